This is an optimization exercise on Yosys and OpenROAD, whose aim is small area, not a production implementation. At most, simulation tests tie the RTL to the original design; equivalence was not proved. Order is by start time. A run may have started before the one above it ended, and the first run may already hold edits. The series may have gaps, and a smaller design here may also do less where the tests do not look. No functional check of the RTL was part of runs 7 and 9.

===== flow/run.sh =====
#!/bin/bash
# synth_recipe.tcl (not shown) runs the flow's synth.tcl, then flattens the netlist and writes it again
# the make line also repeats each setting of config.mk as NAME=value (left out here)
make -C /OpenROAD-flow-scripts/flow DESIGN_CONFIG=/design/flow/config.mk WORK_HOME=/design/flow/orfs CLKGATE_MAP_FILE= SYNTH_SCRIPT=/design/flow/synth_recipe.tcl finish

===== flow/config.mk =====
export PLATFORM = sky130hd
export DESIGN_NAME = dcache
export DESIGN_NICKNAME = dcache
export VERILOG_FILES = /design/flow/design.v
export SDC_FILE = /design/flow/constraint.sdc
export NUM_CORES = 4
export LEC_CHECK = 0
export CAP_MARGIN = 20
export CORE_MARGIN = 2
export CORE_UTILIZATION = 40
export PLACE_DENSITY = 0.6
export SLEW_MARGIN = 20

===== flow/constraint.sdc =====
create_clock -name core_clock -period 10.0 [get_ports {CLK}]
set_input_delay 2.0000 -clock core_clock [delete_from_list [all_inputs] [get_ports {CLK}]]
set_output_delay 2.0000 -clock core_clock [all_outputs]
set_load 0.01 [all_outputs]

===== flow/design.v =====
package cachePkg;
    typedef logic [31:0] word_t;
    typedef logic [31:0] addr_t;
    typedef logic [25:0] tag_t;    
    typedef logic [2:0] index_t;   
    typedef struct packed {
        logic ren;
        logic wen;
        addr_t addr;
        word_t store;
    } cpuReq_t;
    typedef struct packed {
        logic hit;       
        word_t load;
    } cpuResp_t;
    typedef struct packed {
        logic ren;
        logic wen;
        addr_t addr;
        word_t store;
    } memReq_t;
    typedef struct packed {
        logic busy;      
        word_t load;
    } memResp_t;
    typedef enum logic [2:0] {
        compareTag,
        writeBack0,
        writeBack1,
        allocate0,
        allocate1
    } ctrlState_t;
endpackage
`timescale 1ns/1ns
module dcache (
    input  logic        CLK,
    input  logic        nRST,
    input  logic        cpu_ren,
    input  logic        cpu_wen,
    input  logic [31:0] cpu_addr,
    input  logic [31:0] cpu_store,
    output logic        cpu_hit,
    output logic [31:0] cpu_load,
    output logic        mem_ren,
    output logic        mem_wen,
    output logic [31:0] mem_addr,
    output logic [31:0] mem_store,
    input  logic        mem_busy,
    input  logic [31:0] mem_load
);
    localparam logic [3:0] S_CMP = 4'd0;    
    localparam logic [3:0] S_VIC = 4'd1;    
    localparam logic [3:0] S_WB0 = 4'd2;    
    localparam logic [3:0] S_WBW = 4'd3;    
    localparam logic [3:0] S_WB1 = 4'd4;    
    localparam logic [3:0] S_RD0 = 4'd5;    
    localparam logic [3:0] S_FW0 = 4'd6;    
    localparam logic [3:0] S_RD1 = 4'd7;    
    localparam logic [3:0] S_FW1 = 4'd8;    
    logic [3:0]  state;
    logic [4:0]  t;
    logic        seen;       
    logic        vway;       
    logic        wbWord;     
    logic [25:0] vtag;       
    logic [31:0] buffer;     
    logic [25:0] tags  [16];
    logic [15:0] valid;
    logic [15:0] dirty;
    logic [7:0]  lru;
    logic [31:0] words [32];
    logic [25:0] reqTag;
    logic [2:0]  reqIndex;
    logic        reqWord;
    logic        request;
    assign reqTag = cpu_addr[31:6];
    assign reqIndex = cpu_addr[5:3];
    assign reqWord = cpu_addr[2];
    assign request = cpu_ren || cpu_wen;
    logic [25:0] tagOut;
    logic        validOut;
    logic        dirtyOut;
    logic        lruOut;
    logic [31:0] wordOut;
    assign tagOut = tags[15];
    assign validOut = valid[15];
    assign dirtyOut = dirty[15];
    assign lruOut = lru[7];
    assign wordOut = words[31];
    logic setHere;       
    logic victimHere;    
    logic fill;
    logic lineMatch;
    logic hit;
    logic fillOther;
    logic writeData;
    logic [31:0] newWord;
    assign setHere = (t[2:0] == reqIndex);
    assign victimHere = setHere && (t[3] == vway);
    assign fillOther = (state == S_FW0) && victimHere && (t[4] != reqWord);
    assign fill = (state == S_FW1) && victimHere && (t[4] == reqWord);
    assign lineMatch = fill || (validOut && (tagOut == reqTag));
    assign hit = request && setHere && lineMatch && (t[4] == reqWord);
    assign writeData = fillOther || fill || (hit && cpu_wen);
    assign newWord = !writeData ? wordOut
                   : (cpu_wen && !fillOther) ? cpu_store : buffer;
    assign cpu_hit = hit;
    assign cpu_load = newWord;
    always_ff @(posedge CLK) begin
        words[0] <= newWord;
        for (int i = 1; i < 32; i++) words[i] <= words[i-1];
        tags[0] <= fill ? reqTag : tagOut;
        for (int i = 1; i < 16; i++) tags[i] <= tags[i-1];
        dirty <= {dirty[14:0], (hit && cpu_wen) || (!fill && dirtyOut)};
    end
    always_ff @(posedge CLK, negedge nRST) begin
        if (!nRST) begin
            valid <= '0;
            lru <= '0;
        end else begin
            valid <= {valid[14:0], fill || validOut};
            lru <= {lru[6:0], hit ? !t[3] : lruOut};
        end
    end
    logic memDone;
    assign memDone = !mem_busy;
    always_ff @(posedge CLK, negedge nRST) begin
        if (!nRST) begin
            state <= S_CMP;
            t <= '0;
            seen <= 1'b0;
            vway <= 1'b0;
            wbWord <= 1'b0;
        end else begin
            t <= t + 5'd1;
            seen <= 1'b0;
            case (state)
                S_CMP: begin
                    if (request) begin
                        seen <= setHere ? !lineMatch && !seen : seen;
                        if (setHere && !lineMatch && seen) begin
                            state <= S_VIC;
                            vway <= lruOut;
                        end
                    end
                end
                S_VIC: begin
                    if (victimHere) begin
                        state <= (validOut && dirtyOut) ? S_WB0 : S_RD0;
                        wbWord <= t[4];
                    end
                end
                S_WB0: begin
                    if (memDone) state <= (victimHere && t[4] != wbWord) ? S_WB1 : S_WBW;
                end
                S_WBW: begin
                    if (victimHere && t[4] != wbWord) state <= S_WB1;
                end
                S_WB1: begin
                    if (memDone) state <= S_RD0;
                end
                S_RD0: begin
                    if (memDone) state <= S_FW0;
                end
                S_FW0: begin
                    if (fillOther) state <= memDone ? S_FW1 : S_RD1;
                end
                S_RD1: begin
                    if (memDone) state <= S_FW1;
                end
                S_FW1: begin
                    if (fill) state <= S_CMP;
                end
                default: state <= S_CMP;
            endcase
        end
    end
    always_ff @(posedge CLK) begin
        if (state == S_VIC && victimHere) begin
            vtag <= tagOut;
        end
        if ((state == S_VIC && victimHere)
            || ((state == S_WBW || (state == S_WB0 && memDone)) && victimHere && t[4] != wbWord)) begin
            buffer <= wordOut;
        end else if ((state == S_RD0 || state == S_RD1 || fillOther) && memDone) begin
            buffer <= mem_load;
        end
    end
    logic writeBack;
    assign writeBack = (state == S_WB0) || (state == S_WB1);
    assign mem_wen = writeBack;
    assign mem_ren = (state == S_RD0) || (state == S_RD1) || fillOther;
    assign mem_addr = {writeBack ? vtag : reqTag, reqIndex,
                       writeBack ? (wbWord ^ (state == S_WB1)) : (reqWord ^ (state == S_RD0)),
                       2'b00};
    assign mem_store = buffer;
endmodule

==> results of run 1 <==
==> layout make-up <==
class | count | area, um^2 | share of cell area, %
sequential | 1550 | 31790 | 74.20
clock buffer | 207 | 4224 | 9.859
multi-input combinational | 338 | 2773 | 6.471
timing repair buffer | 200 | 2004 | 4.678
tap | 1155 | 1445 | 3.373
clock inverter | 53 | 579.3 | 1.352
inverter | 4 | 15.01 | 0.03504
antenna | 6 | 15.01 | 0.03504
==> per-layer routing <==
metal	global-route usage, %	routed length [um]
met5	0	0
met1	15.37	24260
met2	15.23	20270
met4	6.667	1753
met3	3.679	2651
==> worst reg2reg max path, delay by kind of cell, from the launching register on <==
kind	cells	cell delay, ns
flops	1	0.42
simple gates	2	1.08
compound gates	1	0.90
xor+xnor	1	0.28
==> worst max-delay path by stage <==
stage,endpoint,startpoint,slack (ns),depth (start not counted)
after global routing,cpu_load[0],cpu_addr[30],2.37,9
after floorplan,cpu_load[10],cpu_addr[3],4.46,7
after CTS,cpu_load[0],cpu_addr[10],2.49,8
after detailed placement,cpu_load[0],cpu_addr[21],2.49,8
after global placement,cpu_load[0],cpu_addr[21],2.50,8
final,cpu_load[0],cpu_addr[10],2.51,8
==> placed cells by master, fill, tap and decap left out, types with 14 or more instances in the layout <==
cell type / n
clkbuf_16: 147
xnor2_1: 23
clkdlybuf4s50_1: 194
mux2_2: 78
dfrtp_1: 36
nor2_1: 14
mux2_1: 19
clkinv_2: 25
clkbuf_1: 28
nand2_1: 90
mux2_4: 30
dfxtp_1: 1456
edfxtp_1: 58
clkbuf_8: 32
==> per-stage QoR <==
stage | std cells | cell area [um^2] | setup WS [ns] | util [%] | hold slack, ns
final | 3513 | 42850 | 2.512 | 49.54 | 0.3109
after global routing | 3511 | 42840 | 2.372 | 49.54 | 0.3163
after detailed placement | 3246 | 38000 | 2.493 | 43.94 | 0.3121
after floorplan | 1923 | 34760 | 4.457 | - | 0.3096
after global placement | 3246 | 38000 | 2.501 | 43.94 | 0.3097
after CTS | 3506 | 42800 | 2.491 | 49.49 | 0.3102
==> registers in the layout, summed over array words and instances, names as in the netlist, 4 cells and up <==
signal / count
valid: 16
tags: 416
vtag: 26
dirty: 16
state: 4
t: 5
lru: 8
buffer: 32
words: 1024
==> cell families (layout without fill, tap and decap cells) <==
| group | after synthesis | in the layout | synth area share (%) |
|---|---|---|---|
| XOR/XNOR | 37 | 37 | 0.9757 |
| multiplexers | 129 | 129 | 4.497 |
| adder cells (fa/ha/maj) | 1 | 1 | 0.03600 |
| other | 1 | 8 | 0.01079 |
| flip-flops | 1550 | 1550 | 91.48 |
| buffers and inverters | 35 | 464 | 0.5904 |
| AND/OR/NAND/NOR | 146 | 146 | 1.930 |
| AO/OA/AOI/OAI | 23 | 23 | 0.4824 |
==> impl_results.md, run 1 <==
- Status: timing/DRC/antenna clean
- Area Overhead vs Synth: 23.29%
- Hold Vio Cnt, Final: 0
- Post-synth EDFFs: 58
- Die ar.: roughly 0.09 mm^2
- Reg2reg path depth: 4
- CTS tree: done
- Worst-Margin Slew: around 1.1 ns
- Unrepaired setup endpoints after global routing: no
- CTS root buf: clkbuf_16
- Setup Crit Path Kind: input pin to output port
- Reg2reg start: t[0]$_DFF_PN0_
- CP delay by family, top: buffers and inverters
- # resized after CTS: 0
- YS warnings: 3
- Post-DP HPWL: 27580 um
- Fin crit share: 74.88%
- ANT nets after route: 0
- Initial core utilization: 40.18%
- Total Routed Length: around 49000 um
- Flip-flop and latch count after synthesis: between 1500 and 2000
- CP bufs+invs: 3
- Worst EP required: around 8.0 ns
- Port Buf Inserts: about 200
- Post-Syn Instances: 1922
- CTS Buf Count: ~140
- Count leader, synth: dfxtp_1
- Die Span X: 298.8 um
- F_max: between 0.1 and 0.15 GHz
- H-Tree Depth: 4
- Vias in the first global route: approximately 14000
- Clock Pin Slew Worst Setup and Hold Paths: 0.06 ns
- Sink of the worst hold path: words[4][3]$_DFF_P_
- Largest net degree at the start of global routing: 37
- Placer congestion estimate: ~0.8
- Syn Area/Cell: roughly 18 um^2
- Clk Latency, worst-skew pair: between 0.7 and 0.8 ns
- GRT Total Usage: approximately 11%
- Initial antenna violation count: 7
- Commonest cells in the netlist: dfxtp_1 (1456), nand2_1 (91), mux2_2 (78), edfxtp_1 (58), dfrtp_1 (36)
- Most used flip-flop cell after synthesis: dfxtp_1
- Flop-to-flop setup slack: 6.93 ns
- Fin nets: 2339
- Asr flop ratio synth: under 10%
- Grt total ovfl: 0
- Final setup TNS: 0 ns
- CP peak stage delay: 0.58 ns
- 1st-iter DRT viols: around 570
- Hold buffer count at cts: 0
- WL per Instance: around 14 um
- Crit path top cell by count: clkdlybuf4s50_1
- Clock skew: roughly 0.021 ns
- Drt pass-1 iters: 4
- Register area share after synthesis: about nine tenths
- Layout cell share with drive strength beyond 1: 15.31%
- Core box area: a little under 0.09 mm^2
- Max Buffers Root-to-Sink: 3
- Critical-path cell with the highest stage delay: clkdlybuf4s50_1
- Hold wc startpoint: words[3][3]$_DFF_P_
- Crit path max fanout: 32
- First-pass GRT wire length: slightly below 80000 um
- Fillcell total: roughly 7200
- WHS Path Cells: 0
- CTS sink cnt: ~1600
- Final Max Tran Viols: 0
- Vias: 13840
- Row Count: between 100 and 150
- Min Tclk post-route: ~7.5 ns
- Cell variety after synth: 51
- Min-delay worst type: flip-flop to flip-flop
- WP data arrival: about 5.5 ns
- Share of the synthesized area in the top cell type: between 80% and 90%
- Setup Buffers After CTS: 0
- Total of max-cap violations: 0
- Synth area leader: dfxtp_1
- IO Pins: 200
- Setup violations, final: 0
- # DRC: 0
- Top post-synthesis cells by area: dfxtp_1 (84%), edfxtp_1 (5.0%), dfrtp_1 (2.6%), mux2_2 (2.5%), mux2_4 (1.3%)
- Headroom to the max-slew limit: approximately 29%
- Worst r2r dst: buffer[11]$_DFFE_PP_
- Die span in y: around 300 um
- CP startpoint kind: input pin
- Area of the mapped netlist: around 0.035 mm^2
- Crit path cell chain: clkdlybuf4s50_1, xor2_1, nor4_1, nand4_1, o32a_2, buf_4, mux2_2, clkdlybuf4s50_1
- Vias per inst: 3.940
- CP Capture Type: output port
Power of run 1 is not shown: the default activity estimate is doubtful for this run.
==> inputs of run 2 (changes only) <==
--- a/flow/config.mk
+++ b/flow/config.mk
@@ -6,7 +6,10 @@
 export NUM_CORES = 4
 export LEC_CHECK = 0
+export ABC_AREA = 1
 export CAP_MARGIN = 20
 export CORE_MARGIN = 2
-export CORE_UTILIZATION = 40
-export PLACE_DENSITY = 0.6
+export CORE_UTILIZATION = 70
+export CTS_BUF_LIST = sky130_fd_sc_hd__clkbuf_4 sky130_fd_sc_hd__clkbuf_8
+export CTS_CLUSTER_DIAMETER = 60
+export PLACE_DENSITY = 0.85
 export SLEW_MARGIN = 20
==> run 2 against run 1 <==
  * Non-clock buffer count grew 4
  * Worst hold slack got worse by 0.014 ns
  * Count of clock-buffer cells in the layout up 126
  * First-iteration DRC count rose by 130%
  * Critical path depth is 6 higher
==> impl_results.md, run 2 <==
- Area Overhead vs Synth: 20.13%
- CP startpoint kind: input pin
- Critical-path cell with the highest stage delay: nand3_2
- Grt total ovfl: 0 (unchanged)
- Die span in y: 227.9 um (-24%)
- Setup Crit Path Kind: input pin to output port
- WL per Instance: 19.06 um (+37%)
- Reg2reg start: state[2]$_DFFE_PN0P_
- Most used flip-flop cell after synthesis: dfxtp_1
- Syn Area/Cell: 15.13 um^2 (-16%)
- Placed Cells: 3154 (-2.8%)
- Clk Latency, worst-skew pair: 0.86 ns (+0.15 ns)
- Min Tclk post-route: 8.241 ns (+0.7530 ns)
- Unrepaired setup endpoints after global routing: no
- Crit path max fanout: 34 (+6.3%)
- Total Routed Length: 67080 um (+37%)
- CP Capture Type: output port
- Worst-Margin Slew: 1.117 ns (+0.04854 ns)
- Total of max-cap violations: 0 (unchanged)
- Crit path top cell by count: nand2_1
- Max reg flops: 1024 (unchanged)
- # resized after CTS: 0 (unchanged)
- GRT Total Usage: 26.62% (+15 points)
- Post-DP HPWL: 35850 um (+30%)
- F_max: 0.1213 GHz (-9.1%)
- Vias in the first global route: 18490 (+29%)
- Hold buffer count at cts: 0 (unchanged)
- Fillcell total: 2134 (-70%)
- Flop-to-flop setup slack: 5.94 ns (-0.99 ns)
- Min-delay worst type: flip-flop to flip-flop
- Worst EP required: 8.00 ns (about the same)
- Most frequent cells in the layout: dfxtp_1 (1456), nand2_1 (424), clkbuf_8 (253)
- Largest net degree at the start of global routing: 58 (+57%)
- Worst r2r dst: buffer[15]$_DFFE_PP_
- WP data arrival: 6.24 ns (+0.75 ns)
- Row Count: 82 (-24%)
- GR Util met2: 44.25% (+29 points)
- Share of the synthesized area in the top cell type: 83.09% (-0.78 points)
- Flip-flop and latch count after synthesis: 1550 (unchanged)
- First-pass GRT wire length: 104100 um (+35%)
- CTS Buf Count: 200 (+40%)
- Drt pass-1 iters: 9 (+5)
- Final design utilization: 84.52% (+35 points)
- Most Crowded Layer GR: met2
- Met1 Usage GRT: 33.06% (+18 points)
- CTS sink cnt: 1550 (unchanged)
- Die Span X: 227.9 um (-24%)
- Post-Syn Instances: 2319 (+21%)
- IO Pins: 200 (unchanged)
- Initial antenna violation count: 6 (-1)
- Register area share after synthesis: 90.62% (-0.85 points)
- Leading cell type in the layout, fill and taps excluded: dfxtp_1
- Setup violations, final: 0 (unchanged)
- CP peak stage delay: 0.89 ns (+0.31 ns)
- YS warnings: 3 (unchanged)
- CP delay by family, top: simple AND/OR/NAND/NOR gates
- Cell depth of the worst setup path: 14 (+6)
- Most flops, register: words
- ANT nets after route: 0 (unchanged)
- Headroom to the max-slew limit: 25.42% (-3.3 points)
- H-Tree Depth: 4 (unchanged)
- Core box area: 0.04986 mm^2 (-42%)
- Setup Buffers After CTS: 0 (unchanged)
- Status: timing/DRC/antenna clean
- Commonest cells in the netlist: dfxtp_1 (1456), nand2_1 (424), inv_1 (86), nand3_1 (78), o21ai_0 (60)
- Top post-synthesis cells by area: dfxtp_1 (83%), edfxtp_1 (5.0%), nand2_1 (4.5%), dfrtp_1 (2.6%), nand3_1 (1.1%)
- Final setup TNS: 0 ns (unchanged)
- CP endpoint: cpu_load[31]
- Die ar.: 0.05192 mm^2 (-42%)
- Fin nets: 2786 (+19%)
- CTS root buf: clkbuf_8
- Placer congestion estimate: 0.8488 (+5.0%)
- Max Buffers Root-to-Sink: 3 (unchanged)
- Post-route insts no fill: 3520 (+0.20%)
- Layout cell share with drive strength beyond 1: 13.43% (-1.9 points)
- Final Max Tran Viols: 0 (unchanged)
- Reg2reg path depth: 9 (+5)
- Area of the mapped netlist: 0.03508 mm^2 (+0.94%)
- 1st-iter DRT viols: 1290 (+130%)
- M3 GR Usage: 6.725% (+3.0 points)
- Clock skew: 0.06190 ns (+0.04093 ns)
- Synth area leader: dfxtp_1
- Vias per inst: 4.789 (+22%)
- Hold Vio Cnt, Final: 0 (unchanged)
- Initial core utilization: 70.35% (+30 points)
- Cell variety after synth: 34 (-33%)
- Regs by FF count: words: 1024 flops, tags: 416 flops, buffer: 32 flops
- Vias: 16860 (+22%)
- Asr flop ratio synth: 2.323% (unchanged)
- Port Buf Inserts: 195 (unchanged)
- Post-synth EDFFs: 58 (unchanged)
- Fin crit share: 82.41% (+7.5 points)
- # DRC: 0 (unchanged)
- Crit. Startpoint: cpu_addr[22]
- Count leader, synth: dfxtp_1
- Crit path cell chain: clkdlybuf4s50_1, inv_1, nand2_1, nand2_1, nor2_1, nand2_1, nor2_1, nand2_1, o21ai_1, nand3_2, nand2_4, nand2_1, nand2_1, clkdlybuf4s50_1
- CP bufs+invs: 3 (unchanged)
- Clock Pin Slew Worst Setup and Hold Paths: 0.07 ns (about the same)
- CTS tree: done
run 2: changes by cell type in the layout (fill, tap and decap cells not counted), moves of 28 or more:
cell / previous run / this run
mux2_4: 30 / 0
o21ai_0: 2 / 60
clkbuf_8: 32 / 253
clkbuf_16: 147 / 0
clkbuf_4: 0 / 80
mux2_2: 78 / 0
nand2_1: 90 / 424
clkbuf_1: 28 / 0
inv_1: 3 / 86
nand3_1: 6 / 78
run 2: logic make-up after synthesis:
group / share of synthesized area (%)
AOI/OAI and AO/OA: 1.009
xor gates and xnor gates: 0.3246
adders and majority gates: 0.03566
buffers and inverters: 1.605
DFF: 90.62
other: 0.01069
and+or+nand+nor: 6.392
run 2: per-layer routing:
metal / wire, um / vias to the layer above / share of wire [%]
met5: 0 / - / 0
met4: 2452 / 0 / 3.7
met3: 3439 / 181 / 5.1
met2: 33330 / 581 / 50
met1: 27860 / 8122 / 42
li1: - / 7974 / -
run 2: per-stage QoR:
stage                     hold WS [ns]  setup WS (ns)  instance area [um^2]
after floorplan                 0.3096          4.773                 35080
after global placement          0.3101          2.022                 37710
after detailed placement        0.3121          1.905                 37710
after CTS                       0.2992          1.845                 42140
after global routing            0.3045          1.595                 42140
final                           0.2973          1.759                 42140
run 2: how the worst min path moves through the flow:
stage,slack [ns],end,cells after the start,start
3_5_place_dp,0.31,tags[14][20]$_DFF_P_,0,tags[13][20]$_DFF_P_
3_3_place_gp,0.31,tags[7][12]$_DFF_P_,0,tags[6][12]$_DFF_P_
2_1_floorplan,0.31,dirty[10]$_DFF_P_,0,dirty[9]$_DFF_P_
5_1_grt,0.30,words[1][11]$_DFF_P_,0,words[0][11]$_DFF_P_
6_report,0.30,words[6][5]$_DFF_P_,0,words[5][5]$_DFF_P_
4_1_cts,0.30,tags[7][7]$_DFF_P_,0,tags[6][7]$_DFF_P_
run 2: layout make-up:
type / count / area [um^2] / share of cell area [%]
inverter: 89 / 334.1 / 0.7927
sequential: 1550 / 31790 / 75.44
clock inverter: 30 / 342.8 / 0.8135
antenna: 3 / 7.507 / 0.01781
clock buffer: 333 / 4083 / 9.688
tap: 672 / 840.8 / 1.995
timing repair buffer: 204 / 2014 / 4.780
multi-input combinational: 639 / 2730 / 6.478
run 2: worst reg2reg max path, stage by stage, from the launching register on:
cell and delay [ns]:
dfrtp_1 0.41, nor2_1 0.25, inv_1 0.11, nor3_1 0.45, nand2_1 0.24, nand2_2 0.73
inv_1 0.48, buf_4 0.38, nand2_1 0.13, buf_4 0.50
Power of run 2 is not shown: the default activity estimate is doubtful for this run.
==> inputs of run 3 (changes only) <==
--- a/flow/config.mk
+++ b/flow/config.mk
@@ -9,7 +9,7 @@
 export CAP_MARGIN = 20
 export CORE_MARGIN = 2
-export CORE_UTILIZATION = 70
-export CTS_BUF_LIST = sky130_fd_sc_hd__clkbuf_4 sky130_fd_sc_hd__clkbuf_8
-export CTS_CLUSTER_DIAMETER = 60
-export PLACE_DENSITY = 0.85
+export CORE_UTILIZATION = 60
+export CTS_BUF_LIST = sky130_fd_sc_hd__clkbuf_8
+export CTS_CLUSTER_SIZE = 30
+export PLACE_DENSITY = 0.75
 export SLEW_MARGIN = 20
==> run 3 against run 2 <==
  * Still clean on timing, DRC and antenna
  * Maximum frequency up 7.4%
  * Global-route usage is 7.3 points lower
  * Sequential share of layout area is 0.098 points lower
  * Worst setup slack gained 0.57 ns
  * Register-to-register slack better by 0.44 ns
  * Critical path type unchanged
==> impl_results.md, run 3 <==
- # resized after CTS: 0 (unchanged)
- Vias: 16340 (-3.1%)
- CP startpoint kind: input pin
- Vias per inst: 4.502 (-6.0%)
- Fillcell total: 3405 (+60%)
- Syn Area/Cell: 15.13 um^2 (unchanged)
- Most frequent cells in the layout: dfxtp_1 (1456), nand2_1 (424), clkbuf_8 (274)
- Post-synth EDFFs: 58 (unchanged)
- Final hold slack: 0.2881 ns (-0.009224 ns)
- Drt pass-1 iters: 6 (-3)
- Post-Syn Instances: 2319 (unchanged)
- ANT nets after route: 0 (unchanged)
- Min-delay worst type: flip-flop to flip-flop
- Die ar.: 0.06042 mm^2 (+16%)
- CTS sink cnt: 1550 (unchanged)
- Layout cell share with drive strength beyond 1: 11.32% (-2.1 points)
- Multi-input gate area: 0.002730 mm^2 (unchanged)
- Reg area: 0.03179 mm^2 (unchanged)
- Crit path top cell by count: nand2_1
- CP peak stage delay: 0.60 ns (-0.29 ns)
- IO Pins: 200 (unchanged)
- 1st-iter DRT viols: 979 (-24%)
- Cell variety after synth: 34 (unchanged)
- Most flops, register: words
- Initial antenna violation count: 6 (unchanged)
- # DRC: 0 (unchanged)
- Setup violations, final: 0 (unchanged)
- Register area share after synthesis: 90.62% (unchanged)
- Placer congestion estimate: 0.8556 (+0.80%)
- Initial core utilization: 60.69% (-9.7 points)
- WP data arrival: 5.67 ns (-0.57 ns)
- Row Count: 88 (+7.3%)
- Share of the synthesized area in the top cell type: 83.09% (unchanged)
- Area of the mapped netlist: 0.03508 mm^2 (unchanged)
- Max Buffers Root-to-Sink: 3 (unchanged)
- Worst EP required: 8.00 ns (about the same)
- Port Buf Inserts: 195 (unchanged)
- Hold buffer count at cts: 0 (unchanged)
- Fin nets: 2790 (+0.14%)
- Count leader, synth: dfxtp_1
- Total Routed Length: 56700 um (-15%)
- Commonest cells in the netlist: dfxtp_1 (1456), nand2_1 (424), inv_1 (86), nand3_1 (78), o21ai_0 (60)
- Worst-Margin Slew: 0.9525 ns (-0.1649 ns)
- Min Tclk post-route: 7.670 ns (-0.5705 ns)
- Area Overhead vs Synth: 20.29%
- Die span in y: 245.8 um (+7.9%)
- Headroom to the max-slew limit: 36.50% (+11 points)
- Setup Buffers After CTS: 0 (unchanged)
- CTS Buf Count: 205 (+2.5%)
- Clock skew: 0.04784 ns (-0.01406 ns)
- Final setup TNS: 0 ns (unchanged)
- Vias in the first global route: 17120 (-7.4%)
- Leading cell type in the layout, fill and taps excluded: dfxtp_1
- CP Capture Type: output port
- Total of max-cap violations: 0 (unchanged)
- Unrepaired setup endpoints after global routing: no
- First-pass GRT wire length: 89040 um (-14%)
- Asr flop ratio synth: 2.323% (unchanged)
- F_max: 0.1304 GHz (+7.4%)
- Max reg flops: 1024 (unchanged)
- Fin crit share: 76.70% (-5.7 points)
- Routed met2 length: 25890 um (-22%)
- Synth area leader: dfxtp_1
- Core box area: 0.05781 mm^2 (+16%)
- Regs by FF count: words: 1024 flops, tags: 416 flops, buffer: 32 flops
- Clock Pin Slew Worst Setup and Hold Paths: 0.06 ns (about the same)
- CTS root buf: clkbuf_8
- CTS tree: done
- Highest routed layer: met5
- Final Max Tran Viols: 0 (unchanged)
- GRT Total Usage: 19.30% (-7.3 points)
- Die Span X: 245.8 um (+7.9%)
- WL per Instance: 15.62 um (-18%)
- Most used flip-flop cell after synthesis: dfxtp_1
- Top post-synthesis cells by area: dfxtp_1 (83%), edfxtp_1 (5.0%), nand2_1 (4.5%), dfrtp_1 (2.6%), nand3_1 (1.1%)
- Met3 WL: 3101 um (-9.8%)
- YS warnings: 3 (unchanged)
- Setup Crit Path Kind: input pin to output port
- Setup ws final: 2.330 ns (+0.5705 ns)
- Largest net degree at the start of global routing: 58 (unchanged)
- Post-DP HPWL: 31450 um (-12%)
- Grt total ovfl: 0 (unchanged)
- Post-place setup slack: 2.394 ns (+0.4890 ns)
- Crit path max fanout: 35 (+2.9%)
- Clk Latency, worst-skew pair: 0.83 ns (-0.03 ns)
- Critical-path cell with the highest stage delay: clkdlybuf4s50_1
- H-Tree Depth: 4 (unchanged)
- Flip-flop and latch count after synthesis: 1550 (unchanged)
- Status: timing/DRC/antenna clean
- Final design utilization: 73.00% (-12 points)
- Hold Vio Cnt, Final: 0 (unchanged)
- Crit path cell chain: clkdlybuf4s50_1, xnor2_1, nand2_1, nor2_4, nand2_2, inv_2, nand3_4, and2_1, buf_4, nand2_4, nand2_1, nand2_1, clkdlybuf4s50_1
- Met1 wire length: 26040 um (-6.5%)
-- run 3: cell counts after synthesis --
No cell type changed its count.
-- run 3: path summary, 6_finish.rpt --
check / from / endpoint / slack (ns) / cells past startpoint
min: words[19][24]$_DFF_P_ / words[20][24]$_DFF_P_ / 0.29 / 0
max: cpu_addr[5] / cpu_load[0] / 2.33 / 13
max reg2reg: state[2]$_DFFE_PN0P_ / buffer[18]$_DFFE_PP_ / 6.38 / 9
min in group asynchronous: nRST / valid[2]$_DFF_PN0_ / 1.26 / 1
min reg2reg: words[19][24]$_DFF_P_ / words[20][24]$_DFF_P_ / 0.29 / 0
max in group asynchronous: nRST / seen$_DFFE_PN0P_ / 8.21 / 1
-- run 3: kinds of logic (layout without fill, tap and decap cells) --
group,after synthesis,after routing,synth area share [%]
compound gates,69,69,1.009
xor+xnor,13,13,0.3246
fa+ha+maj,1,1,0.03566
buf+inv,131,672,1.605
flops,1550,1550,90.62
other cells,1,6,0.01069
simple gates,554,554,6.392
-- run 3: cell type report --
type	instances	area share, %
Timing Repair Buffer	203	4.744
Inverter	89	0.7917
Sequential cell	1550	75.34
Clock buffer	274	8.937
Multi-Input combinational cell	639	6.470
Clock inverter	106	1.429
Tap cell	765	2.268
Antenna cell	4	0.02372
-- run 3: stage by stage --
| step | cells | area, um^2 |
|---|---|---|
| final | 3630 | 42200 |
| after global routing | 3628 | 42190 |
| after CTS | 3626 | 42190 |
| after detailed placement | 3246 | 37810 |
| after global placement | 3246 | 37810 |
| after floorplan | 2320 | 35080 |
-- run 3: routing by layer --
layer	GRT usage, %	up-vias
met5	0	-
met4	9.822	4
met3	5.238	134
met2	29.38	511
met1	25.57	7696
li1	-	7996
-- run 3: critical path, delay by kind of cell --
family                    cells  cell delay (ns)
xor gates and xnor gates      1             0.14
buffers and inverters         4             1.55
and+or+nand+nor               8             1.93
Power of run 3 is not shown: the default activity estimate is doubtful for this run.
==> inputs of run 4 (changes only) <==
==> flow/flow/run.sh (new file) <==
#!/bin/bash
# Standard layout with two changes: port buffers are the smallest buffer,
# and clock tree synthesis adds no dummy loads.
set -euo pipefail
export BUFFER_PORTS_ARGS="-buffer_cell sky130_fd_sc_hd__buf_1"
export CTS_ARGS="-sink_clustering_enable -repair_clock_nets -dont_use_dummy_load"
bash standard.sh finish > standard_flow.log 2>&1
==> flow/standard.sh (new file) <==
#!/bin/bash
# synth_recipe.tcl (not shown) runs the flow's synth.tcl, then flattens the netlist and writes it again
# the make line also repeats each setting of config.mk as NAME=value (left out here)
make -C /OpenROAD-flow-scripts/flow DESIGN_CONFIG=/design/flow/config.mk WORK_HOME=/design/flow/orfs CLKGATE_MAP_FILE= SYNTH_SCRIPT=/design/flow/synth_recipe.tcl "${@:-finish}"
==> flow/config.mk (replaced) <==
export PLATFORM = sky130hd
export DESIGN_NAME = dcache
export DESIGN_NICKNAME = dcache
export VERILOG_FILES = /design/flow/design.v
export SDC_FILE = /design/flow/constraint.sdc
export NUM_CORES = 4
export LEC_CHECK = 0
export CAP_MARGIN = 20
export CORE_MARGIN = 2
export CORE_UTILIZATION = 40
export PLACE_DENSITY = 0.6
export SLEW_MARGIN = 20
removed: flow/run.sh
==> run 4 against run 3 <==
  * Sequential cell count did not move
  * Non-clock buffer count shrank 4
  * Still clean on timing, DRC and antenna
  * Clock skew rose by 0.023 ns
  * Critical path type unchanged
  * Design area fell by 4.2%
==> impl_results.md, run 4 <==
- Vias in the first global route: 14230 (-17%)
- Flip-flop and latch count after synthesis: 1550 (unchanged)
- Adder-Cell Fraction of Synth Area: 0.03600% (+0.00034 points)
- Commonest cells in the netlist: dfxtp_1 (1456), nand2_1 (91), mux2_2 (78), edfxtp_1 (58), dfrtp_1 (36)
- Min Tclk post-route: 6.765 ns (-0.9051 ns)
- 1st-iter DRT viols: 543 (-45%)
- Vias per inst: 4.035 (-10%)
- Final setup TNS: 0 ns (unchanged)
- Hold Vio Cnt, Final: 0 (unchanged)
- Max reg flops: 1024 (unchanged)
- Simple-gate share of the synthesized area: 1.930% (-4.5 points)
- Register area share after synthesis: 91.48% (+0.85 points)
- Final hold slack: 0.2684 ns (-0.01968 ns)
- Post-synth EDFFs: 58 (unchanged)
- Layout cell share with drive strength beyond 1: 12.16% (+0.84 points)
- Crit path max fanout: 32 (-8.6%)
- Initial antenna violation count: 7 (+1)
- WL per Instance: 14.08 um (-9.9%)
- ANT nets after route: 0 (unchanged)
- CTS tree: done
- Fin nets: 2340 (-16%)
- Area of the mapped netlist: 0.03475 mm^2 (-0.93%)
- Setup violations, final: 0 (unchanged)
- Worst EP required: 8.00 ns (about the same)
- Final design utilization: 46.74% (-26 points)
- Count leader, synth: dfxtp_1
- Multi-input gate area: 0.002773 mm^2 (+1.6%)
- CTS sink cnt: 1550 (unchanged)
- # DRC: 0 (unchanged)
- Highest routed layer: met5
- Die Span X: 298.8 um (+22%)
- Initial core utilization: 40.18% (-21 points)
- CP Capture Type: output port
- Most frequent cells in the layout: dfxtp_1 (1456), buf_1 (194), clkbuf_16 (145)
- H-Tree Depth: 4 (unchanged)
- Most flops, register: words
- Clock Pin Slew Worst Setup and Hold Paths: 0.05 ns (about the same)
- Core box area: 0.08648 mm^2 (+50%)
- Fillcell total: 7380 (+120%)
- # resized after CTS: 0 (unchanged)
- Largest net degree at the start of global routing: 37 (-36%)
- Cell variety after synth: 51 (+50%)
- Compound-gate portion of the synthesized area: 0.4824% (-0.53 points)
- Largest family of logic cells by synthesized area: multiplexers
- Post-synthesis mux area share: 4.497% (+4.5 points)
- Total of max-cap violations: 0 (unchanged)
- Synth area leader: dfxtp_1
- Setup Crit Path Kind: input pin to output port
- Min-delay worst type: flip-flop to flip-flop
- Row Count: 108 (+23%)
- Die span in y: 298.8 um (+22%)
- Final Max Tran Viols: 0 (unchanged)
- Post-DP HPWL: 27270 um (-13%)
- CTS root buf: clkbuf_16
- Grt total ovfl: 0 (unchanged)
- Unrepaired setup endpoints after global routing: no
- CP startpoint kind: input pin
- Share of the synthesized area in the top cell type: 83.87% (+0.78 points)
- Setup Buffers After CTS: 0 (unchanged)
- Clock skew: 0.07117 ns (+0.02333 ns)
- Leading cell type in the layout, fill and taps excluded: dfxtp_1
- Reg area: 0.03179 mm^2 (unchanged)
- Placer congestion estimate: 0.8470 (-1.0%)
- Drt pass-1 iters: 4 (-2)
- Clk Latency, worst-skew pair: 0.73 ns (-0.10 ns)
- Routed met2 length: 19710 um (-24%)
- GRT Total Usage: 10.98% (-8.3 points)
- Area Overhead vs Synth: 16.31%
- Syn Area/Cell: 18.08 um^2 (+20%)
- CTS Buf Count: 145 (-29%)
- Asr flop ratio synth: 2.323% (unchanged)
- WP data arrival: 4.77 ns (-0.90 ns)
- Fin crit share: 67.65% (-9.1 points)
- First-pass GRT wire length: 75780 um (-15%)
- Met3 WL: 2494 um (-20%)
- Status: timing/DRC/antenna clean
- Worst-Margin Slew: 1.093 ns (+0.1404 ns)
- YS warnings: 3 (unchanged)
- Post-Syn Instances: 1922 (-17%)
- Met1 wire length: 23430 um (-10%)
- Regs by FF count: words: 1024 flops, tags: 416 flops, buffer: 32 flops
- F_max: 0.1478 GHz (+13%)
- Vias: 13690 (-16%)
- Total Routed Length: 47760 um (-16%)
- Port Buf Inserts: 195 (unchanged)
- Die ar.: 0.08925 mm^2 (+48%)
- Hold buffer count at cts: 0 (unchanged)
- XOR/XNOR share of the synthesized area: 0.9757% (+0.65 points)
- Most used flip-flop cell after synthesis: dfxtp_1
- Top post-synthesis cells by area: dfxtp_1 (84%), edfxtp_1 (5.0%), dfrtp_1 (2.6%), mux2_2 (2.5%), mux2_4 (1.3%)
- Max Buffers Root-to-Sink: 3 (unchanged)
- IO Pins: 200 (unchanged)
- Headroom to the max-slew limit: 26.88% (-9.6 points)
[run 4: changes by cell type after synthesis, sizes merged, moves of 5 or more]
cell   before  now
mux2        0  127
nand3      80    6
o21ai      61    3
buf        30   22
nor4        0    5
xor2        6   13
nor2       36   14
nand2     427   91
xnor2       7   24
inv        88    3
[run 4: through the flow]
stage | cell area, um^2 | instances | setup WS (ns)
4_1_cts | 40410 | 3391 | 3.182
3_5_place_dp | 36780 | 3246 | 3.182
6_report | 40420 | 3393 | 3.235
3_3_place_gp | 36780 | 3246 | 3.231
5_1_grt | 40420 | 3392 | 3.064
2_1_floorplan | 34760 | 1923 | 4.457
[run 4: logic make-up after synthesis]
kind of cell,after synthesis
other cells,1
buf+inv,35
fa+ha+maj,1
compound gates,23
flops,1550
simple gates,146
mux,129
xor+xnor,37
[run 4: final cells by class]
class,instances,share of cell area [%]
inverters,4,0.03715
repair buffers,199,1.888
diodes,2,0.01238
flip-flops and latches,1550,78.65
clock buffers,145,8.977
multi-input cells,338,6.860
well taps,1155,3.575
[run 4: worst paths after layout]
path                                      startpoint                   end  slack [ns]  cells after the start
worst max-delay path                     cpu_addr[4]           cpu_load[0]        3.23                      8
worst max register to register  state[2]$_DFFE_PN0P_   words[0][0]$_DFF_P_        6.75                      5
worst min register to register  tags[13][25]$_DFF_P_  tags[14][25]$_DFF_P_        0.27                      0
worst min-delay path            tags[13][25]$_DFF_P_  tags[14][25]$_DFF_P_        0.27                      0
max in group asynchronous                       nRST        t[3]$_DFF_PN0_        8.00                      1
min in group asynchronous                       nRST  state[3]$_DFFE_PN0P_        1.43                      1
[run 4: per-layer routing]
metal / vias up / global-route usage (%)
met5: - / 0
met4: 4 / 6.798
met3: 150 / 3.482
met2: 297 / 15.20
met1: 6559 / 14.91
li1: 6682 / -
[run 4: worst max-delay path, cell delays in order]
cell     delay, ns
buf_1         0.32
xnor2_1       0.23
and4_4        0.32
nand3_1       0.13
nand2_2       0.83
mux2_2        0.42
mux2_2        0.35
buf_1         0.16
Power of run 4 is not shown: the default activity estimate is doubtful for this run.
==> inputs of run 5 (changes only) <==
==> flow/flow/run.sh (replaced) <==
#!/bin/bash
# Standard layout with two changes: port buffers are the smallest buffer,
# and clock tree synthesis adds no dummy loads.
set -euo pipefail
export BUFFER_PORTS_ARGS="-buffer_cell sky130_fd_sc_hd__buf_1"
export CTS_ARGS="-sink_clustering_enable -repair_clock_nets -dont_use_dummy_load -buf_list sky130_fd_sc_hd__clkbuf_8 -sink_clustering_size 20 -sink_clustering_max_diameter 60"
bash standard.sh finish > standard_flow.log 2>&1
==> run 5 against run 4 <==
  * Still clean on timing, DRC and antenna
  * Worst setup slack gained 0.011 ns
  * Register-to-register slack is essentially flat
  * Via count shrank 2.4%
  * Sequential cell count is the same
  * Highest routed layer unchanged
==> impl_results.md, run 5 <==
- H-Tree Depth: 3 (-1)
- Worst-Margin Slew: 1.091 ns (-0.001540 ns)
- CTS sink cnt: 1550 (unchanged)
- Row Count: 108 (unchanged)
- Post-DP HPWL: 27270 um (unchanged)
- Area of the mapped netlist: 0.03475 mm^2 (unchanged)
- Post-Syn Instances: 1922 (unchanged)
- Layout cell share with drive strength beyond 1: 10.20% (-2.0 points)
- Core box area: 0.08648 mm^2 (unchanged)
- Most flops, register: words
- Placer congestion estimate: 0.8470 (unchanged)
- Most frequent cells in the layout: dfxtp_1 (1456), buf_1 (194), clkbuf_8 (96)
- Hold buffer count at cts: 0 (unchanged)
- CTS tree: done
- WL per Instance: 13.73 um (-2.4%)
- CP peak stage delay: 0.83 ns (about the same)
- First-pass GRT wire length: 72580 um (-4.2%)
- Cell variety after synth: 51 (unchanged)
- Setup violations, final: 0 (unchanged)
- Max Buffers Root-to-Sink: 3 (unchanged)
- Synth area leader: dfxtp_1
- Post-place setup slack: 3.182 ns (unchanged)
- ANT nets after route: 0 (unchanged)
- YS warnings: 3 (unchanged)
- Initial antenna violation count: 9 (+2)
- Clock skew: 0.1001 ns (+0.02896 ns)
- Crit path max fanout: 32 (unchanged)
- Drt pass-1 iters: 4 (unchanged)
- Post-synth EDFFs: 58 (unchanged)
- Syn Area/Cell: 18.08 um^2 (unchanged)
- Final setup TNS: 0 ns (unchanged)
- Vias: 13360 (-2.4%)
- Hold Vio Cnt, Final: 0 (unchanged)
- Critical-path cell with the highest stage delay: nand2_2
- Clock Pin Slew Worst Setup and Hold Paths: 0.10 ns (+0.05 ns)
- Max reg flops: 1024 (unchanged)
- Asr flop ratio synth: 2.323% (unchanged)
- CP Capture Type: output port
- Flip-flop and latch count after synthesis: 1550 (unchanged)
- Count leader, synth: dfxtp_1
- Final Max Tran Viols: 0 (unchanged)
- 1st-iter DRT viols: 550 (+1.3%)
- Fin crit share: 67.54% (-0.11 points)
- # DRC: 0 (unchanged)
- Placed inst area: 0.03678 mm^2 (unchanged)
- Regs by FF count: words: 1024 flops, tags: 416 flops, buffer: 32 flops
- F_max: 0.1481 GHz (+0.17%)
- # resized after CTS: 0 (unchanged)
- Largest net degree at the start of global routing: 37 (unchanged)
- Min-delay worst type: flip-flop to flip-flop
- Clk Latency, worst-skew pair: 0.73 ns (about the same)
- Vias in the first global route: 13550 (-4.7%)
- Area Overhead vs Synth: 9.692%
- Leading cell type in the layout, fill and taps excluded: dfxtp_1
- Total Routed Length: 45970 um (-3.7%)
- Share of the synthesized area in the top cell type: 83.87% (unchanged)
- Total of max-cap violations: 0 (unchanged)
- CTS root buf: clkbuf_8
- Grt total ovfl: 0 (unchanged)
- Commonest cells in the netlist: dfxtp_1 (1456), nand2_1 (91), mux2_2 (78), edfxtp_1 (58), dfrtp_1 (36)
- Top post-synthesis cells by area: dfxtp_1 (84%), edfxtp_1 (5.0%), dfrtp_1 (2.6%), mux2_2 (2.5%), mux2_4 (1.3%)
- Unrepaired setup endpoints after global routing: no
- Crit. Startpoint: cpu_addr[4]
- GRT Total Usage: 10.33% (-0.64 points)
- Hold wc startpoint: words[8][0]$_DFF_P_
- Setup ws final: 3.246 ns (+0.01131 ns)
- Die ar.: 0.08925 mm^2 (unchanged)
- Final hold slack: 0.2616 ns (-0.006863 ns)
- Worst EP required: 8.00 ns (about the same)
- CTS Buf Count: 96 (-34%)
- Vias per inst: 3.993 (-1.1%)
- WP data arrival: 4.75 ns (-0.02 ns)
- Register area share after synthesis: 91.48% (unchanged)
- Headroom to the max-slew limit: 26.99% (+0.10 points)
- Final instance area: 0.03812 mm^2 (-5.7%)
- Setup Buffers After CTS: 0 (unchanged)
- Most used flip-flop cell after synthesis: dfxtp_1
- Die span in y: 298.8 um (unchanged)
- Setup Crit Path Kind: input pin to output port
- IO Pins: 200 (unchanged)
- Initial core utilization: 40.18% (unchanged)
- Reg2reg start: state[2]$_DFFE_PN0P_
- Min Tclk post-route: 6.754 ns (-0.01131 ns)
- Status: timing/DRC/antenna clean
- Fin nets: 2291 (-2.1%)
- Crit path cell chain: buf_1, xnor2_1, and4_4, nand3_1, nand2_2, mux2_2, mux2_2, buf_1
- CP startpoint kind: input pin
- Port Buf Inserts: 195 (unchanged)
- Die Span X: 298.8 um (unchanged)
## run 5: cell types whose count changed in the layout (fill, tap and decap cells not counted), sizes merged
cell,delta
clkbuf,-49
diode,+3
## run 5: cell families (layout without fill, tap and decap cells)
group	Yosys count	after routing	share of synthesized area (%)
other cells	1	7	0.01079
simple gates	146	146	1.930
xor+xnor	37	37	0.9757
buf+inv	35	299	0.5904
flops	1550	1550	91.48
mux	129	129	4.497
compound gates	23	23	0.4824
fa+ha+maj	1	1	0.03600
## run 5: routing by layer
layer / up-vias / wire length (um) / GRT usage, %
li1: 6561 / - / -
met1: 6440 / 22930 / 14.81
met2: 241 / 18750 / 14.46
met3: 118 / 2578 / 2.857
met4: 4 / 1688 / 4.845
met5: - / 23 / 0
## run 5: worst max-delay path: cells and delay by family
family	cells	cell delay, ns
buffers and inverters	2	0.46
muxes	2	0.77
and+or+nand+nor	3	1.28
xor gates and xnor gates	1	0.23
## run 5: worst paths after layout
check / endpoint / slack [ns] / cells past startpoint
worst min register to register: words[9][0]$_DFF_P_ / 0.26 / 0
min in group asynchronous: valid[2]$_DFF_PN0_ / 1.40 / 1
worst max-delay path: cpu_load[0] / 3.25 / 8
worst min-delay path: words[9][0]$_DFF_P_ / 0.26 / 0
max in group asynchronous: state[3]$_DFFE_PN0P_ / 7.98 / 1
worst max register to register: words[0][0]$_DFF_P_ / 6.75 / 5
## run 5: cell type report
cell class                      count  area [um^2]
Tap cell                         1155         1445
Sequential cell                  1550        31790
Timing Repair Buffer              199        763.2
Multi-Input combinational cell    338         2773
Inverter                            4        15.01
Clock buffer                       96         1321
Antenna cell                        5        12.51
Fill cell                        7594        48360
## run 5: stage by stage
step / utilization (%) / std cells
detailed placement: 42.53 / 3246
CTS: 44.06 / 3342
global placement: 42.53 / 3246
global route: 44.08 / 3346
finish: 44.08 / 3347
floorplan: - / 1923
Power of run 5 is not shown: the default activity estimate is doubtful for this run.
==> inputs of run 6 (changes only) <==
--- a/flow/flow/run.sh
+++ b/flow/flow/run.sh
@@ -1,5 +1,6 @@
 #!/bin/bash
 # Standard layout with two changes: port buffers are the smallest buffer,
-# and clock tree synthesis adds no dummy loads.
+# and clock tree synthesis adds no dummy loads and uses small clusters of
+# clkbuf_8 leaf buffers.
 set -euo pipefail
 export BUFFER_PORTS_ARGS="-buffer_cell sky130_fd_sc_hd__buf_1"
==> run 6 against run 5 <==
  * Still clean
  * Worst hold slack unchanged
  * Non-clock buffer count did not move
  * Largest cell class unchanged
  * Worst setup slack is the same
==> impl_results.md, run 6 <==
- Top post-synthesis cells by area: dfxtp_1 (84%), edfxtp_1 (5.0%), dfrtp_1 (2.6%), mux2_2 (2.5%), mux2_4 (1.3%)
- CP peak stage delay: 0.83 ns (about the same)
- WP data arrival: 4.75 ns (about the same)
- Hold wc startpoint: words[8][0]$_DFF_P_
- Layout cell share with drive strength beyond 1: 10.20% (unchanged)
- Final Max Tran Viols: 0 (unchanged)
- XOR/XNOR share of the synthesized area: 0.9757% (unchanged)
- Compound-gate portion of the synthesized area: 0.4824% (unchanged)
- Core box area: 0.08648 mm^2 (unchanged)
- Syn Area/Cell: 18.08 um^2 (unchanged)
- Placer congestion estimate: 0.8470 (unchanged)
- CTS tree: done
- Post-synthesis mux area share: 4.497% (unchanged)
- Setup violations, final: 0 (unchanged)
- H-Tree Depth: 3 (unchanged)
- Hold buffer count at cts: 0 (unchanged)
- Adder-Cell Fraction of Synth Area: 0.03600% (unchanged)
- Post-synth EDFFs: 58 (unchanged)
- Total Routed Length: 45970 um (unchanged)
- Die Span X: 298.8 um (unchanged)
- WL per Instance: 13.73 um (unchanged)
- Clock Pin Slew Worst Setup and Hold Paths: 0.10 ns (about the same)
- Highest routed layer: met5
- Setup Buffers After CTS: 0 (unchanged)
- Port Buf Inserts: 195 (unchanged)
- Post-DP HPWL: 27270 um (unchanged)
- Min Tclk post-route: 6.754 ns (unchanged)
- Reg2reg path depth: 5 (unchanged)
- Commonest cells in the netlist: dfxtp_1 (1456), nand2_1 (91), mux2_2 (78), edfxtp_1 (58), dfrtp_1 (36)
- Post-route insts no fill: 3347 (unchanged)
- # resized after CTS: 0 (unchanged)
- Leading cell type in the layout, fill and taps excluded: dfxtp_1
- Largest net degree at the start of global routing: 37 (unchanged)
- Share of the synthesized area in the top cell type: 83.87% (unchanged)
- Regs by FF count: words: 1024 flops, tags: 416 flops, buffer: 32 flops
- Status: timing/DRC/antenna clean
- Critical-path cell with the highest stage delay: nand2_2
- Synth area leader: dfxtp_1
- 1st-iter DRT viols: 550 (unchanged)
- Post-Syn Instances: 1922 (unchanged)
- Crit path cell chain: buf_1, xnor2_1, and4_4, nand3_1, nand2_2, mux2_2, mux2_2, buf_1
- Die span in y: 298.8 um (unchanged)
- Count leader, synth: dfxtp_1
- CP startpoint kind: input pin
- Flip-flop and latch count after synthesis: 1550 (unchanged)
- Vias: 13360 (unchanged)
- Fin crit share: 67.54% (unchanged)
- Vias in the first global route: 13550 (unchanged)
- Max reg flops: 1024 (unchanged)
- Simple-gate share of the synthesized area: 1.930% (unchanged)
- Clock skew: 0.1001 ns (unchanged)
- Worst r2r dst: words[0][0]$_DFF_P_
- GRT Total Usage: 10.33% (unchanged)
- Max Buffers Root-to-Sink: 3 (unchanged)
- Area Overhead vs Synth: 9.692% (unchanged)
- Total of max-cap violations: 0 (unchanged)
- Row Count: 108 (unchanged)
- WHS Path Cells: 0 (unchanged)
- Drt pass-1 iters: 4 (unchanged)
- Fin nets: 2291 (unchanged)
- CTS root buf: clkbuf_8
- Headroom to the max-slew limit: 26.99% (unchanged)
- Flop-to-flop setup slack: 6.75 ns (about the same)
- F_max: 0.1481 GHz (unchanged)
- CTS Buf Count: 96 (unchanged)
- Crit path max fanout: 32 (unchanged)
- Clk Latency, worst-skew pair: 0.73 ns (about the same)
- Asr flop ratio synth: 2.323% (unchanged)
- Met1 wire length: 22930 um (unchanged)
- YS warnings: 3 (unchanged)
- IO Pins: 200 (unchanged)
- # DRC: 0 (unchanged)
- First-pass GRT wire length: 72580 um (unchanged)
- Unrepaired setup endpoints after global routing: no
- Setup Crit Path Kind: input pin to output port
- CP Capture Type: output port
- Largest family of logic cells by synthesized area: multiplexers
- Most used flip-flop cell after synthesis: dfxtp_1
- Worst EP required: 8.00 ns (about the same)
- CTS sink cnt: 1550 (unchanged)
- Initial antenna violation count: 9 (unchanged)
- Most flops, register: words
- Met3 WL: 2578 um (unchanged)
- Grt total ovfl: 0 (unchanged)
- Worst-Margin Slew: 1.091 ns (unchanged)
- Reg2reg start: state[2]$_DFFE_PN0P_
- Min-delay worst type: flip-flop to flip-flop
- Most frequent cells in the layout: dfxtp_1 (1456), buf_1 (194), clkbuf_8 (96)
- Sink of the worst hold path: words[9][0]$_DFF_P_
- Fillcell total: 7594 (unchanged)
- Area of the mapped netlist: 0.03475 mm^2 (unchanged)
- Die ar.: 0.08925 mm^2 (unchanged)
- Final setup TNS: 0 ns (unchanged)
- Routed met2 length: 18750 um (unchanged)
- Placed Cells: 3246 (unchanged)
- Hold Vio Cnt, Final: 0 (unchanged)
- Register area share after synthesis: 91.48% (unchanged)
- Initial core utilization: 40.18% (unchanged)
- Vias per inst: 3.993 (unchanged)
- ANT nets after route: 0 (unchanged)
- Cell variety after synth: 51 (unchanged)
## run 6: cell counts in the layout (fill, tap and decap cells not counted)
No cell type changed its count.
## run 6: worst max-delay path, delay by kind of cell
kind | cells | cell delay, ns
xor+xnor | 1 | 0.23
buf+inv | 2 | 0.46
mux | 2 | 0.77
simple gates | 3 | 1.28
## run 6: area by class of cell
class / count / area (um^2) / area share (%)
diodes: 5 / 12.51 / 0.03282
repair buffers: 199 / 763.2 / 2.002
flip-flops and latches: 1550 / 31790 / 83.40
multi-input cells: 338 / 2773 / 7.273
clock buffers: 96 / 1321 / 3.466
inverters: 4 / 15.01 / 0.03939
well taps: 1155 / 1445 / 3.791
## run 6: metal layers
metal  vias up  global-route usage, %
met3       118                  2.857
li1       6561                      -
met4         4                  4.845
met2       241                  14.46
met1      6440                  14.81
met5         -                      0
## run 6: worst max-delay path by stage
| stage | start | to | depth (start not counted) |
|---|---|---|---|
| 3_5_place_dp | cpu_addr[21] | cpu_load[0] | 8 |
| 2_1_floorplan | cpu_addr[3] | cpu_load[10] | 7 |
| 5_1_grt | cpu_addr[3] | cpu_load[0] | 8 |
| 3_3_place_gp | cpu_addr[21] | cpu_load[0] | 8 |
| 4_1_cts | cpu_addr[21] | cpu_load[0] | 8 |
| 6_report | cpu_addr[4] | cpu_load[0] | 8 |
## run 6: stage by stage
step / hold WS, ns / cell area, um^2 / worst slack, ns / utilization [%]
finish: 0.2616 / 38120 / 3.246 / 44.08
detailed placement: 0.3121 / 36780 / 3.182 / 42.53
CTS: 0.2587 / 38110 / 3.182 / 44.06
global route: 0.2569 / 38120 / 3.063 / 44.08
global placement: 0.3095 / 36780 / 3.231 / 42.53
floorplan: 0.3096 / 34760 / 4.457 / -
## run 6: cells by family (layout without fill, tap and decap cells)
family,count (synthesis),after routing
adders and majority gates,1,1
DFF,1550,1550
muxes,129,129
and+or+nand+nor,146,146
xor gates and xnor gates,37,37
AOI/OAI and AO/OA,23,23
other,1,7
buffers and inverters,35,299
Power of run 6 is not shown: the default activity estimate is doubtful for this run.
==> inputs of run 7 (changes only) <==
--- a/flow/design.v
+++ b/flow/design.v
@@ -58,4 +58,5 @@
     localparam logic [3:0] S_RD1 = 4'd7;    
     localparam logic [3:0] S_FW1 = 4'd8;    
+    localparam logic [3:0] S_TAG = 4'd9;    
     logic [3:0]  state;
     logic [4:0]  t;
@@ -63,5 +64,5 @@
     logic        vway;       
     logic        wbWord;     
-    logic [25:0] vtag;       
+    logic [25:0] atag;       
     logic [31:0] buffer;     
     logic [25:0] tags  [16];
@@ -89,4 +90,6 @@
     assign wordOut = words[31];
     logic setHere;       
+    logic tagWrite;      
+    logic [25:0] newTag;
     logic victimHere;    
     logic fill;
@@ -100,9 +103,15 @@
     assign fillOther = (state == S_FW0) && victimHere && (t[4] != reqWord);
     assign fill = (state == S_FW1) && victimHere && (t[4] == reqWord);
+    assign tagWrite = victimHere
+                   && ((state == S_TAG) || (state == S_VIC && !(validOut && dirtyOut)));
+    assign newTag = tagWrite ? reqTag : tagOut;
     assign lineMatch = fill || (validOut && (tagOut == reqTag));
     assign hit = request && setHere && lineMatch && (t[4] == reqWord);
     assign writeData = fillOther || fill || (hit && cpu_wen);
-    assign newWord = !writeData ? wordOut
-                   : (cpu_wen && !fillOther) ? cpu_store : buffer;
+    logic takeStore;
+    assign takeStore = cpu_wen && !fillOther;
+    assign newWord = ({32{!writeData}} & wordOut)
+                   | ({32{writeData && takeStore}} & cpu_store)
+                   | ({32{writeData && !takeStore}} & buffer);
     assign cpu_hit = hit;
     assign cpu_load = newWord;
@@ -110,5 +119,5 @@
         words[0] <= newWord;
         for (int i = 1; i < 32; i++) words[i] <= words[i-1];
-        tags[0] <= fill ? reqTag : tagOut;
+        tags[0] <= newTag;
         for (int i = 1; i < 16; i++) tags[i] <= tags[i-1];
         dirty <= {dirty[14:0], (hit && cpu_wen) || (!fill && dirtyOut)};
@@ -119,5 +128,5 @@
             lru <= '0;
         end else begin
-            valid <= {valid[14:0], fill || validOut};
+            valid <= {valid[14:0], fill || (validOut && !tagWrite)};
             lru <= {lru[6:0], hit ? !t[3] : lruOut};
         end
@@ -130,6 +139,4 @@
             t <= '0;
             seen <= 1'b0;
-            vway <= 1'b0;
-            wbWord <= 1'b0;
         end else begin
             t <= t + 5'd1;
@@ -141,5 +148,4 @@
                         if (setHere && !lineMatch && seen) begin
                             state <= S_VIC;
-                            vway <= lruOut;
                         end
                     end
@@ -148,5 +154,4 @@
                     if (victimHere) begin
                         state <= (validOut && dirtyOut) ? S_WB0 : S_RD0;
-                        wbWord <= t[4];
                     end
                 end
@@ -158,5 +163,8 @@
                 end
                 S_WB1: begin
-                    if (memDone) state <= S_RD0;
+                    if (memDone) state <= S_TAG;
+                end
+                S_TAG: begin
+                    if (victimHere) state <= S_RD0;
                 end
                 S_RD0: begin
@@ -176,13 +184,21 @@
         end
     end
+    logic takeWord;
+    logic takeLoad;
+    assign takeWord = (state == S_VIC && victimHere)
+                   || ((state == S_WBW || (state == S_WB0 && memDone)) && victimHere && t[4] != wbWord);
+    assign takeLoad = (state == S_RD0 || state == S_RD1 || fillOther) && memDone;
     always_ff @(posedge CLK) begin
-        if (state == S_VIC && victimHere) begin
-            vtag <= tagOut;
-        end
-        if ((state == S_VIC && victimHere)
-            || ((state == S_WBW || (state == S_WB0 && memDone)) && victimHere && t[4] != wbWord)) begin
-            buffer <= wordOut;
-        end else if ((state == S_RD0 || state == S_RD1 || fillOther) && memDone) begin
-            buffer <= mem_load;
+        if (state == S_CMP) begin
+            vway <= lruOut;
+        end
+        if (state == S_VIC) begin
+            wbWord <= t[4];
+        end
+        if ((state == S_VIC || state == S_TAG) && victimHere) begin
+            atag <= newTag;
+        end
+        if (takeWord || takeLoad) begin
+            buffer <= ({32{takeWord}} & wordOut) | ({32{!takeWord}} & mem_load);
         end
     end
@@ -191,5 +207,5 @@
     assign mem_wen = writeBack;
     assign mem_ren = (state == S_RD0) || (state == S_RD1) || fillOther;
-    assign mem_addr = {writeBack ? vtag : reqTag, reqIndex,
+    assign mem_addr = {atag, reqIndex,
                        writeBack ? (wbWord ^ (state == S_WB1)) : (reqWord ^ (state == S_RD0)),
                        2'b00};
==> run 7 against run 6 <==
  * Worst hold slack lost 0.037 ns
  * Register-to-register slack gained 0.06 ns
  * Global-route usage shrank 0.37 points
  * Sequential cell count is the same
  * Count of clock-buffer cells in the layout grew 1
  * Area after synthesis shrank 1.8%
  * Die area shrank 1.7%
  * Non-clock buffer count grew 2
  * Routed wire length shrank 4.4%
  * Critical endpoint is now cpu_load[14]
  * Largest cell class unchanged
==> impl_results.md, run 7 <==
- Leading cell type in the layout, fill and taps excluded: dfxtp_1
- Synth area leader: dfxtp_1
- Vias in the first global route: 12800 (-5.6%)
- CP Capture Type: output port
- Port Buf Inserts: 195 (unchanged)
- Headroom to the max-slew limit: 28.92% (+1.9 points)
- CTS root buf: clkbuf_8
- Total of max-cap violations: 0 (unchanged)
- WP data arrival: 4.87 ns (+0.12 ns)
- Reg area: 0.03180 mm^2 (about the same)
- Die span in y: 296.2 um (-0.87%)
- Post-Syn Instances: 1847 (-3.9%)
- Setup violations, final: 0 (unchanged)
- Clk Latency, worst-skew pair: 0.77 ns (+0.04 ns)
- Hold buffer count at cts: 0 (unchanged)
- CTS sink cnt: 1550 (unchanged)
- Reg2reg path depth: 6 (+1)
- Hold Vio Cnt, Final: 0 (unchanged)
- Flop-to-flop setup slack: 6.81 ns (+0.06 ns)
- Setup Crit Path Kind: input pin to output port
- F_max: 0.1456 GHz (-1.6%)
- Max Buffers Root-to-Sink: 3 (unchanged)
- Die Span X: 296.2 um (-0.87%)
- Final hold slack: 0.2245 ns (-0.03705 ns)
- Min Tclk post-route: 6.867 ns (+0.1133 ns)
- CTS tree: done
- Met1 Usage GRT: 14.79% (-0.021 points)
- 1st-iter DRT viols: 606 (+10%)
- Worst r2r dst: atag[22]$_DFFE_PP_
- WL per Instance: 13.47 um (-1.9%)
- Drt pass-1 iters: 7 (+3)
- Largest net degree at the start of global routing: 35 (-5.4%)
- Total Routed Length: 43960 um (-4.4%)
- IO Pins: 200 (unchanged)
- Die ar.: 0.08771 mm^2 (-1.7%)
- Most flops, register: words
- H-Tree Depth: 3 (unchanged)
- Clock Pin Slew Worst Setup and Hold Paths: 0.11 ns (about the same)
- Multi-input gate area: 0.002196 mm^2 (-21%)
- Commonest cells in the netlist: dfxtp_1 (1456), edfxtp_1 (60), mux2_2 (38), a21o_1 (34), dfrtp_1 (34)
- First-pass GRT wire length: 67900 um (-6.5%)
- Initial antenna violation count: 4 (-5)
- Cell variety after synth: 46 (-9.8%)
- Hold wc startpoint: tags[2][18]$_DFF_P_
- CP startpoint kind: input pin
- CTS Buf Count: 97 (+1.0%)
- Status: timing/DRC/antenna clean
- Unrepaired setup endpoints after global routing: no
- Post-synth EDFFs: 60 (+3.4%)
- Flip-flop and latch count after synthesis: 1550 (unchanged)
- Initial core utilization: 40.23% (+0.042 points)
- WHS Path Cells: 0 (unchanged)
- Placed Cells: 3165 (-2.5%)
- Area of the mapped netlist: 0.03414 mm^2 (-1.8%)
- Count leader, synth: dfxtp_1
- # DRC: 0 (unchanged)
- Min-delay worst type: flip-flop to flip-flop
- Area Overhead vs Synth: 10.14%
- Max reg flops: 1024 (unchanged)
- Reg2reg start: t[0]$_DFF_PN0_
- Fillcell total: 7436 (-2.1%)
- Row Count: 107 (-0.93%)
- Setup Buffers After CTS: 0 (unchanged)
- Vias per inst: 3.956 (-0.93%)
- # resized after CTS: 0 (unchanged)
- Core box area: 0.08488 mm^2 (-1.9%)
- M3 GR Usage: 2.930% (+0.073 points)
- Regs by FF count: words: 1024 flops, tags: 416 flops, buffer: 32 flops
- GRT Total Usage: 9.959% (-0.37 points)
- Vias: 12910 (-3.4%)
- Worst-Margin Slew: 1.058 ns (-0.03329 ns)
- Placer congestion estimate: 0.7723 (-8.8%)
- Most frequent cells in the layout: dfxtp_1 (1456), buf_1 (194), clkbuf_8 (97)
- Final setup TNS: 0 ns (unchanged)
- Sink of the worst hold path: tags[3][18]$_DFF_P_
- Share of the synthesized area in the top cell type: 85.37% (+1.5 points)
- Asr flop ratio synth: 2.194% (-0.13 points)
- Grt total ovfl: 0 (unchanged)
- Fin crit share: 68.67% (+1.1 points)
- GR Util met2: 13.10% (-1.4 points)
- Clock skew: 0.1197 ns (+0.01956 ns)
- Register area share after synthesis: 93.14% (+1.7 points)
- Top post-synthesis cells by area: dfxtp_1 (85%), edfxtp_1 (5.3%), dfrtp_1 (2.5%), mux2_2 (1.3%), a22o_1 (0.82%)
- Layout cell share with drive strength beyond 1: 7.315% (-2.9 points)
- Final Max Tran Viols: 0 (unchanged)
- Worst EP required: 8.00 ns (about the same)
- Most Crowded Layer GR: met1
- Syn Area/Cell: 18.49 um^2 (+2.2%)
- Post-DP HPWL: 25790 um (-5.4%)
- Final design utilization: 44.31% (+0.23 points)
- Most used flip-flop cell after synthesis: dfxtp_1
- YS warnings: 3 (unchanged)
- ANT nets after route: 0 (unchanged)
- Post-route insts no fill: 3264 (-2.5%)
- Crit path max fanout: 22 (-31%)
- Fin nets: 2223 (-3.0%)
## run 7: cell count changes after synthesis, sizes merged, moves of 5 or more
| cell | delta |
|---|---|
| nand2 | -79 |
| mux2 | -66 |
| a21o | +33 |
| a22o | +32 |
| xor2 | -8 |
| xnor2 | +7 |
| o21ai | +6 |
| inv | +5 |
| nand3 | +5 |
## run 7: cell families after synthesis
logic type      after synthesis  share of synthesized area [%]
flops                      1550                          93.14
compound gates               97                          2.191
simple gates                 64                          1.066
mux                          63                          2.071
xor+xnor                     36                         0.9235
buf+inv                      35                         0.5607
fa+ha+maj                     1                        0.03664
other cells                   1                        0.01098
## run 7: how the worst max path moves through the flow
stage,startpoint,to,slack [ns],cells after the start
2_1_floorplan,cpu_addr[3],cpu_load[10],4.39,7
4_1_cts,cpu_addr[17],cpu_load[17],2.79,8
3_5_place_dp,cpu_addr[17],cpu_load[17],2.82,8
5_1_grt,cpu_addr[17],cpu_load[6],3.04,9
6_report,cpu_addr[17],cpu_load[14],3.13,9
3_3_place_gp,cpu_addr[19],cpu_load[17],2.89,8
## run 7: stage by stage
step	cell area [um^2]	setup slack (ns)
finish	37610	3.133
global route	37610	3.044
CTS	37570	2.788
detailed placement	36230	2.820
global placement	36210	2.885
floorplan	34150	4.395
## run 7: routing by layer
layer,up-vias,share of wire [%]
met1,6127,52
met5,-,0
li1,6380,-
met4,0,2.9
met2,320,39
met3,85,6.1
## run 7: worst max-delay path: stages
cell     delay [ns]
buf_1          0.09
xnor2_1        0.19
nand4_1        0.15
nor4_2         0.90
a21oi_1        0.36
nor2_4         0.55
buf_16         0.24
a21o_1         0.18
buf_1          0.16
## run 7: final cells by class
type | count | area share (%)
antenna | 1 | 0.006654
multi-input combinational | 263 | 5.839
timing repair buffer | 201 | 2.156
tap | 1144 | 3.806
inverter | 8 | 0.07985
sequential | 1550 | 84.56
clock buffer | 97 | 3.550
Power of run 7 is not shown: the default activity estimate is doubtful for this run.
==> inputs of run 8 (changes only) <==
--- a/flow/design.v
+++ b/flow/design.v
@@ -90,4 +90,6 @@
     assign wordOut = words[31];
     logic setHere;       
+    logic missNow;
+    logic vicNow;
     logic tagWrite;      
     logic [25:0] newTag;
@@ -103,6 +105,7 @@
     assign fillOther = (state == S_FW0) && victimHere && (t[4] != reqWord);
     assign fill = (state == S_FW1) && victimHere && (t[4] == reqWord);
-    assign tagWrite = victimHere
-                   && ((state == S_TAG) || (state == S_VIC && !(validOut && dirtyOut)));
+    assign missNow = (state == S_CMP) && request && setHere && !lineMatch && seen;
+    assign vicNow = (missNow && (t[3] == lruOut)) || ((state == S_VIC) && victimHere);
+    assign tagWrite = (vicNow && !(validOut && dirtyOut)) || ((state == S_TAG) && victimHere);
     assign newTag = tagWrite ? reqTag : tagOut;
     assign lineMatch = fill || (validOut && (tagOut == reqTag));
@@ -146,11 +149,11 @@
                     if (request) begin
                         seen <= setHere ? !lineMatch && !seen : seen;
-                        if (setHere && !lineMatch && seen) begin
-                            state <= S_VIC;
+                        if (missNow) begin
+                            state <= !vicNow ? S_VIC : (validOut && dirtyOut) ? S_WB0 : S_RD0;
                         end
                     end
                 end
                 S_VIC: begin
-                    if (victimHere) begin
+                    if (vicNow) begin
                         state <= (validOut && dirtyOut) ? S_WB0 : S_RD0;
                     end
@@ -186,5 +189,5 @@
     logic takeWord;
     logic takeLoad;
-    assign takeWord = (state == S_VIC && victimHere)
+    assign takeWord = vicNow
                    || ((state == S_WBW || (state == S_WB0 && memDone)) && victimHere && t[4] != wbWord);
     assign takeLoad = (state == S_RD0 || state == S_RD1 || fillOther) && memDone;
@@ -193,8 +196,8 @@
             vway <= lruOut;
         end
-        if (state == S_VIC) begin
+        if (state == S_CMP || state == S_VIC) begin
             wbWord <= t[4];
         end
-        if ((state == S_VIC || state == S_TAG) && victimHere) begin
+        if (vicNow || ((state == S_TAG) && victimHere)) begin
             atag <= newTag;
         end
==> flow/flow/run.sh (replaced) <==
#!/bin/bash
# Standard layout with three changes: after floorplanning, OpenROAD's
# restructure remaps the combinational logic for area; port buffers are the
# smallest buffer; clock tree synthesis adds no dummy loads and uses small
# clusters of clkbuf_8 leaf buffers.
set -euo pipefail
export BUFFER_PORTS_ARGS="-buffer_cell sky130_fd_sc_hd__buf_1"
export CTS_ARGS="-sink_clustering_enable -repair_clock_nets -dont_use_dummy_load -buf_list sky130_fd_sc_hd__clkbuf_8 -sink_clustering_size 20 -sink_clustering_max_diameter 50"
bash standard.sh floorplan > standard_floorplan.log 2>&1
R=orfs/results/$FLOW_PLATFORM/dcache/base
cp $R/2_floorplan.odb $R/2_floorplan_pre_restructure.odb
mkdir -p restructure_work
openroad -no_init -threads ${NUM_CORES:-4} -exit flow/restructure.tcl > restructure.log 2>&1
bash standard.sh finish > standard_finish.log 2>&1
==> flow/flow/restructure.tcl (new file) <==
# Remap the combinational logic of the floorplanned design for area.
set plat $::env(FLOW_HOME)/platforms/sky130hd
set lib $plat/lib/sky130_fd_sc_hd__tt_025C_1v80.lib
set r orfs/results/$::env(FLOW_PLATFORM)/dcache/base
read_liberty $lib
read_db $r/2_floorplan_pre_restructure.odb
read_sdc $r/2_floorplan.sdc
source $plat/setRC.tcl
set_dont_use {sky130_fd_sc_hd__probe_p_8 sky130_fd_sc_hd__probec_p_8 sky130_fd_sc_hd__lpflow_*}
report_design_area
report_worst_slack -max
restructure -target area -liberty_file $lib \
  -tielo_port sky130_fd_sc_hd__conb_1/LO -tiehi_port sky130_fd_sc_hd__conb_1/HI \
  -work_dir restructure_work -abc_logfile restructure_abc.log
report_design_area
report_worst_slack -max
write_db $r/2_floorplan.odb
==> run 8 against run 7 <==
  * Sequential share of layout area up 0.21 points
  * Global-route usage increased by 0.38 points
  * Sequential cell count stayed put
  * Synthesized cell count rose by 4.4%
  * Die area increased by 0.79%
  * First-iteration DRC count rose by 63%
  * Register-to-register slack worse by 1.6 ns
  * Non-clock buffer count rose by 1
  * Cell count rose by 2.3%
  * Count of clock-buffer cells in the layout increased by 8
  * Routed wire length rose by 3.9%
  * Worst hold slack gained 0.031 ns
  * Critical endpoint is now cpu_load[20]
==> impl_results.md, run 8 <==
- Status: timing/DRC/antenna clean
- Clock skew: 0.1031 ns (-0.01657 ns)
- Fin crit share: 78.82% (+10 points)
- Flip-flop and latch count after synthesis: 1550 (unchanged)
- # DRC: 0 (unchanged)
- Post-synth EDFFs: 60 (unchanged)
- Hold wc startpoint: words[15][11]$_DFF_P_
- Post-Syn Instances: 1929 (+4.4%)
- Grt total ovfl: 0 (unchanged)
- Setup violations, final: 0 (unchanged)
- Most flops, register: words
- Vias in the first global route: 13990 (+9.3%)
- H-Tree Depth: 3 (unchanged)
- Die Span X: 297.3 um (+0.39%)
- Register area share after synthesis: 92.40% (-0.74 points)
- Top post-synthesis cells by area: dfxtp_1 (85%), edfxtp_1 (5.2%), dfrtp_1 (2.5%), mux2_2 (1.9%), nand2_1 (0.82%)
- IO Pins: 200 (unchanged)
- Final Max Tran Viols: 0 (unchanged)
- GRT Total Usage: 10.34% (+0.38 points)
- Setup Crit Path Kind: input pin to output port
- CP startpoint kind: input pin
- Clock Pin Slew Worst Setup and Hold Paths: 0.10 ns (about the same)
- Area Overhead vs Synth: 9.005%
- 1st-iter DRT viols: 990 (+63%)
- Hold buffer count at cts: 0 (unchanged)
- Initial antenna violation count: 6 (+2)
- Final instance area: 0.03751 mm^2 (-0.24%)
- Placer congestion estimate: 0.8170 (+5.8%)
- WL per Instance: 13.68 um (+1.6%)
- Core box area: 0.08528 mm^2 (+0.47%)
- Most used flip-flop cell after synthesis: dfxtp_1
- Regs by FF count: words: 1024 flops, tags: 416 flops, buffer: 32 flops
- Clk Latency, worst-skew pair: 0.74 ns (-0.03 ns)
- Post-DP HPWL: 27010 um (+4.7%)
- YS warnings: 3 (unchanged)
- Count leader, synth: dfxtp_1
- CTS Buf Count: 105 (+8.2%)
- Unrepaired setup endpoints after global routing: no
- Hold Vio Cnt, Final: 0 (unchanged)
- WP data arrival: 5.88 ns (+1.01 ns)
- Post-place setup slack: 2.044 ns (-0.7759 ns)
- Crit path max fanout: 26 (+18%)
- Commonest cells in the netlist: dfxtp_1 (1456), nand2_1 (75), edfxtp_1 (60), mux2_2 (57), nand4_1 (36)
- Headroom to the max-slew limit: 29.05% (+0.13 points)
- Die ar.: 0.08840 mm^2 (+0.79%)
- CTS tree: done
- CTS root buf: clkbuf_8
- Placed inst area: 0.03606 mm^2 (-0.48%)
- CTS sink cnt: 1550 (unchanged)
- Worst EP required: 8.00 ns (about the same)
- Initial core utilization: 40.36% (+0.13 points)
- Total Routed Length: 45690 um (+3.9%)
- Syn Area/Cell: 17.84 um^2 (-3.5%)
- Max reg flops: 1024 (unchanged)
- Total of max-cap violations: 0 (unchanged)
- Vias: 13860 (+7.3%)
- Min Tclk post-route: 7.882 ns (+1.015 ns)
- Asr flop ratio synth: 2.194% (unchanged)
- Row Count: 107 (unchanged)
- First-pass GRT wire length: 73020 um (+7.5%)
- Share of the synthesized area in the top cell type: 84.69% (-0.68 points)
- Die span in y: 297.3 um (+0.39%)
- Reg2reg start: state[1]$_DFFE_PN0P_
- Final setup TNS: 0 ns (unchanged)
- Drt pass-1 iters: 14 (+7)
- Fin nets: 2295 (+3.2%)
- Worst-Margin Slew: 1.064 ns (+0.006207 ns)
- Crit. Startpoint: cpu_addr[31]
- # resized after CTS: 0 (unchanged)
- CP Capture Type: output port
- Min-delay worst type: flip-flop to flip-flop
- ANT nets after route: 0 (unchanged)
- Synth area leader: dfxtp_1
- Most frequent cells in the layout: dfxtp_1 (1456), buf_1 (194), clkinv_1 (108)
- Area of the mapped netlist: 0.03442 mm^2 (+0.80%)
- Layout cell share with drive strength beyond 1: 5.429% (-1.9 points)
- Port Buf Inserts: 195 (unchanged)
- Largest net degree at the start of global routing: 35 (unchanged)
- Vias per inst: 4.149 (+4.9%)
- Max Buffers Root-to-Sink: 3 (unchanged)
- Leading cell type in the layout, fill and taps excluded: dfxtp_1
- Setup ws final: 2.118 ns (-1.015 ns)
- F_max: 0.1269 GHz (-13%)
- Setup Buffers After CTS: 0 (unchanged)
- Fillcell total: 7395 (-0.55%)
- Cell variety after synth: 58 (+26%)
==> run 8: changes by cell type in the layout (fill, tap and decap cells not counted), sizes merged, moves of 9 or more <==
| cell | before | now |
|---|---|---|
| mux2 | 61 | 0 |
| o22ai | 1 | 40 |
| xnor2 | 31 | 0 |
| nand3 | 11 | 2 |
| nor2 | 13 | 27 |
| clkinv | 0 | 108 |
| a21o | 34 | 1 |
| a222oi | 0 | 34 |
| a22oi | 0 | 10 |
==> run 8: critical path, cell delays in order <==
cell      delay, ns
buf_1          0.12
clkinv_1       0.11
o22ai_1        0.13
nor4b_1        0.45
nand4_1        0.21
nor4b_2        0.72
nand2b_1       0.24
nand3_1        0.14
and3_2         0.39
buf_4          0.32
a222oi_1       0.63
clkinv_1       0.22
buf_1          0.17
==> run 8: path summary, 6_finish.rpt <==
kind	slack, ns	depth (start not counted)	to
worst min register to register	0.26	0	words[16][11]$_DFF_P_
min in group asynchronous	1.38	1	valid[9]$_DFF_PN0_
worst min-delay path	0.26	0	words[16][11]$_DFF_P_
worst max register to register	5.22	11	atag[0]$_DFFE_PP_
max in group asynchronous	8.03	1	valid[1]$_DFF_PN0_
worst max-delay path	2.12	13	cpu_load[20]
==> run 8: cells by family (layout without fill, tap and decap cells) <==
group	count (synthesis)	after routing	synth area share, %
simple gates	153	51	2.232
compound gates	75	172	1.607
fa+ha+maj	1	0	0.03635
buf+inv	48	415	0.6980
xor+xnor	38	0	0.9671
flops	1550	1550	92.40
other cells	1	8	0.01090
mux	63	0	2.047
==> run 8: per-layer routing <==
metal | vias to the layer above | global-route usage, % | routed length (um)
met1 | 6524 | 14.74 | 22310
met5 | - | 0 | 0
met2 | 489 | 14.56 | 18080
li1 | 6683 | - | -
met4 | 0 | 4.642 | 1904
met3 | 161 | 2.943 | 3393
==> run 8: cell type report <==
class	count	area (um^2)	area share, %
repair buffers	202	785.8	2.095
clock buffers	105	1445	3.852
multi-input cells	227	1637	4.362
diodes	4	10.01	0.02668
inverters	108	405.4	1.081
flip-flops and latches	1550	31800	84.77
well taps	1144	1431	3.815
==> run 8: stage by stage <==
step / util (%) / hold WS [ns] / instances
after floorplan: - / 0.3096 / 1930
after global placement: 42.28 / 0.3095 / 3231
after detailed placement: 42.28 / 0.3121 / 3231
after CTS: 43.98 / 0.2549 / 3336
after global routing: 43.98 / 0.2543 / 3337
final: 43.99 / 0.2557 / 3340
Power of run 8 is not shown: the default activity estimate is doubtful for this run.
==> inputs of run 9 (changes only) <==
--- a/flow/design.v
+++ b/flow/design.v
@@ -62,5 +62,5 @@
     logic [4:0]  t;
     logic        seen;       
-    logic        vway;       
+    logic        ready;      
     logic        wbWord;     
     logic [25:0] atag;       
@@ -85,7 +85,7 @@
     logic [31:0] wordOut;
     assign tagOut = tags[15];
-    assign validOut = valid[15];
+    assign validOut = valid[15] && ready;
     assign dirtyOut = dirty[15];
-    assign lruOut = lru[7];
+    assign lruOut = lru[7] && ready;
     assign wordOut = words[31];
     logic setHere;       
@@ -102,9 +102,9 @@
     logic [31:0] newWord;
     assign setHere = (t[2:0] == reqIndex);
-    assign victimHere = setHere && (t[3] == vway);
+    assign victimHere = setHere && (t[3] == lruOut);    
     assign fillOther = (state == S_FW0) && victimHere && (t[4] != reqWord);
     assign fill = (state == S_FW1) && victimHere && (t[4] == reqWord);
     assign missNow = (state == S_CMP) && request && setHere && !lineMatch && seen;
-    assign vicNow = (missNow && (t[3] == lruOut)) || ((state == S_VIC) && victimHere);
+    assign vicNow = (missNow || (state == S_VIC)) && victimHere;
     assign tagWrite = (vicNow && !(validOut && dirtyOut)) || ((state == S_TAG) && victimHere);
     assign newTag = tagWrite ? reqTag : tagOut;
@@ -126,12 +126,7 @@
         dirty <= {dirty[14:0], (hit && cpu_wen) || (!fill && dirtyOut)};
     end
-    always_ff @(posedge CLK, negedge nRST) begin
-        if (!nRST) begin
-            valid <= '0;
-            lru <= '0;
-        end else begin
-            valid <= {valid[14:0], fill || (validOut && !tagWrite)};
-            lru <= {lru[6:0], hit ? !t[3] : lruOut};
-        end
+    always_ff @(posedge CLK) begin
+        valid <= {valid[14:0], fill || (validOut && !tagWrite)};
+        lru <= {lru[6:0], hit ? !t[3] : lruOut};
     end
     logic memDone;
@@ -142,6 +137,8 @@
             t <= '0;
             seen <= 1'b0;
+            ready <= 1'b0;
         end else begin
             t <= t + 5'd1;
+            if (t == 5'd15) ready <= 1'b1;
             seen <= 1'b0;
             case (state)
@@ -193,7 +190,4 @@
     assign takeLoad = (state == S_RD0 || state == S_RD1 || fillOther) && memDone;
     always_ff @(posedge CLK) begin
-        if (state == S_CMP) begin
-            vway <= lruOut;
-        end
         if (state == S_CMP || state == S_VIC) begin
             wbWord <= t[4];
==> run 9 against run 8 <==
  * Clock skew rose by 0.026 ns
  * Non-clock buffer count rose by 2
  * Worst hold slack worse by 0.015 ns
  * First-iteration DRC count shrank 24%
  * Synthesized cell count down 1.2%
  * Largest cell class unchanged
==> impl_results.md, run 9 <==
- GRT Total Usage: 10.32% (-0.020 points)
- Core box area: 0.08515 mm^2 (-0.16%)
- Clk Latency, worst-skew pair: 0.73 ns (about the same)
- Vias in the first global route: 14010 (+0.10%)
- Leading cell type in the layout, fill and taps excluded: dfxtp_1
- Fin crit share: 79.66% (+0.84 points)
- Headroom to the max-slew limit: 21.97% (-7.1 points)
- ANT nets after route: 0 (unchanged)
- Crit path max fanout: 33 (+27%)
- Grt total ovfl: 0 (unchanged)
- Drt pass-1 iters: 6 (-8)
- Layout cell share with drive strength beyond 1: 5.333% (-0.095 points)
- Post-DP HPWL: 27270 um (+0.98%)
- Total Routed Length: 46190 um (+1.1%)
- Row Count: 107 (unchanged)
- Flip-flop and latch count after synthesis: 1550 (unchanged)
- IO Pins: 200 (unchanged)
- Final design utilization: 44.14% (+0.15 points)
- Register area share after synthesis: 92.17% (-0.24 points)
- Asr flop ratio synth: 0.7097% (-1.5 points)
- CTS tree: done
- Setup ws final: 2.034 ns (-0.08357 ns)
- Unrepaired setup endpoints after global routing: no
- Die Span X: 297.1 um (about the same)
- Max Buffers Root-to-Sink: 3 (unchanged)
- CTS sink cnt: 1550 (unchanged)
- Post-synth EDFFs: 59 (-1.7%)
- Area of the mapped netlist: 0.03437 mm^2 (-0.14%)
- Hold wc startpoint: words[17][12]$_DFF_P_
- # DRC: 0 (unchanged)
- Largest net degree at the start of global routing: 34 (-2.9%)
- Reg2reg start: tags[15][6]$_DFF_P_
- WP data arrival: 5.97 ns (+0.09 ns)
- Total of max-cap violations: 0 (unchanged)
- Clock skew: 0.1296 ns (+0.02645 ns)
- Clock Pin Slew Worst Setup and Hold Paths: 0.09 ns (about the same)
- Commonest cells in the netlist: dfxtp_1 (1480), edfxtp_1 (59), mux2_2 (58), nand3_1 (42), a221o_1 (33)
- CP Capture Type: output port
- Initial antenna violation count: 3 (-3)
- Placer congestion estimate: 0.8703 (+6.5%)
- Syn Area/Cell: 18.03 um^2 (+1.1%)
- Crit. Startpoint: cpu_addr[5]
- CP startpoint kind: input pin
- F_max: 0.1255 GHz (-1.0%)
- Top post-synthesis cells by area: dfxtp_1 (86%), edfxtp_1 (5.2%), mux2_2 (1.9%), a221o_1 (0.96%), dfrtp_1 (0.80%)
- Hold buffer count at cts: 0 (unchanged)
- WL per Instance: 13.59 um (-0.64%)
- H-Tree Depth: 3 (unchanged)
- 1st-iter DRT viols: 756 (-24%)
- Most frequent cells in the layout: dfxtp_1 (1480), buf_1 (195), clkinv_1 (137)
- YS warnings: 3 (unchanged)
- Most used flip-flop cell after synthesis: dfxtp_1
- First-pass GRT wire length: 73080 um (about the same)
- Post-place setup slack: 2.086 ns (+0.04269 ns)
- Regs by FF count: words: 1024 flops, tags: 416 flops, buffer: 32 flops
- Initial core utilization: 40.36% (about the same)
- # resized after CTS: 0 (unchanged)
- Critical-path cell with the highest stage delay: nand2_2
- Min-delay worst type: flip-flop to flip-flop
- Setup Crit Path Kind: input pin to output port
- Min Tclk post-route: 7.966 ns (+0.08357 ns)
- CTS Buf Count: 105 (unchanged)
- Setup Buffers After CTS: 0 (unchanged)
- Die ar.: 0.08828 mm^2 (-0.14%)
- Fin nets: 2353 (+2.5%)
- Crit path cell chain: buf_1, xor2_1, a221oi_1, o221ai_1, nand2b_1, nor4_1, nor2_1, nor3_1, nand2_2, o221ai_1, buf_1
- Status: timing/DRC/antenna clean
- CTS root buf: clkbuf_8
- Post-Syn Instances: 1906 (-1.2%)
- Count leader, synth: dfxtp_1
- Cell variety after synth: 56 (-3.4%)
- Area Overhead vs Synth: 9.353%
- CP peak stage delay: 0.74 ns (+0.02 ns)
- Final Max Tran Viols: 0 (unchanged)
- Hold Vio Cnt, Final: 0 (unchanged)
- Worst EP required: 8.00 ns (about the same)
- Die span in y: 297.1 um (about the same)
- Vias per inst: 4.155 (+0.14%)
- Final setup TNS: 0 ns (unchanged)
- Port Buf Inserts: 195 (unchanged)
- Max reg flops: 1024 (unchanged)
- Most flops, register: words
- Worst-Margin Slew: 1.171 ns (+0.1063 ns)
- Synth area leader: dfxtp_1
- Vias: 14120 (+1.9%)
- Setup violations, final: 0 (unchanged)
- Share of the synthesized area in the top cell type: 86.21% (+1.5 points)
[run 9: final timing paths]
kind	slack [ns]	end	depth (start not counted)
min reg2reg	0.24	words[18][12]$_DFF_P_	0
max in group asynchronous	8.27	t[4]$_DFF_PN0_	1
max reg2reg	5.69	atag[0]$_DFFE_PP_	13
min in group asynchronous	1.26	state[0]$_DFFE_PN0P_	1
min	0.24	words[18][12]$_DFF_P_	0
max	2.03	cpu_load[6]	11
[run 9: stage by stage]
stage | hold WS, ns | instances | instance area (um^2)
2_1_floorplan | 0.3096 | 1907 | 34370
3_3_place_gp | 0.3095 | 3289 | 36120
3_5_place_dp | 0.3121 | 3289 | 36120
4_1_cts | 0.2381 | 3394 | 37570
5_1_grt | 0.2359 | 3395 | 37570
6_report | 0.2404 | 3398 | 37580
[run 9: metal layers]
layer / vias to the layer above / global-route usage (%) / wire [um]
li1: 6820 / - / -
met1: 6720 / 14.82 / 22920
met2: 428 / 14.86 / 18940
met3: 150 / 2.520 / 2736
met4: 0 / 4.353 / 1595
met5: - / 0 / 0
[run 9: cell type report]
| type | count | area, um^2 |
|---|---|---|
| Timing Repair Buffer | 204 | 799.5 |
| Sequential cell | 1550 | 31680 |
| Fill cell | 7513 | 47560 |
| Clock buffer | 105 | 1445 |
| Tap cell | 1144 | 1431 |
| Antenna cell | 4 | 10.01 |
| Inverter | 137 | 514.2 |
| Multi-Input combinational cell | 254 | 1707 |
[run 9: critical path, delay by kind of cell]
family / cells / cell delay (ns)
compound gates: 3 / 1.02
xor+xnor: 1 / 0.16
buf+inv: 2 / 0.30
simple gates: 5 / 2.40
[run 9: cells by family (layout without fill, tap and decap cells)]
kind of cell / count (synthesis) / in the layout / synth area share, %
other: 1 / 8 / 0.01091
XOR/XNOR: 38 / 1 / 0.9684
AND/OR/NAND/NOR: 105 / 86 / 1.693
multiplexers: 59 / 0 / 1.930
buffers and inverters: 47 / 446 / 0.7864
adder cells (fa/ha/maj): 2 / 0 / 0.07280
flip-flops: 1550 / 1550 / 92.17
AO/OA/AOI/OAI: 104 / 163 / 2.374
Power of run 9 is not shown: the default activity estimate is doubtful for this run.
==> inputs of run 10 (changes only) <==
--- a/flow/design.v
+++ b/flow/design.v
@@ -62,5 +62,5 @@
     logic [4:0]  t;
     logic        seen;       
-    logic        ready;      
+    logic        vway;       
     logic        wbWord;     
     logic [25:0] atag;       
@@ -85,7 +85,7 @@
     logic [31:0] wordOut;
     assign tagOut = tags[15];
-    assign validOut = valid[15] && ready;
+    assign validOut = valid[15];
     assign dirtyOut = dirty[15];
-    assign lruOut = lru[7] && ready;
+    assign lruOut = lru[7];
     assign wordOut = words[31];
     logic setHere;       
@@ -102,9 +102,9 @@
     logic [31:0] newWord;
     assign setHere = (t[2:0] == reqIndex);
-    assign victimHere = setHere && (t[3] == lruOut);    
+    assign victimHere = setHere && (t[3] == vway);
     assign fillOther = (state == S_FW0) && victimHere && (t[4] != reqWord);
     assign fill = (state == S_FW1) && victimHere && (t[4] == reqWord);
     assign missNow = (state == S_CMP) && request && setHere && !lineMatch && seen;
-    assign vicNow = (missNow || (state == S_VIC)) && victimHere;
+    assign vicNow = (missNow && (t[3] == lruOut)) || ((state == S_VIC) && victimHere);
     assign tagWrite = (vicNow && !(validOut && dirtyOut)) || ((state == S_TAG) && victimHere);
     assign newTag = tagWrite ? reqTag : tagOut;
@@ -126,7 +126,12 @@
         dirty <= {dirty[14:0], (hit && cpu_wen) || (!fill && dirtyOut)};
     end
-    always_ff @(posedge CLK) begin
-        valid <= {valid[14:0], fill || (validOut && !tagWrite)};
-        lru <= {lru[6:0], hit ? !t[3] : lruOut};
+    always_ff @(posedge CLK, negedge nRST) begin
+        if (!nRST) begin
+            valid <= '0;
+            lru <= '0;
+        end else begin
+            valid <= {valid[14:0], fill || (validOut && !tagWrite)};
+            lru <= {lru[6:0], hit ? !t[3] : lruOut};
+        end
     end
     logic memDone;
@@ -137,8 +142,6 @@
             t <= '0;
             seen <= 1'b0;
-            ready <= 1'b0;
         end else begin
             t <= t + 5'd1;
-            if (t == 5'd15) ready <= 1'b1;
             seen <= 1'b0;
             case (state)
@@ -190,4 +193,7 @@
     assign takeLoad = (state == S_RD0 || state == S_RD1 || fillOther) && memDone;
     always_ff @(posedge CLK) begin
+        if (state == S_CMP) begin
+            vway <= lruOut;
+        end
         if (state == S_CMP || state == S_VIC) begin
             wbWord <= t[4];
--- a/flow/config.mk
+++ b/flow/config.mk
@@ -8,5 +8,5 @@
 export CAP_MARGIN = 20
 export CORE_MARGIN = 2
-export CORE_UTILIZATION = 40
-export PLACE_DENSITY = 0.6
+export CORE_UTILIZATION = 60
+export PLACE_DENSITY = 0.7
 export SLEW_MARGIN = 20
==> run 10 against run 9 <==
  * Non-clock buffer count is 2 lower
  * First-iteration DRC count is 37% higher
  * Still clean
  * Count of clock-buffer cells in the layout is 12 lower
  * Register-to-register slack worse by 0.06 ns
  * Critical path type unchanged
==> impl_results.md, run 10 <==
- Status: timing/DRC/antenna clean
- Post-synth EDFFs: 60 (+1.7%)
- Simple-gate share of the synthesized area: 2.232% (+0.54 points)
- CP peak stage delay: 1.01 ns (+0.27 ns)
- Port Buf Inserts: 195 (unchanged)
- Total of max-cap violations: 0 (unchanged)
- 1st-iter DRT viols: 1036 (+37%)
- YS warnings: 3 (unchanged)
- Asr flop ratio synth: 2.194% (+1.5 points)
- Share of the synthesized area in the top cell type: 84.69% (-1.5 points)
- Synth area leader: dfxtp_1
- Vias per inst: 4.677 (+13%)
- Die Span X: 243.5 um (-18%)
- Core box area: 0.05650 mm^2 (-34%)
- Total Routed Length: 45270 um (-2.0%)
- Clock skew: 0.06362 ns (-0.06594 ns)
- Most flops, register: words
- Compound-gate portion of the synthesized area: 1.607% (-0.77 points)
- Area Overhead vs Synth: 7.111%
- GRT Total Usage: 15.48% (+5.2 points)
- Initial antenna violation count: 4 (+1)
- ANT nets after route: 0 (unchanged)
- Worst EP required: 8.00 ns (about the same)
- H-Tree Depth: 3 (unchanged)
- Row Count: 87 (-19%)
- Grt total ovfl: 0 (unchanged)
- Max reg flops: 1024 (unchanged)
- CP startpoint kind: input pin
- Hold buffer count at cts: 0 (unchanged)
- Vias in the first global route: 13840 (-1.2%)
- Most frequent cells in the layout: dfxtp_1 (1456), buf_1 (194), clkinv_1 (108)
- CTS root buf: clkbuf_8
- Min-delay worst type: flip-flop to flip-flop
- Commonest cells in the netlist: dfxtp_1 (1456), nand2_1 (75), edfxtp_1 (60), mux2_2 (57), nand4_1 (36)
- Leading cell type in the layout, fill and taps excluded: dfxtp_1
- Unrepaired setup endpoints after global routing: no
- Setup Buffers After CTS: 0 (unchanged)
- Die ar.: 0.05929 mm^2 (-33%)
- # resized after CTS: 0 (unchanged)
- Post-synthesis mux area share: 2.047% (+0.12 points)
- Min Tclk post-route: 8.170 ns (+0.2046 ns)
- Max Buffers Root-to-Sink: 3 (unchanged)
- Syn Area/Cell: 17.84 um^2 (-1.1%)
- Crit path max fanout: 20 (-39%)
- Area of the mapped netlist: 0.03442 mm^2 (+0.14%)
- CTS tree: done
- Fin crit share: 81.70% (+2.0 points)
- Fillcell total: 3871 (-48%)
- Setup Crit Path Kind: input pin to output port
- Regs by FF count: words: 1024 flops, tags: 416 flops, buffer: 32 flops
- CTS Buf Count: 93 (-11%)
- CP Capture Type: output port
- Adder-Cell Fraction of Synth Area: 0.03636% (-0.036 points)
- Clk Latency, worst-skew pair: 0.69 ns (-0.04 ns)
- F_max: 0.1224 GHz (-2.5%)
- Hold Vio Cnt, Final: 0 (unchanged)
- Critical-path cell with the highest stage delay: nor4b_1
- Worst-Margin Slew: 1.116 ns (-0.05501 ns)
- Setup violations, final: 0 (unchanged)
- Fin nets: 2283 (-3.0%)
- Post-DP HPWL: 27450 um (+0.66%)
- Post-Syn Instances: 1929 (+1.2%)
- Placer congestion estimate: 0.9389 (+7.9%)
- Headroom to the max-slew limit: 24.59% (+2.6 points)
- CP delay by family, top: simple AND/OR/NAND/NOR gates
- Clock Pin Slew Worst Setup and Hold Paths: 0.11 ns (+0.02 ns)
- Top post-synthesis cells by area: dfxtp_1 (85%), edfxtp_1 (5.2%), dfrtp_1 (2.5%), mux2_2 (1.9%), nand2_1 (0.82%)
- Final setup TNS: 0 ns (unchanged)
- Vias: 13750 (-2.6%)
- Initial core utilization: 60.92% (+21 points)
- WP data arrival: 6.17 ns (+0.20 ns)
- # DRC: 0 (unchanged)
- Die span in y: 243.5 um (-18%)
- Final Max Tran Viols: 0 (unchanged)
- Largest net degree at the start of global routing: 35 (+2.9%)
- Drt pass-1 iters: 8 (+2)
- WL per Instance: 15.40 um (+13%)
- Flip-flop and latch count after synthesis: 1550 (unchanged)
- CTS sink cnt: 1550 (unchanged)
- IO Pins: 200 (unchanged)
- Count leader, synth: dfxtp_1
- Largest family of logic cells by synthesized area: simple AND/OR/NAND/NOR gates
- Crit path cell chain: buf_1, clkinv_1, o22ai_1, nor4b_1, nand4_1, nor4b_1, nand2b_1, nand3_1, and3_2, buf_4, a222oi_1, clkinv_1, buf_1
- First-pass GRT wire length: 72020 um (-1.5%)
- XOR/XNOR share of the synthesized area: 0.9671% (-0.0013 points)
- Register area share after synthesis: 92.40% (+0.24 points)
- CP bufs+invs: 5 (+3)
- Most used flip-flop cell after synthesis: dfxtp_1
- Cell variety after synth: 58 (+3.6%)
- Layout cell share with drive strength beyond 1: 4.862% (-0.47 points)
==> run 10: cell types whose count changed in the layout (fill, tap and decap cells not counted), moves of 7 or more <==
cell      previous run  this run
clkbuf_8           105        93
clkinv_1           137       108
a22oi_1              2        10
nand3_1             39         2
dfrtp_1             11        34
dfxtp_1           1480      1456
a222oi_1             3        34
nor2_1              17        27
o221ai_1            34         0
o22ai_1             47        40
==> run 10: area by class of cell <==
cell class	instances	area [um^2]	area share (%)
Inverter	108	405.4	1.100
Antenna cell	3	7.507	0.02037
Sequential cell	1550	31800	86.27
Clock buffer	93	1280	3.472
Timing Repair Buffer	202	793.3	2.152
Multi-Input combinational cell	227	1630	4.423
Tap cell	756	945.9	2.566
==> run 10: final timing paths <==
kind | from | endpoint | slack (ns) | depth (start not counted)
setup / recovery | cpu_addr[31] | cpu_load[10] | 1.83 | 13
hold / removal | tags[7][3]$_DFF_P_ | tags[8][3]$_DFF_P_ | 0.28 | 0
setup reg to reg | state[1]$_DFFE_PN0P_ | buffer[25]$_DFFE_PP_ | 5.63 | 12
hold reg to reg | tags[7][3]$_DFF_P_ | tags[8][3]$_DFF_P_ | 0.28 | 0
max in group asynchronous | nRST | lru[0]$_DFF_PN0_ | 8.04 | 1
min in group asynchronous | nRST | valid[0]$_DFF_PN0_ | 1.42 | 1
==> run 10: kinds of logic after synthesis <==
group	count (synthesis)
compound gates	75
xor+xnor	38
fa+ha+maj	1
buf+inv	48
flops	1550
mux	63
other cells	1
simple gates	153
==> run 10: through the flow <==
step	worst slack (ns)	cell area (um^2)	utilization, %	cells	hold slack [ns]
2_1_floorplan	4.037	34420	-	1930	0.3096
3_3_place_gp	1.939	35560	62.94	2842	0.3099
3_5_place_dp	1.867	35580	62.97	2843	0.3121
4_1_cts	1.838	36860	65.24	2936	0.2761
5_1_grt	1.627	36860	65.24	2938	0.2800
6_report	1.830	36860	65.25	2939	0.2769
==> run 10: per-layer routing <==
metal	up-vias	wire length, um	track usage [%]
met5	-	0	0
met4	0	1542	6.331
met3	144	2825	3.933
met2	435	18830	22.20
met1	6498	22070	22.66
li1	6668	-	-
Power of run 10 is not shown: the default activity estimate is doubtful for this run.
==> inputs of run 11 (changes only) <==
--- a/flow/design.v
+++ b/flow/design.v
@@ -49,18 +49,18 @@
     input  logic [31:0] mem_load
 );
-    localparam logic [3:0] S_CMP = 4'd0;    
-    localparam logic [3:0] S_VIC = 4'd1;    
-    localparam logic [3:0] S_WB0 = 4'd2;    
-    localparam logic [3:0] S_WBW = 4'd3;    
-    localparam logic [3:0] S_WB1 = 4'd4;    
-    localparam logic [3:0] S_RD0 = 4'd5;    
-    localparam logic [3:0] S_FW0 = 4'd6;    
-    localparam logic [3:0] S_RD1 = 4'd7;    
-    localparam logic [3:0] S_FW1 = 4'd8;    
-    localparam logic [3:0] S_TAG = 4'd9;    
+    localparam logic [3:0] S_CMP = 4'b0000;    
+    localparam logic [3:0] S_VIC = 4'b0001;    
+    localparam logic [3:0] S_WB0 = 4'b1000;    
+    localparam logic [3:0] S_WBW = 4'b0010;    
+    localparam logic [3:0] S_WB1 = 4'b1001;    
+    localparam logic [3:0] S_RD0 = 4'b1100;    
+    localparam logic [3:0] S_FW0 = 4'b0101;    
+    localparam logic [3:0] S_RD1 = 4'b1101;    
+    localparam logic [3:0] S_FW1 = 4'b0100;    
+    localparam logic [3:0] S_TAG = 4'b0011;    
     logic [3:0]  state;
     logic [4:0]  t;
     logic        seen;       
-    logic        vway;       
+    logic        ready;      
     logic        wbWord;     
     logic [25:0] atag;       
@@ -85,7 +85,7 @@
     logic [31:0] wordOut;
     assign tagOut = tags[15];
-    assign validOut = valid[15];
+    assign validOut = valid[15] && ready;
     assign dirtyOut = dirty[15];
-    assign lruOut = lru[7];
+    assign lruOut = lru[7] && ready;
     assign wordOut = words[31];
     logic setHere;       
@@ -102,9 +102,9 @@
     logic [31:0] newWord;
     assign setHere = (t[2:0] == reqIndex);
-    assign victimHere = setHere && (t[3] == vway);
+    assign victimHere = setHere && (t[3] == lruOut);    
     assign fillOther = (state == S_FW0) && victimHere && (t[4] != reqWord);
     assign fill = (state == S_FW1) && victimHere && (t[4] == reqWord);
     assign missNow = (state == S_CMP) && request && setHere && !lineMatch && seen;
-    assign vicNow = (missNow && (t[3] == lruOut)) || ((state == S_VIC) && victimHere);
+    assign vicNow = (missNow || (state == S_VIC)) && victimHere;
     assign tagWrite = (vicNow && !(validOut && dirtyOut)) || ((state == S_TAG) && victimHere);
     assign newTag = tagWrite ? reqTag : tagOut;
@@ -126,12 +126,7 @@
         dirty <= {dirty[14:0], (hit && cpu_wen) || (!fill && dirtyOut)};
     end
-    always_ff @(posedge CLK, negedge nRST) begin
-        if (!nRST) begin
-            valid <= '0;
-            lru <= '0;
-        end else begin
-            valid <= {valid[14:0], fill || (validOut && !tagWrite)};
-            lru <= {lru[6:0], hit ? !t[3] : lruOut};
-        end
+    always_ff @(posedge CLK) begin
+        valid <= {valid[14:0], fill || (validOut && !tagWrite)};
+        lru <= {lru[6:0], hit ? !t[3] : lruOut};
     end
     logic memDone;
@@ -142,6 +137,8 @@
             t <= '0;
             seen <= 1'b0;
+            ready <= 1'b0;
         end else begin
             t <= t + 5'd1;
+            if (t == 5'd15) ready <= 1'b1;
             seen <= 1'b0;
             case (state)
@@ -191,9 +188,6 @@
     assign takeWord = vicNow
                    || ((state == S_WBW || (state == S_WB0 && memDone)) && victimHere && t[4] != wbWord);
-    assign takeLoad = (state == S_RD0 || state == S_RD1 || fillOther) && memDone;
+    assign takeLoad = mem_ren && memDone;
     always_ff @(posedge CLK) begin
-        if (state == S_CMP) begin
-            vway <= lruOut;
-        end
         if (state == S_CMP || state == S_VIC) begin
             wbWord <= t[4];
@@ -207,9 +201,9 @@
     end
     logic writeBack;
-    assign writeBack = (state == S_WB0) || (state == S_WB1);
+    assign writeBack = state[3] && !state[2];
     assign mem_wen = writeBack;
-    assign mem_ren = (state == S_RD0) || (state == S_RD1) || fillOther;
+    assign mem_ren = (state[3] && state[2]) || fillOther;
     assign mem_addr = {atag, reqIndex,
-                       writeBack ? (wbWord ^ (state == S_WB1)) : (reqWord ^ (state == S_RD0)),
+                       state[0] ^ (writeBack ? wbWord : !reqWord),
                        2'b00};
     assign mem_store = buffer;
--- a/flow/config.mk
+++ b/flow/config.mk
@@ -8,5 +8,5 @@
 export CAP_MARGIN = 20
 export CORE_MARGIN = 2
-export CORE_UTILIZATION = 60
-export PLACE_DENSITY = 0.7
+export CORE_UTILIZATION = 40
+export PLACE_DENSITY = 0.6
 export SLEW_MARGIN = 20
==> run 11 against run 10 <==
  * Design area grew 1.4%
  * Routed wire length fell by 0.62%
  * Still clean on timing, DRC and antenna
  * Die area is 47% higher
  * Count of clock-buffer cells in the layout up 14
  * Worst setup slack better by 0.42 ns
  * Critical path type unchanged
  * Utilization is 21 points lower
  * Sequential cell count stayed put
  * Via count is 0.12% lower
  * Critical path depth is 2 lower
  * Non-clock buffer count unchanged
==> impl_results.md, run 11 <==
- Most frequent cells in the layout: dfxtp_1 (1480), buf_1 (195), clkbuf_8 (107)
- Asr flop ratio synth: 0.7097% (-1.5 points)
- CTS tree: done
- WL per Instance: 13.48 um (-12%)
- Clock Pin Slew Worst Setup and Hold Paths: 0.10 ns (about the same)
- Share of the synthesized area in the top cell type: 87.05% (+2.4 points)
- Post-synth EDFFs: 59 (-1.7%)
- Vias: 13730 (-0.12%)
- Min-delay worst type: flip-flop to flip-flop
- Total of max-cap violations: 0 (unchanged)
- CTS root buf: clkbuf_8
- Die ar.: 0.08744 mm^2 (+47%)
- Die span in y: 295.7 um (+21%)
- Setup Crit Path Kind: input pin to output port
- Worst-Margin Slew: 1.099 ns (-0.01655 ns)
- Setup Buffers After CTS: 0 (unchanged)
- Fillcell total: 7347 (+90%)
- CP startpoint kind: input pin
- Clk Latency, worst-skew pair: 0.71 ns (+0.02 ns)
- Placer congestion estimate: 0.8406 (-10%)
- Setup violations, final: 0 (unchanged)
- YS warnings: 3 (unchanged)
- Commonest cells in the netlist: dfxtp_1 (1480), edfxtp_1 (59), mux2_2 (56), nand2_1 (52), o21ai_0 (37)
- Vias per inst: 4.113 (-12%)
- Syn Area/Cell: 18.04 um^2 (+1.1%)
- Headroom to the max-slew limit: 26.74% (+2.2 points)
- Post-DP HPWL: 25510 um (-7.1%)
- Hold Vio Cnt, Final: 0 (unchanged)
- Row Count: 106 (+22%)
- F_max: 0.1291 GHz (+5.5%)
- IO Pins: 200 (unchanged)
- Largest net degree at the start of global routing: 65 (+86%)
- Port Buf Inserts: 195 (unchanged)
- Count leader, synth: dfxtp_1
- Register area share after synthesis: 93.06% (+0.66 points)
- Area Overhead vs Synth: 9.855%
- Layout cell share with drive strength beyond 1: 5.409% (+0.55 points)
- H-Tree Depth: 3 (unchanged)
- ANT nets after route: 0 (unchanged)
- Status: timing/DRC/antenna clean
- Most flops, register: words
- Drt pass-1 iters: 5 (-3)
- Max Buffers Root-to-Sink: 3 (unchanged)
- Top post-synthesis cells by area: dfxtp_1 (87%), edfxtp_1 (5.2%), mux2_2 (1.9%), dfrtp_1 (0.81%), xor2_1 (0.75%)
- GRT Total Usage: 10.26% (-5.2 points)
- Regs by FF count: words: 1024 flops, tags: 416 flops, buffer: 32 flops
- WP data arrival: 5.75 ns (-0.42 ns)
- Crit path max fanout: 32 (+60%)
- Hold buffer count at cts: 0 (unchanged)
- Fin crit share: 77.48% (-4.2 points)
- Most used flip-flop cell after synthesis: dfxtp_1
- Area of the mapped netlist: 0.03404 mm^2 (-1.1%)
- Leading cell type in the layout, fill and taps excluded: dfxtp_1
- Grt total ovfl: 0 (unchanged)
- Unrepaired setup endpoints after global routing: no
- Initial core utilization: 40.54% (-20 points)
- # resized after CTS: 0 (unchanged)
- Final Max Tran Viols: 0 (unchanged)
- CTS sink cnt: 1550 (unchanged)
- CTS Buf Count: 107 (+15%)
- Fin nets: 2303 (+0.88%)
- Max reg flops: 1024 (unchanged)
- Min Tclk post-route: 7.748 ns (-0.4224 ns)
- # DRC: 0 (unchanged)
- Final setup TNS: 0 ns (unchanged)
- 1st-iter DRT viols: 663 (-36%)
- Die Span X: 295.7 um (+21%)
- Vias in the first global route: 13590 (-1.8%)
- CP Capture Type: output port
- First-pass GRT wire length: 71020 um (-1.4%)
- Core box area: 0.08395 mm^2 (+49%)
- Total Routed Length: 44990 um (-0.62%)
- Initial antenna violation count: 2 (-2)
- Post-Syn Instances: 1887 (-2.2%)
- Flip-flop and latch count after synthesis: 1550 (unchanged)
- Synth area leader: dfxtp_1
- Clock skew: 0.1054 ns (+0.04176 ns)
- Worst EP required: 8.00 ns (about the same)
- Cell variety after synth: 54 (-6.9%)
==> run 11: worst paths after layout <==
kind | slack (ns) | end | cells after the start | start
max | 2.25 | cpu_load[1] | 11 | cpu_addr[4]
min | 0.22 | words[21][10]$_DFF_P_ | 0 | words[20][10]$_DFF_P_
max reg2reg | 4.96 | atag[4]$_DFFE_PP_ | 10 | t[0]$_DFF_PN0_
min reg2reg | 0.22 | words[21][10]$_DFF_P_ | 0 | words[20][10]$_DFF_P_
max in group asynchronous | 8.22 | state[3]$_DFFE_PN0P_ | 1 | nRST
min in group asynchronous | 1.30 | ready$_DFFE_PN0N_ | 1 | nRST
==> run 11: worst max-delay path, cell delays in order <==
cell and delay (ns):
buf_1 0.10, a22o_1 0.21, nor3_1 0.62, o221ai_1 0.39
clkinv_1 0.25, nand4_1 0.19, nor3_1 0.30, nand2b_2 0.92
a22oi_1 0.21, o21ai_0 0.33, buf_1 0.20
==> run 11: cell families after synthesis <==
kind of cell	count (synthesis)	synth area share, %
buffers and inverters	36	0.5440
other	1	0.01102
flip-flops	1550	93.06
XOR/XNOR	37	0.9521
AO/OA/AOI/OAI	100	1.967
AND/OR/NAND/NOR	102	1.445
adder cells (fa/ha/maj)	2	0.07351
multiplexers	59	1.948
==> run 11: per-layer routing <==
| layer | GRT usage [%] | vias to the layer above | share of wire [%] |
|---|---|---|---|
| met4 | 5.225 | 0 | 4.0 |
| met1 | 14.30 | 6512 | 49 |
| met2 | 14.81 | 382 | 42 |
| met3 | 2.578 | 123 | 5.1 |
| met5 | 0 | - | 0 |
| li1 | - | 6711 | - |
==> run 11: layout make-up <==
class,count,area (um^2),share of cell area (%)
antenna,4,10.01,0.02677
sequential,1550,31680,84.71
tap,1134,1419,3.795
multi-input combinational,273,1775,4.748
timing repair buffer,202,784.5,2.098
inverter,68,255.2,0.6826
clock buffer,107,1473,3.938
==> run 11: through the flow <==
step / worst slack (ns) / instances / cell area [um^2] / hold WS, ns / util [%]
after floorplan: 4.294 / 1888 / 34040 / 0.3096 / -
final: 2.252 / 3338 / 37390 / 0.2171 / 44.54
after global routing: 2.060 / 3336 / 37390 / 0.2065 / 44.53
after global placement: 2.544 / 3227 / 35910 / 0.3100 / 42.77
after detailed placement: 2.306 / 3227 / 35910 / 0.3121 / 42.77
after CTS: 2.308 / 3334 / 37380 / 0.2111 / 44.53
Power of run 11 is not shown: the default activity estimate is doubtful for this run.
==> inputs of run 12 (changes only) <==
--- a/flow/config.mk
+++ b/flow/config.mk
@@ -8,5 +8,5 @@
 export CAP_MARGIN = 20
 export CORE_MARGIN = 2
-export CORE_UTILIZATION = 40
-export PLACE_DENSITY = 0.6
+export CORE_UTILIZATION = 85
+export PLACE_DENSITY = 0.93
 export SLEW_MARGIN = 20
==> run 12 against run 11 <==
  * Synthesized cell count is the same
  * The run now fails in detailed placement
  * Area after synthesis stayed put
==> impl_results.md, run 12 <==
- Status: did not finish
- Failed at: detailed placement
- Tool error: Error: detail_place.tcl, 38 bad optional access
- YS warnings: 3 (unchanged)
- Row Count: 73 (-31%)
- Syn Area/Cell: 18.04 um^2 (unchanged)
- Most used flip-flop cell after synthesis: dfxtp_1
- Cell variety after synth: 54 (unchanged)
- Initial core utilization: 85.87% (+45 points)
- Synth area leader: dfxtp_1
- IO Pins: 200 (unchanged)
- Area of the mapped netlist: 0.03404 mm^2 (unchanged)
- Asr flop ratio synth: 0.7097% (unchanged)
- Top post-synthesis cells by area: dfxtp_1 (87%), edfxtp_1 (5.2%), mux2_2 (1.9%), dfrtp_1 (0.81%), xor2_1 (0.75%)
- Flip-flop and latch count after synthesis: 1550 (unchanged)
- Post-Syn Instances: 1887 (unchanged)
- Post-synth EDFFs: 59 (unchanged)
- Placer congestion estimate: 0.8584 (+2.1%)
- Register area share after synthesis: 93.06% (unchanged)
- Port Buf Inserts: 195 (unchanged)
- Commonest cells in the netlist: dfxtp_1 (1480), edfxtp_1 (59), mux2_2 (56), nand2_1 (52), o21ai_0 (37)
- Count leader, synth: dfxtp_1
- Die Span X: 204.1 um (-31%)
- Share of the synthesized area in the top cell type: 87.05% (unchanged)
- Die span in y: 204.1 um (-31%)
==> run 12: cell counts after synthesis <==
No cell type changed its count.
==> run 12: cell families after synthesis <==
kind of cell    count (synthesis)  share of synthesized area, %
flops                        1550                         93.06
simple gates                  102                         1.445
compound gates                100                         1.967
mux                            59                         1.948
xor+xnor                       37                        0.9521
buf+inv                        36                        0.5440
fa+ha+maj                       2                       0.07351
other cells                     1                       0.01102
==> run 12: how the worst max path moves through the flow <==
stage	startpoint	endpoint	slack, ns	depth (start not counted)
global placement	cpu_addr[4]	cpu_load[13]	2.26	11
floorplan	cpu_addr[3]	cpu_load[10]	4.29	9
==> run 12: through the flow <==
stage             hold slack, ns  setup WS, ns
floorplan                 0.3096         4.294
global placement          0.3096         2.255
==> inputs of run 13 (changes only) <==
--- a/flow/config.mk
+++ b/flow/config.mk
@@ -8,5 +8,5 @@
 export CAP_MARGIN = 20
 export CORE_MARGIN = 2
-export CORE_UTILIZATION = 85
-export PLACE_DENSITY = 0.93
+export CORE_UTILIZATION = 80
+export PLACE_DENSITY = 0.88
 export SLEW_MARGIN = 20
==> run 13 against run 12 <==
  * Now clean on timing, DRC and antenna
  * Area after synthesis did not move
  * Synthesized cell count did not move
==> impl_results.md, run 13 <==
- Status: timing/DRC/antenna clean
- Total Routed Length: around 57000 um
- Post-DP HPWL: 33840 um
- WL per Instance: 20.78 um
- Hold Vio Cnt, Final: 0
- Syn Area/Cell: 18.04 um^2 (unchanged)
- Min-delay worst type: flip-flop to flip-flop
- Worst-Margin Slew: 1.145 ns
- Headroom to the max-slew limit: a little under a quarter
- Drt pass-1 iters: 7
- Area of the mapped netlist: 0.03404 mm^2 (unchanged)
- Fin nets: 2283
- 1st-iter DRT viols: 1186
- Hold wc startpoint: words[7][22]$_DFF_P_
- Setup ws final: about 1.7 ns
- Most used flip-flop cell after synthesis: dfxtp_1
- Reg2reg start: t[0]$_DFF_PN0_
- Critical-path cell with the highest stage delay: nand2b_2
- Synth area leader: dfxtp_1
- Leading cell type in the layout, fill and taps excluded: dfxtp_1
- Flop-to-flop setup slack: roughly 5.2 ns
- Max Buffers Root-to-Sink: 3
- YS warnings: 3 (unchanged)
- Cell variety after synth: 54 (unchanged)
- Max reg flops: 1024
- CTS Buf Count: 87
- Most flops, register: words
- H-Tree Depth: 3
- Die span in y: 210.3 um (+3.0%)
- Reg2reg path depth: 9
- Clk Latency, worst-skew pair: about 0.68 ns
- Sink of the worst hold path: words[8][22]$_DFF_P_
- CP Capture Type: output port
- Vias per inst: about 5.2
- Initial antenna violation count: 4
- GRT Total Usage: 25.94%
- Setup Crit Path Kind: input pin to output port
- Largest net degree at the start of global routing: 41
- Port Buf Inserts: 195 (unchanged)
- # DRC: 0
- Hold buffer count at cts: 0
- CTS sink cnt: about 1600
- Vias: ~14000
- Fillcell total: 1534
- Die ar.: roughly 0.044 mm^2
- Top post-synthesis cells by area: dfxtp_1 (87%), edfxtp_1 (5.2%), mux2_2 (1.9%), dfrtp_1 (0.81%), xor2_1 (0.75%)
- Clock skew: roughly 0.042 ns
- Share of the synthesized area in the top cell type: 87.05% (unchanged)
- Grt total ovfl: 0
- Total of max-cap violations: 0
- Worst r2r dst: atag[10]$_DFFE_PP_
- Count leader, synth: dfxtp_1
- Fin crit share: between 80% and 90%
- Final setup TNS: 0 ns
- Register area share after synthesis: 93.06% (unchanged)
- Post-Syn Instances: 1887 (unchanged)
- CP peak stage delay: approximately 0.94 ns
- Crit path max fanout: 32
- IO Pins: 200 (unchanged)
- Clock Pin Slew Worst Setup and Hold Paths: 0.12 ns
- F_max: 0.1201 GHz
- Commonest cells in the netlist: dfxtp_1 (1480), edfxtp_1 (59), mux2_2 (56), nand2_1 (52), o21ai_0 (37)
- First-pass GRT wire length: approximately 85000 um
- Min Tclk post-route: around 8.3 ns
- Row Count: 75 (+2.7%)
- Vias in the first global route: roughly 15000
- Final Max Tran Viols: 0
- Asr flop ratio synth: 0.7097% (unchanged)
- CP startpoint kind: input pin
- CTS tree: done
- Post-place setup slack: between 1.5 and 2 ns
- CP bufs+invs: 3
- Die Span X: 210.3 um (+3.0%)
- WHS Path Cells: 0
- Layout cell share with drive strength beyond 1: around 4.5%
- Area Overhead vs Synth: 6.845%
- Most frequent cells in the layout: dfxtp_1 (1480), buf_1 (195), clkbuf_8 (87)
- Setup violations, final: 0
- Flip-flop and latch count after synthesis: 1550 (unchanged)
- Worst EP required: around 8 ns
- Regs by FF count: words: 1024 flops, tags: 416 flops, buffer: 32 flops
- Setup Buffers After CTS: 0
- Placer congestion estimate: 0.9167 (+6.8%)
- Unrepaired setup endpoints after global routing: no
- Post-synth EDFFs: 59 (unchanged)
- Initial core utilization: 81.15% (-4.7 points)
- ANT nets after route: 0
- WP data arrival: between 6 and 7 ns
- Core box area: roughly 0.042 mm^2
- Crit path cell chain: buf_1, a22o_1, nor3_1, o221ai_1, clkinv_1, nand4_1, nor3_1, nand2b_2, a22oi_1, o21ai_0, buf_1
- CTS root buf: clkbuf_8
- # resized after CTS: 0
- CP delay by family, top: simple AND/OR/NAND/NOR gates
-- run 13: cell counts after synthesis --
Identical to the previous run, type by type.
-- run 13: metal layers --
| layer | track usage [%] | share of wire, % | routed length [um] | vias up |
|---|---|---|---|---|
| met2 | 44.01 | 49 | 27790 | 615 |
| met3 | 5.051 | 5.0 | 2854 | 232 |
| met5 | 0 | 0.021 | 12 | - |
| li1 | - | - | - | 6653 |
| met4 | 10.79 | 4.0 | 2262 | 2 |
| met1 | 33.17 | 42 | 23610 | 6779 |
-- run 13: worst max path at each step --
stage,startpoint,slack [ns],depth (start not counted),end
CTS,cpu_addr[4],1.79,11,cpu_load[29]
finish,cpu_addr[4],1.68,11,cpu_load[29]
global placement,cpu_addr[4],2.23,11,cpu_load[29]
global route,cpu_addr[4],1.56,11,cpu_load[29]
detailed placement,cpu_addr[4],1.85,11,cpu_load[29]
floorplan,cpu_addr[3],4.29,9,cpu_load[10]
-- run 13: cell families after synthesis --
logic type	synth area share (%)
flops	93.06
simple gates	1.445
other cells	0.01102
xor+xnor	0.9521
compound gates	1.967
fa+ha+maj	0.07351
buf+inv	0.5440
mux	1.948
-- run 13: final cells by class --
class	instances	area, um^2	area share (%)
sequential	1550	31680	87.10
multi-input combinational	273	1775	4.882
clock buffer	87	1197	3.293
timing repair buffer	202	784.5	2.157
tap	539	674.4	1.854
inverter	68	255.2	0.7019
antenna	2	5.005	0.01376
-- run 13: per-stage QoR --
| step | cell area [um^2] | std cells | util (%) | hold WS [ns] |
|---|---|---|---|---|
| final | 36370 | 2721 | 86.70 | 0.3009 |
| after global placement | 35170 | 2632 | 83.83 | 0.3099 |
| after detailed placement | 35170 | 2632 | 83.83 | 0.3121 |
| after CTS | 36360 | 2719 | 86.69 | 0.2884 |
| after floorplan | 34040 | 1888 | - | 0.3096 |
| after global routing | 36360 | 2720 | 86.69 | 0.2933 |
-- run 13: worst register-to-register path, cell delays in order, from the launching register on --
cell      delay (ns)
dfrtp_1         0.35
clkinv_1        0.14
a22o_1          0.26
nor3_1          0.73
o221ai_1        0.42
nor3_1          0.79
clkinv_1        0.26
o21ai_2         0.22
clkinv_1        0.72
o22ai_1         0.68
Power of run 13 is not shown: the default activity estimate is doubtful for this run.
==> inputs of run 14 (changes only) <==
--- a/flow/config.mk
+++ b/flow/config.mk
@@ -8,5 +8,5 @@
 export CAP_MARGIN = 20
 export CORE_MARGIN = 2
-export CORE_UTILIZATION = 80
-export PLACE_DENSITY = 0.88
+export CORE_UTILIZATION = 70
+export PLACE_DENSITY = 0.8
 export SLEW_MARGIN = 20
==> run 14 against run 13 <==
  * Design area up 0.41%
  * Critical path type unchanged
  * Area after synthesis unchanged
  * Global-route usage down 6.9 points
  * Cell count up 2.9%
  * Die area up 14%
  * Via count down 4.0%
  * Non-clock buffer count unchanged
  * Maximum frequency up 6.5%
  * Highest routed layer is now met4
  * Sequential share of layout area down 0.36 points
==> impl_results.md, run 14 <==
- Status: timing/DRC/antenna clean
- Vias in the first global route: 14090 (-8.0%)
- Hold Vio Cnt, Final: 0 (unchanged)
- Grt total ovfl: 0 (unchanged)
- Flip-flop and latch count after synthesis: 1550 (unchanged)
- # resized after CTS: 0 (unchanged)
- Placer congestion estimate: 0.8749 (-4.6%)
- CP startpoint kind: input pin
- Leading cell type in the layout, fill and taps excluded: dfxtp_1
- WL per Instance: 17.03 um (-18%)
- Hold buffer count at cts: 0 (unchanged)
- Vias per inst: 4.896 (-6.7%)
- Headroom to the max-slew limit: 31.31% (+7.7 points)
- Post-DP HPWL: 28210 um (-17%)
- Largest net degree at the start of global routing: 65 (+59%)
- Most used flip-flop cell after synthesis: dfxtp_1
- Worst-Margin Slew: 1.030 ns (-0.1149 ns)
- Row Count: 80 (+6.7%)
- Die span in y: 224.5 um (+6.8%)
- Total of max-cap violations: 0 (unchanged)
- Fillcell total: 2609 (+70%)
- Post-synth EDFFs: 59 (unchanged)
- Unrepaired setup endpoints after global routing: no
- Hold wc startpoint: dirty[1]$_DFF_P_
- Clk Latency, worst-skew pair: 0.69 ns (about the same)
- IO Pins: 200 (unchanged)
- F_max: 0.1280 GHz (+6.5%)
- Setup violations, final: 0 (unchanged)
- Share of the synthesized area in the top cell type: 87.05% (unchanged)
- Placed inst area: 0.03526 mm^2 (+0.27%)
- YS warnings: 3 (unchanged)
- CP peak stage delay: 0.85 ns (-0.09 ns)
- ANT nets after route: 0 (unchanged)
- 1st-iter DRT viols: 931 (-22%)
- First-pass GRT wire length: 73090 um (-14%)
- Final setup TNS: 0 ns (unchanged)
- Most flops, register: words
- Post-Syn Instances: 1887 (unchanged)
- Max reg flops: 1024 (unchanged)
- Die ar.: 0.05040 mm^2 (+14%)
- Critical-path cell with the highest stage delay: nand2b_2
- Setup Crit Path Kind: input pin to output port
- Final instance area: 0.03652 mm^2 (+0.41%)
- CTS sink cnt: 1550 (unchanged)
- Commonest cells in the netlist: dfxtp_1 (1480), edfxtp_1 (59), mux2_2 (56), nand2_1 (52), o21ai_0 (37)
- Register area share after synthesis: 93.06% (unchanged)
- Multi-input gate area: 0.001775 mm^2 (unchanged)
- CP Capture Type: output port
- Regs by FF count: words: 1024 flops, tags: 416 flops, buffer: 32 flops
- Cell variety after synth: 54 (unchanged)
- Reg area: 0.03168 mm^2 (unchanged)
- Crit path cell chain: buf_1, a22o_1, nor3_1, o221ai_1, clkinv_1, nand4_1, nor3_1, nand2b_2, a22oi_1, o21ai_0, buf_1
- Reg2reg start: t[1]$_DFF_PN0_
- Syn Area/Cell: 18.04 um^2 (unchanged)
- # DRC: 0 (unchanged)
- Asr flop ratio synth: 0.7097% (unchanged)
- Clock Pin Slew Worst Setup and Hold Paths: 0.11 ns (about the same)
- Synth area leader: dfxtp_1
- Min Tclk post-route: 7.815 ns (-0.5094 ns)
- Clock skew: 0.06319 ns (+0.02163 ns)
- Area of the mapped netlist: 0.03404 mm^2 (unchanged)
- WP data arrival: 5.81 ns (-0.51 ns)
- Crit path max fanout: 32 (unchanged)
- CTS root buf: clkbuf_8
- Top post-synthesis cells by area: dfxtp_1 (87%), edfxtp_1 (5.2%), mux2_2 (1.9%), dfrtp_1 (0.81%), xor2_1 (0.75%)
- Worst EP required: 8.00 ns (about the same)
- Min-delay worst type: flip-flop to flip-flop
- Count leader, synth: dfxtp_1
- Crit. Startpoint: cpu_addr[4]
- Most frequent cells in the layout: dfxtp_1 (1480), buf_1 (195), clkbuf_8 (91)
- CTS tree: done
- H-Tree Depth: 3 (unchanged)
- Area Overhead vs Synth: 7.286%
- Layout cell share with drive strength beyond 1: 4.716% (+0.17 points)
- Initial core utilization: 71.14% (-10 points)
- Die Span X: 224.5 um (+6.8%)
- Max Buffers Root-to-Sink: 3 (unchanged)
- Initial antenna violation count: 0 (-4)
- Fin nets: 2287 (+0.18%)
- Core box area: 0.04785 mm^2 (+14%)
- GRT Total Usage: 18.99% (-6.9 points)
- Setup Buffers After CTS: 0 (unchanged)
- Total Routed Length: 47710 um (-16%)
- Final Max Tran Viols: 0 (unchanged)
- Vias: 13720 (-4.0%)
- Port Buf Inserts: 195 (unchanged)
- Fin crit share: 78.15% (-5.1 points)
- CTS Buf Count: 91 (+4.6%)
- Drt pass-1 iters: 6 (-1)
==> run 14: cell counts after synthesis <==
Identical to the previous run, type by type.
==> run 14: cell type report <==
class	instances	share of cell area, %
diodes	2	0.01371
well taps	615	2.107
multi-input cells	273	4.862
clock buffers	91	3.430
flip-flops and latches	1550	86.74
repair buffers	202	2.148
inverters	68	0.6990
==> run 14: final timing paths <==
path / end / slack (ns) / depth (start not counted)
worst max-delay path: cpu_load[31] / 2.19 / 11
worst min-delay path: dirty[2]$_DFF_P_ / 0.28 / 0
worst max register to register: atag[3]$_DFFE_PP_ / 5.09 / 9
worst min register to register: dirty[2]$_DFF_P_ / 0.28 / 0
max in group asynchronous: ready$_DFFE_PN0N_ / 8.15 / 1
min in group asynchronous: state[2]$_DFFE_PN0P_ / 1.35 / 1
==> run 14: worst max-delay path, delay by kind of cell <==
kind / cells / cell delay, ns
buffers and inverters: 3 / 0.56
AOI/OAI and AO/OA: 4 / 1.38
and+or+nand+nor: 4 / 1.85
==> run 14: metal layers <==
metal / share of wire (%) / vias up / track usage, %
li1: - / 6667 / -
met1: 46 / 6467 / 26.10
met2: 45 / 440 / 29.50
met3: 5.6 / 141 / 4.128
met4: 3.3 / 0 / 8.438
met5: 0 / - / 0
==> run 14: cell families after synthesis <==
group,count (synthesis),share of synthesized area [%]
DFF,1550,93.06
buffers and inverters,36,0.5440
and+or+nand+nor,102,1.445
xor gates and xnor gates,37,0.9521
other,1,0.01102
muxes,59,1.948
AOI/OAI and AO/OA,100,1.967
adders and majority gates,2,0.07351
==> run 14: stage by stage <==
step / instances / setup WS, ns / hold slack [ns] / util (%)
final: 2801 / 2.185 / 0.2836 / 76.32
after global routing: 2799 / 1.919 / 0.2885 / 76.31
after CTS: 2799 / 2.214 / 0.2843 / 76.31
after detailed placement: 2708 / 2.233 / 0.3121 / 73.70
after global placement: 2708 / 2.369 / 0.3098 / 73.70
after floorplan: 1888 / 4.294 / 0.3096 / -
Power of run 14 is not shown: the default activity estimate is doubtful for this run.
==> inputs of run 15 (changes only) <==
--- a/flow/design.v
+++ b/flow/design.v
@@ -67,5 +67,5 @@
     logic [31:0] buffer;     
     logic [25:0] tags  [16];
-    logic [15:0] valid;
+    logic [7:0]  both;
     logic [15:0] dirty;
     logic [7:0]  lru;
@@ -80,12 +80,14 @@
     assign request = cpu_ren || cpu_wen;
     logic [25:0] tagOut;
-    logic        validOut;
+    logic        validOut;   
+    logic        bothOut;
     logic        dirtyOut;
     logic        lruOut;
     logic [31:0] wordOut;
     assign tagOut = tags[15];
-    assign validOut = valid[15] && ready;
+    assign bothOut = both[7] && ready;
     assign dirtyOut = dirty[15];
     assign lruOut = lru[7] && ready;
+    assign validOut = bothOut || (!t[3] && lruOut);
     assign wordOut = words[31];
     logic setHere;       
@@ -107,7 +109,7 @@
     assign missNow = (state == S_CMP) && request && setHere && !lineMatch && seen;
     assign vicNow = (missNow || (state == S_VIC)) && victimHere;
-    assign tagWrite = (vicNow && !(validOut && dirtyOut)) || ((state == S_TAG) && victimHere);
+    assign tagWrite = (vicNow && !(bothOut && dirtyOut)) || ((state == S_TAG) && victimHere);
     assign newTag = tagWrite ? reqTag : tagOut;
-    assign lineMatch = fill || (validOut && (tagOut == reqTag));
+    assign lineMatch = fill || ((state == S_CMP) && validOut && (tagOut == reqTag));
     assign hit = request && setHere && lineMatch && (t[4] == reqWord);
     assign writeData = fillOther || fill || (hit && cpu_wen);
@@ -127,5 +129,5 @@
     end
     always_ff @(posedge CLK) begin
-        valid <= {valid[14:0], fill || (validOut && !tagWrite)};
+        both <= {both[6:0], (fill && t[3]) || bothOut};
         lru <= {lru[6:0], hit ? !t[3] : lruOut};
     end
@@ -147,5 +149,5 @@
                         seen <= setHere ? !lineMatch && !seen : seen;
                         if (missNow) begin
-                            state <= !vicNow ? S_VIC : (validOut && dirtyOut) ? S_WB0 : S_RD0;
+                            state <= !vicNow ? S_VIC : (bothOut && dirtyOut) ? S_WB0 : S_RD0;
                         end
                     end
@@ -153,5 +155,5 @@
                 S_VIC: begin
                     if (vicNow) begin
-                        state <= (validOut && dirtyOut) ? S_WB0 : S_RD0;
+                        state <= (bothOut && dirtyOut) ? S_WB0 : S_RD0;
                     end
                 end
==> run 15 against run 14 <==
  * Global-route usage decreased by 0.13 points
  * Synthesized cell count decreased by 1.9%
  * First-iteration DRC count increased by 4.6%
  * Critical path depth increased by 2
  * Maximum frequency increased by 2.4%
  * Register-to-register slack got worse by 0.16 ns
  * Worst hold slack got worse by 0.0088 ns
  * Sequential share of layout area about the same
  * Non-clock buffer count decreased by 1
  * Clock skew decreased by 0.0022 ns
  * Count of clock-buffer cells in the layout decreased by 2
  * Worst setup slack improved by 0.18 ns
==> impl_results.md, run 15 <==
- Unrepaired setup endpoints after global routing: no
- GRT Total Usage: 18.86% (-0.13 points)
- Setup violations, final: 0 (unchanged)
- CP startpoint kind: input pin
- Post-synth EDFFs: 59 (unchanged)
- Crit path top cell by count: clkinv_1
- Status: timing/DRC/antenna clean
- Fillcell total: 2677 (+2.6%)
- Most frequent cells in the layout: dfxtp_1 (1472), buf_1 (195), clkinv_1 (101)
- Initial antenna violation count: 2 (+2)
- Clock skew: 0.06102 ns (-0.002170 ns)
- Clk Latency, worst-skew pair: 0.69 ns (about the same)
- CTS Buf Count: 89 (-2.2%)
- Reg area: 0.03152 mm^2 (-0.51%)
- WL per Instance: 17.07 um (+0.23%)
- ANT nets after route: 0 (unchanged)
- Max reg flops: 1024 (unchanged)
- CP endpoint: cpu_load[11]
- Worst-Margin Slew: 1.133 ns (+0.1025 ns)
- Post-Syn Instances: 1851 (-1.9%)
- # resized after CTS: 0 (unchanged)
- Headroom to the max-slew limit: 23.78% (-7.5 points)
- F_max: 0.1310 GHz (+2.4%)
- Min-delay worst type: flip-flop to flip-flop
- Die span in y: 224.5 um (about the same)
- # DRC: 0 (unchanged)
- CP delay by family, top: simple AND/OR/NAND/NOR gates
- Crit. Startpoint: cpu_addr[7]
- CTS tree: done
- Row Count: 80 (unchanged)
- Adder-Cell Fraction of Synth Area: 0.1103% (+0.037 points)
- Setup Buffers After CTS: 0 (unchanged)
- Compound-gate portion of the synthesized area: 1.714% (-0.25 points)
- Worst EP required: 8.00 ns (about the same)
- Crit path max fanout: 18 (-44%)
- Regs by FF count: words: 1024 flops, tags: 416 flops, buffer: 32 flops
- Multi-input gate area: 0.001622 mm^2 (-8.7%)
- Hold Vio Cnt, Final: 0 (unchanged)
- Post-synthesis mux area share: 2.229% (+0.28 points)
- Die ar.: 0.05038 mm^2 (about the same)
- Hold buffer count at cts: 0 (unchanged)
- First-pass GRT wire length: 72820 um (-0.37%)
- Share of the synthesized area in the top cell type: 86.62% (-0.43 points)
- Commonest cells in the netlist: dfxtp_1 (1472), edfxtp_1 (59), mux2_2 (42), and2_1 (35), a221o_1 (32)
- Final setup TNS: 0 ns (unchanged)
- CTS root buf: clkbuf_8
- Total of max-cap violations: 0 (unchanged)
- Hold wc startpoint: tags[3][21]$_DFF_P_
- Reg2reg path depth: 10 (+1)
- WHS Path Cells: 0 (unchanged)
- Cell variety after synth: 48 (-11%)
- Post-DP HPWL: 26350 um (-6.6%)
- Initial core utilization: 71.11% (about the same)
- Drt pass-1 iters: 7 (+1)
- Grt total ovfl: 0 (unchanged)
- Vias: 13510 (-1.5%)
- Area of the mapped netlist: 0.03402 mm^2 (about the same)
- 1st-iter DRT viols: 974 (+4.6%)
- Min Tclk post-route: 7.634 ns (-0.1813 ns)
- XOR/XNOR share of the synthesized area: 0.9525% (about the same)
- Leading cell type in the layout, fill and taps excluded: dfxtp_1
- Flip-flop and latch count after synthesis: 1542 (-0.52%)
- CP bufs+invs: 6 (+3)
- Register area share after synthesis: 92.63% (-0.43 points)
- Syn Area/Cell: 18.38 um^2 (+1.9%)
- Die Span X: 224.5 um (about the same)
- YS warnings: 3 (unchanged)
- Top post-synthesis cells by area: dfxtp_1 (87%), edfxtp_1 (5.2%), mux2_2 (1.4%), a221o_1 (0.94%), mux2_4 (0.84%)
- Fin nets: 2259 (-1.2%)
- Simple-gate share of the synthesized area: 1.747% (+0.30 points)
- Vias in the first global route: 13760 (-2.3%)
- Largest family of logic cells by synthesized area: multiplexers
- Flop-to-flop setup slack: 4.93 ns (-0.16 ns)
- WP data arrival: 5.63 ns (-0.18 ns)
- Placer congestion estimate: 0.8757 (about the same)
- Critical-path cell with the highest stage delay: nor4_1
- Total Routed Length: 47340 um (-0.77%)
- Synth area leader: dfxtp_1
- Layout cell share with drive strength beyond 1: 4.731% (+0.015 points)
- Fin crit share: 76.34% (-1.8 points)
- Area Overhead vs Synth: 6.793%
- Vias per inst: 4.870 (-0.54%)
- Largest net degree at the start of global routing: 35 (-46%)
- Most flops, register: words
- Port Buf Inserts: 195 (unchanged)
- Max Buffers Root-to-Sink: 3 (unchanged)
- Clock Pin Slew Worst Setup and Hold Paths: 0.10 ns (about the same)
- Crit path cell chain: buf_1, clkinv_1, o22ai_1, nor4_1, nand3_1, nor4b_1, clkinv_1, nor2_1, nor2_4, buf_16, a222oi_1, clkinv_1, buf_1
- CP Capture Type: output port
- Cell depth of the worst setup path: 13 (+2)
- IO Pins: 200 (unchanged)
- Core box area: 0.04785 mm^2 (unchanged)
- Setup Crit Path Kind: input pin to output port
- Worst r2r dst: atag[12]$_DFFE_PP_
- Count leader, synth: dfxtp_1
- Most used flip-flop cell after synthesis: dfxtp_1
- Final Max Tran Viols: 0 (unchanged)
- H-Tree Depth: 3 (unchanged)
- Reg2reg start: tags[15][1]$_DFF_P_
- CP peak stage delay: 0.79 ns (-0.06 ns)
- CTS sink cnt: 1542 (-0.52%)
- Asr flop ratio synth: 0.7134% (+0.0037 points)
run 15: cell count changes after synthesis, sizes merged, moves of 4 or more:
cell,change
a221o,+32
a22oi,-32
and2,+34
dfxtp,-8
nand2,-40
nor2,-4
o21ai,-32
or3,+4
run 15: how the worst min path moves through the flow:
stage | to | slack (ns)
floorplan | both[1]$_DFF_P_ | 0.31
global placement | tags[8][21]$_DFF_P_ | 0.31
detailed placement | tags[14][19]$_DFF_P_ | 0.31
CTS | tags[4][21]$_DFF_P_ | 0.27
global route | tags[4][21]$_DFF_P_ | 0.26
finish | tags[4][21]$_DFF_P_ | 0.27
run 15: layout make-up:
| class | instances | area share [%] |
|---|---|---|
| flip-flops and latches | 1542 | 86.74 |
| inverters | 101 | 1.043 |
| well taps | 615 | 2.118 |
| multi-input cells | 223 | 4.463 |
| repair buffers | 201 | 2.249 |
| clock buffers | 89 | 3.371 |
| diodes | 2 | 0.01378 |
run 15: logic make-up (layout without fill, tap and decap cells):
| family | count (synthesis) | count (layout) |
|---|---|---|
| and+or+nand+nor | 103 | 55 |
| buffers and inverters | 37 | 391 |
| xor gates and xnor gates | 37 | 1 |
| muxes | 61 | 0 |
| DFF | 1542 | 1542 |
| other | 1 | 6 |
| AOI/OAI and AO/OA | 67 | 163 |
| adders and majority gates | 3 | 0 |
run 15: stage by stage:
stage	utilization, %	area [um^2]	worst slack (ns)	hold slack (ns)	std cells
2_1_floorplan	-	34030	4.061	0.3096	1852
3_3_place_gp	73.24	35040	2.445	0.3096	2680
3_5_place_dp	73.24	35040	2.255	0.3121	2680
4_1_cts	75.80	36270	2.215	0.2744	2769
5_1_grt	75.93	36330	2.182	0.2648	2771
6_report	75.94	36330	2.366	0.2748	2773
run 15: per-layer routing:
layer,share of wire (%),vias up,GRT usage (%)
met4,2.5,0,6.516
li1,-,6590,-
met3,5.0,112,4.507
met1,46,6424,26.21
met5,0,-,0
met2,46,379,29.55
Power of run 15 is not shown: the default activity estimate is doubtful for this run.
==> inputs of run 16 (changes only) <==
--- a/flow/flow/run.sh
+++ b/flow/flow/run.sh
@@ -10,5 +10,11 @@
 R=orfs/results/$FLOW_PLATFORM/dcache/base
 cp $R/2_floorplan.odb $R/2_floorplan_pre_restructure.odb
+# restructure maps onto this library only: the platform's, less its don't-use cells
+python3 flow/filter_lib.py $FLOW_HOME/platforms/$FLOW_PLATFORM/lib/sky130_fd_sc_hd__tt_025C_1v80.lib restructure.lib > filter_lib.log 2>&1
 mkdir -p restructure_work
 openroad -no_init -threads ${NUM_CORES:-4} -exit flow/restructure.tcl > restructure.log 2>&1
+# keep the restructured design only if it uses no don't-use cell
+if grep -q "^restructure check: ok" restructure.log; then
+  cp $R/2_floorplan_restructured.odb $R/2_floorplan.odb
+fi
 bash standard.sh finish > standard_finish.log 2>&1
==> flow/flow/filter_lib.py (new file) <==
"""Copy a liberty file without the cells the platform marks don't-use."""
import re
import sys

DONT_USE = re.compile(r"sky130_fd_sc_hd__(probe_p_8|probec_p_8|lpflow_\w+)$")

src, dst = sys.argv[1], sys.argv[2]
text = open(src).read()
out = []
pos = 0
dropped = 0
for m in re.finditer(r'\n(\s*)cell\s*\(\s*"?(\w+)"?\s*\)\s*\{', text):
    if m.start() < pos:
        continue
    if not DONT_USE.match(m.group(2)):
        continue
    # find the matching closing brace of this cell group
    depth = 0
    i = m.end() - 1
    while True:
        c = text[i]
        if c == "{":
            depth += 1
        elif c == "}":
            depth -= 1
            if depth == 0:
                break
        i += 1
    out.append(text[pos:m.start()])
    pos = i + 1
    dropped += 1
out.append(text[pos:])
open(dst, "w").write("".join(out))
print(f"dropped {dropped} cells")
==> flow/flow/restructure.tcl (replaced) <==
# Remap the combinational logic of the floorplanned design for area, onto
# the platform library less its don't-use cells.
set plat $::env(FLOW_HOME)/platforms/sky130hd
set r orfs/results/$::env(FLOW_PLATFORM)/dcache/base
read_liberty $plat/lib/sky130_fd_sc_hd__tt_025C_1v80.lib
read_db $r/2_floorplan_pre_restructure.odb
read_sdc $r/2_floorplan.sdc
source $plat/setRC.tcl
set_dont_use {sky130_fd_sc_hd__probe_p_8 sky130_fd_sc_hd__probec_p_8 sky130_fd_sc_hd__lpflow_*}
report_design_area
report_worst_slack -max
restructure -target area -liberty_file restructure.lib \
  -tielo_port sky130_fd_sc_hd__conb_1/LO -tiehi_port sky130_fd_sc_hd__conb_1/HI \
  -work_dir restructure_work -abc_logfile restructure_abc.log
report_design_area
report_worst_slack -max
set bad 0
foreach inst [[ord::get_db_block] getInsts] {
  set m [[$inst getMaster] getName]
  if {[regexp {^sky130_fd_sc_hd__(probe_p_8|probec_p_8|lpflow_.*)$} $m]} {
    puts "don't-use cell: [$inst getName] $m"
    incr bad
  }
}
if {$bad == 0} {
  write_db $r/2_floorplan_restructured.odb
  puts "restructure check: ok"
} else {
  puts "restructure check: failed"
}
--- a/flow/config.mk
+++ b/flow/config.mk
@@ -6,4 +6,5 @@
 export NUM_CORES = 4
 export LEC_CHECK = 0
+export ABC_AREA = 1
 export CAP_MARGIN = 20
 export CORE_MARGIN = 2
==> run 16 against run 15 <==
  * Sequential cell count did not move
  * Still clean on timing, DRC and antenna
  * First-iteration DRC count fell by 13%
  * Routed wire length fell by 1.3%
  * Count of clock-buffer cells in the layout rose by 2
  * Non-clock buffer count did not move
  * Largest cell class unchanged
==> impl_results.md, run 16 <==
- Placer congestion estimate: 0.8714 (-0.49%)
- Vias per inst: 4.878 (+0.17%)
- GRT Total Usage: 18.57% (-0.29 points)
- Die ar.: 0.05051 mm^2 (+0.25%)
- # DRC: 0 (unchanged)
- Total of max-cap violations: 0 (unchanged)
- Post-place setup slack: 1.985 ns (-0.2693 ns)
- Die span in y: 224.7 um (+0.12%)
- IO Pins: 200 (unchanged)
- F_max: 0.1217 GHz (-7.1%)
- H-Tree Depth: 3 (unchanged)
- Hold Vio Cnt, Final: 0 (unchanged)
- Crit path top cell by count: nor3_1
- Core box area: 0.04795 mm^2 (+0.21%)
- Asr flop ratio synth: 0.7134% (unchanged)
- ANT nets after route: 0 (unchanged)
- Final design utilization: 75.55% (-0.39 points)
- Post-Syn Instances: 2098 (+13%)
- Grt total ovfl: 0 (unchanged)
- CTS root buf: clkbuf_8
- Syn Area/Cell: 16.26 um^2 (-12%)
- Total Routed Length: 46720 um (-1.3%)
- Largest net degree at the start of global routing: 34 (-2.9%)
- Initial core utilization: 71.14% (about the same)
- Hold buffer count at cts: 0 (unchanged)
- GR Util met2: 29.19% (-0.36 points)
- WL per Instance: 16.90 um (-1.0%)
- Area Overhead vs Synth: 6.196%
- Final Max Tran Viols: 0 (unchanged)
- Drt pass-1 iters: 7 (unchanged)
- Initial antenna violation count: 2 (unchanged)
- Clock skew: 0.05872 ns (-0.002306 ns)
- Commonest cells in the netlist: dfxtp_1 (1472), nand2_1 (240), inv_1 (90), edfxtp_1 (59), o21ai_0 (44)
- CP delay by family, top: simple AND/OR/NAND/NOR gates
- Crit path cell chain: buf_1, a22o_1, nor3_1, nand2_1, nor3_1, a31oi_1, nor3_1, nand2_1, and3_2, a222oi_1, clkinv_1, buf_1
- Post-route insts no fill: 2765 (-0.29%)
- Clk Latency, worst-skew pair: 0.69 ns (about the same)
- CTS tree: done
- Min Tclk post-route: 8.217 ns (+0.5837 ns)
- Setup ws final: 1.783 ns (-0.5837 ns)
- Most flops, register: words
- Worst EP required: 8.00 ns (about the same)
- CP Capture Type: output port
- Vias in the first global route: 13770 (+0.11%)
- Count leader, synth: dfxtp_1
- Final setup TNS: 0 ns (unchanged)
- Min-delay worst type: flip-flop to flip-flop
- Ant diodes: 0 (-2)
- Worst-Margin Slew: 1.063 ns (-0.06979 ns)
- Most used flip-flop cell after synthesis: dfxtp_1
- Setup Buffers After CTS: 0 (unchanged)
- Post-DP HPWL: 27790 um (+5.5%)
- Regs by FF count: words: 1024 flops, tags: 416 flops, buffer: 32 flops
- Placed Cells: 2673 (-0.26%)
- Vias: 13490 (-0.12%)
- Met1 Usage GRT: 25.58% (-0.63 points)
- Layout cell share with drive strength beyond 1: 4.791% (+0.060 points)
- Share of the synthesized area in the top cell type: 86.40% (-0.22 points)
- Post-synth EDFFs: 59 (unchanged)
- Critical-path cell with the highest stage delay: a222oi_1
- Die Span X: 224.7 um (+0.12%)
- Port Buf Inserts: 195 (unchanged)
- Max Buffers Root-to-Sink: 3 (unchanged)
- 1st-iter DRT viols: 849 (-13%)
- Status: timing/DRC/antenna clean
- Row Count: 80 (unchanged)
- Fin nets: 2253 (-0.27%)
- Leading cell type in the layout, fill and taps excluded: dfxtp_1
- Unrepaired setup endpoints after global routing: no
- CP bufs+invs: 3 (-3)
- Clock Pin Slew Worst Setup and Hold Paths: 0.11 ns (about the same)
- Synth area leader: dfxtp_1
- # resized after CTS: 0 (unchanged)
- Most Crowded Layer GR: met2
- YS warnings: 3 (unchanged)
- Most frequent cells in the layout: dfxtp_1 (1472), buf_1 (195), clkinv_1 (105)
- Fin crit share: 82.17% (+5.8 points)
- Crit path max fanout: 32 (+14)
- Area of the mapped netlist: 0.03411 mm^2 (+0.25%)
- Setup Crit Path Kind: input pin to output port
- Register area share after synthesis: 92.40% (-0.23 points)
- CTS Buf Count: 91 (+2.2%)
- Setup violations, final: 0 (unchanged)
- CP peak stage delay: 0.71 ns (-0.08 ns)
- M3 GR Usage: 4.154% (-0.35 points)
- Max reg flops: 1024 (unchanged)
- Cell variety after synth: 32 (-33%)
- CP startpoint kind: input pin
- Flip-flop and latch count after synthesis: 1542 (unchanged)
- Fillcell total: 2671 (-0.22%)
- CTS sink cnt: 1542 (unchanged)
- First-pass GRT wire length: 71700 um (-1.5%)
- Top post-synthesis cells by area: dfxtp_1 (86%), edfxtp_1 (5.2%), nand2_1 (2.6%), inv_1 (0.99%), dfrtp_1 (0.81%)
- WP data arrival: 6.22 ns (+0.59 ns)
- Headroom to the max-slew limit: 28.88% (+5.1 points)
-- run 16: cell types whose count changed in the layout (fill, tap and decap cells not counted), sizes merged, moves of 3 or more --
cell | previous run | this run
clkinv | 101 | 105
a22o | 4 | 33
a32oi | 3 | 0
o22a | 32 | 0
a221oi | 3 | 0
o22ai | 41 | 55
o2bb2ai | 5 | 1
or4 | 0 | 5
nor4 | 8 | 4
nor3 | 12 | 5
nand3 | 1 | 8
-- run 16: per-layer routing --
layer,vias to the layer above,routed length (um)
met4,0,1431
met5,-,0
li1,6541,-
met3,137,2417
met2,440,21190
met1,6371,21680
-- run 16: area by class of cell --
cell class | count | area [um^2] | share of cell area, %
tap | 615 | 769.5 | 2.124
clock buffer | 91 | 1252 | 3.458
multi-input combinational | 211 | 1493 | 4.121
inverter | 105 | 394.1 | 1.088
timing repair buffer | 201 | 797.0 | 2.200
sequential | 1542 | 31520 | 87.01
-- run 16: cells by family after synthesis --
kind of cell	count (synthesis)	synth area share, %
other	1	0.01099
adder cells (fa/ha/maj)	3	0.1101
flip-flops	1542	92.40
AO/OA/AOI/OAI	82	1.284
buffers and inverters	125	1.636
XOR/XNOR	31	0.7960
AND/OR/NAND/NOR	314	3.764
-- run 16: final timing paths --
kind,from,to,slack (ns),cells past startpoint
min in group asynchronous,nRST,state[3]$_DFFE_PN0P_,1.32,1
max in group asynchronous,nRST,state[1]$_DFFE_PN0P_,8.18,1
hold / removal,lru[1]$_DFF_P_,lru[2]$_DFF_P_,0.27,0
hold reg to reg,lru[1]$_DFF_P_,lru[2]$_DFF_P_,0.27,0
setup reg to reg,t[0]$_DFF_PN0_,words[0][8]$_DFF_P_,5.38,11
setup / recovery,cpu_addr[3],cpu_load[8],1.78,12
-- run 16: through the flow --
| step | area, um^2 | hold WS [ns] |
|---|---|---|
| floorplan | 34110 | 0.3096 |
| detailed placement | 34940 | 0.3121 |
| CTS | 36190 | 0.2613 |
| global placement | 34940 | 0.3101 |
| finish | 36220 | 0.2705 |
| global route | 36220 | 0.2737 |
Power of run 16 is not shown: the default activity estimate is doubtful for this run.
==> inputs of run 17 (changes only) <==
--- a/flow/flow/run.sh
+++ b/flow/flow/run.sh
@@ -6,5 +6,5 @@
 set -euo pipefail
 export BUFFER_PORTS_ARGS="-buffer_cell sky130_fd_sc_hd__buf_1"
-export CTS_ARGS="-sink_clustering_enable -repair_clock_nets -dont_use_dummy_load -buf_list sky130_fd_sc_hd__clkbuf_8 -sink_clustering_size 20 -sink_clustering_max_diameter 50"
+export CTS_ARGS="-sink_clustering_enable -repair_clock_nets -dont_use_dummy_load -buf_list sky130_fd_sc_hd__clkbuf_8 -sink_clustering_size 18 -sink_clustering_max_diameter 50"
 bash standard.sh floorplan > standard_floorplan.log 2>&1
 R=orfs/results/$FLOW_PLATFORM/dcache/base
==> run 17 against run 16 <==
  * Still clean
  * Worst setup slack gained 0.0090 ns
  * Non-clock buffer count is the same
  * First-iteration DRC count grew 2.0%
  * Critical endpoint unchanged
  * Largest cell class unchanged
==> impl_results.md, run 17 <==
- # DRC: 0 (unchanged)
- Port Buf Inserts: 195 (unchanged)
- CP Capture Type: output port
- Multi-input gate area: 0.001493 mm^2 (unchanged)
- Area of the mapped netlist: 0.03411 mm^2 (unchanged)
- Count leader, synth: dfxtp_1
- Die span in y: 224.7 um (unchanged)
- CP startpoint kind: input pin
- YS warnings: 3 (unchanged)
- Crit. Startpoint: cpu_addr[3]
- IO Pins: 200 (unchanged)
- Layout cell share with drive strength beyond 1: 5.144% (+0.35 points)
- Register area share after synthesis: 92.40% (unchanged)
- Worst r2r dst: words[0][8]$_DFF_P_
- Fin crit share: 82.08% (-0.090 points)
- Max Buffers Root-to-Sink: 3 (unchanged)
- Met3 WL: 2569 um (+6.3%)
- CP endpoint: cpu_load[8]
- Die ar.: 0.05051 mm^2 (unchanged)
- Core box area: 0.04795 mm^2 (unchanged)
- Crit path top cell by count: nor3_1
- Most used flip-flop cell after synthesis: dfxtp_1
- Headroom to the max-slew limit: 27.78% (-1.1 points)
- Post-Syn Instances: 2098 (unchanged)
- Reg2reg start: t[0]$_DFF_PN0_
- Reg2reg path depth: 11 (unchanged)
- First-pass GRT wire length: 71660 um (about the same)
- Placer congestion estimate: 0.8714 (unchanged)
- Die Span X: 224.7 um (unchanged)
- Drt pass-1 iters: 8 (+1)
- Setup Crit Path Kind: input pin to output port
- Setup violations, final: 0 (unchanged)
- Vias: 13580 (+0.67%)
- Total of max-cap violations: 0 (unchanged)
- Area Overhead vs Synth: 6.519%
- Setup Buffers After CTS: 0 (unchanged)
- Top post-synthesis cells by area: dfxtp_1 (86%), edfxtp_1 (5.2%), nand2_1 (2.6%), inv_1 (0.99%), dfrtp_1 (0.81%)
- Final instance area: 0.03633 mm^2 (+0.30%)
- Clock Pin Slew Worst Setup and Hold Paths: 0.08 ns (-0.03 ns)
- Fillcell total: 2673 (+0.075%)
- Crit path max fanout: 32 (unchanged)
- Clk Latency, worst-skew pair: 0.68 ns (about the same)
- Status: timing/DRC/antenna clean
- Worst EP required: 8.00 ns (about the same)
- Row Count: 80 (unchanged)
- Final hold slack: 0.2730 ns (+0.002568 ns)
- Leading cell type in the layout, fill and taps excluded: dfxtp_1
- Routed met2 length: 21130 um (-0.28%)
- Largest net degree at the start of global routing: 34 (unchanged)
- Placed inst area: 0.03494 mm^2 (unchanged)
- H-Tree Depth: 3 (unchanged)
- Worst-Margin Slew: 1.079 ns (+0.01640 ns)
- Met1 wire length: 21270 um (-1.9%)
- F_max: 0.1218 GHz (+0.11%)
- Grt total ovfl: 0 (unchanged)
- Regs by FF count: words: 1024 flops, tags: 416 flops, buffer: 32 flops
- Flop-to-flop setup slack: 5.37 ns (about the same)
- Syn Area/Cell: 16.26 um^2 (unchanged)
- Share of the synthesized area in the top cell type: 86.40% (unchanged)
- CTS sink cnt: 1542 (unchanged)
- Critical-path cell with the highest stage delay: a222oi_1
- Ant diodes: 0 (unchanged)
- Vias per inst: 4.897 (+0.38%)
- GRT Total Usage: 18.54% (-0.030 points)
- Initial antenna violation count: 2 (unchanged)
- Post-DP HPWL: 27790 um (unchanged)
- Vias in the first global route: 13920 (+1.1%)
- CTS tree: done
- Most flops, register: words
- ANT nets after route: 0 (unchanged)
- Highest routed layer: met4
- Asr flop ratio synth: 0.7134% (unchanged)
- WP data arrival: 6.21 ns (about the same)
- Post-route insts no fill: 2773 (+0.29%)
- CP peak stage delay: 0.71 ns (about the same)
- Min-delay worst type: flip-flop to flip-flop
- Hold Vio Cnt, Final: 0 (unchanged)
- Initial core utilization: 71.14% (unchanged)
- Clock skew: 0.06308 ns (+0.004360 ns)
- Cell variety after synth: 32 (unchanged)
- # resized after CTS: 0 (unchanged)
- Most frequent cells in the layout: dfxtp_1 (1472), buf_1 (195), clkinv_1 (105)
- Post-synth EDFFs: 59 (unchanged)
- WL per Instance: 16.73 um (-1.0%)
- Min Tclk post-route: 8.208 ns (-0.009020 ns)
- Final Max Tran Viols: 0 (unchanged)
- 1st-iter DRT viols: 866 (+2.0%)
- Crit path cell chain: buf_1, a22o_1, nor3_1, nand2_1, nor3_1, a31oi_1, nor3_1, nand2_1, and3_2, a222oi_1, clkinv_1, buf_1
- Commonest cells in the netlist: dfxtp_1 (1472), nand2_1 (240), inv_1 (90), edfxtp_1 (59), o21ai_0 (44)
- Final setup TNS: 0 ns (unchanged)
- CTS Buf Count: 99 (+8.8%)
- Unrepaired setup endpoints after global routing: no
- Reg area: 0.03152 mm^2 (unchanged)
- Total Routed Length: 46390 um (-0.71%)
- Max reg flops: 1024 (unchanged)
- Flip-flop and latch count after synthesis: 1542 (unchanged)
- Fin nets: 2261 (+0.36%)
- Synth area leader: dfxtp_1
- Hold buffer count at cts: 0 (unchanged)
- CTS root buf: clkbuf_8
- Placed Cells: 2673 (unchanged)
==> run 17: changes by cell type in the layout (fill, tap and decap cells not counted) <==
cell and change:
clkbuf_8 +8
==> run 17: critical path: cells and delay by family <==
| family | cells | cell delay, ns |
|---|---|---|
| buf+inv | 3 | 0.50 |
| compound gates | 3 | 1.10 |
| simple gates | 6 | 2.59 |
==> run 17: cells by family after synthesis <==
group           share of synthesized area, %
flops                                  92.40
simple gates                           3.764
buf+inv                                1.636
compound gates                         1.284
xor+xnor                              0.7960
fa+ha+maj                             0.1101
other cells                          0.01099
==> run 17: layout make-up <==
type                            instances  area share (%)
Sequential cell                      1542           86.74
Clock buffer                           99           3.750
Timing Repair Buffer                  201           2.194
Tap cell                              615           2.118
Inverter                              105           1.085
Multi-Input combinational cell        211           4.109
==> run 17: how the worst min path moves through the flow <==
stage | start | endpoint | cells after the start
2_1_floorplan | both[0]$_DFF_P_ | both[1]$_DFF_P_ | 0
3_5_place_dp | dirty[14]$_DFF_P_ | dirty[15]$_DFF_P_ | 0
4_1_cts | words[2][12]$_DFF_P_ | words[3][12]$_DFF_P_ | 0
6_report | words[2][12]$_DFF_P_ | words[3][12]$_DFF_P_ | 0
5_1_grt | words[14][28]$_DFF_P_ | words[15][28]$_DFF_P_ | 0
3_3_place_gp | tags[1][6]$_DFF_P_ | tags[2][6]$_DFF_P_ | 0
==> run 17: metrics by stage <==
stage	util [%]	setup WS (ns)
6_report	75.78	1.792
4_1_cts	75.72	1.965
3_5_place_dp	72.88	1.985
3_3_place_gp	72.88	2.176
2_1_floorplan	-	4.591
5_1_grt	75.78	1.657
==> run 17: metal layers <==
metal / track usage (%) / vias up
met5: 0 / -
met4: 8.075 / 0
met3: 3.906 / 151
met2: 29.13 / 469
met1: 25.32 / 6397
li1: - / 6562
Power of run 17 is not shown: the default activity estimate is doubtful for this run.
==> inputs of run 18 (changes only) <==
--- a/flow/flow/run.sh
+++ b/flow/flow/run.sh
@@ -6,5 +6,6 @@
 set -euo pipefail
 export BUFFER_PORTS_ARGS="-buffer_cell sky130_fd_sc_hd__buf_1"
-export CTS_ARGS="-sink_clustering_enable -repair_clock_nets -dont_use_dummy_load -buf_list sky130_fd_sc_hd__clkbuf_8 -sink_clustering_size 18 -sink_clustering_max_diameter 50"
+export MIN_CLK_ROUTING_LAYER=met2
+export CTS_ARGS="-sink_clustering_enable -repair_clock_nets -dont_use_dummy_load -buf_list sky130_fd_sc_hd__clkbuf_8 -sink_clustering_size 20 -sink_clustering_max_diameter 50"
 bash standard.sh floorplan > standard_floorplan.log 2>&1
 R=orfs/results/$FLOW_PLATFORM/dcache/base
==> run 18 against run 17 <==
  * Count of clock-buffer cells in the layout decreased by 8
  * Die area unchanged
  * Maximum frequency decreased by 0.29%
  * Routed wire length increased by 0.64%
  * Non-clock buffer count unchanged
  * Largest cell class unchanged
==> impl_results.md, run 18 <==
- Vias per inst: 4.859 (-0.77%)
- Max Buffers Root-to-Sink: 3 (unchanged)
- Post-synth EDFFs: 59 (unchanged)
- Ant diodes: 0 (unchanged)
- Count leader, synth: dfxtp_1
- Most Crowded Layer GR: met2
- Drt pass-1 iters: 10 (+2)
- CTS Buf Count: 91 (-8.1%)
- Placed Cells: 2673 (unchanged)
- Post-Syn Instances: 2098 (unchanged)
- 1st-iter DRT viols: 893 (+3.1%)
- Post-route insts no fill: 2765 (-0.29%)
- Fillcell total: 2671 (-0.075%)
- Post-DP HPWL: 27790 um (unchanged)
- Commonest cells in the netlist: dfxtp_1 (1472), nand2_1 (240), inv_1 (90), edfxtp_1 (59), o21ai_0 (44)
- # resized after CTS: 0 (unchanged)
- Setup Buffers After CTS: 0 (unchanged)
- Clock skew: 0.06044 ns (-0.002640 ns)
- Flip-flop and latch count after synthesis: 1542 (unchanged)
- Port Buf Inserts: 195 (unchanged)
- CP Capture Type: output port
- Die span in y: 224.7 um (unchanged)
- Setup Crit Path Kind: input pin to output port
- Max reg flops: 1024 (unchanged)
- Area of the mapped netlist: 0.03411 mm^2 (unchanged)
- Crit path cell chain: buf_1, a22o_1, nor3_1, nand2_1, nor3_1, a31oi_1, nor3_1, nand2_1, and3_2, a222oi_1, clkinv_1, buf_1
- H-Tree Depth: 3 (unchanged)
- Final Max Tran Viols: 0 (unchanged)
- Share of the synthesized area in the top cell type: 86.40% (unchanged)
- CTS root buf: clkbuf_8
- Met1 Usage GRT: 25.55% (+0.23 points)
- Area Overhead vs Synth: 6.196%
- XOR/XNOR share of the synthesized area: 0.7960% (unchanged)
- Hold Vio Cnt, Final: 0 (unchanged)
- Post-synthesis mux area share: 0% (unchanged)
- Reg area: 0.03152 mm^2 (unchanged)
- Grt total ovfl: 0 (unchanged)
- Most used flip-flop cell after synthesis: dfxtp_1
- YS warnings: 3 (unchanged)
- Asr flop ratio synth: 0.7134% (unchanged)
- Die ar.: 0.05051 mm^2 (unchanged)
- Final setup TNS: 0 ns (unchanged)
- Status: timing/DRC/antenna clean
- Row Count: 80 (unchanged)
- Largest family of logic cells by synthesized area: simple AND/OR/NAND/NOR gates
- Die Span X: 224.7 um (unchanged)
- Total Routed Length: 46690 um (+0.64%)
- Setup violations, final: 0 (unchanged)
- IO Pins: 200 (unchanged)
- Register area share after synthesis: 92.40% (unchanged)
- Placer congestion estimate: 0.8714 (unchanged)
- Multi-input gate area: 0.001493 mm^2 (unchanged)
- Final hold slack: 0.2691 ns (-0.003914 ns)
- WL per Instance: 16.88 um (+0.93%)
- Vias in the first global route: 13590 (-2.4%)
- Min Tclk post-route: 8.232 ns (+0.02349 ns)
- CP startpoint kind: input pin
- Fin nets: 2253 (-0.35%)
- CTS sink cnt: 1542 (unchanged)
- First-pass GRT wire length: 71660 um (about the same)
- Vias: 13440 (-1.1%)
- Synth area leader: dfxtp_1
- Adder-Cell Fraction of Synth Area: 0.1101% (unchanged)
- Critical-path cell with the highest stage delay: a222oi_1
- Core box area: 0.04795 mm^2 (unchanged)
- Layout cell share with drive strength beyond 1: 4.791% (-0.35 points)
- Initial core utilization: 71.14% (unchanged)
- Regs by FF count: words: 1024 flops, tags: 416 flops, buffer: 32 flops
- Total of max-cap violations: 0 (unchanged)
- Simple-gate share of the synthesized area: 3.764% (unchanged)
- GR Util met2: 31.19% (+2.1 points)
- Largest net degree at the start of global routing: 34 (unchanged)
- Top post-synthesis cells by area: dfxtp_1 (86%), edfxtp_1 (5.2%), nand2_1 (2.6%), inv_1 (0.99%), dfrtp_1 (0.81%)
- ANT nets after route: 0 (unchanged)
- Initial antenna violation count: 3 (+1)
- Crit path top cell by count: nor3_1
- # DRC: 0 (unchanged)
- Cell variety after synth: 32 (unchanged)
- Syn Area/Cell: 16.26 um^2 (unchanged)
- CTS tree: done
- F_max: 0.1215 GHz (-0.29%)
- Unrepaired setup endpoints after global routing: no
- Worst-Margin Slew: 1.060 ns (-0.01965 ns)
- Headroom to the max-slew limit: 29.10% (+1.3 points)
- Hold buffer count at cts: 0 (unchanged)
- Clk Latency, worst-skew pair: 0.68 ns (about the same)
- GRT Total Usage: 18.56% (about the same)
- Crit path max fanout: 32 (unchanged)
- CP peak stage delay: 0.70 ns (about the same)
- Compound-gate portion of the synthesized area: 1.284% (unchanged)
- WP data arrival: 6.23 ns (+0.02 ns)
- Leading cell type in the layout, fill and taps excluded: dfxtp_1
- Fin crit share: 82.32% (+0.23 points)
- Clock Pin Slew Worst Setup and Hold Paths: 0.10 ns (+0.02 ns)
- Most frequent cells in the layout: dfxtp_1 (1472), buf_1 (195), clkinv_1 (105)
- Worst EP required: 8.00 ns (about the same)
- Most flops, register: words
- Min-delay worst type: flip-flop to flip-flop
- M3 GR Usage: 4.154% (+0.25 points)
-- run 18: cells by family after synthesis --
| family | after synthesis |
|---|---|
| xor gates and xnor gates | 31 |
| and+or+nand+nor | 314 |
| other | 1 |
| AOI/OAI and AO/OA | 82 |
| DFF | 1542 |
| buffers and inverters | 125 |
| adders and majority gates | 3 |
-- run 18: metal layers --
| metal | up-vias | wire [um] |
|---|---|---|
| met5 | - | 0 |
| met4 | 0 | 657 |
| met3 | 75 | 2269 |
| met2 | 422 | 21930 |
| met1 | 6398 | 21830 |
| li1 | 6540 | - |
-- run 18: final cells by class --
cell class	instances	area share [%]
Sequential cell	1542	87.01
Multi-Input combinational cell	211	4.121
Clock buffer	91	3.458
Timing Repair Buffer	201	2.200
Tap cell	615	2.124
Inverter	105	1.088
-- run 18: critical path, delay by kind of cell --
kind,cells,cell delay [ns]
AOI/OAI and AO/OA,3,1.09
buffers and inverters,3,0.51
and+or+nand+nor,6,2.62
-- run 18: final timing paths --
check / startpoint / endpoint / slack (ns) / cells past startpoint
setup / recovery: cpu_addr[3] / cpu_load[8] / 1.77 / 12
hold / removal: lru[1]$_DFF_P_ / lru[2]$_DFF_P_ / 0.27 / 0
setup reg to reg: t[0]$_DFF_PN0_ / words[0][8]$_DFF_P_ / 5.37 / 11
hold reg to reg: lru[1]$_DFF_P_ / lru[2]$_DFF_P_ / 0.27 / 0
max in group asynchronous: nRST / state[1]$_DFFE_PN0P_ / 8.19 / 1
min in group asynchronous: nRST / state[3]$_DFFE_PN0P_ / 1.32 / 1
-- run 18: metrics by stage --
step	instance area, um^2	setup slack, ns	util [%]
2_1_floorplan	34110	4.591	-
3_3_place_gp	34940	2.176	72.88
3_5_place_dp	34940	1.985	72.88
4_1_cts	36190	1.957	75.49
5_1_grt	36220	1.650	75.55
6_report	36220	1.768	75.55
Power of run 18 is not shown: the default activity estimate is doubtful for this run.
==> inputs of run 19 (changes only) <==
--- a/flow/flow/run.sh
+++ b/flow/flow/run.sh
@@ -3,5 +3,6 @@
 # restructure remaps the combinational logic for area; port buffers are the
 # smallest buffer; clock tree synthesis adds no dummy loads and uses small
-# clusters of clkbuf_8 leaf buffers.
+# clusters of clkbuf_8 leaf buffers; clock nets may also use met2, whose
+# lower capacitance keeps the clock-pin slew down.
 set -euo pipefail
 export BUFFER_PORTS_ARGS="-buffer_cell sky130_fd_sc_hd__buf_1"
==> run 19 against run 18 <==
  * First-iteration DRC count did not move
  * Still clean on timing, DRC and antenna
  * Largest cell class unchanged
  * Clock skew is the same
  * Utilization is the same
  * Critical endpoint unchanged
  * Critical path type unchanged
  * Non-clock buffer count did not move
  * Via count unchanged
  * Highest routed layer unchanged
  * Critical path depth stayed put
  * Worst hold slack unchanged
  * Area after synthesis unchanged
  * Worst setup slack unchanged
==> impl_results.md, run 19 <==
- Status: timing/DRC/antenna clean
- Core box area: 0.04795 mm^2 (unchanged)
- Most flops, register: words
- Most used flip-flop cell after synthesis: dfxtp_1
- Met1 Usage GRT: 25.55% (unchanged)
- Vias: 13440 (unchanged)
- WP data arrival: 6.23 ns (about the same)
- Fillcell total: 2671 (unchanged)
- Setup Buffers After CTS: 0 (unchanged)
- GR Util met2: 31.19% (unchanged)
- CTS sink cnt: 1542 (unchanged)
- Post-place setup slack: 1.985 ns (unchanged)
- Post-synth EDFFs: 59 (unchanged)
- First-pass GRT wire length: 71660 um (unchanged)
- Most Crowded Layer GR: met2
- Setup ws final: 1.768 ns (unchanged)
- Area Overhead vs Synth: 6.196% (unchanged)
- M3 GR Usage: 4.154% (unchanged)
- Regs by FF count: words: 1024 flops, tags: 416 flops, buffer: 32 flops
- Fin crit share: 82.32% (unchanged)
- Most frequent cells in the layout: dfxtp_1 (1472), buf_1 (195), clkinv_1 (105)
- Total of max-cap violations: 0 (unchanged)
- Hold Vio Cnt, Final: 0 (unchanged)
- ANT nets after route: 0 (unchanged)
- Post-DP HPWL: 27790 um (unchanged)
- Worst-Margin Slew: 1.060 ns (unchanged)
- Clk Latency, worst-skew pair: 0.68 ns (about the same)
- Layout cell share with drive strength beyond 1: 4.791% (unchanged)
- Setup Crit Path Kind: input pin to output port
- Cell variety after synth: 32 (unchanged)
- CP startpoint kind: input pin
- Setup violations, final: 0 (unchanged)
- Multi-input gate area: 0.001493 mm^2 (unchanged)
- Register area share after synthesis: 92.40% (unchanged)
- Total Routed Length: 46690 um (unchanged)
- CTS tree: done
- Vias per inst: 4.859 (unchanged)
- Top post-synthesis cells by area: dfxtp_1 (86%), edfxtp_1 (5.2%), nand2_1 (2.6%), inv_1 (0.99%), dfrtp_1 (0.81%)
- GRT Total Usage: 18.56% (unchanged)
- WL per Instance: 16.88 um (unchanged)
- Crit path max fanout: 32 (unchanged)
- Reg area: 0.03152 mm^2 (unchanged)
- Commonest cells in the netlist: dfxtp_1 (1472), nand2_1 (240), inv_1 (90), edfxtp_1 (59), o21ai_0 (44)
- Flip-flop and latch count after synthesis: 1542 (unchanged)
- Largest net degree at the start of global routing: 34 (unchanged)
- Die Span X: 224.7 um (unchanged)
- CTS root buf: clkbuf_8
- Clock Pin Slew Worst Setup and Hold Paths: 0.10 ns (about the same)
- Vias in the first global route: 13590 (unchanged)
- Initial core utilization: 71.14% (unchanged)
- Max Buffers Root-to-Sink: 3 (unchanged)
- Leading cell type in the layout, fill and taps excluded: dfxtp_1
- Grt total ovfl: 0 (unchanged)
- Share of the synthesized area in the top cell type: 86.40% (unchanged)
- Max reg flops: 1024 (unchanged)
- Die span in y: 224.7 um (unchanged)
- Final Max Tran Viols: 0 (unchanged)
- Worst EP required: 8.00 ns (about the same)
- Drt pass-1 iters: 10 (unchanged)
- Area of the mapped netlist: 0.03411 mm^2 (unchanged)
- Asr flop ratio synth: 0.7134% (unchanged)
- Port Buf Inserts: 195 (unchanged)
- YS warnings: 3 (unchanged)
- 1st-iter DRT viols: 893 (unchanged)
- H-Tree Depth: 3 (unchanged)
- Min-delay worst type: flip-flop to flip-flop
- Die ar.: 0.05051 mm^2 (unchanged)
- Clock skew: 0.06044 ns (unchanged)
- Count leader, synth: dfxtp_1
- Row Count: 80 (unchanged)
- Post-Syn Instances: 2098 (unchanged)
- Final setup TNS: 0 ns (unchanged)
- IO Pins: 200 (unchanged)
- Ant diodes: 0 (unchanged)
- Min Tclk post-route: 8.232 ns (unchanged)
- Headroom to the max-slew limit: 29.10% (unchanged)
- F_max: 0.1215 GHz (unchanged)
- Unrepaired setup endpoints after global routing: no
- Fin nets: 2253 (unchanged)
- # DRC: 0 (unchanged)
- Initial antenna violation count: 3 (unchanged)
- CP Capture Type: output port
- Syn Area/Cell: 16.26 um^2 (unchanged)
- CTS Buf Count: 91 (unchanged)
- Synth area leader: dfxtp_1
- Placer congestion estimate: 0.8714 (unchanged)
- Hold buffer count at cts: 0 (unchanged)
- # resized after CTS: 0 (unchanged)
[run 19: cell counts after synthesis]
No cell type changed its count.
[run 19: final timing paths]
path	from	slack (ns)	endpoint	cells after the start
max reg2reg	t[0]$_DFF_PN0_	5.37	words[0][8]$_DFF_P_	11
max	cpu_addr[3]	1.77	cpu_load[8]	12
min reg2reg	lru[1]$_DFF_P_	0.27	lru[2]$_DFF_P_	0
min	lru[1]$_DFF_P_	0.27	lru[2]$_DFF_P_	0
min in group asynchronous	nRST	1.32	state[3]$_DFFE_PN0P_	1
max in group asynchronous	nRST	8.19	state[1]$_DFFE_PN0P_	1
[run 19: cell families (layout without fill, tap and decap cells)]
kind of cell	count (synthesis)	in the layout	share of synthesized area (%)
other	1	4	0.01099
XOR/XNOR	31	1	0.7960
AND/OR/NAND/NOR	314	49	3.764
adder cells (fa/ha/maj)	3	0	0.1101
flip-flops	1542	1542	92.40
AO/OA/AOI/OAI	82	157	1.284
buffers and inverters	125	397	1.636
[run 19: worst max-delay path, cell delays in order]
cell and delay, ns:
buf_1 0.10, a22o_1 0.21, nor3_1 0.56, nand2_1 0.34, nor3_1 0.58, a31oi_1 0.18
nor3_1 0.42, nand2_1 0.16, and3_2 0.56, a222oi_1 0.70, clkinv_1 0.23, buf_1 0.18
[run 19: layout make-up]
type | count | area share (%)
inverter | 105 | 1.088
multi-input combinational | 211 | 4.121
tap | 615 | 2.124
sequential | 1542 | 87.01
timing repair buffer | 201 | 2.200
clock buffer | 91 | 3.458
[run 19: per-layer routing]
layer / wire length, um / up-vias / part of all wire [%]
met5: 0 / - / 0
met2: 21930 / 422 / 47
met4: 657 / 0 / 1.4
met1: 21830 / 6398 / 47
met3: 2269 / 75 / 4.9
li1: - / 6540 / -
[run 19: through the flow]
step / hold slack (ns) / utilization, % / instance area (um^2) / instances
finish: 0.2691 / 75.55 / 36220 / 2765
global route: 0.2739 / 75.55 / 36220 / 2765
CTS: 0.2613 / 75.49 / 36190 / 2764
detailed placement: 0.3121 / 72.88 / 34940 / 2673
global placement: 0.3101 / 72.88 / 34940 / 2673
floorplan: 0.3096 / - / 34110 / 2099
Power of run 19 is not shown: the default activity estimate is doubtful for this run.

[afterwards: timing with drivers on the ports]
Ports are ideal in the flow. The routed layouts listed here were re-timed in OpenROAD.
Step 1 sets driving cells, clkbuf_16 on the clock port and buf_2 on the other inputs (assumed; they add their load-dependent delay and slew).
Step 2 also shifts input and output timing later by t, the mid clock arrival at the registers, as if the neighbouring blocks saw the same clock.
a / b / c = ideal / step 1 / step 2; a / b = the first two.
run	shift t [ns]	setup WS [ns]	worst register clock-pin slew, ns
run 1	0.764	2.512 / 2.487 / 2.487	0.06 / 0.06
run 2	0.889	1.759 / 1.727 / 1.727	0.08 / 0.08
run 3	0.861	2.330 / 2.301 / 2.301	0.07 / 0.07
run 4	0.740	3.235 / 3.213 / 3.213	0.06 / 0.06
run 5	0.734	3.246 / 3.225 / 3.225	0.11 / 0.11
run 6	0.734	3.246 / 3.225 / 3.225	0.11 / 0.11
run 7	0.758	3.133 / 3.104 / 3.104	0.12 / 0.12
run 8	0.736	2.118 / 2.092 / 2.092	0.11 / 0.11
run 9	0.724	2.034 / 1.944 / 1.944	0.11 / 0.11
run 10	0.719	1.830 / 1.804 / 1.804	0.11 / 0.11
run 11	0.727	2.252 / 2.228 / 2.228	0.11 / 0.11
run 13	0.712	1.676 / 1.655 / 1.655	0.12 / 0.12
run 14	0.716	2.185 / 2.164 / 2.164	0.11 / 0.11
run 15	0.715	2.366 / 2.336 / 2.336	0.12 / 0.12
run 16	0.709	1.783 / 1.763 / 1.763	0.12 / 0.12
run 17	0.708	1.792 / 1.772 / 1.772	0.10 / 0.10
run 18	0.701	1.768 / 1.749 / 1.749	0.11 / 0.11
run 19	0.701	1.768 / 1.749 / 1.749	0.11 / 0.11
After both steps setup and hold are still met in every run listed. The setup slack of run 9, which loses most, moves by -0.090 ns with the drivers and by -0.090 ns with both steps.
